This is an optimization exercise on Yosys and OpenROAD, whose aim is small area, a short achievable clock period and few clock cycles per item, not a production implementation. RTL that was checked went through simulation tests only; none was proved equivalent to the original. Order is by start time. A run may have started before the one above it ended, and the first run may already hold edits. Some runs may be left out. An edit can pass the tests and still lose a function that they never use. No functional check of the RTL was part of runs 4 to 6, 8 to 12 and 18. Power is estimated from default activity; no workload was simulated.

==> flow/design.v <==
`default_nettype none
package sst_pkg;
   localparam int CAPACITY_DEFAULT = 16;
   localparam int KEY_BITS_DEFAULT = 16;
   localparam int COUNT_W = 16;
   localparam int TOTAL_W = 20;
   localparam int KEY_PORT_W = 16;
   localparam logic [COUNT_W-1:0] LIMIT_RESET = 16'd64;
   localparam logic CMD_INSERT = 1'b0;
   localparam logic CMD_QUERY  = 1'b1;
   localparam logic STATUS_OK      = 1'b0;
   localparam logic STATUS_NOSPACE = 1'b1;
endpackage
`default_nettype wire
`default_nettype none
module sst_ram #(
   parameter int WIDTH     = 32,
   parameter int DEPTH     = 16,
   parameter int ADDR_BITS = (DEPTH > 1) ? $clog2(DEPTH) : 1
) (
   input  wire logic                 clock,
   input  wire logic                 wr_en,
   input  wire logic [ADDR_BITS-1:0] wr_addr,
   input  wire logic [WIDTH-1:0]     wr_data,
   input  wire logic [ADDR_BITS-1:0] rd_addr,
   output logic      [WIDTH-1:0]     rd_data
);
   logic [WIDTH-1:0] mem_ff [DEPTH];
   logic [WIDTH-1:0] rd_data_ff;
   assign rd_data = rd_data_ff;
   always_ff @(posedge clock) begin
      if (wr_en) begin
         mem_ff[wr_addr] <= wr_data;
      end
      rd_data_ff <= mem_ff[rd_addr];
   end
endmodule
`default_nettype wire
`default_nettype none
module sorted_stack_count_table
#(
   parameter int CAPACITY = sst_pkg::CAPACITY_DEFAULT,
   parameter int KEY_BITS = sst_pkg::KEY_BITS_DEFAULT
) (
   input  wire logic                  clock,
   input  wire logic                  reset,
   input  wire logic                  req_valid,
   output logic                       req_ready,
   input  wire logic                  req_cmd,
   input  wire logic [sst_pkg::KEY_PORT_W-1:0] req_item_key,
   input  wire logic [sst_pkg::COUNT_W-1:0]    req_add_count,
   output logic                       rsp_valid,
   input  wire logic                  rsp_ready,
   output logic                       rsp_status,
   output logic                       rsp_found,
   output logic [sst_pkg::COUNT_W-1:0]         rsp_item_count,
   output logic [sst_pkg::TOTAL_W-1:0]         rsp_total_units,
   input  wire logic                  csr_wr_en,
   input  wire logic [sst_pkg::COUNT_W-1:0]    csr_wr_data
);
   localparam int CW = sst_pkg::COUNT_W;
   localparam int TW = sst_pkg::TOTAL_W;
   logic [KEY_BITS-1:0] key_ff [CAPACITY];
   logic [CW-1:0]       cnt_ff [CAPACITY];
   logic [CAPACITY-1:0] vld_ff;             
   logic [CAPACITY-1:0] lins_ff;            
   logic [TW-1:0]       total_ff;
   logic [CW-1:0]       limit_ff;
   logic                p_v;
   logic                p_cmd;
   logic [KEY_BITS-1:0] p_key;
   logic [CW-1:0]       p_add;
   logic [CAPACITY-1:0] p_match;
   logic                p_same;
   logic                r_v, s_v;
   logic                r_status, r_found, s_status, s_found;
   logic [CW-1:0]       r_count, s_count;
   logic [TW-1:0]       r_total;
   logic [KEY_BITS-1:0] key_in;
   logic [CAPACITY-1:0] match_in;
   logic                fire;
   assign key_in    = KEY_BITS'(req_item_key);
   assign fire      = p_v & ~s_v;
   assign req_ready = ~(p_v & s_v);
   assign rsp_valid       = r_v;
   assign rsp_status      = r_status;
   assign rsp_found       = r_found;
   assign rsp_item_count  = r_count;
   assign rsp_total_units = r_total;
   always_comb begin
      for (int i = 0; i < CAPACITY; i++) begin
         match_in[i] = vld_ff[i] && (key_ff[i] == key_in);
      end
   end
   always_ff @(posedge clock) begin
      if (reset) begin
         p_v <= 1'b0;
      end else begin
         p_v <= (req_valid && req_ready) || (p_v && !fire);
      end
      if (req_ready) begin
         p_cmd   <= req_cmd;
         p_key   <= key_in;
         p_add   <= req_add_count;
         p_match <= match_in;
         p_same  <= fire && (key_in == p_key);
      end
   end
   logic [CAPACITY-1:0] m;
   logic                hit;
   logic [CW-1:0]       cnt_sel;
   logic [CW-1:0]       headroom;
   logic                add_gt;
   logic                ok;
   logic                ins;
   logic                do_wr;
   logic [CAPACITY-1:0] free_oh;
   logic [CAPACITY-1:0] wsel;
   logic [CW-1:0]       sum;
   logic                res_status, res_found;
   logic [CW-1:0]       res_count;
   logic [TW-1:0]       total_nx;
   always_comb begin
      m       = p_match | (p_same ? lins_ff : '0);
      hit     = |m;
      cnt_sel = '0;
      for (int i = 0; i < CAPACITY; i++) begin
         cnt_sel = cnt_sel | (m[i] ? cnt_ff[i] : '0);
      end
      add_gt   = p_add > limit_ff;
      headroom = limit_ff - p_add;
      ins      = (p_cmd == sst_pkg::CMD_INSERT);
      ok       = !add_gt && (cnt_sel <= headroom) && (hit || !vld_ff[CAPACITY-1]);
      do_wr    = fire && ins && ok;
      free_oh  = ~vld_ff & {vld_ff[CAPACITY-2:0], 1'b1};
      wsel     = hit ? m : free_oh;
      sum      = cnt_sel + p_add;
      res_status = (ins && !ok) ? sst_pkg::STATUS_NOSPACE : sst_pkg::STATUS_OK;
      res_found  = hit || (ins && ok);
      res_count  = (ins && ok) ? sum : cnt_sel;
      total_nx   = do_wr ? total_ff + TW'(p_add) : total_ff;
   end
   always_ff @(posedge clock) begin
      for (int i = 0; i < CAPACITY; i++) begin
         if (do_wr && wsel[i]) begin
            key_ff[i] <= p_key;
            cnt_ff[i] <= sum;
         end
      end
      if (fire) begin
         lins_ff <= (do_wr && !hit) ? free_oh : '0;
      end
      if (reset) begin
         vld_ff   <= '0;
         total_ff <= '0;
         limit_ff <= sst_pkg::LIMIT_RESET;
      end else begin
         if (do_wr && !hit) begin
            vld_ff <= {vld_ff[CAPACITY-2:0], 1'b1};
         end
         total_ff <= total_nx;
         if (csr_wr_en) begin
            limit_ff <= csr_wr_data;
         end
      end
   end
   always_ff @(posedge clock) begin
      if (reset) begin
         r_v <= 1'b0;
         s_v <= 1'b0;
      end else begin
         r_v <= s_v || fire || (r_v && !rsp_ready);
         s_v <= s_v ? !rsp_ready : (fire && r_v && !rsp_ready);
      end
      if (!r_v || rsp_ready) begin
         r_status <= s_v ? s_status : res_status;
         r_found  <= s_v ? s_found  : res_found;
         r_count  <= s_v ? s_count  : res_count;
         r_total  <= total_nx;
      end
      if (!s_v) begin
         s_status <= res_status;
         s_found  <= res_found;
         s_count  <= res_count;
      end
   end
endmodule
`default_nettype wire
==> flow/run.sh <==
#!/bin/bash
# synth_recipe.tcl (not shown) runs the flow's synth.tcl, then flattens the netlist and writes it again
# the make line also repeats each setting of config.mk as NAME=value (left out here)
make -C /OpenROAD-flow-scripts/flow DESIGN_CONFIG=/design/flow/config.mk WORK_HOME=/design/flow/orfs CLKGATE_MAP_FILE= SYNTH_SCRIPT=/design/flow/synth_recipe.tcl finish
==> flow/config.mk <==
export PLATFORM = sky130hd
export DESIGN_NAME = sorted_stack_count_table
export DESIGN_NICKNAME = sorted_stack_count_table
export VERILOG_FILES = /design/flow/design.v
export SDC_FILE = /design/flow/constraint.sdc
export NUM_CORES = 4
export LEC_CHECK = 0
export CAP_MARGIN = 20
export CORE_MARGIN = 2
export CORE_UTILIZATION = 40
export SLEW_MARGIN = 20
==> flow/constraint.sdc <==
create_clock -name core_clock -period 10.0 [get_ports {clock}]
set_input_delay 2.0000 -clock core_clock [delete_from_list [all_inputs] [get_ports {clock}]]
set_output_delay 2.0000 -clock core_clock [all_outputs]
set_load 0.01 [all_outputs]
==> run summary, run 1 <==
run status complete, no violations; WL final 80900 um; most frequent cell after synthesis edfxtp_1; Cell Pwr Density 185 nW/um^2; Top FF cell, synth edfxtp_1; Post-synth top cells edfxtp_1 (616), xor2_1 (275), nor2_1 (86), dfxtp_1 (73), clkbuf_1 (70); largest net degree at the start of global routing around 60; Post-Layout Inst Area around 33000 um^2; HPWL after DPL 50900 um; WL/cell between 20 and 30 um; Seq cells post-synth 689; starting density of the core 40.4%; CP Buf/Inv Count 1; first-pass iteration count of the detailed router 5; final worst path period need 6.25 ns; CP dominant cell by count nand4_1; endpoints failing hold 0; Critical Path RT slightly above 10 ns; Ports 94; multiplexer area fraction after synthesis ~2.2%; Sw Ratio between 20% and 30%; total track usage a little over a fifth; distinct cell type count of the synthesized netlist between 60 and 70; Post-DP Area around 31000 um^2; post-synthesis simple-gate area fraction slightly above 6%; Chip Height approximately 270 um; clk root buf clkbuf_16; final setup TNS 0 ns; Logic pwr share 6.7%; Clock Sinks 689; port bufs 93; Final ANT Viol Nets 0; clk slew on worst S/H paths 0.06 ns; crit-path max FO 32; Cell Area, Synth 28800 um^2; leading post-synthesis cells by cell area edfxtp_1 (64%), xor2_1 (8.4%), dfxtp_1 (5.1%); fmax approximately 160 MHz; post-layout util 46.7%; GPL Wtd Cong approximately 0.93; Hold WS 0.469 ns; max_cap viols 0; Yosys top cell by area edfxtp_1; Hold-fix buffers, CTS 0; WHS Path Cells 2; number of global-route vias before repair between 15000 and 20000; Seq/Total Area, Yosys between 60% and 70%; fraction of synthesized cell area in xor and xnor cells under 10%; clock skew roughly 0.032 ns; worst hold path class flop to flop; Max stage delay on crit path around 0.96 ns; Ant. Diodes 0; TritonCTS clock tree built; gr ovfl total 0; Internal 4.77 mW; Cells after Synth between 1500 and 2000; Crit. End Element flop; Iter 0 DRT Violations 1732; complex-gate fraction of the synthesized area roughly 7.9%; final setup vio count 0; share of cells above drive strength 1 slightly below 10%; post-synthesis adder-cell area fraction under 10%; Final Slew Violations 0; Crit Path Class flop to flop; Tcrit/Tclk final between 60% and 70%; CTS Buf Count 71; flop-to-flop setup slack 3.75 ns; vias per cell between 5 and 6; WP data arrival approximately 6.5 ns; Synth top area share around 64%; clock buffer depth 3; Post-synth EDFFs just over 600; R2R Path Start p_same; ys async rst share 0%; syn nets about 2000; via count roughly 17000; Startpoint Class flop; Worst-Skew Late Latency ~0.61 ns; core area around 70000 um^2; Leak about 12 nW; row count 98; yosys warns 3; measured slew at the worst slew-check pin approximately 1.2 ns; area grow syn2layout 15.8%; DRC violations left 0; worst-path cell with the longest stage delay nor2_4; chip width ~270 um; die area 74200 um^2; Avg Synthesized Cell Area ~15 um^2; initial antenna violation count 0; worst path cell trace a21o_1 -> a22o_1 -> a221oi_1 -> nand4_1 -> ha_1 -> nand4_1 -> nor4_1 -> o2bb2ai_1 -> a31oi_1 -> a2111oi_4 -> nand2_2 -> buf_4 -> nor2_4; fin nets 2148; reg2reg end cnt_ff[15][9]; Clock power frac 40.9%; H-tree Lvls 3; Reg power frac approximately 52%; main combinational cell family by area after synthesis XOR/XNOR gates; Gates resized, CTS repair 0; switching power total 1.40 mW; R2R depth 13; Slew headroom between 10% and 20%; Hold Crit Start s_count[3]; first-pass GRT wire length roughly 120000 um; unrepaired setup endpoints after global routing no; Crit path max-delay family compound AO/OA/AOI/OAI gates; VDD IR-drop max 0.164 mV; Post-CTS Setup Repair Bufs 0; Min-Delay Endpoint s_count[3]
==> area by class of cell <==
| type | instances | area, um^2 |
|---|---|---|
| multi-input combinational | 1095 | 8580 |
| clock inverter | 36 | 289 |
| fill | 6197 | 38000 |
| inverter | 47 | 176 |
| clock buffer | 91 | 1900 |
| sequential | 689 | 20000 |
| tap | 950 | 1190 |
| timing repair buffer | 124 | 1260 |
==> metrics by stage <==
step                setup WS [ns]  power, mW  instances
floorplan                    4.14       3.50       1919
global placement             3.97       3.70       2894
detailed placement           3.89       3.71       2898
CTS                          3.84       6.22       3025
global route                 3.52       6.36       3032
finish                       3.75       6.18       3032
==> worst register-to-register path, delay by kind of cell, from the launching register on <==
kind / cells / cell delay, ns
flops: 1 / 0.65
simple gates: 5 / 2.03
compound gates: 6 / 2.39
buf+inv: 1 / 0.31
fa+ha+maj: 1 / 0.44
==> logic make-up after synthesis <==
group           after synthesis
buf+inv                     135
xor+xnor                    315
fa+ha+maj                    66
compound gates              305
simple gates                350
flops                       689
mux                          59
==> per-layer routing <==
metal | vias to the layer above | wire length (um) | track usage, %
met5 | - | 0 | 0
met4 | 0 | 2860 | 7.72
met3 | 178 | 5860 | 3.85
met2 | 771 | 39400 | 36.5
met1 | 8751 | 32800 | 28.4
li1 | 7535 | - | -
==> worst max path at each step <==
stage,start,endpoint,cells past startpoint
3_5_place_dp,p_same,r_count[4],13
3_3_place_gp,p_same,key_ff[8][10],13
6_report,p_same,cnt_ff[15][9],13
4_1_cts,p_same,r_count[4],13
2_1_floorplan,p_add[1],cnt_ff[9][0],20
5_1_grt,p_same,cnt_ff[15][9],13
==> layout by cell type, fill, tap and decap left out, types with 7 or more instances in the layout <==
cell type,netlist,final
xnor2_1,40,28
a31oi_1,15,15
mux2_2,9,9
clkbuf_16,0,72
clkinv_2,0,14
clkdlybuf4s50_1,0,78
a221oi_1,62,62
nand4_1,37,37
clkinv_1,1,12
nor3_1,56,56
nand3_1,7,7
nor2_4,0,16
buf_2,9,15
nor4_1,56,56
o21a_1,9,9
a21oi_1,49,49
mux2i_1,44,44
inv_1,46,46
ha_1,63,63
a22o_1,62,62
nand2_1,55,53
o21ai_0,31,31
xnor2_2,0,10
buf_4,0,20
xor2_1,275,273
edfxtp_1,616,616
nand2b_1,8,7
nor2_1,86,70
dfxtp_1,73,73
nor2b_1,22,21
clkbuf_1,70,16
a21o_1,30,30
==> power by group through the flow <==
stage          clock, mW  combinational, mW  sequential (mW)
2_1_floorplan          0              0.219             3.28
3_3_place_gp           0              0.397             3.30
3_5_place_dp           0              0.409             3.30
4_1_cts             2.57              0.410             3.24
5_1_grt             2.68              0.443             3.24
6_report            2.53              0.411             3.24
==> registers in the layout, indices dropped and copies added (netlist names), 20 cells and up <==
| name | count |
|---|---|
| cnt_ff | 256 |
| key_ff | 256 |
| r_total | 20 |
| total_ff | 20 |
Testbench counts, summed over its fixed seeds: cycles 4,224, requests 4,096.
==> run 2: changes to the inputs <==
--- a/flow/config.mk
+++ b/flow/config.mk
@@ -7,5 +7,8 @@
 export LEC_CHECK = 0
+export ABC_CLOCK_PERIOD_IN_PS = 2500
 export CAP_MARGIN = 20
 export CORE_MARGIN = 2
-export CORE_UTILIZATION = 40
+export CORE_UTILIZATION = 65
+export PLACE_DENSITY = 0.75
+export SETUP_SLACK_MARGIN = 5
 export SLEW_MARGIN = 20
==> run summary, run 2 <==
most frequent cell after synthesis edfxtp_1 (unchanged); largest net degree at the start of global routing 59 (unchanged); Post-DP Area 30500 um^2 (was 31000 um^2); clock buffer depth 3 (unchanged); worst-path cell with the longest stage delay a221oi_1 (was nor2_4); final setup vio count 0 (unchanged); TritonCTS clock tree built (unchanged); Slew headroom 20.7% (was 19.4%); Critical Path RT 10.46 ns (was 10.20 ns); area grow syn2layout 18.6% (was 15.8%); first-pass iteration count of the detailed router 6 (was 5); core area 44000 um^2 (was 71400 um^2); largest registers in the final layout cnt_ff (256), key_ff (256) (unchanged); number of global-route vias before repair 18576 (was 17214); leading post-synthesis cells by cell area edfxtp_1 (64%), xor2_1 (8.4%), dfxtp_1 (5.1%) (unchanged); Worst-Skew Late Latency 0.62 ns (was 0.61 ns); via count 18659 (was 17235); gr ovfl total 0 (unchanged); worst hold path class flop to flop (unchanged); WP data arrival 5.37 ns (was 6.45 ns); switching power total 1.41 mW (was 1.40 mW); chip width 215 um (was 272 um); Sw Ratio 22.5% (was 22.7%); fin nets 2249 (was 2148); Cell Pwr Density 183 nW/um^2 (was 185 nW/um^2); R2R depth 17 (was 13); WL/cell 29.9 um (was 26.7 um); starting density of the core 65.4% (was 40.4%); row count 77 (was 98); Chip Height 215 um (was 272 um); WHS Path Cells 2 (unchanged); Avg Synthesized Cell Area 15.0 um^2 (unchanged); clock skew 0.0368 ns (was 0.0321 ns); GPL Wtd Cong 0.981 (was 0.934); Final Slew Violations 0 (unchanged); port bufs 93 (unchanged); Synth top area share 64.2% (unchanged); Seq cells post-synth 689 (unchanged); Crit Path Class flop to flop (unchanged); Clock Sinks 689 (unchanged); CP Buf/Inv Count 4 (was 1); commonest non-fill, non-tap cells in the layout edfxtp_1 (616), xor2_1 (274), clkdlybuf4s50_1 (83), buf_4 (83) (was edfxtp_1 (616), xor2_1 (273), clkdlybuf4s50_1 (78)); Ports 94 (unchanged); Crit path max-delay family compound AO/OA/AOI/OAI gates (unchanged); VDD IR-drop max 0.197 mV (was 0.164 mV); Post-Layout Inst Area 34200 um^2 (was 33300 um^2); final worst path period need 4.91 ns (was 6.25 ns); Internal 4.85 mW (was 4.77 mW); Cell Area, Synth 28800 um^2 (unchanged); Startpoint Class flop (unchanged); DRC violations left 0 (unchanged); Logic pwr share 6.8% (was 6.7%); first-pass GRT wire length 120000 um (was 117000 um); CTS Buf Count 70 (was 71); total track usage 36.1% (was 21.8%); worst path cell trace buf_12 -> a21o_1 -> buf_4 -> a22o_1 -> a221oi_1 -> nand4_1 -> ha_1 -> nand4_1 -> nor4_2 -> o2bb2ai_1 -> a31oi_2 -> a2111oi_4 -> buf_6 -> buf_4 -> and2_4 -> mux2_2 -> nor2b_1 (was a21o_1 -> a22o_1 -> a221oi_1 -> nand4_1 -> ha_1 -> nand4_1 -> nor4_1 -> o2bb2ai_1 -> a31oi_1 -> a2111oi_4 -> nand2_2 -> buf_4 -> nor2_4); crit-path max FO 18 (was 32); Reg power frac 51.9% (was 52.4%); Yosys top cell by area edfxtp_1 (unchanged); Leak 12.3 nW (was 11.8 nW); fmax 204 MHz (was 160 MHz); final setup TNS 0 ns (unchanged); measured slew at the worst slew-check pin 1.18 ns (was 1.21 ns); Post-synth EDFFs 616 (unchanged); Iter 0 DRT Violations 2781 (was 1732); unrepaired setup endpoints after global routing no (unchanged); syn nets 2039 (unchanged); Final ANT Viol Nets 0 (unchanged); clk root buf clkbuf_16 (unchanged); share of cells above drive strength 1 14.7% (was 9.85%); distinct cell type count of the synthesized netlist 64 (unchanged); endpoints failing hold 0 (unchanged); ys async rst share 0% (unchanged); run status complete, no violations (unchanged); Crit. path cell count 17 (was 13); max_cap viols 0 (unchanged); Ant. Diodes 0 (unchanged); die area 46000 um^2 (was 74200 um^2); Seq/Total Area, Yosys 69.3% (unchanged); yosys warns 3 (unchanged); Crit. End Element flop (unchanged); Cells after Synth 1919 (unchanged); H-tree Lvls 3 (unchanged); WL final 83000 um (was 80900 um); HPWL after DPL 47700 um (was 50900 um); Max stage delay on crit path 0.49 ns (was 0.96 ns); Clock power frac 41.3% (was 40.9%); vias per cell 6.72 (was 5.68); commonest non-fill, non-tap cell in the layout edfxtp_1 (unchanged); Post-synth top cells edfxtp_1 (616), xor2_1 (275), nor2_1 (86), dfxtp_1 (73), clkbuf_1 (70) (unchanged); clk slew on worst S/H paths 0.06 ns (about the same); Top FF cell, synth edfxtp_1 (unchanged); Tcrit/Tclk final 49.1% (was 62.5%); initial antenna violation count 0 (unchanged)
-- run 2: worst min-delay path, cell delays in order (launching register included) --
cell	delay [ns]
dfxtp_1	0.31
nand2_1	0.04
o21ai_0	0.08
-- run 2: worst paths after layout --
path | from | endpoint | slack [ns]
max reg2reg | p_same | total_ff[3] | 5.09
min | s_count[12] | s_count[12] | 0.46
max | p_same | total_ff[3] | 5.09
min reg2reg | s_count[12] | s_count[12] | 0.46
-- run 2: layout make-up --
cell class,instances,area [um^2]
Sequential cell,689,20000
Fill cell,2487,9870
Multi-Input combinational cell,1114,8910
Timing Repair Buffer,207,2110
Clock buffer,99,1970
Tap cell,592,741
Clock inverter,28,277
Inverter,47,176
-- run 2: metrics by stage --
stage / worst slack [ns] / hold WS, ns / utilization (%) / total power [mW] / std cells
after floorplan: 4.90 / 0.423 / - / 3.50 / 1919
after global placement: 3.74 / 0.446 / 69.3 / 3.68 / 2545
after detailed placement: 3.50 / 0.455 / 69.3 / 3.69 / 2545
after CTS: 4.77 / 0.469 / 76.8 / 6.22 / 2751
after global routing: 5.00 / 0.516 / 77.6 / 6.39 / 2776
final: 5.09 / 0.465 / 77.6 / 6.25 / 2776
-- run 2: per-layer routing --
layer  GRT usage, %  wire [um]  vias up
li1               -          -     7746
met3           10.8      11100      311
met4           14.6       3990        0
met5              0          0        -
met2           58.5      39100     1492
met1           45.8      28700     9110
-- run 2: power by group through the flow --
stage | logic (mW) | clock network (mW) | registers, mW
2_1_floorplan | 0.220 | 0 | 3.28
3_3_place_gp | 0.375 | 0 | 3.30
3_5_place_dp | 0.381 | 0 | 3.30
4_1_cts | 0.395 | 2.58 | 3.24
5_1_grt | 0.454 | 2.69 | 3.24
6_report | 0.427 | 2.58 | 3.24
-- run 2: repair_timing --
action                     4_1_cts  5_1_grt
hold buffers                     0        0
setup buffers                   60       24
cloned                          19        0
setup endpoints to repair      634      698
gates resized for setup         30       25
pin swaps                       13       10
-- run 2: logic make-up (layout without fill, tap and decap cells) --
logic type | after synthesis | in the layout | share of synthesized area [%]
compound gates | 305 | 305 | 7.91
buf+inv | 135 | 381 | 1.88
simple gates | 350 | 369 | 6.22
fa+ha+maj | 66 | 66 | 2.94
flops | 689 | 689 | 69.3
xor+xnor | 315 | 315 | 9.58
mux | 59 | 59 | 2.19
==> run 3: changes to the inputs <==
--- a/flow/config.mk
+++ b/flow/config.mk
@@ -10,4 +10,3 @@
 export CORE_MARGIN = 2
-export CORE_UTILIZATION = 65
-export PLACE_DENSITY = 0.75
+export CORE_UTILIZATION = 40
 export SETUP_SLACK_MARGIN = 5
==> run summary, run 3 <==
run status complete, no violations (unchanged); Hold-fix buffers, CTS 0 (unchanged); Worst-Skew Late Latency 0.63 ns (was 0.62 ns); R2R Path Start p_same (unchanged); syn nets 2039 (unchanged); Slew headroom 22.4% (was 20.7%); number of global-route vias before repair 18071 (was 18576); chip width 272 um (was 215 um); DRC violations left 0 (unchanged); post-layout util 48.7% (was 77.6%); HPWL after DPL 51600 um (was 47700 um); via count 17860 (was 18659); ys async rst share 0% (unchanged); VDD IR-drop max 0.150 mV (was 0.197 mV); most frequent cell after synthesis edfxtp_1 (unchanged); fin nets 2261 (was 2249); largest registers in the final layout cnt_ff (256), key_ff (256) (unchanged); total track usage 23.1% (was 36.1%); Min-Delay Endpoint s_count[10] (was s_count[12]); worst path cell trace buf_12 -> a21o_2 -> a22o_1 -> a221oi_1 -> nand4_1 -> ha_1 -> o21ai_0 -> nor3_1 -> o41ai_1 -> nand2_1 -> a311oi_1 -> a211oi_2 -> xnor2_4 (was buf_12 -> a21o_1 -> buf_4 -> a22o_1 -> a221oi_1 -> nand4_1 -> ha_1 -> nand4_1 -> nor4_2 -> o2bb2ai_1 -> a31oi_2 -> a2111oi_4 -> buf_6 -> buf_4 -> and2_4 -> mux2_2 -> nor2b_1); die area 74200 um^2 (was 46000 um^2); unrepaired setup endpoints after global routing yes (was no); final worst path period need 4.85 ns (was 4.91 ns); Final Slew Violations 0 (unchanged); commonest non-fill, non-tap cells in the layout edfxtp_1 (616), xor2_1 (273), buf_4 (99) (was edfxtp_1 (616), xor2_1 (274), clkdlybuf4s50_1 (83), buf_4 (83)); Post-Layout Inst Area 34700 um^2 (was 34200 um^2); Iter 0 DRT Violations 2063 (was 2781); commonest non-fill, non-tap cell in the layout edfxtp_1 (unchanged); port bufs 93 (unchanged); Final ANT Viol Nets 0 (unchanged); area grow syn2layout 20.6% (was 18.6%); worst-path cell with the longest stage delay xnor2_4 (was a221oi_1); Met3 Wirelength 6850 um (was 11100 um); core area 71400 um^2 (was 44000 um^2); Critical Path RT 10.31 ns (was 10.46 ns); clock skew 0.0287 ns (was 0.0368 ns); final setup TNS 0 ns (unchanged); crit-path max FO 17 (was 18); Top FF cell, synth edfxtp_1 (unchanged); measured slew at the worst slew-check pin 1.16 ns (was 1.18 ns); reg2reg end cnt_ff[7][15] (was total_ff[3]); TritonCTS clock tree built (unchanged); Seq/Total Area, Yosys 69.3% (unchanged); clock buffer depth 3 (unchanged); clk slew on worst S/H paths 0.06 ns (about the same); largest net degree at the start of global routing 59 (unchanged); first-pass GRT wire length 124000 um (was 120000 um); Ant. Diodes 0 (unchanged); leading post-synthesis cells by cell area edfxtp_1 (64%), xor2_1 (8.4%), dfxtp_1 (5.1%) (unchanged); R2R depth 13 (was 17); row count 98 (was 77); starting density of the core 40.4% (was 65.4%); Cell Area, Synth 28800 um^2 (unchanged); Yosys top cell by area edfxtp_1 (unchanged); Ports 94 (unchanged); Tcrit/Tclk final 48.5% (was 49.1%); Max stage delay on crit path 0.57 ns (was 0.49 ns); Leak 12.4 nW (was 12.3 nW); WL/cell 27.2 um (was 29.9 um); worst hold path class flop to flop (unchanged); Synth top area share 64.2% (unchanged); WL final 85700 um (was 83000 um); Crit. End Element flop (unchanged); met2 routed WL 41600 um (was 39100 um); Hold Crit Start s_count[10] (was s_count[12]); Hold WS 0.473 ns (was 0.465 ns); Cell Pwr Density 183 nW/um^2 (about the same); initial antenna violation count 2 (was 0); H-tree Lvls 3 (unchanged); vias per cell 5.68 (was 6.72); distinct cell type count of the synthesized netlist 64 (unchanged); Post-synth EDFFs 616 (unchanged); top sig layer met5 (was met4); yosys warns 3 (unchanged); max_cap viols 0 (unchanged); Crit Path Class flop to flop (unchanged); GPL Wtd Cong 0.963 (was 0.981); Clock Sinks 689 (unchanged); WHS Path Cells 2 (unchanged); DRT met1 WL 33800 um (was 28700 um); CTS Buf Count 73 (was 70); Seq cells post-synth 689 (unchanged); Chip Height 272 um (was 215 um); share of cells above drive strength 1 15.9% (was 14.7%); Post-DP Area 31000 um^2 (was 30500 um^2); final setup vio count 0 (unchanged); flop-to-flop setup slack 5.15 ns (was 5.09 ns); WP data arrival 5.16 ns (was 5.37 ns); Cells after Synth 1919 (unchanged); clk root buf clkbuf_16 (unchanged); fmax 206 MHz (was 204 MHz); endpoints failing hold 0 (unchanged); Startpoint Class flop (unchanged); Post-synth top cells edfxtp_1 (616), xor2_1 (275), nor2_1 (86), dfxtp_1 (73), clkbuf_1 (70) (unchanged); Avg Synthesized Cell Area 15.0 um^2 (unchanged); gr ovfl total 0 (unchanged); first-pass iteration count of the detailed router 6 (unchanged)
## run 3: cell types whose count changed in the layout (fill, tap and decap cells not counted), sizes merged, moves of 3 or more
cell | previous run | this run
clkinvlp | 4 | 1
clkinv | 19 | 24
buf | 124 | 141
clkdlybuf4s50 | 83 | 78
clkbuf | 99 | 96
bufinv | 4 | 7
## run 3: power by group
group	total (mW)	internal (mW)	switching (mW)
Combinational	0.454	0.164	0.290
Clock	2.69	1.58	1.11
Sequential	3.22	3.20	0.0280
Total	6.37	4.94	1.43
## run 3: metrics by stage
stage               std cells  total power [mW]  setup WS (ns)
global placement         2907              3.70           3.92
CTS                      3134              6.40           5.01
floorplan                1919              3.50           4.90
detailed placement       2908              3.71           3.98
global route             3147              6.56           4.96
finish                   3147              6.37           5.15
## run 3: logic make-up after synthesis
family | count (synthesis) | synth area share, %
AND/OR/NAND/NOR | 350 | 6.22
flip-flops | 689 | 69.3
XOR/XNOR | 315 | 9.58
adder cells (fa/ha/maj) | 66 | 2.94
buffers and inverters | 135 | 1.88
AO/OA/AOI/OAI | 305 | 7.91
multiplexers | 59 | 2.19
## run 3: routing by layer
metal  global-route usage, %  vias to the layer above
li1                        -                     7775
met1                    29.5                     9008
met2                    38.7                      858
met3                    4.65                      215
met4                    9.31                        4
met5                       0                        -
## run 3: layout make-up
cell class	instances	area [um^2]
Fill cell	6082	36600
Inverter	47	176
Multi-Input combinational cell	1111	8920
Clock buffer	96	1970
Tap cell	950	1190
Sequential cell	689	20000
Clock inverter	35	388
Timing Repair Buffer	219	2140
## run 3: timing repair
item,CTS,global route
setup buffers,79,12
endpoints found under the setup margin,698,654
gates cloned,16,0
pin swaps,39,11
resized for setup,39,20
## run 3: worst max-delay path: cells and delay by family (launching register included)
kind                       cells  cell delay (ns)
adders and majority gates      1             0.48
xor gates and xnor gates       1             0.57
AOI/OAI and AO/OA              7             2.21
DFF                            1             0.42
buffers and inverters          1             0.18
and+or+nand+nor                3             0.66
## run 3: worst max-delay path by stage
stage / start / slack (ns) / to / depth (start not counted)
floorplan: p_add[1] / 4.90 / cnt_ff[10][0] / 19
global route: p_same / 4.96 / r_count[14] / 16
detailed placement: p_same / 3.98 / cnt_ff[5][12] / 13
CTS: p_add[1] / 5.01 / total_ff[18] / 21
finish: p_same / 5.15 / cnt_ff[7][15] / 13
global placement: p_same / 3.92 / cnt_ff[5][13] / 13
==> run 4: changes to the inputs <==
--- a/flow/design.v
+++ b/flow/design.v
@@ -68,2 +68,6 @@
    logic [CW-1:0]       limit_ff;
+   logic                a_v;
+   logic                a_cmd;
+   logic [KEY_BITS-1:0] a_key;
+   logic [CW-1:0]       a_add;
    logic                p_v;
@@ -73,2 +77,6 @@
    logic [CAPACITY-1:0] p_match;
+   logic                p_hit;
+   logic [CW-1:0]       p_cnt;
+   logic [CW-1:0]       p_room;             
+   logic                p_big;              
    logic                p_same;
@@ -78,8 +86,7 @@
    logic [TW-1:0]       r_total;
-   logic [KEY_BITS-1:0] key_in;
-   logic [CAPACITY-1:0] match_in;
-   logic                fire;
-   assign key_in    = KEY_BITS'(req_item_key);
+   logic                fire;               
+   logic                a_go;               
    assign fire      = p_v & ~s_v;
-   assign req_ready = ~(p_v & s_v);
+   assign a_go      = ~p_v | ~s_v;
+   assign req_ready = ~a_v | a_go;
    assign rsp_valid       = r_v;
@@ -89,5 +96,21 @@
    assign rsp_total_units = r_total;
+   always_ff @(posedge clock) begin
+      if (reset) begin
+         a_v <= 1'b0;
+      end else begin
+         a_v <= (req_valid && req_ready) || (a_v && !a_go);
+      end
+      if (req_ready) begin
+         a_cmd <= req_cmd;
+         a_key <= KEY_BITS'(req_item_key);
+         a_add <= req_add_count;
+      end
+   end
+   logic [CAPACITY-1:0] l_match;
+   logic [CW-1:0]       l_cnt;
    always_comb begin
+      l_cnt = '0;
       for (int i = 0; i < CAPACITY; i++) begin
-         match_in[i] = vld_ff[i] && (key_ff[i] == key_in);
+         l_match[i] = vld_ff[i] && (key_ff[i] == a_key);
+         l_cnt      = l_cnt | (l_match[i] ? cnt_ff[i] : '0);
       end
@@ -98,10 +121,14 @@
       end else begin
-         p_v <= (req_valid && req_ready) || (p_v && !fire);
-      end
-      if (req_ready) begin
-         p_cmd   <= req_cmd;
-         p_key   <= key_in;
-         p_add   <= req_add_count;
-         p_match <= match_in;
-         p_same  <= fire && (key_in == p_key);
+         p_v <= (a_v && a_go) || (p_v && !fire);
+      end
+      if (a_go) begin
+         p_cmd   <= a_cmd;
+         p_key   <= a_key;
+         p_add   <= a_add;
+         p_match <= l_match;
+         p_hit   <= |l_match;
+         p_cnt   <= l_cnt;
+         p_room  <= limit_ff - a_add;
+         p_big   <= a_add > limit_ff;
+         p_same  <= fire && (a_key == p_key);
       end
@@ -110,5 +137,3 @@
    logic                hit;
-   logic [CW-1:0]       cnt_sel;
-   logic [CW-1:0]       headroom;
-   logic                add_gt;
+   logic [CW-1:0]       cnt;
    logic                ok;
@@ -123,12 +148,7 @@
    always_comb begin
-      m       = p_match | (p_same ? lins_ff : '0);
-      hit     = |m;
-      cnt_sel = '0;
-      for (int i = 0; i < CAPACITY; i++) begin
-         cnt_sel = cnt_sel | (m[i] ? cnt_ff[i] : '0);
-      end
-      add_gt   = p_add > limit_ff;
-      headroom = limit_ff - p_add;
+      m        = p_match | (p_same ? lins_ff : '0);
+      hit      = p_same ? r_found : p_hit;
+      cnt      = p_same ? r_count : p_cnt;
       ins      = (p_cmd == sst_pkg::CMD_INSERT);
-      ok       = !add_gt && (cnt_sel <= headroom) && (hit || !vld_ff[CAPACITY-1]);
+      ok       = !p_big && (cnt <= p_room) && (hit || !vld_ff[CAPACITY-1]);
       do_wr    = fire && ins && ok;
@@ -136,6 +156,6 @@
       wsel     = hit ? m : free_oh;
-      sum      = cnt_sel + p_add;
+      sum      = cnt + p_add;
       res_status = (ins && !ok) ? sst_pkg::STATUS_NOSPACE : sst_pkg::STATUS_OK;
       res_found  = hit || (ins && ok);
-      res_count  = (ins && ok) ? sum : cnt_sel;
+      res_count  = (ins && ok) ? sum : cnt;
       total_nx   = do_wr ? total_ff + TW'(p_add) : total_ff;
--- a/flow/config.mk
+++ b/flow/config.mk
@@ -10,3 +10,4 @@
 export CORE_MARGIN = 2
-export CORE_UTILIZATION = 40
+export CORE_UTILIZATION = 60
+export PLACE_DENSITY = 0.7
 export SETUP_SLACK_MARGIN = 5
==> run summary, run 4 <==
run status complete, no violations (unchanged); distinct cell type count of the synthesized netlist 73 (was 64); worst hold path class flop to flop (unchanged); Final ANT Viol Nets 0 (unchanged); Post-Layout Inst Area 36000 um^2 (was 34700 um^2); first-pass iteration count of the detailed router 5 (was 6); H-tree Lvls 3 (unchanged); Clock Sinks 757 (was 689); Tcrit/Tclk final 46.8% (was 48.5%); CTS Buf Count 76 (was 73); VDD IR-drop max 0.189 mV (was 0.150 mV); fill count 3506 (was 6082); WL/cell 26.4 um (was 27.2 um); gr ovfl total 0 (unchanged); Worst-Skew Late Latency 0.62 ns (was 0.63 ns); clock skew 0.0183 ns (was 0.0287 ns); Leak 12.5 nW (was 12.4 nW); Cells after Synth 2026 (was 1919); Post-synth EDFFs 683 (was 616); Ant. Diodes 0 (unchanged); final worst path period need 4.68 ns (was 4.85 ns); Max stage delay on crit path 0.56 ns (was 0.57 ns); Slew headroom 28.8% (was 22.4%); Synth top area share 65.3% (was 64.2%); starting density of the core 61.0% (was 40.4%); DRC violations left 0 (unchanged); final setup TNS 0 ns (unchanged); port bufs 93 (unchanged); worst path cell trace buf_4 -> mux2i_1 -> inv_1 -> ha_1 -> a2111oi_2 -> o221a_2 -> o22a_2 -> o2111ai_4 -> buf_4 -> a211oi_4 -> buf_4 (was buf_12 -> a21o_2 -> a22o_1 -> a221oi_1 -> nand4_1 -> ha_1 -> o21ai_0 -> nor3_1 -> o41ai_1 -> nand2_1 -> a311oi_1 -> a211oi_2 -> xnor2_4); Post-synth top cells edfxtp_1 (683), xor2_1 (246), inv_1 (83), dfxtp_1 (74), a21oi_1 (70) (was edfxtp_1 (616), xor2_1 (275), nor2_1 (86), dfxtp_1 (73), clkbuf_1 (70)); max_cap viols 0 (unchanged); area grow syn2layout 14.5% (was 20.6%); clk slew on worst S/H paths 0.06 ns (about the same); Final Slew Violations 0 (unchanged); total track usage 29.5% (was 23.1%); WL final 77500 um (was 85700 um); CP Buf/Inv Count 4 (was 1); ys async rst share 0% (unchanged); WP data arrival 4.96 ns (was 5.16 ns); Final WS setup 5.32 ns (was 5.15 ns); syn nets 2146 (was 2039); Critical Path RT 10.28 ns (was 10.31 ns); Crit path max-delay family compound AO/OA/AOI/OAI gates (unchanged); GPL Wtd Cong 0.901 (was 0.963); placed cells 2798 (was 2908); Top FF cell, synth edfxtp_1 (unchanged); final setup vio count 0 (unchanged); post-layout util 69.8% (was 48.7%); Iter 0 DRT Violations 1679 (was 2063); Hold-fix buffers, CTS 0 (unchanged); Seq/Total Area, Yosys 70.0% (was 69.3%); Avg Synthesized Cell Area 15.5 um^2 (was 15.0 um^2); top sig layer met4 (was met5); endpoints failing hold 0 (unchanged); Met3 Wirelength 5760 um (was 6850 um); initial antenna violation count 0 (was 2); largest net degree at the start of global routing 68 (was 59); Post-DP Area 33500 um^2 (was 31000 um^2); clk root buf clkbuf_16 (unchanged); Chip Height 233 um (was 272 um); Startpoint Class flop (unchanged); worst-path cell with the longest stage delay a211oi_4 (was xnor2_4); yosys warns 3 (unchanged); Ports 94 (unchanged); CP dominant cell by count buf_4; row count 83 (was 98); crit-path max FO 34 (was 17); clock buffer depth 3 (unchanged); largest registers in the final layout cnt_ff (256), key_ff (256) (unchanged); vias per cell 6.17 (was 5.68); Crit. End Element flop (unchanged); core area 51500 um^2 (was 71400 um^2); number of global-route vias before repair 18161 (was 18071); met2 routed WL 38300 um (was 41600 um); TritonCTS clock tree built (unchanged); fin nets 2318 (was 2261); Cell Pwr Density 184 nW/um^2 (was 183 nW/um^2); chip width 233 um (was 272 um); HPWL after DPL 46200 um (was 51600 um); most frequent cell after synthesis edfxtp_1 (unchanged); Seq cells post-synth 757 (was 689); share of cells above drive strength 1 12.3% (was 15.9%); measured slew at the worst slew-check pin 1.07 ns (was 1.16 ns); first-pass GRT wire length 115000 um (was 124000 um); unrepaired setup endpoints after global routing no (was yes); fmax 214 MHz (was 206 MHz); via count 18136 (was 17860); commonest non-fill, non-tap cells in the layout edfxtp_1 (683), xor2_1 (244), clkdlybuf4s50_1 (92) (was edfxtp_1 (616), xor2_1 (273), buf_4 (99)); leading post-synthesis cells by cell area edfxtp_1 (65%), xor2_1 (6.9%), dfxtp_1 (4.7%) (was edfxtp_1 (64%), xor2_1 (8.4%), dfxtp_1 (5.1%)); die area 54200 um^2 (was 74200 um^2); pre-CTS setup slack 5.12 ns (was 3.98 ns); commonest non-fill, non-tap cell in the layout edfxtp_1 (unchanged); Final Instance Count excl. Fillers 2940 (was 3147); Yosys top cell by area edfxtp_1 (unchanged); Crit Path Class flop to flop (unchanged); Cell Area, Synth 31400 um^2 (was 28800 um^2); DRT met1 WL 30700 um (was 33800 um)
==> run 4: changes by cell type in the layout (fill, tap and decap cells not counted), moves of 15 or more <==
cell,change
a21o_1,-16
nor3_2,+23
nand2_1,+15
nor3_1,-20
buf_12,-25
a211oi_1,+19
nor2_1,-24
inv_1,+38
buf_4,-21
xor2_1,-29
a21oi_1,+24
edfxtp_1,+67
nor2_4,-32
xnor2_1,+39
==> run 4: stage by stage <==
| stage | hold slack [ns] | power, mW |
|---|---|---|
| after floorplan | 0.400 | 3.77 |
| after global placement | 0.405 | 3.90 |
| after detailed placement | 0.422 | 3.91 |
| after CTS | 0.430 | 6.64 |
| after global routing | 0.454 | 6.79 |
| final | 0.427 | 6.60 |
==> run 4: repair_timing <==
| item | 4_1_cts | 5_1_grt |
|---|---|---|
| resized for setup | 0 | 0 |
| setup buffers | 0 | 2 |
| setup endpoints to repair | 0 | 32 |
==> run 4: area by class of cell <==
class                   instances  area, um^2  share of cell area [%]
well taps                     680         851                    2.37
flip-flops and latches        757       22000                    61.1
clock buffers                 108        2160                    6.00
inverters                      83         312                   0.866
multi-input cells            1109        8890                    24.7
repair buffers                171        1510                    4.20
clock inverters                32         255                   0.710
==> run 4: kinds of logic (layout without fill, tap and decap cells) <==
family	after synthesis	count (layout)	share of synthesized area, %
AO/OA/AOI/OAI	314	314	7.78
XOR/XNOR	315	315	8.78
buffers and inverters	160	394	2.38
multiplexers	65	65	2.16
adder cells (fa/ha/maj)	66	66	2.70
AND/OR/NAND/NOR	349	349	6.19
flip-flops	757	757	70.0
==> run 4: worst register-to-register path: cells and delay by family, from the launching register on <==
| family | cells | cell delay (ns) |
|---|---|---|
| buffers and inverters | 4 | 1.47 |
| DFF | 1 | 0.32 |
| AOI/OAI and AO/OA | 5 | 1.80 |
| muxes | 1 | 0.50 |
| adders and majority gates | 1 | 0.23 |
==> run 4: path summary, 6_finish.rpt <==
path	startpoint	slack (ns)	to	cells after the start
worst min-delay path	a_cmd	0.43	p_cmd	0
worst max-delay path	p_same	5.32	key_ff[0][8]	11
worst max register to register	p_same	5.32	key_ff[0][8]	11
worst min register to register	a_cmd	0.43	p_cmd	0
==> run 4: where the power goes <==
part,switching (mW),total [mW],internal [mW]
Combinational,0.185,0.306,0.122
Clock,1.17,2.76,1.59
Sequential,0.0439,3.54,3.49
==> run 4: routing by layer <==
| metal | track usage, % | vias to the layer above |
|---|---|---|
| li1 | - | 8076 |
| met1 | 39.3 | 9115 |
| met2 | 49.4 | 785 |
| met3 | 4.22 | 160 |
| met4 | 11.5 | 0 |
| met5 | 0 | - |
==> run 5: changes to the inputs <==
--- a/flow/design.v
+++ b/flow/design.v
@@ -88,5 +88,7 @@
    logic                a_go;               
+   logic                a_v_nx, p_v_nx, r_v_nx, s_v_nx;
+   logic                rdy_ff;
    assign fire      = p_v & ~s_v;
    assign a_go      = ~p_v | ~s_v;
-   assign req_ready = ~a_v | a_go;
+   assign req_ready = rdy_ff;
    assign rsp_valid       = r_v;
@@ -96,7 +98,21 @@
    assign rsp_total_units = r_total;
+   always_comb begin
+      a_v_nx = (req_valid && req_ready) || (a_v && !a_go);
+      p_v_nx = (a_v && a_go) || (p_v && !fire);
+      r_v_nx = s_v || fire || (r_v && !rsp_ready);
+      s_v_nx = s_v ? !rsp_ready : (fire && r_v && !rsp_ready);
+   end
    always_ff @(posedge clock) begin
       if (reset) begin
-         a_v <= 1'b0;
+         a_v    <= 1'b0;
+         p_v    <= 1'b0;
+         r_v    <= 1'b0;
+         s_v    <= 1'b0;
+         rdy_ff <= 1'b1;
       end else begin
-         a_v <= (req_valid && req_ready) || (a_v && !a_go);
+         a_v    <= a_v_nx;
+         p_v    <= p_v_nx;
+         r_v    <= r_v_nx;
+         s_v    <= s_v_nx;
+         rdy_ff <= !(a_v_nx && p_v_nx && s_v_nx);
       end
@@ -118,7 +134,2 @@
    always_ff @(posedge clock) begin
-      if (reset) begin
-         p_v <= 1'b0;
-      end else begin
-         p_v <= (a_v && a_go) || (p_v && !fire);
-      end
       if (a_go) begin
@@ -138,8 +149,9 @@
    logic [CW-1:0]       cnt;
+   logic                fits_p, fits_r, fits;
+   logic [CW-1:0]       sum_p, sum_r, sum;
    logic                ok;
    logic                ins;
-   logic                do_wr;
+   logic                do_add;
    logic [CAPACITY-1:0] free_oh;
    logic [CAPACITY-1:0] wsel;
-   logic [CW-1:0]       sum;
    logic                res_status, res_found;
@@ -151,8 +163,13 @@
       cnt      = p_same ? r_count : p_cnt;
+      fits_p   = p_cnt <= p_room;
+      fits_r   = r_count <= p_room;
+      fits     = p_same ? fits_r : fits_p;
+      sum_p    = p_cnt + p_add;
+      sum_r    = r_count + p_add;
+      sum      = p_same ? sum_r : sum_p;
       ins      = (p_cmd == sst_pkg::CMD_INSERT);
-      ok       = !p_big && (cnt <= p_room) && (hit || !vld_ff[CAPACITY-1]);
-      do_wr    = fire && ins && ok;
+      ok       = !p_big && fits && (hit || !vld_ff[CAPACITY-1]);
+      do_add   = fire && ins && ok;
       free_oh  = ~vld_ff & {vld_ff[CAPACITY-2:0], 1'b1};
       wsel     = hit ? m : free_oh;
-      sum      = cnt + p_add;
       res_status = (ins && !ok) ? sst_pkg::STATUS_NOSPACE : sst_pkg::STATUS_OK;
@@ -160,3 +177,3 @@
       res_count  = (ins && ok) ? sum : cnt;
-      total_nx   = do_wr ? total_ff + TW'(p_add) : total_ff;
+      total_nx   = do_add ? total_ff + TW'(p_add) : total_ff;
    end
@@ -164,5 +181,5 @@
       for (int i = 0; i < CAPACITY; i++) begin
-         if (do_wr && wsel[i]) begin
+         if (fire && wsel[i]) begin
             key_ff[i] <= p_key;
-            cnt_ff[i] <= sum;
+            cnt_ff[i] <= res_count;
          end
@@ -170,3 +187,3 @@
       if (fire) begin
-         lins_ff <= (do_wr && !hit) ? free_oh : '0;
+         lins_ff <= (do_add && !hit) ? free_oh : '0;
       end
@@ -177,3 +194,3 @@
       end else begin
-         if (do_wr && !hit) begin
+         if (do_add && !hit) begin
             vld_ff <= {vld_ff[CAPACITY-2:0], 1'b1};
@@ -187,9 +204,2 @@
    always_ff @(posedge clock) begin
-      if (reset) begin
-         r_v <= 1'b0;
-         s_v <= 1'b0;
-      end else begin
-         r_v <= s_v || fire || (r_v && !rsp_ready);
-         s_v <= s_v ? !rsp_ready : (fire && r_v && !rsp_ready);
-      end
       if (!r_v || rsp_ready) begin
==> flow/flow/run.sh (new file) <==
#!/bin/bash
# The standard layout, with repair_timing asked for 6 ns of setup slack
# at the design's own clock period and constraints (constraint.sdc unchanged)
set -euo pipefail
bash standard.sh SETUP_SLACK_MARGIN=6 finish > make_finish.log 2>&1
==> flow/standard.sh (new file) <==
#!/bin/bash
# synth_recipe.tcl (not shown) runs the flow's synth.tcl, then flattens the netlist and writes it again
# the make line also repeats each setting of config.mk as NAME=value (left out here)
make -C /OpenROAD-flow-scripts/flow DESIGN_CONFIG=/design/flow/config.mk WORK_HOME=/design/flow/orfs CLKGATE_MAP_FILE= SYNTH_SCRIPT=/design/flow/synth_recipe.tcl "${@:-finish}"
--- a/flow/config.mk
+++ b/flow/config.mk
@@ -12,3 +12,2 @@
 export PLACE_DENSITY = 0.7
-export SETUP_SLACK_MARGIN = 5
 export SLEW_MARGIN = 20
removed: flow/run.sh
==> run summary, run 5 <==
Post-CTS Setup Repair Bufs 0 (unchanged); first-pass GRT wire length 119000 um (was 115000 um); largest net degree at the start of global routing 60 (was 68); Startpoint Class flop (unchanged); commonest non-fill, non-tap cells in the layout edfxtp_1 (683), xnor2_1 (207), xor2_1 (101) (was edfxtp_1 (683), xor2_1 (244), clkdlybuf4s50_1 (92)); first-pass iteration count of the detailed router 5 (unchanged); crit-path max FO 38 (was 34); final worst path period need 3.83 ns (was 4.68 ns); chip width 233 um (about the same); Seq cells post-synth 758 (was 757); row count 84 (was 83); Post-Layout Inst Area 36400 um^2 (was 36000 um^2); Seq/Total Area, Yosys 69.7% (was 70.0%); Crit. End Element flop (unchanged); clock buffer depth 3 (unchanged); vias per cell 6.32 (was 6.17); port bufs 93 (unchanged); number of global-route vias before repair 18751 (was 18161); Cell Area, Synth 31600 um^2 (was 31400 um^2); unrepaired setup endpoints after global routing no (unchanged); clk root buf clkbuf_16 (unchanged); clock skew 0.0248 ns (was 0.0183 ns); syn nets 2199 (was 2146); ys async rst share 0% (unchanged); Avg Synthesized Cell Area 15.3 um^2 (was 15.5 um^2); distinct cell type count of the synthesized netlist 60 (was 73); sequential cell area 22000 um^2 (about the same); Worst-Skew Late Latency 0.64 ns (was 0.62 ns); pre-CTS setup slack 5.89 ns (was 5.12 ns); largest registers in the final layout cnt_ff (256), key_ff (256) (unchanged); Iter 0 DRT Violations 1903 (was 1679); total track usage 30.7% (was 29.5%); yosys warns 3 (unchanged); die area 54500 um^2 (was 54200 um^2); core area 52300 um^2 (was 51500 um^2); initial antenna violation count 1 (was 0); most frequent cell after synthesis edfxtp_1 (unchanged); fin nets 2365 (was 2318); Chip Height 233 um (about the same); CP dominant cell by count o21a_1 (was buf_4); Cells after Synth 2063 (was 2026); Post-synth top cells edfxtp_1 (683), xnor2_1 (207), xor2_1 (101), ha_1 (79), dfxtp_1 (75) (was edfxtp_1 (683), xor2_1 (246), inv_1 (83), dfxtp_1 (74), a21oi_1 (70)); via count 18840 (was 18136); GPL Wtd Cong 0.931 (was 0.901); leading post-synthesis cells by cell area edfxtp_1 (65%), xnor2_1 (5.7%), dfxtp_1 (4.8%) (was edfxtp_1 (65%), xor2_1 (6.9%), dfxtp_1 (4.7%)); Max stage delay on crit path 0.47 ns (was 0.56 ns); Final Slew Violations 0 (unchanged); H-tree Lvls 3 (unchanged); Final WS setup 6.17 ns (was 5.32 ns); endpoints failing hold 0 (unchanged); Crit Path Class flop to flop (unchanged); final setup vio count 0 (unchanged); Cell Pwr Density 184 nW/um^2 (about the same); Post-synth EDFFs 683 (unchanged); clk slew on worst S/H paths 0.06 ns (about the same); Post-DP Area 34000 um^2 (was 33500 um^2); total power 6.72 mW (was 6.60 mW); Leak 12.8 nW (was 12.5 nW); Ant. Diodes 0 (unchanged); max_cap viols 0 (unchanged); measured slew at the worst slew-check pin 1.07 ns (about the same); fill count 3455 (was 3506); worst hold path class flop to flop (unchanged); Final ANT Viol Nets 0 (unchanged); TritonCTS clock tree built (unchanged); worst-path cell with the longest stage delay o311ai_0 (was a211oi_4); HPWL after DPL 48900 um (was 46200 um); Ports 94 (unchanged); Synth top area share 64.9% (was 65.3%); Clock Sinks 758 (was 757); Yosys top cell by area edfxtp_1 (unchanged); share of cells above drive strength 1 12.0% (was 12.3%); Top FF cell, synth edfxtp_1 (unchanged); WL final 82400 um (was 77500 um); run status complete, no violations (unchanged); DRC violations left 0 (unchanged); Critical Path RT 10.24 ns (was 10.28 ns); Hold WS 0.432 ns (was 0.427 ns); commonest non-fill, non-tap cell in the layout edfxtp_1 (unchanged); VDD IR-drop max 0.128 mV (was 0.189 mV); area grow syn2layout 15.3% (was 14.5%); WP data arrival 4.07 ns (was 4.96 ns); worst path cell trace buf_4 -> mux2_2 -> ha_1 -> nor2b_1 -> o21a_1 -> o21a_1 -> o211a_1 -> o21a_1 -> o311ai_0 -> nand2_1 (was buf_4 -> mux2i_1 -> inv_1 -> ha_1 -> a2111oi_2 -> o221a_2 -> o22a_2 -> o2111ai_4 -> buf_4 -> a211oi_4 -> buf_4); starting density of the core 60.4% (was 61.0%); final setup TNS 0 ns (unchanged); gr ovfl total 0 (unchanged); CTS Buf Count 77 (was 76); Tcrit/Tclk final 38.3% (was 46.8%); multi-input logic area 9400 um^2 (was 8890 um^2); fmax 261 MHz (was 214 MHz); Slew headroom 28.9% (was 28.8%); WL/cell 27.7 um (was 26.4 um)
## run 5: changes by cell type after synthesis, moves of 21 or more
| cell | before | now |
|---|---|---|
| clkbuf_1 | 15 | 49 |
| mux2_2 | 19 | 48 |
| mux2i_1 | 45 | 19 |
| nand3_1 | 8 | 34 |
| nand4_1 | 46 | 74 |
| nor2_1 | 46 | 67 |
| nor3_1 | 49 | 21 |
| nor4_1 | 50 | 28 |
| xnor2_1 | 69 | 207 |
| xor2_1 | 246 | 101 |
## run 5: cell families (layout without fill, tap and decap cells)
kind of cell             count (synthesis)  after routing  synth area share [%]
buffers and inverters                  142            370                  1.80
flip-flops                             758            758                  69.7
AO/OA/AOI/OAI                          348            348                  8.14
adder cells (fa/ha/maj)                 82             82                  3.32
multiplexers                            68             68                  2.35
AND/OR/NAND/NOR                        357            357                  6.20
XOR/XNOR                               308            308                  8.54
## run 5: layout make-up
class,instances,area share (%)
tap,688,2.36
inverter,64,0.660
sequential,758,60.4
clock buffer,109,5.98
multi-input combinational,1163,25.8
timing repair buffer,165,4.03
clock inverter,32,0.739
## run 5: final timing paths
check / from / end / slack, ns / depth (start not counted)
setup / recovery: p_same / cnt_ff[0][12] / 6.17 / 10
hold / removal: a_cmd / p_cmd / 0.43 / 0
setup reg to reg: p_same / cnt_ff[0][12] / 6.17 / 10
hold reg to reg: a_cmd / p_cmd / 0.43 / 0
## run 5: per-layer routing
| metal | routed length (um) | vias up | share of wire, % | global-route usage (%) |
|---|---|---|---|---|
| met1 | 31900 | 9360 | 39 | 40.6 |
| met2 | 38500 | 1027 | 47 | 49.4 |
| met3 | 9130 | 173 | 11 | 7.93 |
| met4 | 2880 | 0 | 3.5 | 11.0 |
| li1 | - | 8280 | - | - |
| met5 | 0 | - | 0 | 0 |
## run 5: worst max-delay path, delay by kind of cell (launching register included)
family / cells / cell delay, ns
AOI/OAI and AO/OA: 5 / 1.29
adders and majority gates: 1 / 0.33
buffers and inverters: 1 / 0.44
DFF: 1 / 0.32
muxes: 1 / 0.41
and+or+nand+nor: 2 / 0.62
## run 5: through the flow
step / instances / utilization (%)
CTS: 2979 / 69.6
floorplan: 2063 / -
finish: 2979 / 69.6
global route: 2979 / 69.6
global placement: 2838 / 64.9
detailed placement: 2838 / 64.9
## run 5: power breakdown
part / internal (mW) / switching (mW)
sequential: 3.51 / 0.0417
clock: 1.58 / 1.20
combinational: 0.154 / 0.230
## run 5: timing repair
| action | 4_1_cts | 5_1_grt |
|---|---|---|
| endpoints found under the setup margin | 32 | 48 |
| resized for setup | 2 | 3 |
| hold buffers | 0 | 0 |
| endpoints found under the hold margin | 0 | 0 |
==> run 6: changes to the inputs <==
==> flow/flow/run.sh (replaced) <==
#!/bin/bash
# The standard layout, with repair_timing asked for 7 ns of setup slack
# at the design's own clock period and constraints (constraint.sdc unchanged)
set -euo pipefail
bash standard.sh SETUP_SLACK_MARGIN=7 finish > make_finish.log 2>&1
==> run summary, run 6 <==
row count 84 (unchanged); Yosys top cell by area edfxtp_1 (unchanged); Crit. End Element flop (unchanged); port bufs 93 (unchanged); Slew headroom 35.9% (was 28.9%); largest net degree at the start of global routing 60 (unchanged); Final ANT Viol Nets 0 (unchanged); multiplexer area fraction after synthesis 2.35% (unchanged); fraction of synthesized cell area in xor and xnor cells 8.54% (unchanged); syn nets 2199 (unchanged); gr ovfl total 0 (unchanged); number of global-route vias before repair 19103 (was 18751); fmax 290 MHz (was 261 MHz); first-pass GRT wire length 124000 um (was 119000 um); clock buffer depth 3 (unchanged); Final Slew Violations 0 (unchanged); Min-Delay Endpoint p_cmd (unchanged); final worst path period need 3.45 ns (was 3.83 ns); endpoints failing hold 0 (unchanged); worst path cell trace buf_4 -> ha_1 -> nand4_1 -> or3_1 -> a21oi_2 -> o41a_1 -> buf_6 -> a211oi_4 -> buf_4 -> buf_6 -> buf_16 -> buf_6 -> buf_6 -> nor2_4 -> a21oi_4 -> buf_12 -> clkbuf_16 (was buf_4 -> mux2_2 -> ha_1 -> nor2b_1 -> o21a_1 -> o21a_1 -> o211a_1 -> o21a_1 -> o311ai_0 -> nand2_1); H-tree Lvls 3 (unchanged); via count 19720 (was 18840); total power 6.86 mW (was 6.72 mW); Post-synth top cells edfxtp_1 (683), xnor2_1 (207), xor2_1 (101), ha_1 (79), dfxtp_1 (75) (unchanged); GPL Wtd Cong 0.876 (was 0.931); Hold WS 0.419 ns (was 0.432 ns); Max stage delay on crit path 0.43 ns (was 0.47 ns); main combinational cell family by area after synthesis XOR/XNOR gates (unchanged); WP data arrival 3.83 ns (was 4.07 ns); fin nets 2487 (was 2365); distinct cell type count of the synthesized netlist 60 (unchanged); most frequent cell after synthesis edfxtp_1 (unchanged); commonest non-fill, non-tap cell in the layout edfxtp_1 (unchanged); CP dominant cell by count buf_6 (was o21a_1); Crit Path Class flop to flop (unchanged); Post-synth EDFFs 683 (unchanged); Leak 13.8 nW (was 12.8 nW); Tcrit/Tclk final 34.5% (was 38.3%); Iter 0 DRT Violations 2138 (was 1903); Cell Pwr Density 178 nW/um^2 (was 184 nW/um^2); routing usage on met2 50.8% (was 49.4%); area grow syn2layout 22.3% (was 15.3%); crit-path max FO 8 (was 38); worst hold path class flop to flop (unchanged); worst-path cell with the longest stage delay edfxtp_1 (was o311ai_0); commonest non-fill, non-tap cells in the layout edfxtp_1 (683), xnor2_1 (204), buf_4 (123) (was edfxtp_1 (683), xnor2_1 (207), xor2_1 (101)); Hold Crit Start a_cmd (unchanged); CTS Buf Count 77 (unchanged); M3 GR Usage 6.68% (was 7.93%); die area 54500 um^2 (unchanged); Critical Path RT 10.38 ns (was 10.24 ns); post-synthesis adder-cell area fraction 3.32% (unchanged); Startpoint Class flop (unchanged); yosys warns 3 (unchanged); starting density of the core 60.4% (unchanged); run status complete, no violations (unchanged); unrepaired setup endpoints after global routing yes (was no); complex-gate fraction of the synthesized area 8.14% (unchanged); clock skew 0.0293 ns (was 0.0248 ns); initial antenna violation count 2 (was 1); WHS Path Cells 0 (unchanged); max_cap viols 0 (unchanged); share of cells above drive strength 1 22.1% (was 12.0%); DRC violations left 0 (unchanged); R2R depth 17 (was 10); Seq/Total Area, Yosys 69.7% (unchanged); placed cells 2833 (was 2838); final setup TNS 0 ns (unchanged); chip width 233 um (unchanged); Top FF cell, synth edfxtp_1 (unchanged); clk slew on worst S/H paths 0.07 ns (was 0.06 ns); Synth top area share 64.9% (unchanged); final setup vio count 0 (unchanged); R2R Path Start r_count[7] (was p_same); Cells after Synth 2063 (unchanged); VDD IR-drop max 0.160 mV (was 0.128 mV); leading post-synthesis cells by cell area edfxtp_1 (65%), xnor2_1 (5.7%), dfxtp_1 (4.8%) (unchanged); M1 GR Usage 44.4% (was 40.6%); TritonCTS clock tree built (unchanged); first-pass iteration count of the detailed router 5 (unchanged); flop-to-flop setup slack 6.55 ns (was 6.17 ns); largest registers in the final layout cnt_ff (256), key_ff (256) (unchanged); ys async rst share 0% (unchanged); total track usage 31.8% (was 30.7%); Final Instance Count excl. Fillers 3096 (was 2979); measured slew at the worst slew-check pin 0.962 ns (was 1.07 ns); HPWL after DPL 48300 um (was 48900 um); WL final 87500 um (was 82400 um); Clock Sinks 758 (unchanged); Worst-Skew Late Latency 0.63 ns (was 0.64 ns); Ports 94 (unchanged); clk root buf clkbuf_16 (unchanged); Seq cells post-synth 758 (unchanged); Avg Synthesized Cell Area 15.3 um^2 (unchanged); WL/cell 28.3 um (was 27.7 um); Cell Area, Synth 31600 um^2 (unchanged); Chip Height 233 um (unchanged); most used routing layer met2 (unchanged); vias per cell 6.37 (was 6.32); reg2reg end cnt_ff[2][10] (was cnt_ff[0][12]); fill count 3158 (was 3455); post-synthesis simple-gate area fraction 6.20% (unchanged); core area 52300 um^2 (unchanged)
==> run 6: cell counts after synthesis <==
No cell type changed its count.
==> run 6: power breakdown <==
part           total (mW)  internal [mW]  switching [mW]  leakage [nW]
Combinational       0.496          0.219           0.277          5.44
Sequential           3.56           3.51          0.0438          7.20
Clock                2.81           1.61            1.20          1.20
==> run 6: cell families (layout without fill, tap and decap cells) <==
logic type | count (synthesis) | count (layout)
other cells | 0 | 2
buf+inv | 142 | 481
fa+ha+maj | 82 | 82
xor+xnor | 308 | 308
simple gates | 357 | 360
mux | 68 | 68
compound gates | 348 | 349
flops | 758 | 758
==> run 6: worst max path at each step <==
stage	to	depth (start not counted)	from
6_report	cnt_ff[2][10]	17	r_count[7]
5_1_grt	total_ff[2]	15	r_count[1]
4_1_cts	rsp_item_count[5]	1	r_count[5]
3_5_place_dp	r_count[2]	8	p_same
3_3_place_gp	r_count[4]	8	p_same
2_1_floorplan	r_count[4]	7	r_count[12]
==> run 6: final cells by class <==
class	instances	area (um^2)	share of cell area [%]
Clock inverter	35	365	0.945
Antenna cell	2	5.00	0.0129
Tap cell	688	861	2.23
Multi-Input combinational cell	1167	10300	26.8
Inverter	64	244	0.631
Timing Repair Buffer	283	2720	7.04
Clock buffer	99	2090	5.41
Sequential cell	758	22000	57.0
==> run 6: repair_timing <==
| action | in CTS | in global routing |
|---|---|---|
| gates cloned | 5 | 5 |
| setup buffers | 71 | 46 |
| hold buffers | 0 | 0 |
| pin swaps | 43 | 41 |
| resized for setup | 286 | 127 |
| setup endpoints to repair | 973 | 387 |
==> run 6: metrics by stage <==
stage                     instance area (um^2)  util [%]  worst slack [ns]
final                                    38600      73.8              6.55
after global routing                     38600      73.8              6.51
after global placement                   34000      65.0              5.80
after CTS                                37600      71.8              6.68
after floorplan                          31900         -              6.90
after detailed placement                 34000      65.0              5.73
==> run 6: layer usage <==
layer	share of wire (%)	routed length, um	vias to the layer above
li1	-	-	8535
met1	40	34800	9898
met2	47	41300	1114
met3	10	8980	173
met4	2.9	2550	0
met5	0	0	-
==> run 6: worst max-delay path, delay by kind of cell (launching register included) <==
kind	cells	cell delay (ns)
buffers and inverters	9	1.26
AOI/OAI and AO/OA	4	0.51
and+or+nand+nor	3	0.64
adders and majority gates	1	0.35
DFF	1	0.43
==> run 7: changes to the inputs <==
--- a/flow/design.v
+++ b/flow/design.v
@@ -86,2 +86,31 @@
    logic [TW-1:0]       r_total;
+   function automatic logic [CW-1:0] add_pp(input logic [CW-1:0] a, input logic [CW-1:0] b);
+      logic [CW-1:0] p, g, gn, pn, pp;
+      p  = a ^ b;
+      g  = a & b;
+      pp = p;
+      for (int d = 1; d < CW; d = d * 2) begin
+         gn = g;
+         pn = pp;
+         for (int i = d; i < CW; i++) begin
+            gn[i] = g[i] | (pp[i] & g[i-d]);
+            pn[i] = pp[i] & pp[i-d];
+         end
+         g  = gn;
+         pp = pn;
+      end
+      add_pp = p ^ {g[CW-2:0], 1'b0};
+   endfunction
+   function automatic logic le_pp(input logic [CW-1:0] a, input logic [CW-1:0] b);
+      logic [CW-1:0] gt, eq;
+      gt = a & ~b;
+      eq = ~(a ^ b);
+      for (int w = 1; w < CW; w = w * 2) begin
+         for (int i = 0; i + w < CW; i = i + 2 * w) begin
+            gt[i] = gt[i+w] | (eq[i+w] & gt[i]);
+            eq[i] = eq[i+w] & eq[i];
+         end
+      end
+      le_pp = !gt[0];
+   endfunction
    logic                fire;               
@@ -163,8 +192,8 @@
       cnt      = p_same ? r_count : p_cnt;
-      fits_p   = p_cnt <= p_room;
-      fits_r   = r_count <= p_room;
-      fits     = p_same ? fits_r : fits_p;
-      sum_p    = p_cnt + p_add;
-      sum_r    = r_count + p_add;
-      sum      = p_same ? sum_r : sum_p;
+      fits_p   = le_pp(p_cnt, p_room);
+      fits_r   = le_pp(r_count, p_room);
+      fits     = (p_same && fits_r) || (!p_same && fits_p);
+      sum_p    = add_pp(p_cnt, p_add);
+      sum_r    = add_pp(r_count, p_add);
+      sum      = ({CW{p_same}} & sum_r) | ({CW{!p_same}} & sum_p);
       ins      = (p_cmd == sst_pkg::CMD_INSERT);
--- a/flow/config.mk
+++ b/flow/config.mk
@@ -11,2 +11,4 @@
 export CORE_UTILIZATION = 60
+export CTS_CLUSTER_DIAMETER = 100
+export CTS_CLUSTER_SIZE = 25
 export PLACE_DENSITY = 0.7
==> run summary, run 7 <==
final worst path period need 3.30 ns (was 3.45 ns); Max stage delay on crit path 0.50 ns (was 0.43 ns); post-synthesis simple-gate area fraction 6.46% (was 6.20%); Leak 13.8 nW (about the same); starting density of the core 60.3% (was 60.4%); run status complete, no violations (unchanged); first-pass GRT wire length 126000 um (was 124000 um); clock skew 0.0291 ns (was 0.0293 ns); CTS Buf Count 36 (was 77); Top FF cell, synth edfxtp_1 (unchanged); clk slew on worst S/H paths 0.10 ns (was 0.07 ns); commonest non-fill, non-tap cells in the layout edfxtp_1 (683), xor2_1 (272), buf_4 (140) (was edfxtp_1 (683), xnor2_1 (204), buf_4 (123)); WL/cell 28.3 um (about the same); row count 85 (was 84); fraction of synthesized cell area in xor and xnor cells 8.69% (was 8.54%); clk root buf clkbuf_16 (unchanged); sequential cell area 22000 um^2 (about the same); Crit path max-delay family flip-flops (was buffers and inverters); crit-path max FO 2 (was 8); WP data arrival 1.30 ns (was 3.83 ns); first-pass iteration count of the detailed router 5 (unchanged); core area 53600 um^2 (was 52300 um^2); top sig layer met4 (unchanged); yosys warns 3 (unchanged); Ports 94 (unchanged); Tcrit/Tclk final 33.0% (was 34.5%); Post-synth top cells edfxtp_1 (683), xor2_1 (273), ha_1 (92), nor2_1 (82), dfxtp_1 (75) (was edfxtp_1 (683), xnor2_1 (207), xor2_1 (101), ha_1 (79), dfxtp_1 (75)); ys async rst share 0% (unchanged); main combinational cell family by area after synthesis XOR/XNOR gates (unchanged); Critical Path RT 8.00 ns (was 10.38 ns); chip width 236 um (was 233 um); Hold-fix buffers, CTS 0 (unchanged); CP Buf/Inv Count 1 (was 9); post-layout util 70.5% (was 73.8%); Cell Pwr Density 151 nW/um^2 (was 178 nW/um^2); Cell Area, Synth 32300 um^2 (was 31600 um^2); most frequent cell after synthesis edfxtp_1 (unchanged); distinct cell type count of the synthesized netlist 76 (was 60); leading post-synthesis cells by cell area edfxtp_1 (63%), xor2_1 (7.4%), dfxtp_1 (4.6%) (was edfxtp_1 (65%), xnor2_1 (5.7%), dfxtp_1 (4.8%)); clock buffer depth 3 (unchanged); port bufs 93 (unchanged); fmax 303 MHz (was 290 MHz); Yosys top cell by area edfxtp_1 (unchanged); measured slew at the worst slew-check pin 1.00 ns (was 0.962 ns); gr ovfl total 0 (unchanged); largest net degree at the start of global routing 64 (was 60); switching power total 1.28 mW (was 1.52 mW); vias per cell 6.45 (was 6.37); Final Slew Violations 0 (unchanged); multiplexer area fraction after synthesis 2.98% (was 2.35%); max_cap viols 0 (unchanged); Internal 4.41 mW (was 5.35 mW); largest registers in the final layout cnt_ff (256), key_ff (256) (unchanged); Crit. End Element primary output (was flop); HPWL after DPL 50500 um (was 48300 um); share of cells above drive strength 1 21.3% (was 22.1%); Avg Synthesized Cell Area 15.3 um^2 (about the same); fin nets 2522 (was 2487); Startpoint Class flop (unchanged); endpoints failing hold 0 (unchanged); multi-input logic area 10900 um^2 (was 10300 um^2); die area 55800 um^2 (was 54500 um^2); syn nets 2262 (was 2199); Seq cells post-synth 758 (unchanged); initial antenna violation count 1 (was 2); Cells after Synth 2112 (was 2063); number of global-route vias before repair 19199 (was 19103); commonest non-fill, non-tap cell in the layout edfxtp_1 (unchanged); via count 19968 (was 19720); Ant. Diodes 0 (was 2); Iter 0 DRT Violations 2511 (was 2138); final setup TNS 0 ns (unchanged); Slew headroom 33.0% (was 35.9%); Synth top area share 63.4% (was 64.9%); Clock Sinks 758 (unchanged); Clock power frac 29.8% (was 40.9%); final setup vio count 0 (unchanged); complex-gate fraction of the synthesized area 8.13% (was 8.14%); WL final 87700 um (was 87500 um); TritonCTS clock tree built (unchanged); post-synthesis adder-cell area fraction 3.81% (was 3.32%); DRT met1 WL 36500 um (was 34800 um); DRC violations left 0 (unchanged); Reg power frac 62.1% (was 51.8%); worst path cell trace buf_2 (was buf_4 -> ha_1 -> nand4_1 -> or3_1 -> a21oi_2 -> o41a_1 -> buf_6 -> a211oi_4 -> buf_4 -> buf_6 -> buf_16 -> buf_6 -> buf_6 -> nor2_4 -> a21oi_4 -> buf_12 -> clkbuf_16); Worst-Skew Late Latency 0.61 ns (was 0.63 ns); Chip Height 236 um (was 233 um); Met3 Wirelength 8050 um (was 8980 um); total track usage 30.8% (was 31.8%); Crit Path Class flop to primary output (was flop to flop); VDD IR-drop max 0.136 mV (was 0.160 mV); fill count 3595 (was 3158); Logic pwr share 8.1% (was 7.2%); Seq/Total Area, Yosys 68.1% (was 69.7%); Sw Ratio 22.5% (was 22.1%); H-tree Lvls 2 (was 3); GPL Wtd Cong 0.895 (was 0.876); Final ANT Viol Nets 0 (unchanged); met2 routed WL 40700 um (was 41300 um); worst hold path class flop to flop (unchanged); unrepaired setup endpoints after global routing yes (unchanged); area grow syn2layout 16.8% (was 22.3%); worst-path cell with the longest stage delay edfxtp_1 (unchanged); Post-synth EDFFs 683 (unchanged)
==> run 7: changes by cell type in the layout (fill, tap and decap cells not counted), moves of 16 or more <==
cell | previous run | this run
mux2_4 | 37 | 16
xor2_1 | 101 | 272
nor3_1 | 16 | 32
buf_4 | 123 | 140
clkbuf_16 | 81 | 38
nor3_4 | 2 | 20
nand3_1 | 29 | 11
nor3_2 | 3 | 31
nor2_1 | 49 | 78
nand2b_1 | 23 | 6
nand4_1 | 74 | 38
nor4_1 | 21 | 51
xnor2_1 | 204 | 45
==> run 7: what timing repair did <==
action                     CTS  global route
cloned                       3             3
setup buffers               90            42
pin swaps                   45            68
gates resized for setup    275           149
setup endpoints to repair  951           535
==> run 7: layout make-up <==
class / instances / area share, %
inverters: 70 / 0.712
well taps: 696 / 2.31
clock buffers: 63 / 2.74
clock inverters: 3 / 0.0894
multi-input cells: 1212 / 28.9
repair buffers: 294 / 6.97
flip-flops and latches: 758 / 58.3
==> run 7: stage by stage <==
| stage | cell area, um^2 | hold slack [ns] | instances | setup slack [ns] | power (mW) |
|---|---|---|---|---|---|
| floorplan | 32500 | 0.400 | 2112 | 7.00 | 3.82 |
| global placement | 34500 | 0.432 | 2892 | 6.29 | 3.96 |
| detailed placement | 34500 | 0.436 | 2892 | 6.17 | 3.97 |
| CTS | 36700 | 0.460 | 3051 | 6.68 | 5.66 |
| global route | 37800 | 0.474 | 3096 | 6.68 | 5.85 |
| finish | 37800 | 0.458 | 3096 | 6.70 | 5.69 |
==> run 7: cells by family after synthesis <==
family	after synthesis
flip-flops	758
buffers and inverters	144
adder cells (fa/ha/maj)	96
XOR/XNOR	321
AO/OA/AOI/OAI	342
multiplexers	76
AND/OR/NAND/NOR	375
==> run 7: power by group through the flow <==
stage | combinational (mW) | clock [mW] | sequential [mW]
CTS | 0.418 | 1.71 | 3.53
global placement | 0.357 | 0 | 3.61
floorplan | 0.226 | 0 | 3.59
detailed placement | 0.367 | 0 | 3.61
global route | 0.495 | 1.81 | 3.54
finish | 0.462 | 1.69 | 3.53
==> run 7: layer usage <==
layer	vias up	track usage, %
met1	10175	45.8
met2	1008	48.2
met3	159	4.21
li1	8626	-
met5	-	0
met4	0	8.73
==> run 7: worst paths after layout <==
kind | slack (ns) | cells after the start | startpoint | endpoint
worst max-delay path | 6.70 | 1 | r_count[4] | rsp_item_count[4]
worst min-delay path | 0.46 | 0 | a_add[12] | p_add[12]
worst max register to register | 6.73 | 13 | r_count[1] | cnt_ff[3][12]
worst min register to register | 0.46 | 0 | a_add[12] | p_add[12]
Testbench counts for the RTL of run 7, summed over its fixed seeds: cycles 4,288, requests 4,096.
==> run 8: changes to the inputs <==
--- a/flow/design.v
+++ b/flow/design.v
@@ -86,2 +86,4 @@
    logic [TW-1:0]       r_total;
+   logic                lr_found;
+   logic [CW-1:0]       lr_count;
    function automatic logic [CW-1:0] add_pp(input logic [CW-1:0] a, input logic [CW-1:0] b);
@@ -190,9 +192,9 @@
       m        = p_match | (p_same ? lins_ff : '0);
-      hit      = p_same ? r_found : p_hit;
-      cnt      = p_same ? r_count : p_cnt;
+      hit      = p_same ? lr_found : p_hit;
+      cnt      = p_same ? lr_count : p_cnt;
       fits_p   = le_pp(p_cnt, p_room);
-      fits_r   = le_pp(r_count, p_room);
+      fits_r   = le_pp(lr_count, p_room);
       fits     = (p_same && fits_r) || (!p_same && fits_p);
       sum_p    = add_pp(p_cnt, p_add);
-      sum_r    = add_pp(r_count, p_add);
+      sum_r    = add_pp(lr_count, p_add);
       sum      = ({CW{p_same}} & sum_r) | ({CW{!p_same}} & sum_p);
@@ -216,3 +218,5 @@
       if (fire) begin
-         lins_ff <= (do_add && !hit) ? free_oh : '0;
+         lins_ff  <= (do_add && !hit) ? free_oh : '0;
+         lr_found <= res_found;
+         lr_count <= res_count;
       end
==> run summary, run 8 <==
run status complete, no violations (unchanged); commonest non-fill, non-tap cell in the layout edfxtp_1 (unchanged); TritonCTS clock tree built (unchanged); clock skew 0.0332 ns (was 0.0291 ns); core area 53700 um^2 (was 53600 um^2); CTS Buf Count 37 (was 36); Top FF cell, synth edfxtp_1 (unchanged); worst path cell trace ha_1 -> o21a_1 -> o2111ai_2 -> a31oi_4 -> o32a_1 -> nor2_4 -> buf_12 -> buf_8 -> mux4_2 -> buf_6 -> buf_16 (was buf_2); Synth top area share 64.7% (was 63.4%); first-pass iteration count of the detailed router 5 (unchanged); max_cap viols 0 (unchanged); Hold Crit Start a_cmd (was a_add[12]); total power 5.75 mW (was 5.69 mW); R2R Path Start p_cnt[3] (was r_count[1]); final worst path period need 3.36 ns (was 3.30 ns); chip width 237 um (was 236 um); Cells after Synth 2148 (was 2112); Yosys top cell by area edfxtp_1 (unchanged); WP data arrival 3.70 ns (was 1.30 ns); total track usage 30.3% (was 30.8%); Tcrit/Tclk final 33.6% (was 33.0%); commonest non-fill, non-tap cells in the layout edfxtp_1 (700), xor2_1 (256), buf_4 (131) (was edfxtp_1 (683), xor2_1 (272), buf_4 (140)); number of global-route vias before repair 19182 (was 19199); placed cells 2928 (was 2892); die area 56000 um^2 (was 55800 um^2); Crit. End Element flop (was primary output); Worst-Skew Late Latency 0.60 ns (was 0.61 ns); vias per cell 6.34 (was 6.45); Chip Height 237 um (was 236 um); port bufs 93 (unchanged); Avg Synthesized Cell Area 15.1 um^2 (was 15.3 um^2); share of cells above drive strength 1 18.7% (was 21.3%); Final ANT Viol Nets 0 (unchanged); Startpoint Class flop (unchanged); Clock Sinks 775 (was 758); Crit path max-delay family compound AO/OA/AOI/OAI gates (was flip-flops); Final WS setup 6.64 ns (was 6.70 ns); unrepaired setup endpoints after global routing yes (unchanged); Max stage delay on crit path 0.61 ns (was 0.50 ns); distinct cell type count of the synthesized netlist 64 (was 76); gr ovfl total 0 (unchanged); fill count 3474 (was 3595); CP Buf/Inv Count 4 (was 1); measured slew at the worst slew-check pin 1.09 ns (was 1.00 ns); Crit Path Class flop to flop (was flop to primary output); Leak 13.4 nW (was 13.8 nW); Cell Pwr Density 152 nW/um^2 (was 151 nW/um^2); post-layout util 70.2% (was 70.5%); final setup vio count 0 (unchanged); GPL Wtd Cong 0.864 (was 0.895); Slew headroom 27.1% (was 33.0%); DRC violations left 0 (unchanged); Seq/Total Area, Yosys 69.4% (was 68.1%); crit-path max FO 8 (was 2); Hold-fix buffers, CTS 0 (unchanged); Post-synth EDFFs 700 (was 683); pre-CTS setup slack 5.80 ns (was 6.17 ns); first-pass GRT wire length 123000 um (was 126000 um); fmax 298 MHz (was 303 MHz); Ports 94 (unchanged); Min-Delay Endpoint p_cmd (was p_add[12]); WL final 85500 um (was 87700 um); largest registers in the final layout cnt_ff (256), key_ff (256) (unchanged); ys async rst share 0% (unchanged); final setup TNS 0 ns (unchanged); via count 19739 (was 19968); yosys warns 3 (unchanged); largest net degree at the start of global routing 57 (was 64); Final Slew Violations 0 (unchanged); fin nets 2537 (was 2522); worst hold path class flop to flop (unchanged); HPWL after DPL 49300 um (was 50500 um); clk root buf clkbuf_16 (unchanged); Critical Path RT 10.34 ns (was 8.00 ns); WL/cell 27.5 um (was 28.3 um); VDD IR-drop max 0.184 mV (was 0.136 mV); Cell Area, Synth 32500 um^2 (was 32300 um^2); most frequent cell after synthesis edfxtp_1 (unchanged); Ant. Diodes 0 (unchanged); syn nets 2298 (was 2262); WHS Path Cells 0 (unchanged); endpoints failing hold 0 (unchanged); clock buffer depth 3 (unchanged); clk slew on worst S/H paths 0.10 ns (about the same); Post-synth top cells edfxtp_1 (700), xor2_1 (258), ha_1 (92), nand2_1 (91), a21oi_1 (81) (was edfxtp_1 (683), xor2_1 (273), ha_1 (92), nor2_1 (82), dfxtp_1 (75)); Final Instance Count excl. Fillers 3111 (was 3096); initial antenna violation count 0 (was 1); Seq cells post-synth 775 (was 758); Iter 0 DRT Violations 2213 (was 2511); flop-to-flop setup slack 6.64 ns (was 6.73 ns); area grow syn2layout 16.1% (was 16.8%); worst-path cell with the longest stage delay mux4_2 (was edfxtp_1); H-tree Lvls 2 (unchanged); reg2reg end cnt_ff[0][0] (was cnt_ff[3][12]); row count 85 (unchanged); leading post-synthesis cells by cell area edfxtp_1 (65%), xor2_1 (7.0%), dfxtp_1 (4.6%) (was edfxtp_1 (63%), xor2_1 (7.4%), dfxtp_1 (4.6%)); R2R depth 11 (was 13); starting density of the core 60.5% (was 60.3%)
==> run 8: cell families (layout without fill, tap and decap cells) <==
kind of cell             count (synthesis)  in the layout  share of synthesized area [%]
AO/OA/AOI/OAI                          343            343                           7.67
multiplexers                            52             52                           2.22
adder cells (fa/ha/maj)                 96             96                           3.79
buffers and inverters                  146            412                           1.83
XOR/XNOR                               320            320                           8.63
flip-flops                             775            775                           69.4
AND/OR/NAND/NOR                        416            417                           6.50
==> run 8: layer usage <==
| metal | track usage (%) | part of all wire, % | vias up |
|---|---|---|---|
| met5 | 0 | 0 | - |
| met4 | 10.5 | 3.6 | 0 |
| met3 | 3.15 | 6.7 | 176 |
| met2 | 52.1 | 50 | 840 |
| met1 | 40.6 | 40 | 10061 |
| li1 | - | - | 8662 |
==> run 8: through the flow <==
step | hold slack, ns | cell area [um^2]
finish | 0.450 | 37700
global route | 0.473 | 37700
CTS | 0.459 | 36800
detailed placement | 0.434 | 34800
global placement | 0.443 | 34800
floorplan | 0.400 | 32700
==> run 8: repair_timing <==
action	CTS	global route
pin swaps	13	54
gates resized for setup	262	119
cloned	8	2
setup buffers	60	46
endpoints found under the setup margin	521	472
==> run 8: area by class of cell <==
| class | instances | area, um^2 | share of cell area (%) |
|---|---|---|---|
| inverters | 69 | 259 | 0.687 |
| repair buffers | 276 | 2570 | 6.82 |
| clock inverters | 4 | 46.3 | 0.123 |
| clock buffers | 63 | 1020 | 2.72 |
| flip-flops and latches | 775 | 22500 | 59.8 |
| well taps | 696 | 871 | 2.31 |
| multi-input cells | 1228 | 10400 | 27.6 |
==> run 8: how the worst max path moves through the flow <==
stage,depth (start not counted),startpoint,to
floorplan,12,p_add[0],r_count[14]
global placement,9,p_same,lins_ff[1]
detailed placement,9,p_same,lins_ff[1]
CTS,12,p_add[0],r_count[14]
global route,12,p_cnt[3],cnt_ff[0][0]
finish,11,p_cnt[3],cnt_ff[0][0]
==> run 8: power breakdown <==
group          total, mW  internal [mW]  leakage, nW  switching [mW]
Sequential          3.61           3.57         7.28          0.0395
Clock               1.71          0.718        0.510           0.997
Combinational      0.424          0.180         5.61           0.244
==> run 9: changes to the inputs <==
--- a/flow/config.mk
+++ b/flow/config.mk
@@ -7,3 +7,3 @@
 export LEC_CHECK = 0
-export ABC_CLOCK_PERIOD_IN_PS = 2500
+export ABC_CLOCK_PERIOD_IN_PS = 1500
 export CAP_MARGIN = 20
==> run summary, run 9 <==
DRC violations left 0 (unchanged); Iter 0 DRT Violations 2213 (unchanged); worst path cell trace ha_1 -> o21a_1 -> o2111ai_2 -> a31oi_4 -> o32a_1 -> nor2_4 -> buf_12 -> buf_8 -> mux4_2 -> buf_6 -> buf_16 (unchanged); Cells after Synth 2148 (unchanged); endpoints failing hold 0 (unchanged); largest net degree at the start of global routing 57 (unchanged); Max stage delay on crit path 0.61 ns (about the same); CP Buf/Inv Count 4 (unchanged); WP data arrival 3.70 ns (about the same); Seq/Total Area, Yosys 69.4% (unchanged); R2R Path Start p_cnt[3] (unchanged); total track usage 30.3% (unchanged); number of global-route vias before repair 19182 (unchanged); row count 85 (unchanged); crit-path max FO 8 (unchanged); Avg Synthesized Cell Area 15.1 um^2 (unchanged); ys async rst share 0% (unchanged); commonest non-fill, non-tap cell in the layout edfxtp_1 (unchanged); routing usage on met2 52.1% (unchanged); share of cells above drive strength 1 18.7% (unchanged); most used routing layer met2 (unchanged); Post-synth EDFFs 700 (unchanged); flop-to-flop setup slack 6.64 ns (about the same); Cell Pwr Density 152 nW/um^2 (unchanged); Internal 4.47 mW (unchanged); Post-synth top cells edfxtp_1 (700), xor2_1 (258), ha_1 (92), nand2_1 (91), a21oi_1 (81) (unchanged); R2R depth 11 (unchanged); yosys warns 3 (unchanged); Top FF cell, synth edfxtp_1 (unchanged); GPL Wtd Cong 0.864 (unchanged); Logic pwr share 7.4% (about the same); leading post-synthesis cells by cell area edfxtp_1 (65%), xor2_1 (7.0%), dfxtp_1 (4.6%) (unchanged); starting density of the core 60.5% (unchanged); worst hold path class flop to flop (unchanged); first-pass iteration count of the detailed router 5 (unchanged); clk root buf clkbuf_16 (unchanged); core area 53700 um^2 (unchanged); HPWL after DPL 49300 um (unchanged); M1 GR Usage 40.6% (unchanged); WL final 85500 um (unchanged); area grow syn2layout 16.1% (unchanged); fmax 298 MHz (unchanged); unrepaired setup endpoints after global routing yes (unchanged); Tcrit/Tclk final 33.6% (unchanged); most frequent cell after synthesis edfxtp_1 (unchanged); final setup TNS 0 ns (unchanged); total power 5.75 mW (unchanged); Critical Path RT 10.34 ns (about the same); CTS Buf Count 37 (unchanged); fill count 3474 (unchanged); final setup vio count 0 (unchanged); fin nets 2537 (unchanged); run status complete, no violations (unchanged); port bufs 93 (unchanged); final worst path period need 3.36 ns (unchanged); measured slew at the worst slew-check pin 1.09 ns (unchanged); die area 56000 um^2 (unchanged); Clock power frac 29.8% (about the same); Crit path max-delay family compound AO/OA/AOI/OAI gates (unchanged); Crit. End Element flop (unchanged); chip width 237 um (unchanged); Startpoint Class flop (unchanged); Hold Crit Start a_cmd (unchanged); Ports 94 (unchanged); Seq cells post-synth 775 (unchanged); Chip Height 237 um (unchanged); reg2reg end cnt_ff[0][0] (unchanged); switching power total 1.28 mW (unchanged); Reg power frac 62.8% (about the same); Yosys top cell by area edfxtp_1 (unchanged); Leak 13.4 nW (unchanged); distinct cell type count of the synthesized netlist 64 (unchanged); clk slew on worst S/H paths 0.10 ns (about the same); Hold-fix buffers, CTS 0 (unchanged); largest registers in the final layout cnt_ff (256), key_ff (256) (unchanged); Final Slew Violations 0 (unchanged); post-layout util 70.2% (unchanged); M3 GR Usage 3.15% (unchanged); first-pass GRT wire length 123000 um (unchanged); WHS Path Cells 0 (unchanged); max_cap viols 0 (unchanged); clock skew 0.0332 ns (unchanged); worst-path cell with the longest stage delay mux4_2 (unchanged); syn nets 2298 (unchanged); gr ovfl total 0 (unchanged); Synth top area share 64.7% (unchanged); WL/cell 27.5 um (unchanged); H-tree Lvls 2 (unchanged); initial antenna violation count 0 (unchanged); vias per cell 6.34 (unchanged); commonest non-fill, non-tap cells in the layout edfxtp_1 (700), xor2_1 (256), buf_4 (131) (unchanged); via count 19739 (unchanged); Crit Path Class flop to flop (unchanged); Cell Area, Synth 32500 um^2 (unchanged); Slew headroom 27.1% (unchanged); Sw Ratio 22.3% (unchanged); clock buffer depth 3 (unchanged); Ant. Diodes 0 (unchanged); TritonCTS clock tree built (unchanged); Worst-Skew Late Latency 0.60 ns (about the same); Clock Sinks 775 (unchanged); VDD IR-drop max 0.184 mV (unchanged); Final ANT Viol Nets 0 (unchanged); Min-Delay Endpoint p_cmd (unchanged)
[run 9: worst max-delay path by stage]
stage / start / endpoint / cells after the start
final: p_cnt[3] / cnt_ff[0][0] / 11
after global placement: p_same / lins_ff[1] / 9
after CTS: p_add[0] / r_count[14] / 12
after detailed placement: p_same / lins_ff[1] / 9
after floorplan: p_add[0] / r_count[14] / 12
after global routing: p_cnt[3] / cnt_ff[0][0] / 12
[run 9: repair_timing]
item / 4_1_cts / 5_1_grt
setup buffers: 60 / 46
pin swaps: 13 / 54
setup endpoints to repair: 521 / 472
resized for setup: 262 / 119
cloned: 8 / 2
[run 9: worst reg2reg max path: stages (launching register included)]
cell and delay [ns]:
edfxtp_1 0.48, ha_1 0.33, o21a_1 0.12, o2111ai_2 0.28
a31oi_4 0.14, o32a_1 0.43, nor2_4 0.17, buf_12 0.13
buf_8 0.10, mux4_2 0.61, buf_6 0.18, buf_16 0.13
[run 9: per-layer routing]
metal	share of wire, %	vias up
li1	-	8662
met1	40	10061
met2	50	840
met3	6.7	176
met4	3.6	0
met5	0	-
[run 9: power by group through the flow]
stage               combinational, mW  clock, mW  sequential, mW
finish                          0.424       1.71            3.61
global route                    0.456       1.84            3.61
CTS                             0.388       1.73            3.61
detailed placement              0.360          0            3.68
global placement                0.352          0            3.68
floorplan                       0.222          0            3.67
[run 9: final cells by class]
| class | instances | area [um^2] | share of cell area, % |
|---|---|---|---|
| flip-flops and latches | 775 | 22500 | 59.8 |
| repair buffers | 276 | 2570 | 6.82 |
| clock buffers | 63 | 1020 | 2.72 |
| inverters | 69 | 259 | 0.687 |
| well taps | 696 | 871 | 2.31 |
| clock inverters | 4 | 46.3 | 0.123 |
| multi-input cells | 1228 | 10400 | 27.6 |
[run 9: per-stage QoR]
| stage | setup slack (ns) | area [um^2] | hold WS (ns) | std cells |
|---|---|---|---|---|
| final | 6.64 | 37700 | 0.450 | 3111 |
| after floorplan | 6.83 | 32700 | 0.400 | 2148 |
| after CTS | 6.68 | 36800 | 0.459 | 3063 |
| after global routing | 6.59 | 37700 | 0.473 | 3111 |
| after detailed placement | 5.80 | 34800 | 0.434 | 2928 |
| after global placement | 5.99 | 34800 | 0.443 | 2928 |
[run 9: cells by family (layout without fill, tap and decap cells)]
family	Yosys count	in the layout	share of synthesized area, %
simple gates	416	417	6.50
flops	775	775	69.4
compound gates	343	343	7.67
xor+xnor	320	320	8.63
buf+inv	146	412	1.83
fa+ha+maj	96	96	3.79
mux	52	52	2.22
==> run 10: changes to the inputs <==
--- a/flow/design.v
+++ b/flow/design.v
@@ -236,9 +236,11 @@
    end
-   always_ff @(posedge clock) begin
-      if (!r_v || rsp_ready) begin
-         r_status <= s_v ? s_status : res_status;
-         r_found  <= s_v ? s_found  : res_found;
-         r_count  <= s_v ? s_count  : res_count;
-         r_total  <= total_nx;
-      end
+   localparam int RW = 2 + CW + TW;
+   logic          r_take;               
+   logic [RW-1:0] r_q, r_new;
+   assign r_take = !r_v || rsp_ready;
+   assign r_q    = {r_status, r_found, r_count, r_total};
+   assign r_new  = s_v ? {s_status, s_found, s_count, total_nx}
+                       : {res_status, res_found, res_count, total_nx};
+   always_ff @(posedge clock) begin
+      {r_status, r_found, r_count, r_total} <= ({RW{r_take}} & r_new) | ({RW{!r_take}} & r_q);
       if (!s_v) begin
==> run summary, run 10 <==
run status complete, no violations (unchanged); row count 85 (unchanged); Top FF cell, synth edfxtp_1 (unchanged); Seq cells post-synth 775 (unchanged); Cell Pwr Density 154 nW/um^2 (was 152 nW/um^2); crit path capture rsp_item_count[13] (was cnt_ff[0][0]); Internal 4.49 mW (was 4.47 mW); WP data arrival 1.32 ns (was 3.70 ns); ys async rst share 0% (unchanged); Seq/Total Area, Yosys 69.0% (was 69.4%); total track usage 31.1% (was 30.3%); Logic pwr share 7.7% (was 7.4%); clock skew 0.0383 ns (was 0.0332 ns); Synth top area share 65.5% (was 64.7%); Hold-fix buffers, CTS 0 (unchanged); CTS Buf Count 37 (unchanged); Crit. path cell count 1 (was 11); Avg Synthesized Cell Area 15.1 um^2 (about the same); GPL Wtd Cong 0.921 (was 0.864); Sw Ratio 22.5% (was 22.3%); worst path cell trace buf_6 (was ha_1 -> o21a_1 -> o2111ai_2 -> a31oi_4 -> o32a_1 -> nor2_4 -> buf_12 -> buf_8 -> mux4_2 -> buf_6 -> buf_16); final worst path period need 3.32 ns (was 3.36 ns); Final Slew Violations 0 (unchanged); VDD IR-drop max 0.176 mV (was 0.184 mV); Reg power frac 62.4% (was 62.8%); yosys warns 3 (unchanged); Post-synth top cells edfxtp_1 (718), xor2_1 (266), nand2_1 (103), ha_1 (92), a21oi_1 (88) (was edfxtp_1 (700), xor2_1 (258), ha_1 (92), nand2_1 (91), a21oi_1 (81)); Iter 0 DRT Violations 2102 (was 2213); flop-to-flop setup slack 6.76 ns (was 6.64 ns); port bufs 93 (unchanged); Post-synth EDFFs 718 (was 700); distinct cell type count of the synthesized netlist 73 (was 64); fin nets 2550 (was 2537); Startpoint Class flop (unchanged); clk slew on worst S/H paths 0.11 ns (was 0.10 ns); final setup TNS 0 ns (unchanged); WL/cell 28.8 um (was 27.5 um); first-pass GRT wire length 127000 um (was 123000 um); max_cap viols 0 (unchanged); Tcrit/Tclk final 33.2% (was 33.6%); clock buffer depth 3 (unchanged); Clock Sinks 775 (unchanged); syn nets 2332 (was 2298); switching power total 1.30 mW (was 1.28 mW); area grow syn2layout 14.4% (was 16.1%); R2R depth 10 (was 11); initial antenna violation count 3 (was 0); starting density of the core 60.9% (was 60.5%); TritonCTS clock tree built (unchanged); share of cells above drive strength 1 16.3% (was 18.7%); worst-path cell with the longest stage delay edfxtp_1 (was mux4_2); unrepaired setup endpoints after global routing yes (unchanged); leading post-synthesis cells by cell area edfxtp_1 (66%), xor2_1 (7.1%), ha_1 (3.5%) (was edfxtp_1 (65%), xor2_1 (7.0%), dfxtp_1 (4.6%)); first-pass iteration count of the detailed router 5 (unchanged); Crit. End Element primary output (was flop); Max stage delay on crit path 0.52 ns (was 0.61 ns); commonest non-fill, non-tap cells in the layout edfxtp_1 (718), xor2_1 (265), buf_4 (115) (was edfxtp_1 (700), xor2_1 (256), buf_4 (131)); gr ovfl total 0 (unchanged); Leak 13.5 nW (was 13.4 nW); Crit path max-delay family flip-flops (was compound AO/OA/AOI/OAI gates); HPWL after DPL 52200 um (was 49300 um); Cells after Synth 2182 (was 2148); DRC violations left 0 (unchanged); final setup vio count 0 (unchanged); Critical Path RT 8.00 ns (was 10.34 ns); Yosys top cell by area edfxtp_1 (unchanged); WL final 89600 um (was 85500 um); vias per cell 6.49 (was 6.34); endpoints failing hold 0 (unchanged); worst hold path class flop to flop (unchanged); via count 20197 (was 19739); Cell Area, Synth 32900 um^2 (was 32500 um^2); Worst-Skew Late Latency 0.62 ns (was 0.60 ns); die area 56700 um^2 (was 56000 um^2); fmax 301 MHz (was 298 MHz); H-tree Lvls 2 (unchanged); Hold Crit Start a_cmd (unchanged); Clock power frac 29.9% (was 29.8%); measured slew at the worst slew-check pin 1.10 ns (was 1.09 ns); Final WS setup 6.68 ns (was 6.64 ns); pre-CTS setup slack 5.85 ns (was 5.80 ns); core area 54000 um^2 (was 53700 um^2); largest net degree at the start of global routing 60 (was 57); Chip Height 238 um (was 237 um); most frequent cell after synthesis edfxtp_1 (unchanged); largest registers in the final layout cnt_ff (256), key_ff (256), total_ff (20) (was cnt_ff (256), key_ff (256)); number of global-route vias before repair 19451 (was 19182); Ports 94 (unchanged); commonest non-fill, non-tap cell in the layout edfxtp_1 (unchanged); R2R Path Start p_add[1] (was p_cnt[3]); chip width 238 um (was 237 um); CP Buf/Inv Count 1 (was 4); crit-path max FO 1 (was 8); Final ANT Viol Nets 0 (unchanged); clk root buf clkbuf_16 (unchanged); Crit Path Class flop to primary output (was flop to flop); Slew headroom 26.5% (was 27.1%)
==> run 10: cell families after synthesis <==
kind of cell	Yosys count	share of synthesized area, %
AOI/OAI and AO/OA	374	8.24
DFF	775	69.0
buffers and inverters	146	1.90
xor gates and xnor gates	320	8.52
muxes	47	1.80
adders and majority gates	96	3.74
and+or+nand+nor	424	6.82
==> run 10: worst min-delay path by stage <==
| stage | to | cells past startpoint |
|---|---|---|
| floorplan | p_cmd | 0 |
| global placement | p_cmd | 0 |
| detailed placement | p_cmd | 0 |
| CTS | p_cmd | 0 |
| global route | p_cmd | 0 |
| finish | p_cmd | 0 |
==> run 10: timing repair <==
action	in CTS	in global routing
setup buffers	34	43
gates resized for setup	228	91
cloned	4	8
setup endpoints to repair	472	330
pin swaps	26	46
==> run 10: power groups by stage <==
stage | registers (mW) | clock network [mW] | logic, mW
detailed placement | 3.69 | 0 | 0.389
floorplan | 3.68 | 0 | 0.230
global placement | 3.69 | 0 | 0.379
global route | 3.62 | 1.84 | 0.476
CTS | 3.61 | 1.75 | 0.403
finish | 3.61 | 1.73 | 0.443
==> run 10: stage by stage <==
| stage | cells | power (mW) | cell area, um^2 | util, % | hold slack [ns] |
|---|---|---|---|---|---|
| 5_1_grt | 3109 | 5.94 | 37700 | 69.7 | 0.472 |
| 4_1_cts | 3058 | 5.76 | 36700 | 67.9 | 0.454 |
| 2_1_floorplan | 2182 | 3.91 | 33100 | - | 0.400 |
| 3_5_place_dp | 2968 | 4.08 | 35100 | 65.0 | 0.433 |
| 6_report | 3110 | 5.79 | 37700 | 69.7 | 0.450 |
| 3_3_place_gp | 2968 | 4.07 | 35100 | 65.0 | 0.437 |
==> run 10: final cells by class <==
cell class	count	area (um^2)
inverters	68	255
multi-input cells	1264	10400
diodes	1	2.50
clock buffers	46	981
flip-flops and latches	775	22700
well taps	696	871
fillers	3663	16400
clock inverters	6	95.1
repair buffers	254	2330
==> run 10: per-layer routing <==
metal	share of wire (%)	global-route usage, %	wire length (um)
met1	39	42.8	35000
met2	48	50.5	42800
met3	9.0	4.63	8080
met4	4.1	12.6	3640
met5	0	0	0
==> run 11: changes to the inputs <==
--- a/flow/design.v
+++ b/flow/design.v
@@ -236,11 +236,9 @@
    end
-   localparam int RW = 2 + CW + TW;
-   logic          r_take;               
-   logic [RW-1:0] r_q, r_new;
-   assign r_take = !r_v || rsp_ready;
-   assign r_q    = {r_status, r_found, r_count, r_total};
-   assign r_new  = s_v ? {s_status, s_found, s_count, total_nx}
-                       : {res_status, res_found, res_count, total_nx};
-   always_ff @(posedge clock) begin
-      {r_status, r_found, r_count, r_total} <= ({RW{r_take}} & r_new) | ({RW{!r_take}} & r_q);
+   always_ff @(posedge clock) begin
+      if (!r_v || rsp_ready) begin
+         r_status <= s_v ? s_status : res_status;
+         r_found  <= s_v ? s_found  : res_found;
+         r_count  <= s_v ? s_count  : res_count;
+         r_total  <= total_nx;
+      end
       if (!s_v) begin
==> flow/flow/run.sh (replaced) <==
#!/bin/bash
# The standard layout, with repair_timing asked for 6.6 ns of setup slack
# at the design's own clock period and constraints (constraint.sdc unchanged)
set -euo pipefail
bash standard.sh SETUP_SLACK_MARGIN=6.6 finish > make_finish.log 2>&1
--- a/flow/config.mk
+++ b/flow/config.mk
@@ -7,3 +7,3 @@
 export LEC_CHECK = 0
-export ABC_CLOCK_PERIOD_IN_PS = 1500
+export ABC_CLOCK_PERIOD_IN_PS = 2500
 export CAP_MARGIN = 20
==> run summary, run 11 <==
run status complete, no violations (unchanged); main combinational cell family by area after synthesis XOR/XNOR gates (unchanged); leading post-synthesis cells by cell area edfxtp_1 (65%), xor2_1 (7.0%), dfxtp_1 (4.6%) (was edfxtp_1 (66%), xor2_1 (7.1%), ha_1 (3.5%)); Avg Synthesized Cell Area 15.1 um^2 (about the same); worst-path cell with the longest stage delay mux4_2 (was edfxtp_1); Final Slew Violations 0 (unchanged); VDD IR-drop max 0.133 mV (was 0.176 mV); DRC violations left 0 (unchanged); Leak 12.9 nW (was 13.5 nW); port bufs 93 (unchanged); post-synthesis simple-gate area fraction 6.50% (was 6.82%); Seq cells post-synth 775 (unchanged); WL/cell 28.0 um (was 28.8 um); fmax 291 MHz (was 301 MHz); CP Buf/Inv Count 2 (was 1); Iter 0 DRT Violations 2152 (was 2102); Critical Path RT 10.35 ns (was 8.00 ns); Final ANT Viol Nets 0 (unchanged); Max stage delay on crit path 0.58 ns (was 0.52 ns); crit-path max FO 5 (was 1); HPWL after DPL 49400 um (was 52200 um); Startpoint Class flop (unchanged); ys async rst share 0% (unchanged); commonest non-fill, non-tap cells in the layout edfxtp_1 (700), xor2_1 (258), buf_4 (107) (was edfxtp_1 (718), xor2_1 (265), buf_4 (115)); WP data arrival 3.79 ns (was 1.32 ns); CTS Buf Count 37 (unchanged); core area 53700 um^2 (was 54000 um^2); largest registers in the final layout cnt_ff (256), key_ff (256) (was cnt_ff (256), key_ff (256), total_ff (20)); unrepaired setup endpoints after global routing yes (unchanged); measured slew at the worst slew-check pin 1.04 ns (was 1.10 ns); Final Instance Count excl. Fillers 3045 (was 3110); Post-Layout Inst Area 36400 um^2 (was 37700 um^2); Clock Sinks 775 (unchanged); Worst-Skew Late Latency 0.60 ns (was 0.62 ns); complex-gate fraction of the synthesized area 7.67% (was 8.24%); endpoints failing hold 0 (unchanged); post-layout util 67.8% (was 69.7%); Cells after Synth 2148 (was 2182); Synth top area share 64.7% (was 65.5%); die area 56000 um^2 (was 56700 um^2); placed cells 2929 (was 2968); first-pass iteration count of the detailed router 5 (unchanged); share of cells above drive strength 1 11.5% (was 16.3%); final setup TNS 0 ns (unchanged); via count 19438 (was 20197); post-synthesis adder-cell area fraction 3.79% (was 3.74%); commonest non-fill, non-tap cell in the layout edfxtp_1 (unchanged); yosys warns 3 (unchanged); initial antenna violation count 0 (was 3); worst path cell trace buf_6 -> ha_4 -> inv_2 -> fa_2 -> nor2b_2 -> o31ai_4 -> a21oi_2 -> o31a_1 -> o41a_1 -> nand3_1 -> o311ai_2 -> mux4_2 -> mux2_4 (was buf_6); fraction of synthesized cell area in xor and xnor cells 8.63% (was 8.52%); clock skew 0.0289 ns (was 0.0383 ns); Ports 94 (unchanged); Ant. Diodes 0 (was 1); most frequent cell after synthesis edfxtp_1 (unchanged); Hold-fix buffers, CTS 0 (unchanged); Crit Path Class flop to flop (was flop to primary output); final worst path period need 3.44 ns (was 3.32 ns); largest net degree at the start of global routing 73 (was 60); Crit. End Element flop (was primary output); chip width 237 um (was 238 um); Post-DP Area 34700 um^2 (was 35100 um^2); GPL Wtd Cong 0.905 (was 0.921); Seq/Total Area, Yosys 69.4% (was 69.0%); Cell Area, Synth 32500 um^2 (was 32900 um^2); H-tree Lvls 2 (unchanged); worst hold path class flop to flop (unchanged); Tcrit/Tclk final 34.4% (was 33.2%); fin nets 2470 (was 2550); Chip Height 237 um (was 238 um); clock buffer depth 3 (unchanged); clk root buf clkbuf_16 (unchanged); distinct cell type count of the synthesized netlist 64 (was 73); max_cap viols 0 (unchanged); clk slew on worst S/H paths 0.10 ns (was 0.11 ns); area grow syn2layout 12.2% (was 14.4%); Top FF cell, synth edfxtp_1 (unchanged); vias per cell 6.38 (was 6.49); Crit path max-delay family compound AO/OA/AOI/OAI gates (was flip-flops); syn nets 2298 (was 2332); Post-synth EDFFs 700 (was 718); Slew headroom 30.8% (was 26.5%); final setup vio count 0 (unchanged); number of global-route vias before repair 19061 (was 19451); multiplexer area fraction after synthesis 2.22% (was 1.80%); starting density of the core 60.5% (was 60.9%); Cell Pwr Density 157 nW/um^2 (was 154 nW/um^2); WL final 85200 um (was 89600 um); TritonCTS clock tree built (unchanged); first-pass GRT wire length 123000 um (was 127000 um); Post-synth top cells edfxtp_1 (700), xor2_1 (258), ha_1 (92), nand2_1 (91), a21oi_1 (81) (was edfxtp_1 (718), xor2_1 (266), nand2_1 (103), ha_1 (92), a21oi_1 (88)); Yosys top cell by area edfxtp_1 (unchanged); total track usage 30.5% (was 31.1%); gr ovfl total 0 (unchanged); row count 85 (unchanged); total power 5.71 mW (was 5.79 mW)
run 11: power by group:
group | leakage (nW) | internal [mW] | switching, mW
clock | 0.530 | 0.749 | 0.980
combinational | 5.13 | 0.155 | 0.222
sequential | 7.28 | 3.57 | 0.0409
run 11: layout make-up:
type                       count  area (um^2)
sequential                   775        22500
fill                        3690        17300
multi-input combinational   1228         9840
timing repair buffer         209         1840
clock buffer                  65         1070
tap                          696          871
inverter                      69          259
clock inverter                 3         37.5
run 11: cells by family (layout without fill, tap and decap cells):
group           after synthesis  count (layout)
xor+xnor                    320             320
buf+inv                     146             346
simple gates                416             416
mux                          52              53
fa+ha+maj                    96              96
compound gates              343             343
flops                       775             775
run 11: worst paths after layout:
check	start	endpoint	slack [ns]	depth (start not counted)
min	a_add[15]	p_add[15]	0.47	0
max reg2reg	p_add[0]	r_count[14]	6.56	13
min reg2reg	a_add[15]	p_add[15]	0.47	0
max	p_add[0]	r_count[14]	6.56	13
run 11: worst reg2reg max path: cells and delay by family (launching register included):
family | cells | cell delay [ns]
multiplexers | 2 | 0.88
adder cells (fa/ha/maj) | 2 | 0.36
buffers and inverters | 2 | 0.21
flip-flops | 1 | 0.42
AND/OR/NAND/NOR | 2 | 0.18
AO/OA/AOI/OAI | 5 | 1.13
run 11: per-stage QoR:
step / hold slack [ns] / worst slack, ns
6_report: 0.466 / 6.56
5_1_grt: 0.491 / 6.48
4_1_cts: 0.464 / 6.56
3_5_place_dp: 0.439 / 5.77
3_3_place_gp: 0.438 / 5.82
2_1_floorplan: 0.400 / 6.20
run 11: timing repair:
action / CTS / global route
cloned: 1 / 1
hold endpoints to repair: 0 / 0
resized for setup: 79 / 26
setup buffers: 33 / 13
setup endpoints to repair: 383 / 279
pin swaps: 8 / 6
run 11: per-layer routing:
layer | track usage [%] | up-vias | part of all wire, %
li1 | - | 8526 | -
met1 | 40.3 | 9794 | 39
met2 | 50.6 | 904 | 48
met3 | 4.51 | 214 | 7.5
met4 | 13.6 | 0 | 5.1
met5 | 0 | - | 0
==> run 12: changes to the inputs <==
==> flow/flow/run.sh (replaced) <==
#!/bin/bash
# The standard layout, with repair_timing asked for 7 ns of setup slack
# at the design's own clock period and constraints (constraint.sdc unchanged)
set -euo pipefail
bash standard.sh SETUP_SLACK_MARGIN=7 finish > make_finish.log 2>&1
--- a/flow/config.mk
+++ b/flow/config.mk
@@ -10,6 +10,6 @@
 export CORE_MARGIN = 2
-export CORE_UTILIZATION = 60
+export CORE_UTILIZATION = 75
 export CTS_CLUSTER_DIAMETER = 100
 export CTS_CLUSTER_SIZE = 25
-export PLACE_DENSITY = 0.7
+export PLACE_DENSITY = 0.82
 export SLEW_MARGIN = 20
==> run summary, run 12 <==
fmax 299 MHz (was 291 MHz); endpoints failing hold 0 (unchanged); reg2reg end cnt_ff[8][14] (was r_count[14]); crit-path max FO 9 (was 5); flop-to-flop setup slack 6.65 ns (was 6.56 ns); row count 76 (was 85); clk slew on worst S/H paths 0.09 ns (was 0.10 ns); GPL Wtd Cong 0.900 (was 0.905); clock skew 0.0363 ns (was 0.0289 ns); WL/cell 28.4 um (was 28.0 um); gr ovfl total 0 (unchanged); Crit. End Element flop (unchanged); largest registers in the final layout cnt_ff (256), key_ff (256) (unchanged); WHS Path Cells 0 (unchanged); distinct cell type count of the synthesized netlist 64 (unchanged); met2 routed WL 41900 um (was 41300 um); first-pass iteration count of the detailed router 5 (unchanged); Cell Area, Synth 32500 um^2 (unchanged); VDD IR-drop max 0.182 mV (was 0.133 mV); worst-path cell with the longest stage delay mux4_2 (unchanged); Ports 94 (unchanged); clock buffer depth 3 (unchanged); via count 20264 (was 19438); Slew headroom 29.8% (was 30.8%); vias per cell 6.83 (was 6.38); placed cells 2810 (was 2929); max_cap viols 0 (unchanged); Min-Delay Endpoint p_cmd (was p_add[15]); most frequent cell after synthesis edfxtp_1 (unchanged); DRT met1 WL 29600 um (was 33200 um); Post-synth top cells edfxtp_1 (700), xor2_1 (258), ha_1 (92), nand2_1 (91), a21oi_1 (81) (unchanged); starting density of the core 75.7% (was 60.5%); Cells after Synth 2148 (unchanged); Final Slew Violations 0 (unchanged); syn nets 2298 (unchanged); Critical Path RT 10.35 ns (about the same); Top FF cell, synth edfxtp_1 (unchanged); Crit Path Class flop to flop (unchanged); run status complete, no violations (unchanged); unrepaired setup endpoints after global routing yes (unchanged); Final WS setup 6.65 ns (was 6.56 ns); fill count 1928 (was 3690); largest net degree at the start of global routing 57 (was 73); Iter 0 DRT Violations 2613 (was 2152); Final Instance Count excl. Fillers 2966 (was 3045); final worst path period need 3.35 ns (was 3.44 ns); yosys warns 3 (unchanged); Seq cells post-synth 775 (unchanged); commonest non-fill, non-tap cell in the layout edfxtp_1 (unchanged); WP data arrival 3.69 ns (was 3.79 ns); fin nets 2512 (was 2470); Leak 13.2 nW (was 12.9 nW); Max stage delay on crit path 0.55 ns (was 0.58 ns); die area 45000 um^2 (was 56000 um^2); CTS Buf Count 36 (was 37); Synth top area share 64.7% (unchanged); Clock Sinks 775 (unchanged); total track usage 36.8% (was 30.5%); HPWL after DPL 48500 um (was 49400 um); Hold WS 0.448 ns (was 0.466 ns); clk root buf clkbuf_16 (unchanged); Post-synth EDFFs 700 (unchanged); initial antenna violation count 1 (was 0); DRC violations left 0 (unchanged); Seq/Total Area, Yosys 69.4% (unchanged); Cell Pwr Density 153 nW/um^2 (was 157 nW/um^2); measured slew at the worst slew-check pin 1.05 ns (was 1.04 ns); WL final 84100 um (was 85200 um); Chip Height 212 um (was 237 um); multi-input logic area 10200 um^2 (was 9840 um^2); Startpoint Class flop (unchanged); commonest non-fill, non-tap cells in the layout edfxtp_1 (700), xor2_1 (257), buf_4 (117) (was edfxtp_1 (700), xor2_1 (258), buf_4 (107)); R2R Path Start p_add[0] (unchanged); core area 42900 um^2 (was 53700 um^2); final setup TNS 0 ns (unchanged); worst hold path class flop to flop (unchanged); Met3 Wirelength 8550 um (was 6420 um); chip width 212 um (was 237 um); top sig layer met4 (unchanged); area grow syn2layout 14.1% (was 12.2%); leading post-synthesis cells by cell area edfxtp_1 (65%), xor2_1 (7.0%), dfxtp_1 (4.6%) (unchanged); final setup vio count 0 (unchanged); Final ANT Viol Nets 0 (unchanged); Worst-Skew Late Latency 0.60 ns (about the same); TritonCTS clock tree built (unchanged); first-pass GRT wire length 120000 um (was 123000 um); share of cells above drive strength 1 17.1% (was 11.5%); ys async rst share 0% (unchanged); sequential cell area 22500 um^2 (about the same); R2R depth 13 (unchanged); Avg Synthesized Cell Area 15.1 um^2 (unchanged); port bufs 93 (unchanged); Tcrit/Tclk final 33.5% (was 34.4%); Hold Crit Start a_cmd (was a_add[15]); pre-CTS setup slack 6.21 ns (was 5.77 ns); Yosys top cell by area edfxtp_1 (unchanged); H-tree Lvls 2 (unchanged); worst path cell trace ha_2 -> inv_2 -> fa_2 -> nor2b_2 -> o31ai_4 -> a21oi_2 -> o31a_1 -> o41a_1 -> nand3_2 -> o311ai_1 -> mux4_2 -> buf_6 -> buf_8 (was buf_6 -> ha_4 -> inv_2 -> fa_2 -> nor2b_2 -> o31ai_4 -> a21oi_2 -> o31a_1 -> o41a_1 -> nand3_1 -> o311ai_2 -> mux4_2 -> mux2_4); number of global-route vias before repair 19888 (was 19061)
## run 12: cells by family (layout without fill, tap and decap cells)
kind of cell,after synthesis,after routing,share of synthesized area (%)
other,0,1,0
multiplexers,52,52,2.22
buffers and inverters,146,378,1.83
flip-flops,775,775,69.4
AND/OR/NAND/NOR,416,416,6.50
XOR/XNOR,320,320,8.63
AO/OA/AOI/OAI,343,343,7.67
adder cells (fa/ha/maj),96,96,3.79
## run 12: what timing repair did
action                     4_1_cts  5_1_grt
gates cloned                     4        2
hold buffers                     0        0
setup buffers                   52       40
setup endpoints to repair      533      416
pin swaps                       13       43
resized for setup              236       99
## run 12: layer usage
layer / track usage [%] / up-vias
li1: - / 8597
met1: 47.5 / 9960
met2: 62.8 / 1406
met3: 5.36 / 301
met4: 16.2 / 0
met5: 0 / -
## run 12: critical path, delay by kind of cell, from the launching register on
family / cells / cell delay [ns]
adder cells (fa/ha/maj): 2 / 0.44
AND/OR/NAND/NOR: 2 / 0.18
flip-flops: 1 / 0.46
AO/OA/AOI/OAI: 5 / 1.14
buffers and inverters: 3 / 0.35
multiplexers: 1 / 0.55
## run 12: report_power, final
group          internal [mW]  switching [mW]
combinational          0.175           0.228
sequential              3.57          0.0530
clock                  0.695           0.945
## run 12: how the worst max path moves through the flow
| stage | from | slack (ns) | to |
|---|---|---|---|
| floorplan | p_add[0] | 6.83 | r_count[14] |
| global placement | p_same | 6.36 | r_count[0] |
| detailed placement | p_same | 6.21 | r_count[0] |
| CTS | r_count[15] | 6.74 | rsp_item_count[15] |
| global route | p_add[0] | 6.60 | cnt_ff[6][14] |
| finish | p_add[0] | 6.65 | cnt_ff[8][14] |
## run 12: through the flow
step           instance area [um^2]  utilization, %  total power, mW
4_1_cts                       36200            84.5             5.61
5_1_grt                       37000            86.4             5.78
2_1_floorplan                 32700               -             3.89
6_report                      37000            86.4             5.66
3_3_place_gp                  34600            80.6             4.02
3_5_place_dp                  34600            80.6             4.03
## run 12: area by class of cell
cell class              count  share of cell area [%]
flip-flops and latches    775                    60.8
multi-input cells        1227                    27.6
repair buffers            253                    6.20
clock buffers              56                    2.69
well taps                 585                    1.98
inverters                  69                   0.699
diodes                      1                 0.00676
==> run 13: changes to the inputs <==
--- a/flow/design.v
+++ b/flow/design.v
@@ -62,6 +62,7 @@
    localparam int TW = sst_pkg::TOTAL_W;
+   localparam int IW = (CAPACITY > 1) ? $clog2(CAPACITY) : 1;
+   localparam int UW = $clog2(CAPACITY + 1);
    logic [KEY_BITS-1:0] key_ff [CAPACITY];
    logic [CW-1:0]       cnt_ff [CAPACITY];
-   logic [CAPACITY-1:0] vld_ff;             
-   logic [CAPACITY-1:0] lins_ff;            
+   logic [UW-1:0]       used_ff;            
    logic [TW-1:0]       total_ff;
@@ -76,3 +77,3 @@
    logic [CW-1:0]       p_add;
-   logic [CAPACITY-1:0] p_match;
+   logic [IW-1:0]       p_idx;              
    logic                p_hit;
@@ -88,2 +89,3 @@
    logic [CW-1:0]       lr_count;
+   logic [IW-1:0]       lr_idx;             
    function automatic logic [CW-1:0] add_pp(input logic [CW-1:0] a, input logic [CW-1:0] b);
@@ -157,7 +159,10 @@
    logic [CW-1:0]       l_cnt;
+   logic [IW-1:0]       l_idx;
    always_comb begin
       l_cnt = '0;
+      l_idx = '0;
       for (int i = 0; i < CAPACITY; i++) begin
-         l_match[i] = vld_ff[i] && (key_ff[i] == a_key);
+         l_match[i] = (UW'(i) < used_ff) && (key_ff[i] == a_key);
          l_cnt      = l_cnt | (l_match[i] ? cnt_ff[i] : '0);
+         l_idx      = l_idx | (l_match[i] ? IW'(i) : '0);
       end
@@ -169,3 +174,3 @@
          p_add   <= a_add;
-         p_match <= l_match;
+         p_idx   <= l_idx;
          p_hit   <= |l_match;
@@ -177,3 +182,3 @@
    end
-   logic [CAPACITY-1:0] m;
+   logic [IW-1:0]       idx;
    logic                hit;
@@ -185,4 +190,4 @@
    logic                do_add;
-   logic [CAPACITY-1:0] free_oh;
-   logic [CAPACITY-1:0] wsel;
+   logic                full;
+   logic [IW-1:0]       widx;
    logic                res_status, res_found;
@@ -191,3 +196,3 @@
    always_comb begin
-      m        = p_match | (p_same ? lins_ff : '0);
+      idx      = p_same ? lr_idx : p_idx;
       hit      = p_same ? lr_found : p_hit;
@@ -201,6 +206,6 @@
       ins      = (p_cmd == sst_pkg::CMD_INSERT);
-      ok       = !p_big && fits && (hit || !vld_ff[CAPACITY-1]);
+      full     = used_ff == UW'(CAPACITY);
+      ok       = !p_big && fits && (hit || !full);
       do_add   = fire && ins && ok;
-      free_oh  = ~vld_ff & {vld_ff[CAPACITY-2:0], 1'b1};
-      wsel     = hit ? m : free_oh;
+      widx     = hit ? idx : IW'(used_ff);
       res_status = (ins && !ok) ? sst_pkg::STATUS_NOSPACE : sst_pkg::STATUS_OK;
@@ -212,3 +217,3 @@
       for (int i = 0; i < CAPACITY; i++) begin
-         if (fire && wsel[i]) begin
+         if (fire && (hit || !full) && widx == IW'(i)) begin
             key_ff[i] <= p_key;
@@ -218,3 +223,3 @@
       if (fire) begin
-         lins_ff  <= (do_add && !hit) ? free_oh : '0;
+         lr_idx   <= widx;
          lr_found <= res_found;
@@ -223,3 +228,3 @@
       if (reset) begin
-         vld_ff   <= '0;
+         used_ff  <= '0;
          total_ff <= '0;
@@ -228,3 +233,3 @@
          if (do_add && !hit) begin
-            vld_ff <= {vld_ff[CAPACITY-2:0], 1'b1};
+            used_ff <= used_ff + UW'(1);
          end
==> flow/flow/run.sh (replaced) <==
#!/bin/bash
# The standard layout at the design's own clock period and constraints
# (constraint.sdc unchanged), with two changes to how it is made:
#  - repair_timing is asked for 7 ns of setup slack
#  - every port still gets a buffer, but a plain sky130 buffer instead of the
#    delay-cell buffer buffer_ports picks by default
set -euo pipefail
bash standard.sh SETUP_SLACK_MARGIN=7 "BUFFER_PORTS_ARGS=-buffer_cell sky130_fd_sc_hd__buf_2" finish > make_finish.log 2>&1
--- a/flow/config.mk
+++ b/flow/config.mk
@@ -15 +15,2 @@
 export SLEW_MARGIN = 20
+export TNS_END_PERCENT = 10
==> run summary, run 13 <==
most frequent cell after synthesis edfxtp_1 (unchanged); Slew headroom 24.4% (was 29.8%); fin nets 2420 (was 2512); commonest non-fill, non-tap cells in the layout edfxtp_1 (676), xor2_1 (196), xnor2_1 (126) (was edfxtp_1 (700), xor2_1 (257), buf_4 (117)); distinct cell type count of the synthesized netlist 70 (was 64); vias per cell 7.13 (was 6.83); Internal 4.26 mW (was 4.44 mW); Seq cells post-synth 740 (was 775); crit path capture r_count[12] (was cnt_ff[8][14]); clk root buf clkbuf_16 (unchanged); row count 74 (was 76); final setup vio count 0 (unchanged); Tcrit/Tclk final 33.2% (was 33.5%); flop-to-flop setup slack 6.68 ns (was 6.65 ns); Final Slew Violations 0 (unchanged); area grow syn2layout 12.5% (was 14.1%); Worst-Skew Late Latency 0.61 ns (was 0.60 ns); die area 43500 um^2 (was 45000 um^2); reg2reg end r_count[12] (was cnt_ff[8][14]); final worst path period need 3.32 ns (was 3.35 ns); starting density of the core 76.4% (was 75.7%); max_cap viols 0 (unchanged); fill count 1827 (was 1928); total track usage 39.3% (was 36.8%); final setup TNS 0 ns (unchanged); largest net degree at the start of global routing 73 (was 57); Crit. End Element flop (unchanged); Seq/Total Area, Yosys 68.7% (was 69.4%); Yosys top cell by area edfxtp_1 (unchanged); unrepaired setup endpoints after global routing yes (unchanged); clk slew on worst S/H paths 0.10 ns (was 0.09 ns); Top FF cell, synth edfxtp_1 (unchanged); Cell Area, Synth 31400 um^2 (was 32500 um^2); Avg Synthesized Cell Area 15.2 um^2 (was 15.1 um^2); pre-CTS setup slack 5.72 ns (was 6.21 ns); Final ANT Viol Nets 0 (unchanged); Chip Height 209 um (was 212 um); yosys warns 3 (unchanged); run status complete, no violations (unchanged); leading post-synthesis cells by cell area edfxtp_1 (65%), xor2_1 (5.5%), dfxtp_1 (4.1%) (was edfxtp_1 (65%), xor2_1 (7.0%), dfxtp_1 (4.6%)); Post-synth top cells edfxtp_1 (676), xor2_1 (196), xnor2_1 (127), ha_1 (94), nor2_1 (87) (was edfxtp_1 (700), xor2_1 (258), ha_1 (92), nand2_1 (91), a21oi_1 (81)); first-pass iteration count of the detailed router 5 (unchanged); Cell Pwr Density 155 nW/um^2 (was 153 nW/um^2); Leak 12.8 nW (was 13.2 nW); HPWL after DPL 49000 um (was 48500 um); clock skew 0.0297 ns (was 0.0363 ns); Sw Ratio 22.5% (was 21.7%); switching power total 1.23 mW (about the same); VDD IR-drop max 0.194 mV (was 0.182 mV); Logic pwr share 7.0% (was 7.1%); via count 20167 (was 20264); Reg power frac 63.2% (was 63.9%); CTS Buf Count 35 (was 36); Synth top area share 64.6% (was 64.7%); initial antenna violation count 1 (unchanged); R2R depth 8 (was 13); commonest non-fill, non-tap cell in the layout edfxtp_1 (unchanged); share of cells above drive strength 1 18.3% (was 17.1%); TritonCTS clock tree built (unchanged); WP data arrival 3.67 ns (was 3.69 ns); Post-synth EDFFs 676 (was 700); endpoints failing hold 0 (unchanged); worst hold path class flop to flop (unchanged); Iter 0 DRT Violations 2952 (was 2613); total power 5.49 mW (was 5.66 mW); multi-input logic area 10200 um^2 (about the same); Post-DP Area 32800 um^2 (was 34600 um^2); WL final 88500 um (was 84100 um); fmax 301 MHz (was 299 MHz); WL/cell 31.3 um (was 28.4 um); Final WS setup 6.68 ns (was 6.65 ns); crit-path max FO 5 (was 9); clock buffer depth 3 (unchanged); Clock power frac 29.8% (was 29.0%); core area 41100 um^2 (was 42900 um^2); number of global-route vias before repair 19922 (was 19888); GPL Wtd Cong 0.938 (was 0.900); chip width 209 um (was 212 um); Cells after Synth 2061 (was 2148); Ports 94 (unchanged); syn nets 2213 (was 2298); H-tree Lvls 2 (unchanged); Clock Sinks 740 (was 775); R2R Path Start p_cnt[8] (was p_add[0]); DRC violations left 0 (unchanged); Post-Layout Inst Area 35300 um^2 (was 37000 um^2); measured slew at the worst slew-check pin 1.13 ns (was 1.05 ns); Startpoint Class flop (unchanged); gr ovfl total 0 (unchanged); ys async rst share 0% (unchanged); Hold WS 0.438 ns (was 0.448 ns); largest registers in the final layout cnt_ff (256), key_ff (256) (unchanged); Crit Path Class flop to flop (unchanged); Critical path origin p_cnt[8] (was p_add[0]); sequential cell area 21600 um^2 (was 22500 um^2); first-pass GRT wire length 123000 um (was 120000 um); Critical Path RT 10.35 ns (about the same); port bufs 93 (unchanged)
-- run 13: cell types whose count changed in the layout (fill, tap and decap cells not counted), moves of 28 or more --
cell	delta
a21oi_1	-28
nor2_4	+28
buf_2	+54
xnor2_1	+64
xor2_1	-61
clkdlybuf4s50_1	-51
-- run 13: cells by family after synthesis --
| group | count (synthesis) | synth area share, % |
|---|---|---|
| adders and majority gates | 98 | 4.00 |
| muxes | 53 | 2.17 |
| buffers and inverters | 133 | 1.73 |
| and+or+nand+nor | 381 | 6.47 |
| xor gates and xnor gates | 323 | 9.00 |
| DFF | 740 | 68.7 |
| AOI/OAI and AO/OA | 333 | 7.93 |
-- run 13: worst min-delay path by stage --
stage | start | end | slack, ns | cells after the start
final | a_cmd | p_cmd | 0.44 | 0
after global routing | a_cmd | p_cmd | 0.45 | 0
after CTS | a_cmd | p_cmd | 0.44 | 0
after detailed placement | a_cmd | p_cmd | 0.41 | 0
after global placement | a_cmd | p_cmd | 0.41 | 0
after floorplan | a_cmd | p_cmd | 0.40 | 0
-- run 13: stage by stage --
| step | instances | utilization [%] |
|---|---|---|
| 2_1_floorplan | 2061 | - |
| 3_3_place_gp | 2660 | 79.8 |
| 3_5_place_dp | 2661 | 79.8 |
| 4_1_cts | 2769 | 83.9 |
| 5_1_grt | 2827 | 85.9 |
| 6_report | 2828 | 86.0 |
-- run 13: critical path, stage by stage (launching register included) --
cell      delay [ns]
edfxtp_1        0.53
ha_2            0.39
a21o_1          0.20
a2111o_1        0.52
nor4b_4         0.29
nor2_1          0.14
xnor2_1         0.15
mux4_2          0.54
mux2_2          0.30
-- run 13: cell type report --
type,instances,share of cell area (%)
diodes,1,0.00708
clock buffers,60,2.80
clock inverters,4,0.0991
inverters,61,0.662
multi-input cells,1200,28.8
flip-flops and latches,740,61.1
well taps,532,1.88
repair buffers,230,4.62
-- run 13: routing by layer --
layer  part of all wire, %  vias up  wire length [um]  GRT usage [%]
met4                   6.4        0              5690           21.6
met3                    12      369             10500           7.32
met2                    49     1705             43100           65.6
met1                    33     9764             29200           49.3
li1                      -     8329                 -              -
met5                     0        -                 0              0
-- run 13: what timing repair did --
item / CTS / global route
setup buffers: 34 / 56
pin swaps: 34 / 30
hold endpoints to repair: 0 / 0
hold buffers: 0 / 0
setup endpoints to repair: 905 / 805
gates resized for setup: 63 / 63
cloned: 10 / 2
-- run 13: power groups by stage --
| stage | Clock, mW | Combinational [mW] | Sequential, mW |
|---|---|---|---|
| floorplan | 0 | 0.218 | 3.51 |
| global placement | 0 | 0.313 | 3.54 |
| detailed placement | 0 | 0.326 | 3.54 |
| CTS | 1.63 | 0.349 | 3.47 |
| global route | 1.72 | 0.409 | 3.47 |
| finish | 1.64 | 0.384 | 3.47 |
Testbench counts for the RTL of run 13, summed over its fixed seeds: cycles 4,288, requests 4,096.
==> run 14: changes to the inputs <==
==> flow/flow/run.sh (replaced) <==
#!/bin/bash
# The standard layout, with repair_timing asked for 7 ns of setup slack
# at the design's own clock period and constraints (constraint.sdc unchanged)
set -euo pipefail
bash standard.sh SETUP_SLACK_MARGIN=7 finish > make_finish.log 2>&1
--- a/flow/config.mk
+++ b/flow/config.mk
@@ -10,7 +10,6 @@
 export CORE_MARGIN = 2
-export CORE_UTILIZATION = 75
+export CORE_UTILIZATION = 60
 export CTS_CLUSTER_DIAMETER = 100
 export CTS_CLUSTER_SIZE = 25
-export PLACE_DENSITY = 0.82
+export PLACE_DENSITY = 0.7
 export SLEW_MARGIN = 20
-export TNS_END_PERCENT = 10
==> run summary, run 14 <==
total track usage 30.1% (was 39.3%); Max stage delay on crit path 0.48 ns (was 0.54 ns); post-synthesis adder-cell area fraction 4.00% (unchanged); WL/cell 27.2 um (was 31.3 um); TritonCTS clock tree built (unchanged); max_cap viols 0 (unchanged); row count 83 (was 74); initial antenna violation count 1 (unchanged); post-synthesis simple-gate area fraction 6.47% (unchanged); leading post-synthesis cells by cell area edfxtp_1 (65%), xor2_1 (5.5%), dfxtp_1 (4.1%) (unchanged); GPL Wtd Cong 0.877 (was 0.938); Final Instance Count excl. Fillers 2975 (was 2828); Critical Path RT 8.00 ns (was 10.35 ns); CTS Buf Count 35 (unchanged); Post-synth EDFFs 676 (unchanged); unrepaired setup endpoints after global routing yes (unchanged); clk slew on worst S/H paths 0.10 ns (about the same); Ports 94 (unchanged); Avg Synthesized Cell Area 15.2 um^2 (unchanged); gr ovfl total 0 (unchanged); Crit. End Element primary output (was flop); Cell Pwr Density 151 nW/um^2 (was 155 nW/um^2); Hold Crit Start a_cmd (unchanged); clk root buf clkbuf_16 (unchanged); Post-synth top cells edfxtp_1 (676), xor2_1 (196), xnor2_1 (127), ha_1 (94), nor2_1 (87) (unchanged); Synth top area share 64.6% (unchanged); worst-path cell with the longest stage delay edfxtp_1 (was mux4_2); WP data arrival 1.26 ns (was 3.67 ns); worst hold path class flop to flop (unchanged); WL final 80800 um (was 88500 um); HPWL after DPL 47600 um (was 49000 um); R2R Path Start p_add[0] (was p_cnt[8]); clock skew 0.0233 ns (was 0.0297 ns); final setup vio count 0 (unchanged); final worst path period need 3.26 ns (was 3.32 ns); Leak 12.9 nW (was 12.8 nW); Iter 0 DRT Violations 1984 (was 2952); first-pass GRT wire length 118000 um (was 123000 um); Yosys top cell by area edfxtp_1 (unchanged); fin nets 2429 (was 2420); Seq cells post-synth 740 (unchanged); fraction of synthesized cell area in xor and xnor cells 9.00% (unchanged); vias per cell 6.32 (was 7.13); number of global-route vias before repair 18639 (was 19922); run status complete, no violations (unchanged); starting density of the core 61.0% (was 76.4%); crit-path max FO 1 (was 5); distinct cell type count of the synthesized netlist 70 (unchanged); core area 51500 um^2 (was 41100 um^2); syn nets 2213 (unchanged); Final Slew Violations 0 (unchanged); post-layout util 70.1% (was 86.0%); Cells after Synth 2061 (unchanged); Cell Area, Synth 31400 um^2 (unchanged); Slew headroom 30.3% (was 24.4%); die area 54200 um^2 (was 43500 um^2); worst path cell trace buf_2 (was ha_2 -> a21o_1 -> a2111o_1 -> nor4b_4 -> nor2_1 -> xnor2_1 -> mux4_2 -> mux2_2); Seq/Total Area, Yosys 68.7% (unchanged); area grow syn2layout 14.9% (was 12.5%); most frequent cell after synthesis edfxtp_1 (unchanged); Crit path max-delay family flip-flops (was multiplexers); VDD IR-drop max 0.193 mV (was 0.194 mV); endpoints failing hold 0 (unchanged); total power 5.44 mW (was 5.49 mW); chip width 233 um (was 209 um); Top FF cell, synth edfxtp_1 (unchanged); first-pass iteration count of the detailed router 6 (was 5); Ant. Diodes 0 (was 1); flop-to-flop setup slack 6.75 ns (was 6.68 ns); yosys warns 3 (unchanged); ys async rst share 0% (unchanged); clock buffer depth 3 (unchanged); Hold WS 0.437 ns (was 0.438 ns); CP Buf/Inv Count 1 (was 0); Clock Sinks 740 (unchanged); placed cells 2818 (was 2661); Chip Height 233 um (was 209 um); reg2reg end cnt_ff[12][10] (was r_count[12]); fmax 307 MHz (was 301 MHz); share of cells above drive strength 1 17.1% (was 18.3%); Crit Path Class flop to primary output (was flop to flop); commonest non-fill, non-tap cell in the layout edfxtp_1 (unchanged); R2R depth 14 (was 8); Startpoint Class flop (unchanged); measured slew at the worst slew-check pin 1.05 ns (was 1.13 ns); largest registers in the final layout cnt_ff (256), key_ff (256) (unchanged); main combinational cell family by area after synthesis XOR/XNOR gates (unchanged); multiplexer area fraction after synthesis 2.17% (unchanged); H-tree Lvls 2 (unchanged); DRC violations left 0 (unchanged); commonest non-fill, non-tap cells in the layout edfxtp_1 (676), xor2_1 (196), xnor2_1 (126) (unchanged); Min-Delay Endpoint p_cmd (unchanged); largest net degree at the start of global routing 73 (unchanged); final setup TNS 0 ns (unchanged); WHS Path Cells 0 (unchanged); Tcrit/Tclk final 32.6% (was 33.2%); Worst-Skew Late Latency 0.59 ns (was 0.61 ns); complex-gate fraction of the synthesized area 7.93% (unchanged); via count 18796 (was 20167); Final ANT Viol Nets 0 (unchanged); port bufs 93 (unchanged); Hold-fix buffers, CTS 0 (unchanged)
run 14: changes by cell type in the layout (fill, tap and decap cells not counted), moves of 5 or more:
| cell | change |
|---|---|
| buf_6 | +19 |
| buf_4 | -6 |
| mux2_2 | -6 |
| clkbuf_1 | -6 |
| nor2_4 | -11 |
| clkdlybuf4s50_1 | +51 |
| buf_2 | -58 |
| mux2_4 | +6 |
| buf_16 | +5 |
run 14: routing by layer:
layer	up-vias	GRT usage [%]	part of all wire, %
met4	0	10.7	3.5
met3	175	3.65	7.3
met1	9422	39.5	39
li1	8314	-	-
met5	-	0	0
met2	885	51.9	50
run 14: logic make-up after synthesis:
kind of cell | count (synthesis)
AOI/OAI and AO/OA | 333
xor gates and xnor gates | 323
adders and majority gates | 98
buffers and inverters | 133
DFF | 740
muxes | 53
and+or+nand+nor | 381
run 14: layout make-up:
class | instances | area [um^2]
sequential | 740 | 21600
fill | 3443 | 15400
multi-input combinational | 1191 | 10200
timing repair buffer | 248 | 2280
clock buffer | 53 | 943
tap | 680 | 851
inverter | 61 | 230
clock inverter | 2 | 20.0
run 14: power breakdown:
group	internal [mW]	switching [mW]	total [mW]
clock network	0.664	0.919	1.58
registers	3.42	0.0531	3.47
logic	0.166	0.220	0.385
run 14: worst max path at each step:
stage | start | to | cells after the start
3_3_place_gp | p_same | cnt_ff[2][1] | 9
2_1_floorplan | s_v | cnt_ff[13][0] | 7
3_5_place_dp | p_same | cnt_ff[0][1] | 9
4_1_cts | r_found | rsp_found | 1
5_1_grt | p_add[6] | r_count[14] | 10
6_report | r_found | rsp_found | 1
run 14: repair_timing:
item / in CTS / in global routing
resized for setup: 250 / 69
cloned: 5 / 3
endpoints found under the setup margin: 919 / 705
pin swaps: 26 / 25
setup buffers: 61 / 33
run 14: through the flow:
stage               setup WS (ns)  cell area [um^2]
finish                       6.74             36100
global placement             5.91             33600
CTS                          6.74             35500
floorplan                    6.56             31500
global route                 6.64             36100
detailed placement           5.69             33600
==> run 15: changes to the inputs <==
--- a/flow/config.mk
+++ b/flow/config.mk
@@ -10,6 +10,6 @@
 export CORE_MARGIN = 2
-export CORE_UTILIZATION = 60
+export CORE_UTILIZATION = 75
 export CTS_CLUSTER_DIAMETER = 100
 export CTS_CLUSTER_SIZE = 25
-export PLACE_DENSITY = 0.7
+export PLACE_DENSITY = 0.82
 export SLEW_MARGIN = 20
==> run summary, run 15 <==
clk root buf clkbuf_16 (unchanged); Crit Path Class flop to flop (was flop to primary output); Max stage delay on crit path 0.58 ns (was 0.48 ns); Cell Area, Synth 31400 um^2 (unchanged); commonest non-fill, non-tap cells in the layout edfxtp_1 (676), xor2_1 (196), xnor2_1 (126), buf_4 (126), ha_1 (81) (was edfxtp_1 (676), xor2_1 (196), xnor2_1 (126)); run status complete, no violations (unchanged); Chip Height 209 um (was 233 um); worst-path cell with the longest stage delay mux4_2 (was edfxtp_1); fmax 297 MHz (was 307 MHz); clock skew 0.0379 ns (was 0.0233 ns); Post-synth EDFFs 676 (unchanged); Final ANT Viol Nets 0 (unchanged); distinct cell type count of the synthesized netlist 70 (unchanged); Seq cells post-synth 740 (unchanged); WL final 90400 um (was 80800 um); most frequent cell after synthesis edfxtp_1 (unchanged); clock buffer depth 3 (unchanged); Post-synth top cells edfxtp_1 (676), xor2_1 (196), xnor2_1 (127), ha_1 (94), nor2_1 (87) (unchanged); syn nets 2213 (unchanged); ys async rst share 0% (unchanged); row count 74 (was 83); first-pass GRT wire length 121000 um (was 118000 um); final worst path period need 3.37 ns (was 3.26 ns); Startpoint Class flop (unchanged); die area 43500 um^2 (was 54200 um^2); Slew headroom 21.8% (was 30.3%); area grow syn2layout 15.9% (was 14.9%); WL/cell 31.7 um (was 27.2 um); VDD IR-drop max 0.184 mV (was 0.193 mV); Top FF cell, synth edfxtp_1 (unchanged); Avg Synthesized Cell Area 15.2 um^2 (unchanged); H-tree Lvls 2 (unchanged); worst path cell trace ha_4 -> inv_2 -> fa_2 -> nor2b_4 -> o31a_1 -> buf_6 -> o32ai_4 -> o21bai_1 -> a21oi_2 -> xnor2_1 -> mux4_2 -> mux2_4 (was buf_2); Leak 13.1 nW (was 12.9 nW); final setup TNS 0 ns (unchanged); port bufs 93 (unchanged); Yosys top cell by area edfxtp_1 (unchanged); reg2reg end r_count[10] (was cnt_ff[12][10]); share of cells above drive strength 1 19.2% (was 17.1%); WP data arrival 3.72 ns (was 1.26 ns); DRC violations left 0 (unchanged); R2R Path Start p_cnt[0] (was p_add[0]); fin nets 2455 (was 2429); HPWL after DPL 47800 um (was 47600 um); crit-path max FO 3 (was 1); Crit. End Element flop (was primary output); largest registers in the final layout cnt_ff (256), key_ff (256) (unchanged); final setup vio count 0 (unchanged); Final Slew Violations 0 (unchanged); Hold Crit Start a_cmd (unchanged); yosys warns 3 (unchanged); first-pass iteration count of the detailed router 6 (unchanged); via count 20626 (was 18796); total power 5.54 mW (was 5.44 mW); Ports 94 (unchanged); total track usage 38.1% (was 30.1%); Worst-Skew Late Latency 0.61 ns (was 0.59 ns); gr ovfl total 0 (unchanged); R2R depth 12 (was 14); Tcrit/Tclk final 33.7% (was 32.6%); unrepaired setup endpoints after global routing yes (unchanged); chip width 209 um (was 233 um); leading post-synthesis cells by cell area edfxtp_1 (65%), xor2_1 (5.5%), dfxtp_1 (4.1%) (unchanged); Seq/Total Area, Yosys 68.7% (unchanged); Clock Sinks 740 (unchanged); number of global-route vias before repair 19700 (was 18639); Iter 0 DRT Violations 3137 (was 1984); commonest non-fill, non-tap cell in the layout edfxtp_1 (unchanged); vias per cell 7.22 (was 6.32); clk slew on worst S/H paths 0.10 ns (about the same); largest net degree at the start of global routing 73 (unchanged); Synth top area share 64.6% (unchanged); initial antenna violation count 1 (unchanged); TritonCTS clock tree built (unchanged); flop-to-flop setup slack 6.63 ns (was 6.75 ns); core area 41100 um^2 (was 51500 um^2); endpoints failing hold 0 (unchanged); Min-Delay Endpoint p_cmd (unchanged); WHS Path Cells 0 (unchanged); starting density of the core 76.4% (was 61.0%); max_cap viols 0 (unchanged); Cell Pwr Density 152 nW/um^2 (was 151 nW/um^2); GPL Wtd Cong 0.910 (was 0.877); Critical Path RT 10.36 ns (was 8.00 ns); worst hold path class flop to flop (unchanged); CTS Buf Count 35 (unchanged); measured slew at the worst slew-check pin 1.17 ns (was 1.05 ns); Cells after Synth 2061 (unchanged)
-- run 15: cell families after synthesis --
group                    synth area share, %
AO/OA/AOI/OAI                           7.93
XOR/XNOR                                9.00
adder cells (fa/ha/maj)                 4.00
buffers and inverters                   1.73
flip-flops                              68.7
multiplexers                            2.17
AND/OR/NAND/NOR                         6.47
-- run 15: final cells by class --
| class | count | area (um^2) |
|---|---|---|
| Inverter | 61 | 238 |
| Antenna cell | 1 | 2.50 |
| Multi-Input combinational cell | 1192 | 10400 |
| Sequential cell | 740 | 21600 |
| Fill cell | 1582 | 4690 |
| Clock inverter | 3 | 33.8 |
| Tap cell | 532 | 666 |
| Clock buffer | 54 | 990 |
| Timing Repair Buffer | 273 | 2530 |
-- run 15: metrics by stage --
stage          std cells  hold WS (ns)  setup slack [ns]  cell area (um^2)  utilization (%)
2_1_floorplan       2061         0.400              6.56             31500                -
3_3_place_gp        2662         0.410              6.04             33300             81.1
3_5_place_dp        2662         0.426              5.65             33300             81.1
4_1_cts             2792         0.448              6.70             35300             85.9
5_1_grt             2855         0.457              6.65             36400             88.6
6_report            2856         0.454              6.63             36400             88.6
-- run 15: worst max path at each step --
| stage | slack [ns] | cells after the start | to | startpoint |
|---|---|---|---|---|
| 2_1_floorplan | 6.56 | 7 | cnt_ff[13][0] | s_v |
| 3_3_place_gp | 6.04 | 8 | total_ff[15] | p_same |
| 3_5_place_dp | 5.65 | 9 | r_count[2] | p_same |
| 4_1_cts | 6.70 | 6 | key_ff[15][13] | p_v |
| 5_1_grt | 6.65 | 12 | r_count[10] | p_cnt[0] |
| 6_report | 6.63 | 12 | r_count[10] | p_cnt[0] |
-- run 15: layer usage --
layer	track usage [%]	vias to the layer above	wire [um]
met5	0	-	10
met4	19.3	2	6490
met3	6.78	471	11100
met2	63.8	1843	43200
met1	48.5	9925	29700
li1	-	8385	-
-- run 15: report_power, final --
group / switching (mW) / total, mW / internal (mW)
Combinational: 0.239 / 0.411 / 0.172
Sequential: 0.0587 / 3.47 / 3.42
Clock: 0.955 / 1.65 / 0.698
-- run 15: critical path: cells and delay by family (launching register included) --
family / cells / cell delay [ns]
simple gates: 1 / 0.06
flops: 1 / 0.49
xor+xnor: 1 / 0.10
mux: 2 / 0.90
buf+inv: 2 / 0.20
compound gates: 4 / 0.90
fa+ha+maj: 2 / 0.46
-- run 15: what timing repair did --
| action | in CTS | in global routing |
|---|---|---|
| setup buffers | 68 | 59 |
| endpoints found under the setup margin | 897 | 634 |
| resized for setup | 263 | 111 |
| gates cloned | 5 | 2 |
| hold buffers | 0 | 0 |
| pin swaps | 46 | 51 |
==> run 16: changes to the inputs <==
==> flow/flow/run.sh (replaced) <==
#!/bin/bash
# The standard layout at the design's own clock period and constraints
# (constraint.sdc unchanged), with two changes to how it is made:
#  - repair_timing is asked for 6.8 ns of setup slack
#  - every port still gets a buffer, but a plain sky130 buffer instead of the
#    delay-cell buffer buffer_ports picks by default
set -euo pipefail
bash standard.sh SETUP_SLACK_MARGIN=6.8 "BUFFER_PORTS_ARGS=-buffer_cell sky130_fd_sc_hd__buf_2" finish > make_finish.log 2>&1
--- a/flow/config.mk
+++ b/flow/config.mk
@@ -10,6 +10,7 @@
 export CORE_MARGIN = 2
-export CORE_UTILIZATION = 75
+export CORE_UTILIZATION = 60
 export CTS_CLUSTER_DIAMETER = 100
 export CTS_CLUSTER_SIZE = 25
-export PLACE_DENSITY = 0.82
+export PLACE_DENSITY = 0.7
 export SLEW_MARGIN = 20
+export TNS_END_PERCENT = 10
==> run summary, run 16 <==
run status complete, no violations (unchanged); distinct cell type count of the synthesized netlist 70 (unchanged); via count 18224 (was 20626); vias per cell 6.28 (was 7.22); Startpoint Class flop (unchanged); WL final 77800 um (was 90400 um); yosys warns 3 (unchanged); Cell Area, Synth 31400 um^2 (unchanged); Tcrit/Tclk final 33.5% (was 33.7%); Slew headroom 26.7% (was 21.8%); WP data arrival 3.71 ns (was 3.72 ns); Crit Path Class flop to flop (unchanged); Post-synth top cells edfxtp_1 (676), xor2_1 (196), xnor2_1 (127), ha_1 (94), nor2_1 (87) (unchanged); Chip Height 233 um (was 209 um); leading post-synthesis cells by cell area edfxtp_1 (65%), xor2_1 (5.5%), dfxtp_1 (4.1%) (unchanged); core area 51500 um^2 (was 41100 um^2); H-tree Lvls 2 (unchanged); Hold-fix buffers, CTS 0 (unchanged); row count 83 (was 74); starting density of the core 61.0% (was 76.4%); Final Instance Count excl. Fillers 2900 (was 2856); port bufs 93 (unchanged); share of cells above drive strength 1 13.6% (was 19.2%); crit-path max FO 3 (unchanged); multi-input logic area 9700 um^2 (was 10400 um^2); Iter 0 DRT Violations 2064 (was 3137); Avg Synthesized Cell Area 15.2 um^2 (unchanged); area grow syn2layout 9.94% (was 15.9%); Synth top area share 64.6% (unchanged); final worst path period need 3.35 ns (was 3.37 ns); clock skew 0.0325 ns (was 0.0379 ns); commonest non-fill, non-tap cells in the layout edfxtp_1 (676), xor2_1 (196), xnor2_1 (127) (was edfxtp_1 (676), xor2_1 (196), xnor2_1 (126), buf_4 (126), ha_1 (81)); WL/cell 26.8 um (was 31.7 um); measured slew at the worst slew-check pin 1.10 ns (was 1.17 ns); Yosys top cell by area edfxtp_1 (unchanged); Critical Path RT 10.36 ns (about the same); Cells after Synth 2061 (unchanged); clk slew on worst S/H paths 0.10 ns (about the same); Post-DP Area 33100 um^2 (was 33300 um^2); final setup TNS 0 ns (unchanged); gr ovfl total 0 (unchanged); total power 5.47 mW (was 5.54 mW); final setup vio count 0 (unchanged); VDD IR-drop max 0.218 mV (was 0.184 mV); max_cap viols 0 (unchanged); Final ANT Viol Nets 0 (unchanged); clk root buf clkbuf_16 (unchanged); ys async rst share 0% (unchanged); Clock Sinks 740 (unchanged); Final WS setup 6.65 ns (was 6.63 ns); Ports 94 (unchanged); pre-CTS setup slack 5.72 ns (was 5.65 ns); Post-Layout Inst Area 34500 um^2 (was 36400 um^2); Crit. End Element flop (unchanged); Seq/Total Area, Yosys 68.7% (unchanged); first-pass GRT wire length 115000 um (was 121000 um); GPL Wtd Cong 0.867 (was 0.910); Cell Pwr Density 158 nW/um^2 (was 152 nW/um^2); die area 54200 um^2 (was 43500 um^2); Ant. Diodes 0 (was 1); fmax 299 MHz (was 297 MHz); flop-to-flop setup slack 6.65 ns (was 6.63 ns); Final Slew Violations 0 (unchanged); Post-synth EDFFs 676 (unchanged); HPWL after DPL 47200 um (was 47800 um); number of global-route vias before repair 18224 (was 19700); sequential cell area 21600 um^2 (about the same); most frequent cell after synthesis edfxtp_1 (unchanged); largest net degree at the start of global routing 73 (unchanged); TritonCTS clock tree built (unchanged); worst hold path class flop to flop (unchanged); total track usage 29.3% (was 38.1%); post-layout util 67.1% (was 88.6%); fill count 3618 (was 1582); Top FF cell, synth edfxtp_1 (unchanged); Hold WS 0.420 ns (was 0.454 ns); Seq cells post-synth 740 (unchanged); endpoints failing hold 0 (unchanged); fin nets 2344 (was 2455); initial antenna violation count 0 (was 1); CTS Buf Count 36 (was 35); Leak 12.4 nW (was 13.1 nW); first-pass iteration count of the detailed router 7 (was 6); largest registers in the final layout cnt_ff (256), key_ff (256) (unchanged); Worst-Skew Late Latency 0.60 ns (was 0.61 ns); chip width 233 um (was 209 um); DRC violations left 0 (unchanged); unrepaired setup endpoints after global routing yes (unchanged); syn nets 2213 (unchanged); placed cells 2816 (was 2662); commonest non-fill, non-tap cell in the layout edfxtp_1 (unchanged); clock buffer depth 3 (unchanged)
## run 16: final timing paths
| path | endpoint | cells past startpoint | from |
|---|---|---|---|
| max | r_count[12] | 11 | p_add[0] |
| min reg2reg | p_cmd | 0 | a_cmd |
| max reg2reg | r_count[12] | 11 | p_add[0] |
| min | p_cmd | 0 | a_cmd |
## run 16: logic make-up (layout without fill, tap and decap cells)
kind of cell / Yosys count / count (layout) / synth area share (%)
flops: 740 / 740 / 68.7
buf+inv: 133 / 290 / 1.73
fa+ha+maj: 98 / 98 / 4.00
xor+xnor: 323 / 323 / 9.00
simple gates: 381 / 381 / 6.47
mux: 53 / 53 / 2.17
compound gates: 333 / 335 / 7.93
## run 16: power by group
part	leakage, nW	internal (mW)	total [mW]	switching (mW)
clock network	0.512	0.715	1.67	0.953
logic	4.87	0.129	0.334	0.206
registers	6.97	3.42	3.47	0.0515
## run 16: repair_timing
item	CTS	global route
endpoints found under the setup margin	822	508
cloned	2	0
setup buffers	10	5
pin swaps	3	4
gates resized for setup	28	2
## run 16: cell type report
class | count | area share [%]
Sequential cell | 740 | 62.5
Tap cell | 680 | 2.46
Timing Repair Buffer | 163 | 3.17
Multi-Input combinational cell | 1190 | 28.1
Inverter | 61 | 0.674
Clock inverter | 5 | 0.170
Clock buffer | 61 | 2.94
## run 16: worst max-delay path, cell delays in order, from the launching register on
cell and delay (ns):
edfxtp_1 0.44, ha_1 0.24, inv_1 0.07, fa_1 0.23
nor2b_1 0.09, o31ai_2 0.37, a21oi_1 0.17, o311a_1 0.38
o21ai_0 0.23, xnor2_1 0.10, mux4_2 0.51, mux2_2 0.29
## run 16: per-layer routing
metal,part of all wire [%],GRT usage (%)
met1,40,39.5
met2,49,49.3
met3,7.5,4.39
met4,3.3,9.69
met5,0,0
==> run 17: changes to the inputs <==
==> flow/flow/run.sh (replaced) <==
#!/bin/bash
# The standard layout at the design's own clock period and constraints
# (constraint.sdc unchanged), with two changes to how it is made:
#  - repair_timing is asked for 7 ns of setup slack
#  - every port still gets a buffer, but a plain sky130 buffer instead of the
#    delay-cell buffer buffer_ports picks by default
set -euo pipefail
bash standard.sh SETUP_SLACK_MARGIN=7 "BUFFER_PORTS_ARGS=-buffer_cell sky130_fd_sc_hd__buf_2" finish > make_finish.log 2>&1
==> run summary, run 17 <==
Final Slew Violations 0 (unchanged); total power 5.48 mW (was 5.47 mW); Hold-fix buffers, CTS 0 (unchanged); Slew headroom 27.0% (was 26.7%); core area 51500 um^2 (unchanged); TritonCTS clock tree built (unchanged); final setup vio count 0 (unchanged); Critical Path RT 10.35 ns (was 10.36 ns); largest net degree at the start of global routing 73 (unchanged); Cells after Synth 2061 (unchanged); WL final 78500 um (was 77800 um); HPWL after DPL 47200 um (unchanged); clock skew 0.0332 ns (was 0.0325 ns); syn nets 2213 (unchanged); measured slew at the worst slew-check pin 1.10 ns (about the same); final setup TNS 0 ns (unchanged); vias per cell 6.29 (was 6.28); Post-synth EDFFs 676 (unchanged); chip width 233 um (unchanged); Final Instance Count excl. Fillers 2923 (was 2900); pre-CTS setup slack 5.72 ns (unchanged); share of cells above drive strength 1 15.1% (was 13.6%); row count 83 (unchanged); WP data arrival 3.65 ns (was 3.71 ns); first-pass GRT wire length 116000 um (was 115000 um); number of global-route vias before repair 18320 (was 18224); multiplexer area fraction after synthesis 2.17% (unchanged); clock buffer depth 3 (unchanged); yosys warns 3 (unchanged); fin nets 2367 (was 2344); Iter 0 DRT Violations 1967 (was 2064); main combinational cell family by area after synthesis XOR/XNOR gates (unchanged); Leak 12.5 nW (was 12.4 nW); Seq cells post-synth 740 (unchanged); Yosys top cell by area edfxtp_1 (unchanged); Cell Pwr Density 157 nW/um^2 (was 158 nW/um^2); worst hold path class flop to flop (unchanged); VDD IR-drop max 0.220 mV (was 0.218 mV); complex-gate fraction of the synthesized area 7.93% (unchanged); starting density of the core 61.0% (unchanged); commonest non-fill, non-tap cell in the layout edfxtp_1 (unchanged); ys async rst share 0% (unchanged); Crit. End Element flop (unchanged); DRC violations left 0 (unchanged); Cell Area, Synth 31400 um^2 (unchanged); endpoints failing hold 0 (unchanged); Ant. Diodes 0 (unchanged); Avg Synthesized Cell Area 15.2 um^2 (unchanged); first-pass iteration count of the detailed router 5 (was 7); via count 18385 (was 18224); H-tree Lvls 2 (unchanged); port bufs 93 (unchanged); clk slew on worst S/H paths 0.10 ns (about the same); Clock Sinks 740 (unchanged); crit-path max FO 18 (was 3); Ports 94 (unchanged); max_cap viols 0 (unchanged); Startpoint Class flop (unchanged); distinct cell type count of the synthesized netlist 70 (unchanged); Seq/Total Area, Yosys 68.7% (unchanged); clk root buf clkbuf_16 (unchanged); Crit Path Class flop to flop (unchanged); Synth top area share 64.6% (unchanged); leading post-synthesis cells by cell area edfxtp_1 (65%), xor2_1 (5.5%), dfxtp_1 (4.1%) (unchanged); commonest non-fill, non-tap cells in the layout edfxtp_1 (676), xor2_1 (196), xnor2_1 (127) (unchanged); GPL Wtd Cong 0.867 (unchanged); Tcrit/Tclk final 33.0% (was 33.5%); WL/cell 26.9 um (was 26.8 um); run status complete, no violations (unchanged); Chip Height 233 um (unchanged); Post-synth top cells edfxtp_1 (676), xor2_1 (196), xnor2_1 (127), ha_1 (94), nor2_1 (87) (unchanged); Worst-Skew Late Latency 0.60 ns (about the same); fraction of synthesized cell area in xor and xnor cells 9.00% (unchanged); gr ovfl total 0 (unchanged); fmax 303 MHz (was 299 MHz); Post-DP Area 33100 um^2 (unchanged); final worst path period need 3.30 ns (was 3.35 ns); placed cells 2816 (unchanged); unrepaired setup endpoints after global routing yes (unchanged); post-synthesis simple-gate area fraction 6.47% (unchanged); most frequent cell after synthesis edfxtp_1 (unchanged); largest registers in the final layout cnt_ff (256), key_ff (256) (unchanged); post-synthesis adder-cell area fraction 4.00% (unchanged); area grow syn2layout 10.8% (was 9.94%); CTS Buf Count 36 (unchanged); Final ANT Viol Nets 0 (unchanged); Top FF cell, synth edfxtp_1 (unchanged); Post-Layout Inst Area 34800 um^2 (was 34500 um^2); total track usage 29.5% (was 29.3%); Final WS setup 6.70 ns (was 6.65 ns); initial antenna violation count 0 (unchanged); die area 54200 um^2 (unchanged)
[run 17: cell counts after synthesis]
No cell type changed its count.
[run 17: logic make-up (layout without fill, tap and decap cells)]
logic type / count (synthesis) / in the layout
AOI/OAI and AO/OA: 333 / 335
xor gates and xnor gates: 323 / 323
adders and majority gates: 98 / 98
buffers and inverters: 133 / 313
DFF: 740 / 740
muxes: 53 / 53
and+or+nand+nor: 381 / 381
[run 17: per-stage QoR]
stage | hold WS (ns) | utilization (%)
3_5_place_dp | 0.406 | 64.3
5_1_grt | 0.439 | 67.6
4_1_cts | 0.419 | 67.3
2_1_floorplan | 0.400 | -
6_report | 0.415 | 67.6
3_3_place_gp | 0.409 | 64.1
[run 17: worst max-delay path, stage by stage (launching register included)]
cell      delay [ns]
edfxtp_1        0.45
ha_1            0.33
a21o_1          0.19
a21o_1          0.17
a211oi_1        0.28
o211ai_1        0.17
buf_4           0.19
a21oi_4         0.34
mux4_2          0.57
mux2_2          0.35
[run 17: power by group]
group,switching (mW),internal (mW)
combinational,0.209,0.133
sequential,0.0516,3.42
clock,0.952,0.715
total,1.21,4.26
[run 17: final cells by class]
type,instances,area [um^2]
flip-flops and latches,740,21600
fillers,3598,16700
multi-input cells,1190,9780
repair buffers,186,1310
clock buffers,61,1020
well taps,680,851
inverters,61,230
clock inverters,5,58.8
[run 17: what timing repair did]
item / 4_1_cts / 5_1_grt
pin swaps: 12 / 7
cloned: 2 / 0
setup endpoints to repair: 909 / 891
gates resized for setup: 46 / 2
setup buffers: 24 / 14
[run 17: path summary, 6_finish.rpt]
kind | startpoint | end | slack [ns] | cells past startpoint
worst max-delay path | lr_count[13] | r_count[0] | 6.70 | 9
worst min-delay path | a_cmd | p_cmd | 0.41 | 0
worst max register to register | lr_count[13] | r_count[0] | 6.70 | 9
worst min register to register | a_cmd | p_cmd | 0.41 | 0
[run 17: metal layers]
layer  GRT usage, %  vias to the layer above  wire length [um]
li1               -                     8208                 -
met1           39.8                     9298             31900
met2           49.6                      733             38400
met3           4.34                      146              5500
met4           9.73                        0              2730
met5              0                        -                 0
==> run 18: changes to the inputs <==
--- a/flow/design.v
+++ b/flow/design.v
@@ -185,4 +185,4 @@
    logic [CW-1:0]       cnt;
-   logic                fits_p, fits_r, fits;
-   logic [CW-1:0]       sum_p, sum_r, sum;
+   logic                fits;
+   logic [CW-1:0]       sum;
    logic                ok;
@@ -199,8 +199,4 @@
       cnt      = p_same ? lr_count : p_cnt;
-      fits_p   = le_pp(p_cnt, p_room);
-      fits_r   = le_pp(lr_count, p_room);
-      fits     = (p_same && fits_r) || (!p_same && fits_p);
-      sum_p    = add_pp(p_cnt, p_add);
-      sum_r    = add_pp(lr_count, p_add);
-      sum      = ({CW{p_same}} & sum_r) | ({CW{!p_same}} & sum_p);
+      fits     = le_pp(cnt, p_room);
+      sum      = add_pp(cnt, p_add);
       ins      = (p_cmd == sst_pkg::CMD_INSERT);
==> run summary, run 18 <==
vias per cell 6.37 (was 6.29); multi-input logic area 9010 um^2 (was 9780 um^2); multiplexer area fraction after synthesis 2.36% (was 2.17%); total power 5.39 mW (was 5.48 mW); Cell Pwr Density 157 nW/um^2 (about the same); final setup TNS 0 ns (unchanged); R2R depth 14 (was 9); Startpoint Class flop (unchanged); run status complete, no violations (unchanged); Top FF cell, synth edfxtp_1 (unchanged); max_cap viols 0 (unchanged); Final ANT Viol Nets 0 (unchanged); Clock Sinks 740 (unchanged); CTS Buf Count 35 (was 36); HPWL after DPL 47800 um (was 47200 um); Ant. Diodes 0 (unchanged); Cell Area, Synth 30400 um^2 (was 31400 um^2); Avg Synthesized Cell Area 15.6 um^2 (was 15.2 um^2); complex-gate fraction of the synthesized area 6.88% (was 7.93%); Leak 12.3 nW (was 12.5 nW); Worst-Skew Late Latency 0.59 ns (was 0.60 ns); via count 18002 (was 18385); clock skew 0.0175 ns (was 0.0332 ns); leading post-synthesis cells by cell area edfxtp_1 (67%), xor2_1 (5.6%), dfxtp_1 (4.2%) (was edfxtp_1 (65%), xor2_1 (5.5%), dfxtp_1 (4.1%)); endpoints failing hold 0 (unchanged); Post-synth top cells edfxtp_1 (676), xor2_1 (193), xnor2_1 (119), nor2_1 (78) (was edfxtp_1 (676), xor2_1 (196), xnor2_1 (127), ha_1 (94), nor2_1 (87)); fill count 3416 (was 3598); measured slew at the worst slew-check pin 1.06 ns (was 1.10 ns); first-pass GRT wire length 118000 um (was 116000 um); Chip Height 229 um (was 233 um); sequential cell area 21600 um^2 (about the same); commonest non-fill, non-tap cells in the layout edfxtp_1 (676), xor2_1 (192), xnor2_1 (118) (was edfxtp_1 (676), xor2_1 (196), xnor2_1 (127)); worst hold path class flop to flop (unchanged); fin nets 2259 (was 2367); die area 52500 um^2 (was 54200 um^2); port bufs 93 (unchanged); main combinational cell family by area after synthesis XOR/XNOR gates (unchanged); final worst path period need 3.58 ns (was 3.30 ns); Crit. End Element flop (unchanged); row count 82 (was 83); yosys warns 3 (unchanged); post-synthesis adder-cell area fraction 2.83% (was 4.00%); ys async rst share 0% (unchanged); Post-synth EDFFs 676 (unchanged); clock buffer depth 3 (unchanged); Seq/Total Area, Yosys 70.9% (was 68.7%); H-tree Lvls 2 (unchanged); placed cells 2705 (was 2816); Ports 94 (unchanged); Tcrit/Tclk final 35.8% (was 33.0%); TritonCTS clock tree built (unchanged); core area 50100 um^2 (was 51500 um^2); Hold WS 0.455 ns (was 0.415 ns); area grow syn2layout 12.9% (was 10.8%); post-layout util 68.6% (was 67.6%); DRC violations left 0 (unchanged); GPL Wtd Cong 0.929 (was 0.867); chip width 229 um (was 233 um); number of global-route vias before repair 17831 (was 18320); syn nets 2066 (was 2213); largest registers in the final layout cnt_ff (256), key_ff (256) (unchanged); Slew headroom 29.0% (was 27.0%); WP data arrival 3.90 ns (was 3.65 ns); share of cells above drive strength 1 18.1% (was 15.1%); most frequent cell after synthesis edfxtp_1 (unchanged); clk slew on worst S/H paths 0.10 ns (about the same); unrepaired setup endpoints after global routing yes (unchanged); starting density of the core 60.8% (was 61.0%); Yosys top cell by area edfxtp_1 (unchanged); fmax 280 MHz (was 303 MHz); fraction of synthesized cell area in xor and xnor cells 8.98% (was 9.00%); WL/cell 28.9 um (was 26.9 um); Final Slew Violations 0 (unchanged); commonest non-fill, non-tap cell in the layout edfxtp_1 (unchanged); gr ovfl total 0 (unchanged); Crit Path Class flop to flop (unchanged); distinct cell type count of the synthesized netlist 63 (was 70); WL final 81500 um (was 78500 um); Synth top area share 66.7% (was 64.6%); Critical Path RT 10.32 ns (was 10.35 ns); initial antenna violation count 2 (was 0); VDD IR-drop max 0.214 mV (was 0.220 mV); final setup vio count 0 (unchanged); Cells after Synth 1945 (was 2061); largest net degree at the start of global routing 54 (was 73); Iter 0 DRT Violations 1904 (was 1967); crit-path max FO 8 (was 18); total track usage 31.2% (was 29.5%); Final Instance Count excl. Fillers 2824 (was 2923); post-synthesis simple-gate area fraction 6.41% (was 6.47%); first-pass iteration count of the detailed router 5 (unchanged); clk root buf clkbuf_16 (unchanged); Seq cells post-synth 740 (unchanged); WHS Path Cells 0 (unchanged)
[run 18: cell count changes in the layout (fill, tap and decap cells not counted), moves of 10 or more]
cell      before  now
buf_4         82  100
buf_6          2   14
a21oi_1       47   35
mux4_2        10    0
mux2_4         1   25
a211oi_1      12    1
clkbuf_1      24   12
ha_1          92   57
[run 18: cell type report]
type | count | area share, %
multi-input combinational | 1084 | 26.2
clock inverter | 2 | 0.0401
timing repair buffer | 225 | 5.10
clock buffer | 49 | 2.83
sequential | 740 | 62.8
tap | 672 | 2.45
inverter | 52 | 0.568
[run 18: cell families (layout without fill, tap and decap cells)]
logic type,count (synthesis),after routing
adders and majority gates,67,67
and+or+nand+nor,358,358
AOI/OAI and AO/OA,279,279
muxes,66,68
DFF,740,740
xor gates and xnor gates,312,312
buffers and inverters,123,328
[run 18: power by group]
group	internal (mW)	switching (mW)	total (mW)	leakage, nW
Combinational	0.128	0.197	0.325	4.88
Sequential	3.41	0.0423	3.46	6.97
Clock	0.686	0.923	1.61	0.479
[run 18: what timing repair did]
item                                    in CTS  in global routing
hold buffers                                 0                  0
resized for setup                           75                 19
setup buffers                               51                  9
cloned                                       8                  0
endpoints found under the setup margin     884                926
pin swaps                                   19                 16
[run 18: worst max-delay path: stages, from the launching register on]
cell and delay (ns):
edfxtp_1 0.53, buf_12 0.19, buf_16 0.12, mux2_4 0.32
ha_4 0.23, a21o_1 0.17, a211o_4 0.37, a211oi_4 0.27
nor3_4 0.07, nor3_4 0.16, buf_6 0.14, buf_12 0.12
buf_12 0.13, buf_8 0.11, mux2_4 0.36
[run 18: through the flow]
step                      worst slack (ns)  instance area (um^2)
after floorplan                       6.64                 30600
after CTS                             6.45                 34200
final                                 6.42                 34400
after global placement                5.68                 32300
after global routing                  6.32                 34400
after detailed placement              5.58                 32300
[run 18: metal layers]
metal / global-route usage, % / vias to the layer above / wire length, um
li1: - / 7789 / -
met1: 40.4 / 9070 / 31000
met2: 51.8 / 910 / 39300
met3: 5.45 / 231 / 6920
met4: 14.5 / 2 / 4250
met5: 0 / - / 14
[run 18: path summary, 6_finish.rpt]
| path | from | endpoint | slack (ns) |
|---|---|---|---|
| max | p_same | cnt_ff[14][14] | 6.42 |
| min | a_cmd | p_cmd | 0.45 |
| max reg2reg | p_same | cnt_ff[14][14] | 6.42 |
| min reg2reg | a_cmd | p_cmd | 0.45 |
==> run 19: changes to the inputs <==
--- a/flow/design.v
+++ b/flow/design.v
@@ -185,4 +185,4 @@
    logic [CW-1:0]       cnt;
-   logic                fits;
-   logic [CW-1:0]       sum;
+   logic                fits_p, fits_r, fits;
+   logic [CW-1:0]       sum_p, sum_r, sum;
    logic                ok;
@@ -199,4 +199,8 @@
       cnt      = p_same ? lr_count : p_cnt;
-      fits     = le_pp(cnt, p_room);
-      sum      = add_pp(cnt, p_add);
+      fits_p   = le_pp(p_cnt, p_room);
+      fits_r   = le_pp(lr_count, p_room);
+      fits     = (p_same && fits_r) || (!p_same && fits_p);
+      sum_p    = add_pp(p_cnt, p_add);
+      sum_r    = add_pp(lr_count, p_add);
+      sum      = ({CW{p_same}} & sum_r) | ({CW{!p_same}} & sum_p);
       ins      = (p_cmd == sst_pkg::CMD_INSERT);
==> flow/flow/run.sh (replaced) <==
#!/bin/bash
# The standard layout at the design's own clock period and constraints
# (constraint.sdc unchanged), with two changes to how it is made:
#  - repair_timing is asked for 7.2 ns of setup slack
#  - every port still gets a buffer, but a plain sky130 buffer instead of the
#    delay-cell buffer buffer_ports picks by default
set -euo pipefail
bash standard.sh SETUP_SLACK_MARGIN=7.2 "BUFFER_PORTS_ARGS=-buffer_cell sky130_fd_sc_hd__buf_2" finish > make_finish.log 2>&1
==> run summary, run 19 <==
total power 5.52 mW (was 5.39 mW); row count 83 (was 82); leading post-synthesis cells by cell area edfxtp_1 (65%), xor2_1 (5.5%), dfxtp_1 (4.1%) (was edfxtp_1 (67%), xor2_1 (5.6%), dfxtp_1 (4.2%)); CP Buf/Inv Count 1 (was 6); gr ovfl total 0 (unchanged); share of cells above drive strength 1 18.5% (was 18.1%); max_cap viols 0 (unchanged); first-pass GRT wire length 117000 um (was 118000 um); Post-Layout Inst Area 35700 um^2 (was 34400 um^2); TritonCTS clock tree built (unchanged); fin nets 2418 (was 2259); Slew headroom 26.8% (was 29.0%); clock buffer depth 3 (unchanged); Post-synth top cells edfxtp_1 (676), xor2_1 (196), xnor2_1 (127), ha_1 (94), nor2_1 (87) (was edfxtp_1 (676), xor2_1 (193), xnor2_1 (119), nor2_1 (78)); final setup vio count 0 (unchanged); run status complete, no violations (unchanged); Max stage delay on crit path 0.50 ns (was 0.53 ns); clk root buf clkbuf_16 (unchanged); CTS Buf Count 36 (was 35); area grow syn2layout 13.6% (was 12.9%); WP data arrival 1.28 ns (was 3.90 ns); measured slew at the worst slew-check pin 1.10 ns (was 1.06 ns); ys async rst share 0% (unchanged); Final ANT Viol Nets 0 (unchanged); initial antenna violation count 0 (was 2); Hold-fix buffers, CTS 0 (unchanged); H-tree Lvls 2 (unchanged); post-layout util 69.3% (was 68.6%); Post-synth EDFFs 676 (unchanged); Crit Path Class flop to primary output (was flop to flop); Top FF cell, synth edfxtp_1 (unchanged); Tcrit/Tclk final 32.8% (was 35.8%); worst-path cell with the longest stage delay edfxtp_1 (unchanged); commonest non-fill, non-tap cell in the layout edfxtp_1 (unchanged); Crit. End Element primary output (was flop); final setup TNS 0 ns (unchanged); commonest non-fill, non-tap cells in the layout edfxtp_1 (676), xor2_1 (196), xnor2_1 (126) (was edfxtp_1 (676), xor2_1 (192), xnor2_1 (118)); largest net degree at the start of global routing 73 (was 54); Hold WS 0.426 ns (was 0.455 ns); distinct cell type count of the synthesized netlist 70 (was 63); worst path cell trace buf_2 (was buf_12 -> buf_16 -> mux2_4 -> ha_4 -> a21o_1 -> a211o_4 -> a211oi_4 -> nor3_4 -> nor3_4 -> buf_6 -> buf_12 -> buf_12 -> buf_8 -> mux2_4); Crit. path cell count 1 (was 14); largest registers in the final layout cnt_ff (256), key_ff (256) (unchanged); Chip Height 233 um (was 229 um); Ports 94 (unchanged); chip width 233 um (was 229 um); HPWL after DPL 47600 um (was 47800 um); Synth top area share 64.6% (was 66.7%); Seq/Total Area, Yosys 68.7% (was 70.9%); unrepaired setup endpoints after global routing yes (unchanged); flop-to-flop setup slack 6.75 ns (was 6.42 ns); WL final 80400 um (was 81500 um); Startpoint Class flop (unchanged); worst hold path class flop to flop (unchanged); core area 51500 um^2 (was 50100 um^2); syn nets 2213 (was 2066); VDD IR-drop max 0.188 mV (was 0.214 mV); Cells after Synth 2061 (was 1945); endpoints failing hold 0 (unchanged); Yosys top cell by area edfxtp_1 (unchanged); most frequent cell after synthesis edfxtp_1 (unchanged); GPL Wtd Cong 0.854 (was 0.929); WHS Path Cells 0 (unchanged); Crit path max-delay family flip-flops (was buffers and inverters); via count 18800 (was 18002); yosys warns 3 (unchanged); vias per cell 6.32 (was 6.37); port bufs 93 (unchanged); Clock Sinks 740 (unchanged); Cell Pwr Density 155 nW/um^2 (was 157 nW/um^2); Post-DP Area 33100 um^2 (was 32300 um^2); Critical Path RT 8.00 ns (was 10.32 ns); Avg Synthesized Cell Area 15.2 um^2 (was 15.6 um^2); first-pass iteration count of the detailed router 8 (was 5); DRC violations left 0 (unchanged); starting density of the core 61.0% (was 60.8%); clock skew 0.0225 ns (was 0.0175 ns); Leak 12.9 nW (was 12.3 nW); number of global-route vias before repair 18615 (was 17831); fmax 305 MHz (was 280 MHz); Cell Area, Synth 31400 um^2 (was 30400 um^2); crit-path max FO 1 (was 8); die area 54200 um^2 (was 52500 um^2); R2R depth 13 (was 14); Iter 0 DRT Violations 2046 (was 1904); Final Slew Violations 0 (unchanged); WL/cell 27.0 um (was 28.9 um); total track usage 29.8% (was 31.2%); final worst path period need 3.28 ns (was 3.58 ns); Seq cells post-synth 740 (unchanged); Worst-Skew Late Latency 0.60 ns (was 0.59 ns); clk slew on worst S/H paths 0.10 ns (about the same)
[run 19: changes by cell type after synthesis, sizes merged, moves of 7 or more]
| cell | previous run | this run |
|---|---|---|
| mux4 | 0 | 10 |
| a21oi | 40 | 53 |
| nand2 | 53 | 63 |
| ha | 64 | 94 |
| or3 | 13 | 6 |
| nor2 | 78 | 87 |
| a211oi | 6 | 20 |
| inv | 51 | 60 |
| xnor2 | 119 | 127 |
| mux2 | 44 | 21 |
[run 19: kinds of logic (layout without fill, tap and decap cells)]
kind of cell | after synthesis | in the layout | share of synthesized area (%)
other | 0 | 1 | 0
adders and majority gates | 98 | 98 | 4.00
xor gates and xnor gates | 323 | 323 | 9.00
buffers and inverters | 133 | 365 | 1.73
DFF | 740 | 740 | 68.7
muxes | 53 | 53 | 2.17
and+or+nand+nor | 381 | 381 | 6.47
AOI/OAI and AO/OA | 333 | 333 | 7.93
[run 19: metal layers]
layer,part of all wire [%],global-route usage [%],up-vias
met1,39,39.6,9477
li1,-,-,8298
met2,50,51.5,862
met4,3.1,9.51,0
met3,7.8,3.50,163
met5,0,0,-
[run 19: final cells by class]
cell class | count | area [um^2]
antenna | 1 | 2.50
inverter | 61 | 230
multi-input combinational | 1188 | 10000
timing repair buffer | 239 | 1920
tap | 680 | 851
fill | 3487 | 15800
clock buffer | 60 | 1020
sequential | 740 | 21600
clock inverter | 5 | 58.8
[run 19: final timing paths]
kind,start,to
worst max register to register,p_add[1],cnt_ff[9][15]
worst max-delay path,r_count[3],rsp_item_count[3]
worst min register to register,a_cmd,p_cmd
worst min-delay path,a_cmd,p_cmd
[run 19: report_power, final]
group	internal, mW	total, mW	switching, mW
registers	3.42	3.46	0.0490
clock network	0.721	1.68	0.957
logic	0.157	0.382	0.225
[run 19: per-stage QoR]
step           worst slack [ns]  instances
6_report                   6.72       2974
5_1_grt                    6.70       2973
4_1_cts                    6.73       2960
3_5_place_dp               5.67       2819
3_3_place_gp               5.94       2816
2_1_floorplan              6.96       2061
[run 19: what timing repair did]
| item | 4_1_cts | 5_1_grt |
|---|---|---|
| cloned | 2 | 0 |
| endpoints found under the setup margin | 921 | 930 |
| gates resized for setup | 86 | 31 |
| setup buffers | 74 | 12 |
| pin swaps | 45 | 14 |
Testbench counts for the RTL of run 19, summed over its fixed seeds: cycles 4,288, requests 4,096.
==> run 20: changes to the inputs <==
==> flow/flow/run.sh (replaced) <==
#!/bin/bash
# The standard layout at the design's own clock period and constraints
# (constraint.sdc unchanged), with two changes to how it is made:
#  - repair_timing is asked for 7 ns of setup slack
#  - every port still gets a buffer, but a plain sky130 buffer instead of the
#    delay-cell buffer buffer_ports picks by default
set -euo pipefail
bash standard.sh SETUP_SLACK_MARGIN=7 "BUFFER_PORTS_ARGS=-buffer_cell sky130_fd_sc_hd__buf_2" finish > make_finish.log 2>&1
--- a/flow/config.mk
+++ b/flow/config.mk
@@ -10,6 +10,6 @@
 export CORE_MARGIN = 2
-export CORE_UTILIZATION = 60
+export CORE_UTILIZATION = 70
 export CTS_CLUSTER_DIAMETER = 100
 export CTS_CLUSTER_SIZE = 25
-export PLACE_DENSITY = 0.7
+export PLACE_DENSITY = 0.78
 export SLEW_MARGIN = 20
==> run summary, run 20 <==
run status complete, no violations (unchanged); Sw Ratio 21.7% (was 22.3%); Top FF cell, synth edfxtp_1 (unchanged); Critical path origin p_add[1] (was r_count[3]); WP data arrival 3.67 ns (was 1.28 ns); syn nets 2213 (unchanged); Internal 4.29 mW (about the same); chip width 216 um (was 233 um); largest registers in the final layout cnt_ff (256), key_ff (256) (unchanged); first-pass iteration count of the detailed router 5 (was 8); worst hold path class flop to flop (unchanged); Tcrit/Tclk final 33.3% (was 32.8%); pre-CTS setup slack 5.71 ns (was 5.67 ns); H-tree Lvls 2 (unchanged); Hold WS 0.428 ns (was 0.426 ns); Clock Sinks 740 (unchanged); fin nets 2391 (was 2418); row count 77 (was 83); Final WS setup 6.67 ns (was 6.72 ns); crit path capture r_count[11] (was rsp_item_count[3]); most frequent cell after synthesis edfxtp_1 (unchanged); commonest non-fill, non-tap cells in the layout edfxtp_1 (676), xor2_1 (196), xnor2_1 (127) (was edfxtp_1 (676), xor2_1 (196), xnor2_1 (126)); R2R Path Start p_add[1] (unchanged); total track usage 33.9% (was 29.8%); unrepaired setup endpoints after global routing yes (unchanged); die area 46600 um^2 (was 54200 um^2); Crit Path Class flop to flop (was flop to primary output); final worst path period need 3.33 ns (was 3.28 ns); R2R depth 9 (was 13); Post-synth EDFFs 676 (unchanged); distinct cell type count of the synthesized netlist 70 (unchanged); area grow syn2layout 11.6% (was 13.6%); Avg Synthesized Cell Area 15.2 um^2 (unchanged); Logic pwr share 6.7% (was 6.9%); Ant. Diodes 0 (was 1); placed cells 2727 (was 2819); clk slew on worst S/H paths 0.11 ns (was 0.10 ns); Final Instance Count excl. Fillers 2852 (was 2974); via count 19019 (was 18800); total power 5.48 mW (was 5.52 mW); Cells after Synth 2061 (unchanged); endpoints failing hold 0 (unchanged); Post-synth top cells edfxtp_1 (676), xor2_1 (196), xnor2_1 (127), ha_1 (94), nor2_1 (87) (unchanged); Seq/Total Area, Yosys 68.7% (unchanged); gr ovfl total 0 (unchanged); final setup vio count 0 (unchanged); fmax 300 MHz (was 305 MHz); GPL Wtd Cong 0.881 (was 0.854); Final ANT Viol Nets 0 (unchanged); clk root buf clkbuf_16 (unchanged); Post-DP Area 33000 um^2 (was 33100 um^2); Chip Height 216 um (was 233 um); WL/cell 27.4 um (was 27.0 um); Iter 0 DRT Violations 2215 (was 2046); Crit. End Element flop (was primary output); yosys warns 3 (unchanged); Ports 94 (unchanged); Cell Area, Synth 31400 um^2 (unchanged); ys async rst share 0% (unchanged); commonest non-fill, non-tap cell in the layout edfxtp_1 (unchanged); measured slew at the worst slew-check pin 1.07 ns (was 1.10 ns); clock skew 0.0295 ns (was 0.0225 ns); Synth top area share 64.6% (unchanged); post-layout util 79.3% (was 69.3%); max_cap viols 0 (unchanged); final setup TNS 0 ns (unchanged); largest net degree at the start of global routing 73 (unchanged); leading post-synthesis cells by cell area edfxtp_1 (65%), xor2_1 (5.5%), dfxtp_1 (4.1%) (unchanged); HPWL after DPL 46600 um (was 47600 um); reg2reg end r_count[11] (was cnt_ff[9][15]); Post-Layout Inst Area 35000 um^2 (was 35700 um^2); Clock power frac 30.1% (was 30.4%); share of cells above drive strength 1 16.6% (was 18.5%); fill count 2447 (was 3487); VDD IR-drop max 0.146 mV (was 0.188 mV); Worst-Skew Late Latency 0.59 ns (was 0.60 ns); flop-to-flop setup slack 6.67 ns (was 6.75 ns); vias per cell 6.67 (was 6.32); clock buffer depth 3 (unchanged); starting density of the core 71.0% (was 61.0%); Final Slew Violations 0 (unchanged); Yosys top cell by area edfxtp_1 (unchanged); CTS Buf Count 35 (was 36); WL final 78300 um (was 80400 um); number of global-route vias before repair 18951 (was 18615); crit-path max FO 18 (was 1); Cell Pwr Density 156 nW/um^2 (was 155 nW/um^2); DRC violations left 0 (unchanged); switching power total 1.19 mW (was 1.23 mW); Slew headroom 28.6% (was 26.8%); TritonCTS clock tree built (unchanged); Startpoint Class flop (unchanged); initial antenna violation count 0 (unchanged); Critical Path RT 10.34 ns (was 8.00 ns); Leak 12.7 nW (was 12.9 nW); first-pass GRT wire length 115000 um (was 117000 um); Seq cells post-synth 740 (unchanged); core area 44200 um^2 (was 51500 um^2); Reg power frac 63.2% (was 62.7%); port bufs 93 (unchanged)
[run 20: cell type report]
cell class	instances	area, um^2	share of cell area [%]
inverter	61	230	0.657
timing repair buffer	213	1600	4.57
clock inverter	3	55.1	0.157
clock buffer	55	1000	2.86
multi-input combinational	1188	9830	28.1
tap	592	741	2.11
sequential	740	21600	61.6
[run 20: cell families (layout without fill, tap and decap cells)]
logic type | after synthesis | in the layout | synth area share, %
xor+xnor | 323 | 323 | 9.00
fa+ha+maj | 98 | 98 | 4.00
simple gates | 381 | 381 | 6.47
flops | 740 | 740 | 68.7
mux | 53 | 53 | 2.17
compound gates | 333 | 333 | 7.93
buf+inv | 133 | 332 | 1.73
[run 20: worst min path at each step]
| stage | from | end | cells past startpoint |
|---|---|---|---|
| 2_1_floorplan | a_cmd | p_cmd | 0 |
| 3_3_place_gp | a_cmd | p_cmd | 0 |
| 3_5_place_dp | a_cmd | p_cmd | 0 |
| 4_1_cts | a_cmd | p_cmd | 0 |
| 5_1_grt | a_cmd | p_cmd | 0 |
| 6_report | a_cmd | p_cmd | 0 |
[run 20: critical path, stage by stage, from the launching register on]
cell	delay, ns
edfxtp_1	0.50
ha_1	0.37
a211oi_2	0.24
o21bai_1	0.15
a2111o_1	0.47
nand2_1	0.12
a21oi_1	0.08
xor2_1	0.14
mux4_2	0.65
mux2_2	0.34
[run 20: what timing repair did]
action,4_1_cts,5_1_grt
endpoints found under the hold margin,0,0
gates resized for setup,53,17
cloned,2,0
hold buffers,0,0
setup buffers,46,16
endpoints found under the setup margin,900,830
pin swaps,21,19
[run 20: power groups by stage]
stage               Combinational, mW  Sequential (mW)  Clock, mW
floorplan                       0.218             3.51          0
global placement                0.313             3.54          0
detailed placement              0.327             3.54          0
CTS                             0.357             3.47       1.66
global route                    0.397             3.47       1.74
finish                          0.366             3.47       1.65
[run 20: layer usage]
metal / GRT usage (%) / wire length (um) / vias up
li1: - / - / 8257
met1: 44.2 / 29300 / 9481
met2: 57.7 / 38600 / 1040
met3: 4.13 / 6420 / 241
met4: 15.6 / 3940 / 0
met5: 0 / 0 / -
==> run 21: changes to the inputs <==
--- a/flow/config.mk
+++ b/flow/config.mk
@@ -10,7 +10,7 @@
 export CORE_MARGIN = 2
-export CORE_UTILIZATION = 70
+export CORE_UTILIZATION = 60
 export CTS_CLUSTER_DIAMETER = 100
 export CTS_CLUSTER_SIZE = 25
-export PLACE_DENSITY = 0.78
+export PLACE_DENSITY = 0.7
 export SLEW_MARGIN = 20
-export TNS_END_PERCENT = 10
+export TNS_END_PERCENT = 0
==> run summary, run 21 <==
run status complete, no violations (unchanged); starting density of the core 61.0% (was 71.0%); total track usage 29.3% (was 33.9%); most used routing layer met2 (unchanged); Hold Crit Start a_cmd (unchanged); first-pass iteration count of the detailed router 6 (was 5); Avg Synthesized Cell Area 15.2 um^2 (unchanged); Ports 94 (unchanged); initial antenna violation count 0 (unchanged); unrepaired setup endpoints after global routing yes (unchanged); Top FF cell, synth edfxtp_1 (unchanged); clock skew 0.0299 ns (was 0.0295 ns); M3 GR Usage 4.44% (was 4.13%); Critical path origin p_add[2] (was p_add[1]); Chip Height 233 um (was 216 um); Synth top area share 64.6% (unchanged); M1 GR Usage 39.5% (was 44.2%); measured slew at the worst slew-check pin 1.13 ns (was 1.07 ns); largest registers in the final layout cnt_ff (256), key_ff (256) (unchanged); post-synthesis adder-cell area fraction 4.00% (unchanged); Tcrit/Tclk final 33.4% (was 33.3%); Post-DP Area 33100 um^2 (was 33000 um^2); Worst-Skew Late Latency 0.60 ns (was 0.59 ns); multi-input logic area 9710 um^2 (was 9830 um^2); Crit Path Class flop to flop (unchanged); Hold-fix buffers, CTS 0 (unchanged); CTS Buf Count 36 (was 35); endpoints failing hold 0 (unchanged); H-tree Lvls 2 (unchanged); largest net degree at the start of global routing 73 (unchanged); row count 83 (was 77); post-layout util 67.3% (was 79.3%); via count 18389 (was 19019); Startpoint Class flop (unchanged); Post-synth top cells edfxtp_1 (676), xor2_1 (196), xnor2_1 (127), ha_1 (94), nor2_1 (87) (unchanged); Cell Area, Synth 31400 um^2 (unchanged); fmax 299 MHz (was 300 MHz); Ant. Diodes 0 (unchanged); multiplexer area fraction after synthesis 2.17% (unchanged); Final WS setup 6.66 ns (was 6.67 ns); fin nets 2359 (was 2391); die area 54200 um^2 (was 46600 um^2); final worst path period need 3.34 ns (was 3.33 ns); clk slew on worst S/H paths 0.10 ns (was 0.11 ns); share of cells above drive strength 1 14.4% (was 16.6%); WL final 78200 um (was 78300 um); clock buffer depth 3 (unchanged); DRC violations left 0 (unchanged); GPL Wtd Cong 0.867 (was 0.881); TritonCTS clock tree built (unchanged); leading post-synthesis cells by cell area edfxtp_1 (65%), xor2_1 (5.5%), dfxtp_1 (4.1%) (unchanged); clk root buf clkbuf_16 (unchanged); port bufs 93 (unchanged); sequential cell area 21600 um^2 (unchanged); WP data arrival 3.70 ns (was 3.67 ns); Final ANT Viol Nets 0 (unchanged); core area 51500 um^2 (was 44200 um^2); gr ovfl total 0 (unchanged); worst hold path class flop to flop (unchanged); Final Slew Violations 0 (unchanged); fill count 3615 (was 2447); syn nets 2213 (unchanged); chip width 233 um (was 216 um); Post-Layout Inst Area 34700 um^2 (was 35000 um^2); Clock Sinks 740 (unchanged); area grow syn2layout 10.4% (was 11.6%); commonest non-fill, non-tap cell in the layout edfxtp_1 (unchanged); Post-synth EDFFs 676 (unchanged); pre-CTS setup slack 5.72 ns (was 5.71 ns); fraction of synthesized cell area in xor and xnor cells 9.00% (unchanged); Crit. End Element flop (unchanged); vias per cell 6.31 (was 6.67); VDD IR-drop max 0.216 mV (was 0.146 mV); Slew headroom 24.9% (was 28.6%); Cells after Synth 2061 (unchanged); most frequent cell after synthesis edfxtp_1 (unchanged); max_cap viols 0 (unchanged); yosys warns 3 (unchanged); Leak 12.4 nW (was 12.7 nW); post-synthesis simple-gate area fraction 6.47% (unchanged); HPWL after DPL 47200 um (was 46600 um); complex-gate fraction of the synthesized area 7.93% (unchanged); Cell Pwr Density 158 nW/um^2 (was 156 nW/um^2); main combinational cell family by area after synthesis XOR/XNOR gates (unchanged); first-pass GRT wire length 115000 um (about the same); Seq/Total Area, Yosys 68.7% (unchanged); WL/cell 26.8 um (was 27.4 um); number of global-route vias before repair 18270 (was 18951); final setup TNS 0 ns (unchanged); routing usage on met2 49.1% (was 57.7%); final setup vio count 0 (unchanged); crit-path max FO 4 (was 18); commonest non-fill, non-tap cells in the layout edfxtp_1 (676), xor2_1 (196), xnor2_1 (127) (unchanged); Critical Path RT 10.36 ns (was 10.34 ns); Iter 0 DRT Violations 1864 (was 2215); ys async rst share 0% (unchanged); Yosys top cell by area edfxtp_1 (unchanged); R2R Path Start p_add[2] (was p_add[1]); Seq cells post-synth 740 (unchanged); distinct cell type count of the synthesized netlist 70 (unchanged)
[run 21: metrics by stage]
step                      total power [mW]  hold WS (ns)  cells
final                                 5.47         0.420   2915
after detailed placement              3.86         0.406   2816
after CTS                             5.49         0.419   2898
after floorplan                       3.73         0.400   2061
after global routing                  5.63         0.439   2915
after global placement                3.85         0.409   2813
[run 21: worst paths after layout]
path,to,slack [ns],cells past startpoint
max,r_count[12],6.66,9
min,p_cmd,0.42,0
max reg2reg,r_count[12],6.66,9
min reg2reg,p_cmd,0.42,0
[run 21: cells by family (layout without fill, tap and decap cells)]
| family | count (synthesis) | after routing |
|---|---|---|
| and+or+nand+nor | 381 | 381 |
| DFF | 740 | 740 |
| buffers and inverters | 133 | 305 |
| xor gates and xnor gates | 323 | 323 |
| adders and majority gates | 98 | 98 |
| AOI/OAI and AO/OA | 333 | 335 |
| muxes | 53 | 53 |
[run 21: final cells by class]
type	count	area share (%)
flip-flops and latches	740	62.3
multi-input cells	1190	28.0
repair buffers	178	3.53
clock buffers	61	2.93
well taps	680	2.45
inverters	61	0.671
clock inverters	5	0.170
[run 21: layer usage]
| layer | up-vias | wire [um] |
|---|---|---|
| met5 | - | 0 |
| met2 | 783 | 38000 |
| met4 | 0 | 2750 |
| li1 | 8196 | - |
| met3 | 167 | 5850 |
| met1 | 9243 | 31600 |
[run 21: power breakdown]
group	internal [mW]	total, mW	leakage, nW	switching (mW)
sequential	3.42	3.47	6.97	0.0517
combinational	0.129	0.336	4.95	0.207
clock	0.715	1.66	0.512	0.948
[run 21: timing repair]
item	CTS	global route
setup buffers	14	16
resized for setup	30	5
pin swaps	5	7
setup endpoints to repair	909	909
cloned	2	0
endpoints found under the hold margin	0	0
[run 21: worst max-delay path, stage by stage (launching register included)]
cell	delay, ns
edfxtp_1	0.50
ha_1	0.39
nor2b_1	0.17
o31ai_2	0.45
a21oi_2	0.13
o311a_1	0.38
o21ai_1	0.20
xnor2_1	0.09
mux4_2	0.51
mux2_2	0.30
==> run 22: changes to the inputs <==
--- a/flow/config.mk
+++ b/flow/config.mk
@@ -13,4 +13,5 @@
 export CTS_CLUSTER_SIZE = 25
+export GPL_ROUTABILITY_DRIVEN = 0
 export PLACE_DENSITY = 0.7
 export SLEW_MARGIN = 20
-export TNS_END_PERCENT = 0
+export TNS_END_PERCENT = 10
==> run summary, run 22 <==
multiplexer area fraction after synthesis 2.17% (unchanged); Leak 12.5 nW (was 12.4 nW); clock buffer depth 3 (unchanged); WL/cell 27.0 um (was 26.8 um); Worst-Skew Late Latency 0.60 ns (about the same); row count 83 (unchanged); fill count 3543 (was 3615); TritonCTS clock tree built (unchanged); final setup TNS 0 ns (unchanged); Final ANT Viol Nets 0 (unchanged); Hold-fix buffers, CTS 0 (unchanged); largest registers in the final layout cnt_ff (256), key_ff (256) (unchanged); Iter 0 DRT Violations 2070 (was 1864); area grow syn2layout 10.7% (was 10.4%); Synth top area share 64.6% (unchanged); post-synthesis adder-cell area fraction 4.00% (unchanged); fin nets 2367 (was 2359); endpoints failing hold 0 (unchanged); Clock Sinks 740 (unchanged); Startpoint Class flop (unchanged); Ports 94 (unchanged); initial antenna violation count 0 (unchanged); Post-synth EDFFs 676 (unchanged); Slew headroom 27.7% (was 24.9%); yosys warns 3 (unchanged); Yosys top cell by area edfxtp_1 (unchanged); commonest non-fill, non-tap cells in the layout edfxtp_1 (676), xor2_1 (196), xnor2_1 (127) (unchanged); distinct cell type count of the synthesized netlist 70 (unchanged); Seq/Total Area, Yosys 68.7% (unchanged); Final Instance Count excl. Fillers 2916 (was 2915); R2R depth 10 (was 9); WP data arrival 3.65 ns (was 3.70 ns); VDD IR-drop max 0.192 mV (was 0.216 mV); most frequent cell after synthesis edfxtp_1 (unchanged); Cells after Synth 2061 (unchanged); chip width 233 um (unchanged); HPWL after DPL 46800 um (was 47200 um); H-tree Lvls 2 (unchanged); main combinational cell family by area after synthesis XOR/XNOR gates (unchanged); leading post-synthesis cells by cell area edfxtp_1 (65%), xor2_1 (5.5%), dfxtp_1 (4.1%) (unchanged); Ant. Diodes 0 (unchanged); post-synthesis simple-gate area fraction 6.47% (unchanged); placed cells 2816 (unchanged); final worst path period need 3.32 ns (was 3.34 ns); worst path cell trace ha_1 -> and3_1 -> a211oi_1 -> nand4_1 -> a41o_1 -> a31oi_4 -> o21a_1 -> a311oi_4 -> buf_6 -> o31ai_1 (was ha_1 -> nor2b_1 -> o31ai_2 -> a21oi_2 -> o311a_1 -> o21ai_1 -> xnor2_1 -> mux4_2 -> mux2_2); commonest non-fill, non-tap cell in the layout edfxtp_1 (unchanged); Final WS setup 6.68 ns (was 6.66 ns); core area 51500 um^2 (unchanged); starting density of the core 61.0% (unchanged); CTS Buf Count 36 (unchanged); Cell Pwr Density 157 nW/um^2 (was 158 nW/um^2); fraction of synthesized cell area in xor and xnor cells 9.00% (unchanged); via count 18515 (was 18389); unrepaired setup endpoints after global routing yes (unchanged); Avg Synthesized Cell Area 15.2 um^2 (unchanged); final setup vio count 0 (unchanged); fmax 301 MHz (was 299 MHz); measured slew at the worst slew-check pin 1.08 ns (was 1.13 ns); pre-CTS setup slack 5.75 ns (was 5.72 ns); share of cells above drive strength 1 15.1% (was 14.4%); Final Slew Violations 0 (unchanged); number of global-route vias before repair 18245 (was 18270); largest net degree at the start of global routing 73 (unchanged); worst hold path class flop to flop (unchanged); crit-path max FO 5 (was 4); Top FF cell, synth edfxtp_1 (unchanged); first-pass iteration count of the detailed router 6 (unchanged); port bufs 93 (unchanged); worst-path cell with the longest stage delay edfxtp_1 (was mux4_2); total power 5.46 mW (was 5.47 mW); Cell Area, Synth 31400 um^2 (unchanged); Crit Path Class flop to flop (unchanged); post-layout util 67.5% (was 67.3%); Critical Path RT 10.33 ns (was 10.36 ns); Chip Height 233 um (unchanged); WHS Path Cells 0 (unchanged); DRC violations left 0 (unchanged); complex-gate fraction of the synthesized area 7.93% (unchanged); first-pass GRT wire length 116000 um (was 115000 um); Hold WS 0.434 ns (was 0.420 ns); ys async rst share 0% (unchanged); max_cap viols 0 (unchanged); vias per cell 6.35 (was 6.31); syn nets 2213 (unchanged); clk slew on worst S/H paths 0.10 ns (about the same); die area 54200 um^2 (unchanged); Seq cells post-synth 740 (unchanged); clock skew 0.0286 ns (was 0.0299 ns); clk root buf clkbuf_16 (unchanged); Tcrit/Tclk final 33.2% (was 33.4%); total track usage 29.5% (was 29.3%); Post-Layout Inst Area 34800 um^2 (was 34700 um^2); Post-synth top cells edfxtp_1 (676), xor2_1 (196), xnor2_1 (127), ha_1 (94), nor2_1 (87) (unchanged); WL final 78700 um (was 78200 um); gr ovfl total 0 (unchanged); Post-DP Area 33100 um^2 (about the same); Crit. End Element flop (unchanged); Max stage delay on crit path 0.50 ns (was 0.51 ns); run status complete, no violations (unchanged)
-- run 22: worst max-delay path, delay by kind of cell, from the launching register on --
family,cells,cell delay (ns)
buf+inv,1,0.18
compound gates,6,1.60
flops,1,0.50
fa+ha+maj,1,0.41
simple gates,2,0.36
-- run 22: worst paths after layout --
check,end,start,slack (ns)
hold / removal,p_cmd,a_cmd,0.43
setup reg to reg,r_count[15],p_add[7],6.68
setup / recovery,r_count[15],p_add[7],6.68
hold reg to reg,p_cmd,a_cmd,0.43
-- run 22: cell families (layout without fill, tap and decap cells) --
kind of cell             after synthesis  in the layout
multiplexers                          53             53
AO/OA/AOI/OAI                        333            333
flip-flops                           740            740
AND/OR/NAND/NOR                      381            383
buffers and inverters                133            306
adder cells (fa/ha/maj)               98             98
XOR/XNOR                             323            323
-- run 22: metal layers --
metal / wire length (um) / GRT usage [%] / up-vias / part of all wire [%]
met5: 0 / 0 / - / 0
met4: 2620 / 10.0 / 0 / 3.3
met3: 5580 / 3.68 / 151 / 7.1
met2: 39300 / 50.6 / 759 / 50
met1: 31200 / 39.1 / 9400 / 40
li1: - / - / 8205 / -
-- run 22: cell type report --
class / instances / area [um^2] / share of cell area, %
Clock buffer: 54 / 968 / 2.79
Clock inverter: 5 / 63.8 / 0.184
Sequential cell: 740 / 21600 / 62.1
Inverter: 61 / 234 / 0.673
Tap cell: 680 / 851 / 2.45
Multi-Input combinational cell: 1190 / 9800 / 28.2
Timing Repair Buffer: 186 / 1260 / 3.64
-- run 22: repair_timing --
action	in CTS	in global routing
gates cloned	2	0
endpoints found under the setup margin	918	889
setup buffers	32	7
pin swaps	16	7
gates resized for setup	45	6
endpoints found under the hold margin	0	0
-- run 22: power breakdown --
part           internal, mW  switching [mW]  total (mW)
clock                 0.692           0.955        1.65
combinational         0.136           0.209       0.345
sequential             3.42          0.0506        3.47

separate check: timing with driven ports:
The results above use ideal ports. As a check the final layouts listed here were re-extracted and re-timed, cells and wires unchanged. Step 1 (the two cells are an assumption about what drives the block):
set clk [get_ports {clock}]
set_driving_cell -lib_cell sky130_fd_sc_hd__clkbuf_16 $clk
set_driving_cell -lib_cell sky130_fd_sc_hd__buf_2 [delete_from_list [all_inputs] $clk]
Step 2 moves the port delays by t, midway between the first and last clock arrival at a register: inputs arrive t later, outputs are due t later. That takes back most of the time a late clock gives input paths. a / b / c = no drivers / after step 1 / after step 2; a / b = the first two.
run | shift t [ns] | setup slack, ns | hold WS [ns]
run 1 | 0.660 | 3.752 / 3.752 / 3.752 | 0.469 / 0.469 / 0.469
run 2 | 0.661 | 5.090 / 5.090 / 5.090 | 0.465 / 0.465 / 0.465
run 3 | 0.678 | 5.149 / 5.149 / 5.149 | 0.473 / 0.473 / 0.473
run 4 | 0.672 | 5.319 / 5.319 / 5.319 | 0.427 / 0.427 / 0.427
run 5 | 0.688 | 6.168 / 6.168 / 6.168 | 0.432 / 0.432 / 0.432
run 6 | 0.676 | 6.549 / 6.549 / 6.547 | 0.419 / 0.419 / 0.419
run 7 | 0.658 | 6.704 / 6.642 / 6.557 | 0.458 / 0.458 / 0.458
run 8 | 0.647 | 6.639 / 6.639 / 6.475 | 0.450 / 0.450 / 0.450
run 9 | 0.647 | 6.639 / 6.639 / 6.475 | 0.450 / 0.450 / 0.450
run 10 | 0.667 | 6.679 / 6.618 / 6.556 | 0.450 / 0.450 / 0.450
run 11 | 0.647 | 6.562 / 6.562 / 6.344 | 0.466 / 0.466 / 0.466
run 12 | 0.642 | 6.654 / 6.654 / 6.480 | 0.448 / 0.448 / 0.448
run 13 | 0.656 | 6.683 / 6.657 / 6.515 | 0.438 / 0.438 / 0.438
run 14 | 0.641 | 6.741 / 6.682 / 6.443 | 0.437 / 0.437 / 0.437
run 15 | 0.654 | 6.634 / 6.634 / 6.426 | 0.454 / 0.454 / 0.454
run 16 | 0.643 | 6.653 / 6.653 / 6.653 | 0.420 / 0.420 / 0.420
run 17 | 0.644 | 6.703 / 6.684 / 6.703 | 0.415 / 0.415 / 0.415
run 18 | 0.640 | 6.423 / 6.423 / 6.423 | 0.455 / 0.455 / 0.455
run 19 | 0.640 | 6.725 / 6.667 / 6.751 | 0.426 / 0.426 / 0.426
run 20 | 0.641 | 6.671 / 6.613 / 6.671 | 0.428 / 0.428 / 0.428
run 21 | 0.641 | 6.660 / 6.660 / 6.660 | 0.420 / 0.420 / 0.420
run 22 | 0.645 | 6.681 / 6.681 / 6.681 | 0.434 / 0.434 / 0.434
After both steps every run listed still meets setup and hold. For run 14, which loses most, drivers alone change the setup slack by -0.059 ns; drivers and shift together by -0.298 ns.
